From an optimization exercise on the open Yosys and OpenROAD flow, aimed at small area and a short achievable clock period; shortcuts taken in it are not production practice. Function was checked by simulation only, so behaviour that the tests miss may differ from the original. The runs stand in the order in which they began. Some may have run side by side, so a run need not build on the results above it, and the first need not be the original design. The series may have gaps, and a smaller design here may also do less where the tests do not look. Power figures rest on the tool's default switching activity, not on a simulated workload.

[config.mk]
export PLATFORM = sky130hd
export DESIGN_NAME = ex_top
export DESIGN_NICKNAME = ex_top
export VERILOG_FILES = /design/flow/design.v
export SDC_FILE = /design/flow/constraint.sdc
export NUM_CORES = 4
export LEC_CHECK = 0
export ABC_CLOCK_PERIOD_IN_PS = 10000
export CAP_MARGIN = 20
export CORE_MARGIN = 2
export CORE_UTILIZATION = 40
export SLEW_MARGIN = 20
[run.sh]
#!/bin/bash
# synth_recipe.tcl (not shown) runs the flow's synth.tcl, then flattens the netlist and writes it again
# the make line also repeats each setting of config.mk as NAME=value (left out here)
make -C /OpenROAD-flow-scripts/flow DESIGN_CONFIG=/design/flow/config.mk WORK_HOME=/design/flow/orfs CLKGATE_MAP_FILE= SYNTH_SCRIPT=/design/flow/synth_recipe.tcl finish
[constraint.sdc]
create_clock -name core_clock -period 15.0 [get_ports {clk_i}]
set_input_delay 3.0000 -clock core_clock [delete_from_list [all_inputs] [get_ports {clk_i}]]
set_output_delay 3.0000 -clock core_clock [all_outputs]
set_load 0.01 [all_outputs]
[design.v]
localparam logic [6:0] OP_IMM = 7'b0010011;
localparam logic [6:0] OP     = 7'b0110011;
localparam logic [6:0] LOAD   = 7'b0000011;
localparam logic [6:0] STORE  = 7'b0100011;
localparam logic [6:0] BRANCH = 7'b1100011;
localparam logic [6:0] JAL    = 7'b1101111;
localparam logic [6:0] JALR   = 7'b1100111;
localparam logic [6:0] LUI    = 7'b0110111;
localparam logic [6:0] AUIPC  = 7'b0010111;
localparam logic [2:0] F3_ADD    = 3'b000;
localparam logic [2:0] F3_SLL    = 3'b001;
localparam logic [2:0] F3_SLT    = 3'b010;
localparam logic [2:0] F3_SLTU   = 3'b011;
localparam logic [2:0] F3_XOR    = 3'b100;
localparam logic [2:0] F3_SR     = 3'b101;
localparam logic [2:0] F3_OR     = 3'b110;
localparam logic [2:0] F3_AND    = 3'b111;
localparam logic [2:0] F3_BEQ    = 3'b000;
localparam logic [2:0] F3_BNE    = 3'b001;
localparam logic [2:0] F3_BLT    = 3'b100;
localparam logic [2:0] F3_BGE    = 3'b101;
localparam logic [2:0] F3_BLTU   = 3'b110;
localparam logic [2:0] F3_BGEU   = 3'b111;
localparam logic [2:0] F3_LB     = 3'b000;
localparam logic [2:0] F3_LH     = 3'b001;
localparam logic [2:0] F3_LW     = 3'b010;
localparam logic [2:0] F3_LBU    = 3'b100;
localparam logic [2:0] F3_LHU    = 3'b101;
localparam logic [2:0] F3_SB     = 3'b000;
localparam logic [2:0] F3_SH     = 3'b001;
localparam logic [2:0] F3_SW     = 3'b010;
localparam logic [2:0] F3_MUL    = 3'b000;
localparam logic [2:0] F3_MULH   = 3'b001;
localparam logic [2:0] F3_MULHSU = 3'b010;
localparam logic [2:0] F3_MULHU  = 3'b011;
localparam logic [2:0] F3_JALR   = 3'b000;
localparam logic [6:0] F7_BASE   = 7'b0000000;
localparam logic [6:0] F7_ALT    = 7'b0100000;  
localparam logic [6:0] F7_MULDIV = 7'b0000001;
localparam logic [2:0] CLS_ALU    = 3'd0;
localparam logic [2:0] CLS_MUL    = 3'd1;
localparam logic [2:0] CLS_LOAD   = 3'd2;
localparam logic [2:0] CLS_STORE  = 3'd3;
localparam logic [2:0] CLS_BRANCH = 3'd4;
localparam logic [2:0] CLS_JUMP   = 3'd5;
localparam logic [2:0] CLS_NONE   = 3'd6;
localparam logic [3:0] ADD    = 4'd0;
localparam logic [3:0] SUB    = 4'd1;
localparam logic [3:0] AND    = 4'd2;
localparam logic [3:0] OR     = 4'd3;
localparam logic [3:0] XOR    = 4'd4;
localparam logic [3:0] SLL    = 4'd5;
localparam logic [3:0] SRL    = 4'd6;
localparam logic [3:0] SRA    = 4'd7;
localparam logic [3:0] SLT    = 4'd8;
localparam logic [3:0] SLTU   = 4'd9;
localparam logic [3:0] PASS_B = 4'd10;
localparam logic [3:0] PC_ADD = 4'd11;
`timescale 1ns/100ps
module ex_decode (
	input  logic [31:0]           inst_i,
	input  logic [32-1:0]   pc_i,
	input  logic [32-1:0]   rs1_val_i,
	input  logic [32-1:0]   rs2_val_i,
	output logic [2:0]            cls_o,
	output logic [3:0]            alu_op_o,
	output logic [2:0]            funct3_o,
	output logic [32-1:0]   pc_o,  
	output logic [32-1:0]   op_a_o,
	output logic [32-1:0]   op_b_o,
	output logic [32-1:0]   imm_o,
	output logic [5-1:0] rd_o,
	output logic                  rd_wen_o
);
localparam logic [6:0] OP_IMM = 7'b0010011;
localparam logic [6:0] OP     = 7'b0110011;
localparam logic [6:0] LOAD   = 7'b0000011;
localparam logic [6:0] STORE  = 7'b0100011;
localparam logic [6:0] BRANCH = 7'b1100011;
localparam logic [6:0] JAL    = 7'b1101111;
localparam logic [6:0] JALR   = 7'b1100111;
localparam logic [6:0] LUI    = 7'b0110111;
localparam logic [6:0] AUIPC  = 7'b0010111;
localparam logic [2:0] F3_ADD    = 3'b000;
localparam logic [2:0] F3_SLL    = 3'b001;
localparam logic [2:0] F3_SLT    = 3'b010;
localparam logic [2:0] F3_SLTU   = 3'b011;
localparam logic [2:0] F3_XOR    = 3'b100;
localparam logic [2:0] F3_SR     = 3'b101;
localparam logic [2:0] F3_OR     = 3'b110;
localparam logic [2:0] F3_AND    = 3'b111;
localparam logic [2:0] F3_BEQ    = 3'b000;
localparam logic [2:0] F3_BNE    = 3'b001;
localparam logic [2:0] F3_BLT    = 3'b100;
localparam logic [2:0] F3_BGE    = 3'b101;
localparam logic [2:0] F3_BLTU   = 3'b110;
localparam logic [2:0] F3_BGEU   = 3'b111;
localparam logic [2:0] F3_LB     = 3'b000;
localparam logic [2:0] F3_LH     = 3'b001;
localparam logic [2:0] F3_LW     = 3'b010;
localparam logic [2:0] F3_LBU    = 3'b100;
localparam logic [2:0] F3_LHU    = 3'b101;
localparam logic [2:0] F3_SB     = 3'b000;
localparam logic [2:0] F3_SH     = 3'b001;
localparam logic [2:0] F3_SW     = 3'b010;
localparam logic [2:0] F3_MUL    = 3'b000;
localparam logic [2:0] F3_MULH   = 3'b001;
localparam logic [2:0] F3_MULHSU = 3'b010;
localparam logic [2:0] F3_MULHU  = 3'b011;
localparam logic [2:0] F3_JALR   = 3'b000;
localparam logic [6:0] F7_BASE   = 7'b0000000;
localparam logic [6:0] F7_ALT    = 7'b0100000;  
localparam logic [6:0] F7_MULDIV = 7'b0000001;
localparam logic [2:0] CLS_ALU    = 3'd0;
localparam logic [2:0] CLS_MUL    = 3'd1;
localparam logic [2:0] CLS_LOAD   = 3'd2;
localparam logic [2:0] CLS_STORE  = 3'd3;
localparam logic [2:0] CLS_BRANCH = 3'd4;
localparam logic [2:0] CLS_JUMP   = 3'd5;
localparam logic [2:0] CLS_NONE   = 3'd6;
localparam logic [3:0] ADD    = 4'd0;
localparam logic [3:0] SUB    = 4'd1;
localparam logic [3:0] AND    = 4'd2;
localparam logic [3:0] OR     = 4'd3;
localparam logic [3:0] XOR    = 4'd4;
localparam logic [3:0] SLL    = 4'd5;
localparam logic [3:0] SRL    = 4'd6;
localparam logic [3:0] SRA    = 4'd7;
localparam logic [3:0] SLT    = 4'd8;
localparam logic [3:0] SLTU   = 4'd9;
localparam logic [3:0] PASS_B = 4'd10;
localparam logic [3:0] PC_ADD = 4'd11;
	logic [31:0] ins;
	logic [6:0] opcode;
	logic [2:0] funct3;
	logic [6:0] funct7;
	logic [32-1:0] imm_i;
	logic [32-1:0] imm_s;
	logic [32-1:0] imm_b;
	logic [32-1:0] imm_u;
	logic [32-1:0] imm_j;
	logic use_pc;   
	logic use_imm;  
	function automatic logic [3:0] f3_to_alu(input logic [2:0] f3, input logic sub, input logic arith);
		logic [3:0] op;
		case (f3)
			F3_ADD:  op = sub ? SUB : ADD;
			F3_SLL:  op = SLL;
			F3_SLT:  op = SLT;
			F3_SLTU: op = SLTU;
			F3_XOR:  op = XOR;
			F3_SR:   op = arith ? SRA : SRL;
			F3_OR:   op = OR;
			default: op = AND;
		endcase
		f3_to_alu = op;
	endfunction
	assign ins = inst_i;
	assign opcode = ins[6:0];
	assign funct3 = ins[14:12];
	assign funct7 = ins[31:25];
	assign imm_i = {{(32-12){ins[31]}}, ins[31:20]};
	assign imm_s = {{(32-12){ins[31]}}, ins[31:25], ins[11:7]};
	assign imm_b = {{(32-13){ins[31]}}, ins[31], ins[7], ins[30:25], ins[11:8], 1'b0};
	assign imm_u = {ins[31:12], 12'b0};
	assign imm_j = {{(32-21){ins[31]}}, ins[31], ins[19:12], ins[20], ins[30:21], 1'b0};
	always_comb begin
		cls_o = CLS_NONE;
		alu_op_o = ADD;
		imm_o = imm_i;
		use_pc = 1'b0;
		use_imm = 1'b1;
		case (opcode)
			OP_IMM: begin
				alu_op_o = f3_to_alu(funct3, 1'b0, ins[30]);
				if (funct3 == F3_SLL && funct7 != F7_BASE) begin
					cls_o = CLS_NONE;
				end else if (funct3 == F3_SR && funct7 != F7_BASE && funct7 != F7_ALT) begin
					cls_o = CLS_NONE;
				end else begin
					cls_o = CLS_ALU;
				end
			end
			OP: begin
				use_imm = 1'b0;
				alu_op_o = f3_to_alu(funct3, ins[30], ins[30]);
				if (funct7 == F7_BASE) begin
					cls_o = CLS_ALU;
				end else if (funct7 == F7_ALT && (funct3 == F3_ADD || funct3 == F3_SR)) begin
					cls_o = CLS_ALU;
				end else if (funct7 == F7_MULDIV && (funct3 == F3_MUL || funct3 == F3_MULH ||
						funct3 == F3_MULHSU || funct3 == F3_MULHU)) begin
					cls_o = CLS_MUL;  
				end
			end
			LOAD: begin
				if (funct3 == F3_LB || funct3 == F3_LH || funct3 == F3_LW ||
						funct3 == F3_LBU || funct3 == F3_LHU)
					cls_o = CLS_LOAD;
			end
			STORE: begin
				imm_o = imm_s;
				use_imm = 1'b0;  
				if (funct3 == F3_SB || funct3 == F3_SH || funct3 == F3_SW)
					cls_o = CLS_STORE;
			end
			BRANCH: begin
				imm_o = imm_b;
				use_imm = 1'b0;
				if (funct3 == F3_BEQ || funct3 == F3_BNE || funct3 == F3_BLT ||
						funct3 == F3_BGE || funct3 == F3_BLTU || funct3 == F3_BGEU)
					cls_o = CLS_BRANCH;
			end
			JAL: begin
				imm_o = imm_j;
				use_pc = 1'b1;
				cls_o = CLS_JUMP;
			end
			JALR: begin
				if (funct3 == F3_JALR)
					cls_o = CLS_JUMP;
			end
			LUI: begin
				imm_o = imm_u;
				alu_op_o = PASS_B;
				cls_o = CLS_ALU;
			end
			AUIPC: begin
				imm_o = imm_u;
				use_pc = 1'b1;
				alu_op_o = PC_ADD;
				cls_o = CLS_ALU;
			end
			default: ;
		endcase
		funct3_o = funct3;
		pc_o = pc_i;
		op_a_o = use_pc ? pc_i : rs1_val_i;
		op_b_o = use_imm ? imm_o : rs2_val_i;
		rd_o = ins[11:7];
		rd_wen_o = (cls_o == CLS_ALU) || (cls_o == CLS_MUL) || (cls_o == CLS_LOAD) ||
			(cls_o == CLS_JUMP);
	end
endmodule
`timescale 1ns/100ps
module ex_alu (
	input  logic [3:0]          alu_op_i,
	input  logic [32-1:0] op_a_i,
	input  logic [32-1:0] op_b_i,
	output logic [32-1:0] res_o
);
localparam logic [6:0] OP_IMM = 7'b0010011;
localparam logic [6:0] OP     = 7'b0110011;
localparam logic [6:0] LOAD   = 7'b0000011;
localparam logic [6:0] STORE  = 7'b0100011;
localparam logic [6:0] BRANCH = 7'b1100011;
localparam logic [6:0] JAL    = 7'b1101111;
localparam logic [6:0] JALR   = 7'b1100111;
localparam logic [6:0] LUI    = 7'b0110111;
localparam logic [6:0] AUIPC  = 7'b0010111;
localparam logic [2:0] F3_ADD    = 3'b000;
localparam logic [2:0] F3_SLL    = 3'b001;
localparam logic [2:0] F3_SLT    = 3'b010;
localparam logic [2:0] F3_SLTU   = 3'b011;
localparam logic [2:0] F3_XOR    = 3'b100;
localparam logic [2:0] F3_SR     = 3'b101;
localparam logic [2:0] F3_OR     = 3'b110;
localparam logic [2:0] F3_AND    = 3'b111;
localparam logic [2:0] F3_BEQ    = 3'b000;
localparam logic [2:0] F3_BNE    = 3'b001;
localparam logic [2:0] F3_BLT    = 3'b100;
localparam logic [2:0] F3_BGE    = 3'b101;
localparam logic [2:0] F3_BLTU   = 3'b110;
localparam logic [2:0] F3_BGEU   = 3'b111;
localparam logic [2:0] F3_LB     = 3'b000;
localparam logic [2:0] F3_LH     = 3'b001;
localparam logic [2:0] F3_LW     = 3'b010;
localparam logic [2:0] F3_LBU    = 3'b100;
localparam logic [2:0] F3_LHU    = 3'b101;
localparam logic [2:0] F3_SB     = 3'b000;
localparam logic [2:0] F3_SH     = 3'b001;
localparam logic [2:0] F3_SW     = 3'b010;
localparam logic [2:0] F3_MUL    = 3'b000;
localparam logic [2:0] F3_MULH   = 3'b001;
localparam logic [2:0] F3_MULHSU = 3'b010;
localparam logic [2:0] F3_MULHU  = 3'b011;
localparam logic [2:0] F3_JALR   = 3'b000;
localparam logic [6:0] F7_BASE   = 7'b0000000;
localparam logic [6:0] F7_ALT    = 7'b0100000;  
localparam logic [6:0] F7_MULDIV = 7'b0000001;
localparam logic [2:0] CLS_ALU    = 3'd0;
localparam logic [2:0] CLS_MUL    = 3'd1;
localparam logic [2:0] CLS_LOAD   = 3'd2;
localparam logic [2:0] CLS_STORE  = 3'd3;
localparam logic [2:0] CLS_BRANCH = 3'd4;
localparam logic [2:0] CLS_JUMP   = 3'd5;
localparam logic [2:0] CLS_NONE   = 3'd6;
localparam logic [3:0] ADD    = 4'd0;
localparam logic [3:0] SUB    = 4'd1;
localparam logic [3:0] AND    = 4'd2;
localparam logic [3:0] OR     = 4'd3;
localparam logic [3:0] XOR    = 4'd4;
localparam logic [3:0] SLL    = 4'd5;
localparam logic [3:0] SRL    = 4'd6;
localparam logic [3:0] SRA    = 4'd7;
localparam logic [3:0] SLT    = 4'd8;
localparam logic [3:0] SLTU   = 4'd9;
localparam logic [3:0] PASS_B = 4'd10;
localparam logic [3:0] PC_ADD = 4'd11;
	localparam int SHW = $clog2(32);
	logic [32-1:0] a;
	logic [32-1:0] b;
	logic [SHW-1:0] shamt;
	logic lt;
	logic ltu;
	assign a = op_a_i;
	assign b = op_b_i;
	assign shamt = b[SHW-1:0];
	assign lt = $signed(a) < $signed(b);
	assign ltu = a < b;
	always_comb begin
		case (alu_op_i)
			ADD, PC_ADD: res_o = a + b;  
			SUB:         res_o = a - b;
			AND:         res_o = a & b;
			OR:          res_o = a | b;
			XOR:         res_o = a ^ b;
			SLL:         res_o = a << shamt;
			SRL:         res_o = a >> shamt;
			SRA:         res_o = $signed(a) >>> shamt;
			SLT:         res_o = {{(32-1){1'b0}}, lt};
			SLTU:        res_o = {{(32-1){1'b0}}, ltu};
			PASS_B:      res_o = b;  
			default:     res_o = '0;
		endcase
	end
endmodule
`timescale 1ns/100ps
module ex_mul (
	input  logic [2:0]          funct3_i,
	input  logic [32-1:0] op_a_i,
	input  logic [32-1:0] op_b_i,
	output logic [32-1:0] res_o
);
localparam logic [6:0] OP_IMM = 7'b0010011;
localparam logic [6:0] OP     = 7'b0110011;
localparam logic [6:0] LOAD   = 7'b0000011;
localparam logic [6:0] STORE  = 7'b0100011;
localparam logic [6:0] BRANCH = 7'b1100011;
localparam logic [6:0] JAL    = 7'b1101111;
localparam logic [6:0] JALR   = 7'b1100111;
localparam logic [6:0] LUI    = 7'b0110111;
localparam logic [6:0] AUIPC  = 7'b0010111;
localparam logic [2:0] F3_ADD    = 3'b000;
localparam logic [2:0] F3_SLL    = 3'b001;
localparam logic [2:0] F3_SLT    = 3'b010;
localparam logic [2:0] F3_SLTU   = 3'b011;
localparam logic [2:0] F3_XOR    = 3'b100;
localparam logic [2:0] F3_SR     = 3'b101;
localparam logic [2:0] F3_OR     = 3'b110;
localparam logic [2:0] F3_AND    = 3'b111;
localparam logic [2:0] F3_BEQ    = 3'b000;
localparam logic [2:0] F3_BNE    = 3'b001;
localparam logic [2:0] F3_BLT    = 3'b100;
localparam logic [2:0] F3_BGE    = 3'b101;
localparam logic [2:0] F3_BLTU   = 3'b110;
localparam logic [2:0] F3_BGEU   = 3'b111;
localparam logic [2:0] F3_LB     = 3'b000;
localparam logic [2:0] F3_LH     = 3'b001;
localparam logic [2:0] F3_LW     = 3'b010;
localparam logic [2:0] F3_LBU    = 3'b100;
localparam logic [2:0] F3_LHU    = 3'b101;
localparam logic [2:0] F3_SB     = 3'b000;
localparam logic [2:0] F3_SH     = 3'b001;
localparam logic [2:0] F3_SW     = 3'b010;
localparam logic [2:0] F3_MUL    = 3'b000;
localparam logic [2:0] F3_MULH   = 3'b001;
localparam logic [2:0] F3_MULHSU = 3'b010;
localparam logic [2:0] F3_MULHU  = 3'b011;
localparam logic [2:0] F3_JALR   = 3'b000;
localparam logic [6:0] F7_BASE   = 7'b0000000;
localparam logic [6:0] F7_ALT    = 7'b0100000;  
localparam logic [6:0] F7_MULDIV = 7'b0000001;
localparam logic [2:0] CLS_ALU    = 3'd0;
localparam logic [2:0] CLS_MUL    = 3'd1;
localparam logic [2:0] CLS_LOAD   = 3'd2;
localparam logic [2:0] CLS_STORE  = 3'd3;
localparam logic [2:0] CLS_BRANCH = 3'd4;
localparam logic [2:0] CLS_JUMP   = 3'd5;
localparam logic [2:0] CLS_NONE   = 3'd6;
localparam logic [3:0] ADD    = 4'd0;
localparam logic [3:0] SUB    = 4'd1;
localparam logic [3:0] AND    = 4'd2;
localparam logic [3:0] OR     = 4'd3;
localparam logic [3:0] XOR    = 4'd4;
localparam logic [3:0] SLL    = 4'd5;
localparam logic [3:0] SRL    = 4'd6;
localparam logic [3:0] SRA    = 4'd7;
localparam logic [3:0] SLT    = 4'd8;
localparam logic [3:0] SLTU   = 4'd9;
localparam logic [3:0] PASS_B = 4'd10;
localparam logic [3:0] PC_ADD = 4'd11;
	logic a_neg;
	logic b_neg;
	logic [32-1:0] a_mag;
	logic [32-1:0] b_mag;
	logic [2*32-1:0] prod;
	logic [2*32-1:0] prod_s;
	assign a_neg = (funct3_i == F3_MULH || funct3_i == F3_MULHSU) & op_a_i[32-1];
	assign b_neg = (funct3_i == F3_MULH) & op_b_i[32-1];
	assign a_mag = a_neg ? -op_a_i : op_a_i;
	assign b_mag = b_neg ? -op_b_i : op_b_i;
	assign prod = {{32{1'b0}}, a_mag} * {{32{1'b0}}, b_mag};
	assign prod_s = (a_neg ^ b_neg) ? -prod : prod;
	assign res_o = (funct3_i == F3_MUL) ? prod_s[32-1:0]
		: prod_s[2*32-1:32];
endmodule
`timescale 1ns/100ps
module ex_branch (
	input  logic [2:0]          cls_i,
	input  logic [2:0]          funct3_i,
	input  logic [32-1:0] pc_i,
	input  logic [32-1:0] op_a_i,
	input  logic [32-1:0] op_b_i,
	input  logic [32-1:0] imm_i,
	output logic                jump_o,  
	output logic [32-1:0] target_o,
	output logic [32-1:0] link_o
);
localparam logic [6:0] OP_IMM = 7'b0010011;
localparam logic [6:0] OP     = 7'b0110011;
localparam logic [6:0] LOAD   = 7'b0000011;
localparam logic [6:0] STORE  = 7'b0100011;
localparam logic [6:0] BRANCH = 7'b1100011;
localparam logic [6:0] JAL    = 7'b1101111;
localparam logic [6:0] JALR   = 7'b1100111;
localparam logic [6:0] LUI    = 7'b0110111;
localparam logic [6:0] AUIPC  = 7'b0010111;
localparam logic [2:0] F3_ADD    = 3'b000;
localparam logic [2:0] F3_SLL    = 3'b001;
localparam logic [2:0] F3_SLT    = 3'b010;
localparam logic [2:0] F3_SLTU   = 3'b011;
localparam logic [2:0] F3_XOR    = 3'b100;
localparam logic [2:0] F3_SR     = 3'b101;
localparam logic [2:0] F3_OR     = 3'b110;
localparam logic [2:0] F3_AND    = 3'b111;
localparam logic [2:0] F3_BEQ    = 3'b000;
localparam logic [2:0] F3_BNE    = 3'b001;
localparam logic [2:0] F3_BLT    = 3'b100;
localparam logic [2:0] F3_BGE    = 3'b101;
localparam logic [2:0] F3_BLTU   = 3'b110;
localparam logic [2:0] F3_BGEU   = 3'b111;
localparam logic [2:0] F3_LB     = 3'b000;
localparam logic [2:0] F3_LH     = 3'b001;
localparam logic [2:0] F3_LW     = 3'b010;
localparam logic [2:0] F3_LBU    = 3'b100;
localparam logic [2:0] F3_LHU    = 3'b101;
localparam logic [2:0] F3_SB     = 3'b000;
localparam logic [2:0] F3_SH     = 3'b001;
localparam logic [2:0] F3_SW     = 3'b010;
localparam logic [2:0] F3_MUL    = 3'b000;
localparam logic [2:0] F3_MULH   = 3'b001;
localparam logic [2:0] F3_MULHSU = 3'b010;
localparam logic [2:0] F3_MULHU  = 3'b011;
localparam logic [2:0] F3_JALR   = 3'b000;
localparam logic [6:0] F7_BASE   = 7'b0000000;
localparam logic [6:0] F7_ALT    = 7'b0100000;  
localparam logic [6:0] F7_MULDIV = 7'b0000001;
localparam logic [2:0] CLS_ALU    = 3'd0;
localparam logic [2:0] CLS_MUL    = 3'd1;
localparam logic [2:0] CLS_LOAD   = 3'd2;
localparam logic [2:0] CLS_STORE  = 3'd3;
localparam logic [2:0] CLS_BRANCH = 3'd4;
localparam logic [2:0] CLS_JUMP   = 3'd5;
localparam logic [2:0] CLS_NONE   = 3'd6;
localparam logic [3:0] ADD    = 4'd0;
localparam logic [3:0] SUB    = 4'd1;
localparam logic [3:0] AND    = 4'd2;
localparam logic [3:0] OR     = 4'd3;
localparam logic [3:0] XOR    = 4'd4;
localparam logic [3:0] SLL    = 4'd5;
localparam logic [3:0] SRL    = 4'd6;
localparam logic [3:0] SRA    = 4'd7;
localparam logic [3:0] SLT    = 4'd8;
localparam logic [3:0] SLTU   = 4'd9;
localparam logic [3:0] PASS_B = 4'd10;
localparam logic [3:0] PC_ADD = 4'd11;
	logic eq;
	logic lt;
	logic ltu;
	logic [32-1:0] jump_sum;
	assign eq = op_a_i == op_b_i;
	assign lt = $signed(op_a_i) < $signed(op_b_i);
	assign ltu = op_a_i < op_b_i;
	assign jump_sum = op_a_i + imm_i;
	assign link_o = pc_i + 4;
	always_comb begin
		jump_o = 1'b0;
		target_o = pc_i + imm_i;
		case (cls_i)
			CLS_BRANCH: begin
				case (funct3_i)
					F3_BEQ:  jump_o = eq;
					F3_BNE:  jump_o = ~eq;
					F3_BLT:  jump_o = lt;
					F3_BGE:  jump_o = ~lt;
					F3_BLTU: jump_o = ltu;
					F3_BGEU: jump_o = ~ltu;
					default: jump_o = 1'b0;
				endcase
			end
			CLS_JUMP: begin
				jump_o = 1'b1;
				target_o = {jump_sum[32-1:1], 1'b0};  
			end
			default: ;
		endcase
	end
endmodule
`timescale 1ns/100ps
module ex_lsu (
	input  logic [2:0]            funct3_i,
	input  logic [32-1:0]   op_a_i,
	input  logic [32-1:0]   op_b_i,
	input  logic [32-1:0]   imm_i,
	input  logic [32-1:0]   rdata_i,
	output logic [4-1:0]  wstrb_o,
	output logic [32-1:0]   addr_o,
	output logic [32-1:0]   wdata_o,
	output logic [32-1:0]   load_o
);
localparam logic [6:0] OP_IMM = 7'b0010011;
localparam logic [6:0] OP     = 7'b0110011;
localparam logic [6:0] LOAD   = 7'b0000011;
localparam logic [6:0] STORE  = 7'b0100011;
localparam logic [6:0] BRANCH = 7'b1100011;
localparam logic [6:0] JAL    = 7'b1101111;
localparam logic [6:0] JALR   = 7'b1100111;
localparam logic [6:0] LUI    = 7'b0110111;
localparam logic [6:0] AUIPC  = 7'b0010111;
localparam logic [2:0] F3_ADD    = 3'b000;
localparam logic [2:0] F3_SLL    = 3'b001;
localparam logic [2:0] F3_SLT    = 3'b010;
localparam logic [2:0] F3_SLTU   = 3'b011;
localparam logic [2:0] F3_XOR    = 3'b100;
localparam logic [2:0] F3_SR     = 3'b101;
localparam logic [2:0] F3_OR     = 3'b110;
localparam logic [2:0] F3_AND    = 3'b111;
localparam logic [2:0] F3_BEQ    = 3'b000;
localparam logic [2:0] F3_BNE    = 3'b001;
localparam logic [2:0] F3_BLT    = 3'b100;
localparam logic [2:0] F3_BGE    = 3'b101;
localparam logic [2:0] F3_BLTU   = 3'b110;
localparam logic [2:0] F3_BGEU   = 3'b111;
localparam logic [2:0] F3_LB     = 3'b000;
localparam logic [2:0] F3_LH     = 3'b001;
localparam logic [2:0] F3_LW     = 3'b010;
localparam logic [2:0] F3_LBU    = 3'b100;
localparam logic [2:0] F3_LHU    = 3'b101;
localparam logic [2:0] F3_SB     = 3'b000;
localparam logic [2:0] F3_SH     = 3'b001;
localparam logic [2:0] F3_SW     = 3'b010;
localparam logic [2:0] F3_MUL    = 3'b000;
localparam logic [2:0] F3_MULH   = 3'b001;
localparam logic [2:0] F3_MULHSU = 3'b010;
localparam logic [2:0] F3_MULHU  = 3'b011;
localparam logic [2:0] F3_JALR   = 3'b000;
localparam logic [6:0] F7_BASE   = 7'b0000000;
localparam logic [6:0] F7_ALT    = 7'b0100000;  
localparam logic [6:0] F7_MULDIV = 7'b0000001;
localparam logic [2:0] CLS_ALU    = 3'd0;
localparam logic [2:0] CLS_MUL    = 3'd1;
localparam logic [2:0] CLS_LOAD   = 3'd2;
localparam logic [2:0] CLS_STORE  = 3'd3;
localparam logic [2:0] CLS_BRANCH = 3'd4;
localparam logic [2:0] CLS_JUMP   = 3'd5;
localparam logic [2:0] CLS_NONE   = 3'd6;
localparam logic [3:0] ADD    = 4'd0;
localparam logic [3:0] SUB    = 4'd1;
localparam logic [3:0] AND    = 4'd2;
localparam logic [3:0] OR     = 4'd3;
localparam logic [3:0] XOR    = 4'd4;
localparam logic [3:0] SLL    = 4'd5;
localparam logic [3:0] SRL    = 4'd6;
localparam logic [3:0] SRA    = 4'd7;
localparam logic [3:0] SLT    = 4'd8;
localparam logic [3:0] SLTU   = 4'd9;
localparam logic [3:0] PASS_B = 4'd10;
localparam logic [3:0] PC_ADD = 4'd11;
	localparam int OFF_W = $clog2(4);
	localparam logic [4-1:0] STRB_BYTE = 1;
	localparam logic [4-1:0] STRB_HALF = 3;
	logic [32-1:0] addr;
	logic [OFF_W-1:0] off;
	logic [OFF_W-1:0] half_off;
	logic [32-1:0] byte_lane;
	logic [32-1:0] half_lane;
	assign addr = op_a_i + imm_i;
	assign off = addr[OFF_W-1:0];
	assign half_off = {off[OFF_W-1:1], 1'b0};  
	always_comb begin
		addr_o = addr;
		wstrb_o = '0;
		wdata_o = '0;
		case (funct3_i)
			F3_SW: begin
				wstrb_o = '1;
				wdata_o = op_b_i;
			end
			F3_SH: begin
				wstrb_o = STRB_HALF << half_off;
				wdata_o = {{(32-16){1'b0}}, op_b_i[15:0]} << {half_off, 3'b000};
			end
			F3_SB: begin
				wstrb_o = STRB_BYTE << off;
				wdata_o = {{(32-8){1'b0}}, op_b_i[7:0]} << {off, 3'b000};
			end
			default: ;
		endcase
	end
	assign byte_lane = rdata_i >> {off, 3'b000};
	assign half_lane = rdata_i >> {half_off, 3'b000};
	always_comb begin
		case (funct3_i)
			F3_LB:   load_o = {{(32-8){byte_lane[7]}}, byte_lane[7:0]};
			F3_LH:   load_o = {{(32-16){half_lane[15]}}, half_lane[15:0]};
			F3_LW:   load_o = rdata_i;
			F3_LBU:  load_o = {{(32-8){1'b0}}, byte_lane[7:0]};
			F3_LHU:  load_o = {{(32-16){1'b0}}, half_lane[15:0]};
			default: load_o = '0;
		endcase
	end
endmodule
`timescale 1ns/100ps
module ex_commit (
	input  logic                    clk_i,
	input  logic                    rst_n_i,
	input  logic                    valid_i,
	input  logic [2:0]              cls_i,
	input  logic [5-1:0]   rd_i,
	input  logic                    rd_wen_i,
	input  logic [32-1:0]     alu_i,
	input  logic [32-1:0]     mul_i,
	input  logic [32-1:0]     load_i,
	input  logic [32-1:0]     link_i,
	input  logic [4-1:0]    st_wstrb_i,
	input  logic [32-1:0]     st_addr_i,
	input  logic [32-1:0]     st_wdata_i,
	input  logic                    jump_i,
	input  logic [32-1:0]     target_i,
	output logic                    wb_wen_o,
	output logic [5-1:0]   wb_rd_o,
	output logic [32-1:0]     wb_data_o,
	output logic [4-1:0]    store_wstrb_o,
	output logic [32-1:0]     store_addr_o,
	output logic [32-1:0]     store_wdata_o,
	output logic                    redirect_jump_o,
	output logic [32-1:0]     redirect_target_o
);
localparam logic [6:0] OP_IMM = 7'b0010011;
localparam logic [6:0] OP     = 7'b0110011;
localparam logic [6:0] LOAD   = 7'b0000011;
localparam logic [6:0] STORE  = 7'b0100011;
localparam logic [6:0] BRANCH = 7'b1100011;
localparam logic [6:0] JAL    = 7'b1101111;
localparam logic [6:0] JALR   = 7'b1100111;
localparam logic [6:0] LUI    = 7'b0110111;
localparam logic [6:0] AUIPC  = 7'b0010111;
localparam logic [2:0] F3_ADD    = 3'b000;
localparam logic [2:0] F3_SLL    = 3'b001;
localparam logic [2:0] F3_SLT    = 3'b010;
localparam logic [2:0] F3_SLTU   = 3'b011;
localparam logic [2:0] F3_XOR    = 3'b100;
localparam logic [2:0] F3_SR     = 3'b101;
localparam logic [2:0] F3_OR     = 3'b110;
localparam logic [2:0] F3_AND    = 3'b111;
localparam logic [2:0] F3_BEQ    = 3'b000;
localparam logic [2:0] F3_BNE    = 3'b001;
localparam logic [2:0] F3_BLT    = 3'b100;
localparam logic [2:0] F3_BGE    = 3'b101;
localparam logic [2:0] F3_BLTU   = 3'b110;
localparam logic [2:0] F3_BGEU   = 3'b111;
localparam logic [2:0] F3_LB     = 3'b000;
localparam logic [2:0] F3_LH     = 3'b001;
localparam logic [2:0] F3_LW     = 3'b010;
localparam logic [2:0] F3_LBU    = 3'b100;
localparam logic [2:0] F3_LHU    = 3'b101;
localparam logic [2:0] F3_SB     = 3'b000;
localparam logic [2:0] F3_SH     = 3'b001;
localparam logic [2:0] F3_SW     = 3'b010;
localparam logic [2:0] F3_MUL    = 3'b000;
localparam logic [2:0] F3_MULH   = 3'b001;
localparam logic [2:0] F3_MULHSU = 3'b010;
localparam logic [2:0] F3_MULHU  = 3'b011;
localparam logic [2:0] F3_JALR   = 3'b000;
localparam logic [6:0] F7_BASE   = 7'b0000000;
localparam logic [6:0] F7_ALT    = 7'b0100000;  
localparam logic [6:0] F7_MULDIV = 7'b0000001;
localparam logic [2:0] CLS_ALU    = 3'd0;
localparam logic [2:0] CLS_MUL    = 3'd1;
localparam logic [2:0] CLS_LOAD   = 3'd2;
localparam logic [2:0] CLS_STORE  = 3'd3;
localparam logic [2:0] CLS_BRANCH = 3'd4;
localparam logic [2:0] CLS_JUMP   = 3'd5;
localparam logic [2:0] CLS_NONE   = 3'd6;
localparam logic [3:0] ADD    = 4'd0;
localparam logic [3:0] SUB    = 4'd1;
localparam logic [3:0] AND    = 4'd2;
localparam logic [3:0] OR     = 4'd3;
localparam logic [3:0] XOR    = 4'd4;
localparam logic [3:0] SLL    = 4'd5;
localparam logic [3:0] SRL    = 4'd6;
localparam logic [3:0] SRA    = 4'd7;
localparam logic [3:0] SLT    = 4'd8;
localparam logic [3:0] SLTU   = 4'd9;
localparam logic [3:0] PASS_B = 4'd10;
localparam logic [3:0] PC_ADD = 4'd11;
	logic                  wen_d;
	logic [32-1:0]   data_d;
	logic [4-1:0]  wstrb_d;
	logic                  jump_d;
	always_comb begin
		case (cls_i)
			CLS_ALU:  data_d = alu_i;
			CLS_MUL:  data_d = mul_i;
			CLS_LOAD: data_d = load_i;
			CLS_JUMP: data_d = link_i;  
			default:  data_d = '0;
		endcase
		wen_d = valid_i & rd_wen_i & (rd_i != '0);  
		wstrb_d = st_wstrb_i;
		if (!(valid_i && cls_i == CLS_STORE))
			wstrb_d = '0;
		jump_d = valid_i & jump_i & (cls_i == CLS_BRANCH || cls_i == CLS_JUMP);
	end
	always_ff @(posedge clk_i) begin
		if (!rst_n_i) begin
			wb_wen_o <= 1'b0;
			wb_rd_o <= '0;
			wb_data_o <= '0;
			store_wstrb_o <= '0;
			store_addr_o <= '0;
			store_wdata_o <= '0;
			redirect_jump_o <= 1'b0;
			redirect_target_o <= '0;
		end else begin
			wb_wen_o <= wen_d;
			wb_rd_o <= rd_i;
			wb_data_o <= data_d;
			store_wstrb_o <= wstrb_d;
			store_addr_o <= st_addr_i;
			store_wdata_o <= st_wdata_i;
			redirect_jump_o <= jump_d;
			redirect_target_o <= target_i;
		end
	end
endmodule
`timescale 1ns/100ps
module ex_top (
	input  logic                  clk_i,
	input  logic                  rst_n_i,
	input  logic                  req_valid_i,
	input  logic [31:0]           req_inst_i,
	input  logic [32-1:0]   req_pc_i,
	input  logic [32-1:0]   req_rs1_val_i,
	input  logic [32-1:0]   req_rs2_val_i,
	input  logic [32-1:0]   req_mem_rdata_i,
	output logic                  wb_wen_o,
	output logic [5-1:0] wb_rd_o,
	output logic [32-1:0]   wb_data_o,
	output logic [4-1:0]  store_wstrb_o,
	output logic [32-1:0]   store_addr_o,
	output logic [32-1:0]   store_wdata_o,
	output logic                  redirect_jump_o,
	output logic [32-1:0]   redirect_target_o
);
	logic [2:0]            cls;
	logic [3:0]            alu_op;
	logic [2:0]            funct3;
	logic [32-1:0]   pc;
	logic [32-1:0]   op_a;
	logic [32-1:0]   op_b;
	logic [32-1:0]   imm;
	logic [5-1:0] rd;
	logic                  rd_wen;
	logic [32-1:0]  alu_res;
	logic [32-1:0]  mul_res;
	logic [32-1:0]  load_res;
	logic [32-1:0]  link;
	logic [4-1:0] st_wstrb;
	logic [32-1:0]  st_addr;
	logic [32-1:0]  st_wdata;
	logic                 jump;
	logic [32-1:0]  target;
	ex_decode u_decode (
		.inst_i    (req_inst_i),
		.pc_i      (req_pc_i),
		.rs1_val_i (req_rs1_val_i),
		.rs2_val_i (req_rs2_val_i),
		.cls_o     (cls),
		.alu_op_o  (alu_op),
		.funct3_o  (funct3),
		.pc_o      (pc),
		.op_a_o    (op_a),
		.op_b_o    (op_b),
		.imm_o     (imm),
		.rd_o      (rd),
		.rd_wen_o  (rd_wen)
	);
	ex_alu u_alu (.alu_op_i(alu_op), .op_a_i(op_a), .op_b_i(op_b), .res_o(alu_res));
	ex_mul u_mul (.funct3_i(funct3), .op_a_i(op_a), .op_b_i(op_b), .res_o(mul_res));
	ex_branch u_branch (
		.cls_i    (cls),
		.funct3_i (funct3),
		.pc_i     (pc),
		.op_a_i   (op_a),
		.op_b_i   (op_b),
		.imm_i    (imm),
		.jump_o   (jump),
		.target_o (target),
		.link_o   (link)
	);
	ex_lsu u_lsu (
		.funct3_i (funct3),
		.op_a_i   (op_a),
		.op_b_i   (op_b),
		.imm_i    (imm),
		.rdata_i  (req_mem_rdata_i),
		.wstrb_o  (st_wstrb),
		.addr_o   (st_addr),
		.wdata_o  (st_wdata),
		.load_o   (load_res)
	);
	ex_commit u_commit (
		.clk_i             (clk_i),
		.rst_n_i           (rst_n_i),
		.valid_i           (req_valid_i),
		.cls_i             (cls),
		.rd_i              (rd),
		.rd_wen_i          (rd_wen),
		.alu_i             (alu_res),
		.mul_i             (mul_res),
		.load_i            (load_res),
		.link_i            (link),
		.st_wstrb_i        (st_wstrb),
		.st_addr_i         (st_addr),
		.st_wdata_i        (st_wdata),
		.jump_i            (jump),
		.target_i          (target),
		.wb_wen_o          (wb_wen_o),
		.wb_rd_o           (wb_rd_o),
		.wb_data_o         (wb_data_o),
		.store_wstrb_o     (store_wstrb_o),
		.store_addr_o      (store_addr_o),
		.store_wdata_o     (store_wdata_o),
		.redirect_jump_o   (redirect_jump_o),
		.redirect_target_o (redirect_target_o)
	);
endmodule
==> results of run 1 <==
==> metrics by stage <==
step	worst slack [ns]	util, %	hold slack, ns	cell area (um^2)	cells
6_report	0.317	50.0	3.08	69800	10011
5_1_grt	0.00986	50.0	3.08	69700	10003
4_1_cts	0.133	49.9	3.03	69600	9998
3_5_place_dp	-0.700	49.5	3.53	69000	9966
3_3_place_gp	-0.988	49.4	3.53	69000	9966
2_1_floorplan	0.448	-	3.12	56300	7224
==> worst max-delay path by stage <==
stage	from	endpoint	slack [ns]	cells after the start
final	req_inst_i[6]	u_commit.wb_data_o[29]$_SDFF_PN0_	0.32	45
after global routing	req_inst_i[6]	u_commit.wb_data_o[29]$_SDFF_PN0_	0.01	45
after CTS	req_inst_i[6]	u_commit.wb_data_o[29]$_SDFF_PN0_	0.13	43
after detailed placement	req_inst_i[6]	u_commit.wb_data_o[29]$_SDFF_PN0_	-0.70	45
after global placement	req_inst_i[6]	u_commit.wb_data_o[29]$_SDFF_PN0_	-0.99	45
after floorplan	req_inst_i[6]	u_commit.wb_data_o[29]$_SDFF_PN0_	0.45	48
==> final cells by class <==
cell class	count	area, um^2
inverters	1139	4280
clock inverters	14	155
multi-input cells	5518	48100
clock buffers	18	439
repair buffers	1295	11600
flip-flops and latches	139	2780
fillers	13888	69800
diodes	12	30.0
well taps	1876	2350
==> registers in the layout, summed over array words and instances (netlist names) <==
name / cells
u_commit.store_wstrb_o: 4
u_commit.wb_data_o: 32
u_commit.wb_rd_o: 5
u_commit.redirect_jump_o: 1
u_commit.store_addr_o: 32
u_commit.wb_wen_o: 1
u_commit.redirect_target_o: 32
u_commit.store_wdata_o: 32
==> metal layers <==
metal / wire length [um] / vias up / part of all wire (%) / global-route usage [%]
li1: - / 25476 / - / -
met1: 131000 / 30187 / 41 / 60.6
met2: 127000 / 3825 / 40 / 61.6
met3: 41700 / 786 / 13 / 15.4
met4: 18400 / 30 / 5.8 / 21.0
met5: 246 / - / 0.077 / 0
==> critical path: cells and delay by family <==
family / cells / cell delay (ns)
fa+ha+maj: 9 / 4.41
simple gates: 14 / 2.71
compound gates: 9 / 2.37
buf+inv: 12 / 2.23
xor+xnor: 1 / 0.29
==> cells by family after synthesis <==
kind of cell | count (synthesis) | synth area share (%)
fa+ha+maj | 1326 | 41.5
mux | 104 | 2.37
flops | 139 | 4.95
buf+inv | 1567 | 10.8
compound gates | 1431 | 17.1
simple gates | 2394 | 19.1
xor+xnor | 263 | 4.17
==> timing repair <==
action	4_1_cts	5_1_grt
endpoints found under the setup margin	3	22
endpoints found under the hold margin	0	0
gates resized for setup	2	22
cloned	0	0
pin swaps	0	0
==> cells in the final DEF, fill, tap and decap left out, drive strengths merged, types with 43 or more instances in the layout <==
cell type / Yosys / final
and3: 50 / 50
xnor2: 201 / 201
o21ai: 326 / 326
buf: 142 / 994
a21oi: 336 / 336
nor2: 727 / 727
ha: 426 / 426
nand2: 907 / 907
nor3: 111 / 111
nand3: 202 / 202
fa: 900 / 900
inv: 1137 / 1146
a211oi: 46 / 46
xor2: 62 / 62
a22oi: 43 / 43
a31oi: 63 / 63
o211ai: 74 / 74
and2: 133 / 133
mux2i: 58 / 58
nand4: 54 / 54
dfxtp: 139 / 139
a21o: 78 / 78
clkdlybuf4s50: 0 / 300
==> impl_results.md, run 1 <==
* Status: no timing/DRC/antenna violations
* CP max-delay cell: fa_1
* # rows at 137
* Number of synthesized flops with an enable pin at 0
* Reg clk slew, reported paths at 0.07 ns
* Die Width at 379 um
* Top post-synthesis cells by count: inv_1 (1131), nand2_1 (905), fa_1 (900)
* Worst Hold Launch: rst_n_i
* Hold Path Sink: u_commit.redirect_target_o[12]$_SDFF_PN0_
* CORE AREA at 140000 um^2
* Worst rel slew slack at 8.12%
* Setup-failing EPs final at 0
* CP arrival at 15.07 ns
* IO Pins at 302
* Fin nets at 9599
* DP HPWL at 274000 um
* Worst Path Required at 15.39 ns
* Drt first pass iters at 9
* Post-synth top area cell: fa_1
* CTS tree: built
* Post-synth top area share at 32.0%
* Starting Density at 40.3%
* Pins Over Slew Limit at 0
* GRT Util Overall at 44.2%
* Tcrit/Tclk final at 97.9%
* Fraction of registers with async set/reset at 0%
* FF+latch count, synth at 139
* Crit-path most repeated cell: fa_1
* Hold WC Path Type: in2reg
* Die height at 379 um
* Synth top area cells: fa_1 (32%), ha_1 (9.5%), inv_1 (7.5%), nand2_1 (6.0%), dfxtp_1 (4.9%)
* Worst-path fanout max at 14
* Synthesized net count at 8713
* Clock Path Buffers at 2
* Layout cell share with drive strength beyond 1 at 15.8%
* Max Clk Rate at 68.1 MHz
* Cts bufs inserted at 17
* Top_reg_cell synth: dfxtp_1
* CTS H-tree lvls at 4
* Final Critical Period at 14.68 ns
* Setup CP Type: in2reg
* Cells after Synth at 7224
* Hold Path Depth at 2
* Die area at 144000 um^2
* Area grow syn2layout at 24.0%
* 1st-iter DRT viols at 7525
* Mapped cell area at 56300 um^2
* I/O Buffers at 301
* WL final at 318000 um
* Unrepaired setup endpoints after global routing: false
* Post-CTS Setup Inserts at 0
* Largest net degree at the start of global routing at 56
* DR WL/cell at 31.8 um
* Syn. warnings at 5
* CP max stage delay at 0.68 ns
* Critical Path Start Type: input port
* Max cap viols at 0
* Via Count at 60304
* DRC at 0
* Final hold violation count at 0
* CTS Sinks at 139
* First-pass GRT wire length at 448000 um
* Top-count cell post-synth: inv_1
* Final ANT Viol Nets at 0
* DR vias/cell at 6.02
* Post-synthesis sequential area ratio at 4.95%
* Global placer's final weighted congestion at 1.15
* Worst-Margin Slew at 1.37 ns
* Number of distinct library cells after synthesis at 123
* Antenna violations before repair at 32
* # hold bufs at CTS at 0
* Avg Cell Area, Syn at 7.79 um^2
* Vias in the first global route at 59604
* TNS Setup at 0 ns
* Total grt overflow at 0
* Root buf cell: clkbuf_16
* Crit end category: flop
Power of run 1 is left out: the tool's default activity adds up to more than one toggle a clock period on the data nets, which glitch-free logic cannot reach.
## Run 2: large edit since run 1, in outline
design.v: 859 -> 1599 lines; modules unchanged: 0
  ex_decode: edited, 185 -> 100 lines
  ex_alu: edited, 92 -> 29 lines
  ex_mul: edited, 79 -> 1095 lines, shown in part
  ex_branch: edited, 101 -> 88 lines
  ex_lsu: edited, 113 -> 44 lines
  ex_commit: edited, 123 -> 41 lines
  ex_top: edited, 101 -> 137 lines
==> module ex_decode as of run 2 <==
module ex_decode (
	input  logic [31:0] inst_i,
	output logic        wen_ok_o,    
	output logic        store_ok_o,  
	output logic        branch_ok_o,
	output logic        jump_o,      
	output logic        is_op_o,
	output logic        is_opimm_o,
	output logic        is_load_o,
	output logic        is_store_o,
	output logic        is_lui_o,
	output logic        is_auipc_o,
	output logic        is_jx_o      
);
localparam logic [6:0] OP_IMM = 7'b0010011;
localparam logic [6:0] OP     = 7'b0110011;
localparam logic [6:0] LOAD   = 7'b0000011;
localparam logic [6:0] STORE  = 7'b0100011;
localparam logic [6:0] BRANCH = 7'b1100011;
localparam logic [6:0] JAL    = 7'b1101111;
localparam logic [6:0] JALR   = 7'b1100111;
localparam logic [6:0] LUI    = 7'b0110111;
localparam logic [6:0] AUIPC  = 7'b0010111;
localparam logic [2:0] F3_ADD    = 3'b000;
localparam logic [2:0] F3_SLL    = 3'b001;
localparam logic [2:0] F3_SLT    = 3'b010;
localparam logic [2:0] F3_SLTU   = 3'b011;
localparam logic [2:0] F3_XOR    = 3'b100;
localparam logic [2:0] F3_SR     = 3'b101;
localparam logic [2:0] F3_OR     = 3'b110;
localparam logic [2:0] F3_AND    = 3'b111;
localparam logic [2:0] F3_BEQ    = 3'b000;
localparam logic [2:0] F3_BNE    = 3'b001;
localparam logic [2:0] F3_BLT    = 3'b100;
localparam logic [2:0] F3_BGE    = 3'b101;
localparam logic [2:0] F3_BLTU   = 3'b110;
localparam logic [2:0] F3_BGEU   = 3'b111;
localparam logic [2:0] F3_LB     = 3'b000;
localparam logic [2:0] F3_LH     = 3'b001;
localparam logic [2:0] F3_LW     = 3'b010;
localparam logic [2:0] F3_LBU    = 3'b100;
localparam logic [2:0] F3_LHU    = 3'b101;
localparam logic [2:0] F3_SB     = 3'b000;
localparam logic [2:0] F3_SH     = 3'b001;
localparam logic [2:0] F3_SW     = 3'b010;
localparam logic [2:0] F3_MUL    = 3'b000;
localparam logic [2:0] F3_MULH   = 3'b001;
localparam logic [2:0] F3_MULHSU = 3'b010;
localparam logic [2:0] F3_MULHU  = 3'b011;
localparam logic [2:0] F3_JALR   = 3'b000;
localparam logic [6:0] F7_BASE   = 7'b0000000;
localparam logic [6:0] F7_ALT    = 7'b0100000;  
localparam logic [6:0] F7_MULDIV = 7'b0000001;
localparam logic [2:0] CLS_ALU    = 3'd0;
localparam logic [2:0] CLS_MUL    = 3'd1;
localparam logic [2:0] CLS_LOAD   = 3'd2;
localparam logic [2:0] CLS_STORE  = 3'd3;
localparam logic [2:0] CLS_BRANCH = 3'd4;
localparam logic [2:0] CLS_JUMP   = 3'd5;
localparam logic [2:0] CLS_NONE   = 3'd6;
localparam logic [3:0] ADD    = 4'd0;
localparam logic [3:0] SUB    = 4'd1;
localparam logic [3:0] AND    = 4'd2;
localparam logic [3:0] OR     = 4'd3;
localparam logic [3:0] XOR    = 4'd4;
localparam logic [3:0] SLL    = 4'd5;
localparam logic [3:0] SRL    = 4'd6;
localparam logic [3:0] SRA    = 4'd7;
localparam logic [3:0] SLT    = 4'd8;
localparam logic [3:0] SLTU   = 4'd9;
localparam logic [3:0] PASS_B = 4'd10;
localparam logic [3:0] PC_ADD = 4'd11;
	logic [6:0] opc;
	logic [2:0] f3;
	logic [6:0] f7;
	logic f7_base, f7_alt, f7_mul;
	logic opimm_ok, op_ok, load_ok;
	assign opc = inst_i[6:0];
	assign f3 = inst_i[14:12];
	assign f7 = inst_i[31:25];
	assign f7_base = f7 == F7_BASE;
	assign f7_alt = f7 == F7_ALT;
	assign f7_mul = f7 == F7_MULDIV;
	assign is_op_o = opc == OP;
	assign is_opimm_o = opc == OP_IMM;
	assign is_load_o = opc == LOAD;
	assign is_store_o = opc == STORE;
	assign is_lui_o = opc == LUI;
	assign is_auipc_o = opc == AUIPC;
	assign is_jx_o = (opc == JAL) || (opc == JALR);
	assign opimm_ok = is_opimm_o && (f3 == F3_SLL ? f7_base :
		f3 == F3_SR ? (f7_base || f7_alt) : 1'b1);
	assign op_ok = is_op_o && (f7_base || (f7_alt && (f3 == F3_ADD || f3 == F3_SR)) ||
		(f7_mul && !f3[2]));
	assign load_ok = is_load_o && f3 != 3'b011 && f3 != 3'b110 && f3 != 3'b111;
	assign store_ok_o = is_store_o && (f3 == F3_SB || f3 == F3_SH || f3 == F3_SW);
	assign branch_ok_o = (opc == BRANCH) && f3 != 3'b010 && f3 != 3'b011;
	assign jump_o = (opc == JAL) || (opc == JALR && f3 == F3_JALR);
	assign wen_ok_o = opimm_ok || op_ok || load_ok || is_lui_o || is_auipc_o || jump_o;
endmodule
==> module ex_alu as of run 2 <==
module ex_alu (
	input  logic [2:0]          f3_i,
	input  logic                sub_i,
	input  logic [32-1:0] a_i,
	input  logic [32-1:0] b_i,
	output logic [32-1:0] res_o,  
	output logic                taken_o  
);
	logic [32-1:0] sum;
	logic [32-1:0] x;
	logic lt, ltu, eq, cmp;
	assign sum = a_i + (b_i ^ {32{sub_i}}) + {{(32-1){1'b0}}, sub_i};
	assign x = a_i ^ b_i;
	assign lt = (a_i[32-1] ^ b_i[32-1]) ? a_i[32-1] : sum[32-1];
	assign ltu = (a_i[32-1] ^ b_i[32-1]) ? b_i[32-1] : sum[32-1];
	assign eq = x == '0;
	always_comb begin
		case (f3_i)
			3'b000:  res_o = sum;
			3'b010:  res_o = {{(32-1){1'b0}}, lt};
			3'b011:  res_o = {{(32-1){1'b0}}, ltu};
			3'b100:  res_o = x;
			3'b110:  res_o = a_i | b_i;
			default: res_o = a_i & b_i;
		endcase
		cmp = f3_i[2] ? (f3_i[1] ? ltu : lt) : eq;
		taken_o = cmp ^ f3_i[0];
	end
endmodule
==> module ex_mul, changes in run 2, first 45 of 1172 lines <==
@@ -1,79 +1,1095 @@
 module ex_mul (
-	input  logic [2:0]          funct3_i,
-	input  logic [32-1:0] op_a_i,
-	input  logic [32-1:0] op_b_i,
-	output logic [32-1:0] res_o
+	input  logic [32:0] x_i,
+	input  logic [32:0] y_i,
+	input  logic        sh_i,
+	input  logic [31:0] oh_i,
+	output logic [63:0] p_o
 );
-localparam logic [6:0] OP_IMM = 7'b0010011;
-localparam logic [6:0] OP     = 7'b0110011;
-localparam logic [6:0] LOAD   = 7'b0000011;
-localparam logic [6:0] STORE  = 7'b0100011;
-localparam logic [6:0] BRANCH = 7'b1100011;
-localparam logic [6:0] JAL    = 7'b1101111;
-localparam logic [6:0] JALR   = 7'b1100111;
-localparam logic [6:0] LUI    = 7'b0110111;
-localparam logic [6:0] AUIPC  = 7'b0010111;
-localparam logic [2:0] F3_ADD    = 3'b000;
-localparam logic [2:0] F3_SLL    = 3'b001;
-localparam logic [2:0] F3_SLT    = 3'b010;
-localparam logic [2:0] F3_SLTU   = 3'b011;
-localparam logic [2:0] F3_XOR    = 3'b100;
-localparam logic [2:0] F3_SR     = 3'b101;
-localparam logic [2:0] F3_OR     = 3'b110;
-localparam logic [2:0] F3_AND    = 3'b111;
-localparam logic [2:0] F3_BEQ    = 3'b000;
-localparam logic [2:0] F3_BNE    = 3'b001;
-localparam logic [2:0] F3_BLT    = 3'b100;
-localparam logic [2:0] F3_BGE    = 3'b101;
-localparam logic [2:0] F3_BLTU   = 3'b110;
-localparam logic [2:0] F3_BGEU   = 3'b111;
-localparam logic [2:0] F3_LB     = 3'b000;
-localparam logic [2:0] F3_LH     = 3'b001;
-localparam logic [2:0] F3_LW     = 3'b010;
-localparam logic [2:0] F3_LBU    = 3'b100;
-localparam logic [2:0] F3_LHU    = 3'b101;
-localparam logic [2:0] F3_SB     = 3'b000;
-localparam logic [2:0] F3_SH     = 3'b001;
-localparam logic [2:0] F3_SW     = 3'b010;
-localparam logic [2:0] F3_MUL    = 3'b000;
-localparam logic [2:0] F3_MULH   = 3'b001;
==> module ex_branch, changes in run 2 <==
@@ -1,10 +1,7 @@
 module ex_branch (
-	input  logic [2:0]          cls_i,
-	input  logic [2:0]          funct3_i,
+	input  logic [31:0]         inst_i,
 	input  logic [32-1:0] pc_i,
-	input  logic [32-1:0] op_a_i,
-	input  logic [32-1:0] op_b_i,
-	input  logic [32-1:0] imm_i,
-	output logic                jump_o,  
-	output logic [32-1:0] target_o,
+	input  logic [32-1:0] rs1_i,
+	output logic [32-1:0] sum_o,     
+	output logic [32-1:0] target_o,  
 	output logic [32-1:0] link_o
@@ -69,33 +66,23 @@
 localparam logic [3:0] PC_ADD = 4'd11;
-	logic eq;
-	logic lt;
-	logic ltu;
-	logic [32-1:0] jump_sum;
-	assign eq = op_a_i == op_b_i;
-	assign lt = $signed(op_a_i) < $signed(op_b_i);
-	assign ltu = op_a_i < op_b_i;
-	assign jump_sum = op_a_i + imm_i;
-	assign link_o = pc_i + 4;
+	logic [31:0] ins;
+	logic [32-1:0] base;
+	logic [32-1:0] imm;
+	logic use_pc;
+	logic jx;
+	assign ins = inst_i;
+	assign use_pc = (ins[6] & ~ins[2]) | ins[3] | ins[4];
+	assign jx = ins[6] & ins[2];
+	assign base = use_pc ? pc_i : rs1_i;
 	always_comb begin
-		jump_o = 1'b0;
-		target_o = pc_i + imm_i;
-		case (cls_i)
-			CLS_BRANCH: begin
-				case (funct3_i)
-					F3_BEQ:  jump_o = eq;
-					F3_BNE:  jump_o = ~eq;
-					F3_BLT:  jump_o = lt;
-					F3_BGE:  jump_o = ~lt;
-					F3_BLTU: jump_o = ltu;
-					F3_BGEU: jump_o = ~ltu;
-					default: jump_o = 1'b0;
-				endcase
-			end
-			CLS_JUMP: begin
-				jump_o = 1'b1;
-				target_o = {jump_sum[32-1:1], 1'b0};  
-			end
-			default: ;
+		case (ins[6:2])
+			STORE[6:2]:  imm = {{(32-12){ins[31]}}, ins[31:25], ins[11:7]};
+			BRANCH[6:2]: imm = {{(32-13){ins[31]}}, ins[31], ins[7], ins[30:25], ins[11:8], 1'b0};
+			JAL[6:2]:    imm = {{(32-21){ins[31]}}, ins[31], ins[19:12], ins[20], ins[30:21], 1'b0};
+			AUIPC[6:2]:  imm = {ins[31:12], 12'b0};
+			default:     imm = {{(32-12){ins[31]}}, ins[31:20]};
 		endcase
 	end
+	assign sum_o = base + imm;
+	assign target_o = {sum_o[32-1:1], sum_o[0] & ~jx};
+	assign link_o = {pc_i[32-1:2] + 1'b1, pc_i[1:0]};
 endmodule
==> module ex_lsu as of run 2 <==
module ex_lsu (
	input  logic [2:0]            f3_i,
	input  logic [1:0]            ld_off_i,  
	input  logic [1:0]            st_off_i,  
	input  logic [32-1:0]   rs2_i,
	input  logic [32-1:0]   rdata_i,
	output logic [4-1:0]  wstrb_o,   
	output logic [32-1:0]   wdata_o,
	output logic [32-1:0]   load_o
);
	logic [7:0] byte_l;
	logic [15:0] half_l;
	logic sb, sh, sw;
	logic [3:0] lane_b;
	assign sw = f3_i[1];
	assign sh = ~f3_i[1] & f3_i[0];
	assign sb = ~f3_i[1] & ~f3_i[0];
	assign lane_b = 4'b0001 << st_off_i;
	always_comb begin
		wstrb_o[0] = sw | (sh & ~st_off_i[1]) | (sb & lane_b[0]);
		wstrb_o[1] = sw | (sh & ~st_off_i[1]) | (sb & lane_b[1]);
		wstrb_o[2] = sw | (sh & st_off_i[1]) | (sb & lane_b[2]);
		wstrb_o[3] = sw | (sh & st_off_i[1]) | (sb & lane_b[3]);
		wdata_o[7:0]   = {8{wstrb_o[0]}} & rs2_i[7:0];
		wdata_o[15:8]  = {8{wstrb_o[1]}} & (sb ? rs2_i[7:0] : rs2_i[15:8]);
		wdata_o[23:16] = {8{wstrb_o[2]}} & (sw ? rs2_i[23:16] : rs2_i[7:0]);
		wdata_o[31:24] = {8{wstrb_o[3]}} & (sw ? rs2_i[31:24] : sb ? rs2_i[7:0] : rs2_i[15:8]);
	end
	always_comb begin
		case (ld_off_i)
			2'd0: byte_l = rdata_i[7:0];
			2'd1: byte_l = rdata_i[15:8];
			2'd2: byte_l = rdata_i[23:16];
			default: byte_l = rdata_i[31:24];
		endcase
		half_l = ld_off_i[1] ? rdata_i[31:16] : rdata_i[15:0];
		if (f3_i[1])
			load_o = rdata_i;
		else if (f3_i[0])
			load_o = {{16{half_l[15] & ~f3_i[2]}}, half_l};
		else
			load_o = {{24{byte_l[7] & ~f3_i[2]}}, byte_l};
	end
endmodule
==> module ex_commit as of run 2 <==
module ex_commit (
	input  logic                    clk_i,
	input  logic                    rst_n_i,
	input  logic                    wen_i,
	input  logic [5-1:0]   rd_i,
	input  logic [32-1:0]     data_i,
	input  logic [4-1:0]    wstrb_i,
	input  logic                    jump_i,
	input  logic [32-1:0]     target_i,
	output logic                    wb_wen_o,
	output logic [5-1:0]   wb_rd_o,
	output logic [32-1:0]     wb_data_o,
	output logic [4-1:0]    store_wstrb_o,
	output logic [32-1:0]     store_addr_o,
	output logic [32-1:0]     store_wdata_o,
	output logic                    redirect_jump_o,
	output logic [32-1:0]     redirect_target_o
);
	logic [32-1:0] data_q;
	logic [32-1:0] target_q;
	always_ff @(posedge clk_i) begin
		if (!rst_n_i) begin
			wb_wen_o <= 1'b0;
			store_wstrb_o <= '0;
			redirect_jump_o <= 1'b0;
		end else begin
			wb_wen_o <= wen_i;
			store_wstrb_o <= wstrb_i;
			redirect_jump_o <= jump_i;
		end
	end
	always_ff @(posedge clk_i) begin
		wb_rd_o <= rd_i;
		data_q <= data_i;
		target_q <= target_i;
	end
	assign wb_data_o = data_q;
	assign store_wdata_o = data_q;
	assign store_addr_o = target_q;
	assign redirect_target_o = target_q;
endmodule
==> module ex_top as of run 2 <==
module ex_top (
	input  logic                  clk_i,
	input  logic                  rst_n_i,
	input  logic                  req_valid_i,
	input  logic [31:0]           req_inst_i,
	input  logic [32-1:0]   req_pc_i,
	input  logic [32-1:0]   req_rs1_val_i,
	input  logic [32-1:0]   req_rs2_val_i,
	input  logic [32-1:0]   req_mem_rdata_i,
	output logic                  wb_wen_o,
	output logic [5-1:0] wb_rd_o,
	output logic [32-1:0]   wb_data_o,
	output logic [4-1:0]  store_wstrb_o,
	output logic [32-1:0]   store_addr_o,
	output logic [32-1:0]   store_wdata_o,
	output logic                  redirect_jump_o,
	output logic [32-1:0]   redirect_target_o
);
	logic [31:0] ins;
	logic [2:0]  f3;
	logic wen_ok, store_ok, branch_ok, jump;
	logic is_op, is_opimm, is_load, is_store, is_lui, is_auipc, is_jx;
	logic [32-1:0] op_b;
	logic sub;
	logic [32-1:0] alu_res;
	logic taken;
	logic [4:0] shamt;
	logic [4:0] sh_k;
	logic is_mul, is_sh, sh_right, sa, sb, hi;
	logic [31:0] oh;
	logic [63:0] prod;
	logic [32-1:0] ms_res;
	logic [32-1:0] addr_sum;
	logic [32-1:0] target;
	logic [32-1:0] link;
	logic [1:0] ld_off;
	logic [4-1:0] wstrb;
	logic [32-1:0] st_wdata;
	logic [32-1:0] load_res;
	logic [32-1:0] other;
	logic [32-1:0] data_d;
	assign ins = req_inst_i;
	assign f3 = ins[14:12];
	ex_decode u_decode (
		.inst_i      (ins),
		.wen_ok_o    (wen_ok),
		.store_ok_o  (store_ok),
		.branch_ok_o (branch_ok),
		.jump_o      (jump),
		.is_op_o     (is_op),
		.is_opimm_o  (is_opimm),
		.is_load_o   (is_load),
		.is_store_o  (is_store),
		.is_lui_o    (is_lui),
		.is_auipc_o  (is_auipc),
		.is_jx_o     (is_jx)
	);
	assign op_b = ins[5] ? req_rs2_val_i : {{(32-12){ins[31]}}, ins[31:20]};
	assign sub = (f3 != 3'b000) | (ins[5] & ins[30]);
	ex_alu u_alu (
		.f3_i    (f3),
		.sub_i   (sub),
		.a_i     (req_rs1_val_i),
		.b_i     (op_b),
		.res_o   (alu_res),
		.taken_o (taken)
	);
	assign is_mul = is_op & ins[25];
	assign is_sh = ~is_mul & (f3[1:0] == 2'b01);
	assign shamt = ins[5] ? req_rs2_val_i[4:0] : ins[24:20];
	assign sh_right = f3[2];
	assign sh_k = sh_right ? -shamt : shamt;
	assign oh = 32'd1 << sh_k;
	assign sa = is_mul ? (f3[1] ^ f3[0]) : ins[30];
	assign sb = is_mul & (f3[1:0] == 2'b01);
	assign hi = is_mul ? (f3[1:0] != 2'b00) : (sh_right & (shamt != 5'd0));
	ex_mul u_mul (
		.x_i  ({sa & req_rs1_val_i[32-1], req_rs1_val_i}),
		.y_i  ({sb & req_rs2_val_i[32-1], req_rs2_val_i}),
		.sh_i (~is_mul),
		.oh_i (oh),
		.p_o  (prod)
	);
	assign ms_res = hi ? prod[63:32] : prod[31:0];
	ex_branch u_branch (
		.inst_i   (ins),
		.pc_i     (req_pc_i),
		.rs1_i    (req_rs1_val_i),
		.sum_o    (addr_sum),
		.target_o (target),
		.link_o   (link)
	);
	assign ld_off = req_rs1_val_i[1:0] + ins[21:20];
	ex_lsu u_lsu (
		.f3_i     (f3),
		.ld_off_i (ld_off),
		.st_off_i (addr_sum[1:0]),
		.rs2_i    (req_rs2_val_i),
		.rdata_i  (req_mem_rdata_i),
		.wstrb_o  (wstrb),
		.wdata_o  (st_wdata),
		.load_o   (load_res)
	);
	always_comb begin
		if (is_store)
			other = st_wdata;
		else if (is_load)
			other = load_res;
		else if (is_lui)
			other = {ins[31:12], 12'b0};
		else if (is_auipc)
			other = addr_sum;
		else if (is_jx)
			other = link;
		else
			other = alu_res;
		data_d = ((is_op | is_opimm) & (is_mul | is_sh)) ? ms_res : other;
	end
	ex_commit u_commit (
		.clk_i             (clk_i),
		.rst_n_i           (rst_n_i),
		.wen_i             (req_valid_i & wen_ok & (ins[11:7] != 5'd0)),
		.rd_i              (ins[11:7]),
		.data_i            (data_d),
		.wstrb_i           ({4{req_valid_i & store_ok}} & wstrb),
		.jump_i            (req_valid_i & (jump | (branch_ok & taken))),
		.target_i          (target),
		.wb_wen_o          (wb_wen_o),
		.wb_rd_o           (wb_rd_o),
		.wb_data_o         (wb_data_o),
		.store_wstrb_o     (store_wstrb_o),
		.store_addr_o      (store_addr_o),
		.store_wdata_o     (store_wdata_o),
		.redirect_jump_o   (redirect_jump_o),
		.redirect_target_o (redirect_target_o)
	);
endmodule
==> impl_results.md, run 2 <==
* Status: no timing/DRC/antenna violations
* Drt first pass iters at 6 (-3)
* Crit-path most repeated cell: fa_1
* CTS tree: built
* Most frequent cells in the layout: inv_1 (652), xnor2_1 (620), a22oi_1 (516), fa_1 (471), nand2_1 (271)
* Sequential share of power at 7.3%
* Tcrit/Tclk final at 88.0% (-9.9 points)
* Leakage at 17.7 nW
* CTS H-tree lvls at 3 (-1)
* Die height at 317 um (-16%)
* Critical Path Sink: u_commit.data_q[30]$_DFF_P_
* WP depth at 28 (-38%)
* Peak VDD IR at 0.124 mV
* FF+latch count, synth at 75 (-46%)
* CORE AREA at 96900 um^2 (-31%)
* TNS Setup at 0 ns (unchanged)
* DR WL/cell at 32.9 um (+3.5%)
* Post-CTS Setup Inserts at 0 (unchanged)
* Top_reg_cell synth: dfxtp_1
* Largest net degree at the start of global routing at 41 (-27%)
* First-pass GRT wire length at 290000 um (-35%)
* Antenna violations before repair at 17 (-47%)
* Max cap viols at 0 (unchanged)
* Internal Power at 0.00153 W
* # hold bufs at CTS at 0 (unchanged)
* CP max stage delay at 1.06 ns (+0.38 ns)
* Starting Density at 40.5% (+0.16 points)
* Unrepaired setup endpoints after global routing: false
* Worst-Margin Slew at 1.28 ns (-0.0879 ns)
* Crit end category: flop
* Worst-path fanout max at 18 (+4)
* # rows at 114 (-17%)
* Avg Cell Area, Syn at 7.89 um^2 (+1.3%)
* Switching Share at 61.7%
* DRC at 0 (unchanged)
* Mapped cell area at 39200 um^2 (-30%)
* Clock Path Buffers at 2 (unchanged)
* Setup crit start: req_rs2_val_i[0]
* Worst rel slew slack at 14.6% (+6.5 points)
* Critical Path Start Type: input port
* Number of synthesized flops with an enable pin at 0 (unchanged)
* Setup-failing EPs final at 0 (unchanged)
* IO Pins at 302 (unchanged)
* Worst Path Buf+Inv at 5 (-7)
* Global placer's final weighted congestion at 1.07 (-6.7%)
* Pins Over Slew Limit at 0 (unchanged)
* Final Critical Period at 13.20 ns (-1.48 ns)
* Vias in the first global route at 39420 (-34%)
* Clock share of power at 5.9%
* WL final at 205000 um (-36%)
* Worst Hold Launch: req_inst_i[9]
* CP top delay family: adder cells
* Fin nets at 5821 (-39%)
* CTS Sinks at 75 (-46%)
* Reg clk slew, reported paths at 0.07 ns (about the same)
* Synth top area cells: fa_1 (24%), xnor2_1 (14%), a22oi_1 (9.9%), ha_1 (7.9%), inv_1 (6.3%)
* Worst Path Required at 15.22 ns (-0.17 ns)
* Syn. warnings at 7 (+2)
* DR vias/cell at 6.55 (+8.8%)
* Via Count at 40807 (-32%)
* Most common cell after layout, fill and taps aside: inv_1
* Top post-synthesis cells by count: inv_1 (654), xnor2_1 (620), a22oi_1 (516)
* Post-synth top area share at 24.1% (-8.0 points)
* Final ANT Viol Nets at 0 (unchanged)
* Post-CTS resize count at 0 (-2)
* Top flop regs: u_commit.data_q (32), u_commit.target_q (32), u_commit.wb_rd_o (5)
* GRT Util Overall at 40.0% (-4.2 points)
* Setup CP Type: in2reg
* Switch Pwr at 0.00246 W
* Total grt overflow at 0 (unchanged)
* DP HPWL at 154000 um (-44%)
* Area grow syn2layout at 10.4%
* Layout cell share with drive strength beyond 1 at 6.27% (-9.5 points)
* Layout fillers at 9826 (-29%)
* CP arrival at 13.42 ns (-1.65 ns)
* Number of distinct library cells after synthesis at 86 (-30%)
* Fraction of registers with async set/reset at 0% (unchanged)
* Root buf cell: clkbuf_16
* Hold WC Path Type: in2reg
* Final hold violation count at 0 (unchanged)
* Die Width at 317 um (-16%)
* Cells after Synth at 4970 (-31%)
* Area of the multi-input gates at 33400 um^2 (-31%)
* Post-synth top area cell: fa_1
* PD cells at 92.2 nW/um^2
* Sequential Area at 1500 um^2 (-46%)
* Top-count cell post-synth: inv_1
* Post-synthesis sequential area ratio at 3.83% (-1.1 points)
* Synthesized net count at 5852 (-33%)
* CP max-delay cell: o22ai_2
* Cts bufs inserted at 9 (-8)
* Die area at 101000 um^2 (-30%)
* Power share of the combinational group at 86.8%
* 1st-iter DRT viols at 5980 (-21%)
* Max Clk Rate at 75.7 MHz (+11%)
* I/O Buffers at 301 (unchanged)
* Hold Slack at 3.15 ns (+0.0704 ns)
-- run 2: kinds of logic after synthesis --
logic type	synth area share (%)
adders and majority gates	32.0
AOI/OAI and AO/OA	24.7
buffers and inverters	11.8
muxes	2.25
xor gates and xnor gates	16.2
DFF	3.83
and+or+nand+nor	9.28
-- run 2: worst min-delay path by stage --
stage,slack [ns],depth (start not counted),to
global placement,3.54,1,u_commit.wb_rd_o[2]$_DFF_P_
CTS,3.13,1,u_commit.wb_rd_o[2]$_DFF_P_
finish,3.15,1,u_commit.wb_rd_o[2]$_DFF_P_
global route,3.16,1,u_commit.wb_rd_o[4]$_DFF_P_
detailed placement,3.53,1,u_commit.wb_rd_o[2]$_DFF_P_
floorplan,3.03,0,u_commit.wb_rd_o[0]$_DFF_P_
-- run 2: stage by stage --
stage / instances / power [W] / utilization (%) / cell area, um^2 / worst slack [ns]
floorplan: 4970 / 0.00229 / - / 39200 / 4.32
CTS: 6220 / 0.00381 / 44.6 / 43200 / 2.25
global placement: 6204 / 0.00356 / 44.3 / 42900 / 1.87
global route: 6224 / 0.00416 / 44.7 / 43300 / 1.57
detailed placement: 6204 / 0.00356 / 44.3 / 42900 / 1.86
finish: 6228 / 0.00399 / 44.7 / 43300 / 1.80
-- run 2: power by group through the flow --
stage	Sequential, W	Combinational, W	Clock, W
finish	0.000292	0.00346	0.000235
floorplan	0.000289	0.00200	0
detailed placement	0.000295	0.00327	0
CTS	0.000290	0.00329	0.000237
global route	0.000295	0.00362	0.000244
global placement	0.000294	0.00326	0
-- run 2: area by class of cell --
class                           instances  area share (%)
Clock buffer                            9           0.521
Inverter                              662            5.74
Timing Repair Buffer                  450            9.17
Antenna cell                            8          0.0463
Multi-Input combinational cell       3741            77.2
Tap cell                             1276            3.69
Clock inverter                          7           0.162
Sequential cell                        75            3.47
-- run 2: layer usage --
| layer | global-route usage (%) | up-vias | part of all wire [%] |
|---|---|---|---|
| met4 | 21.5 | 14 | 6.4 |
| met1 | 53.1 | 20054 | 38 |
| met5 | 0 | - | 0.054 |
| met3 | 11.8 | 684 | 14 |
| li1 | - | 16775 | - |
| met2 | 58.3 | 3280 | 41 |
==> run 3: too many edits to list; what changed since run 2 <==
design.v: 1599 -> 2433 lines; modules unchanged: 3
  ex_alu: edited, 29 -> 18 lines
  ex_mul: edited, 1095 -> 1160 lines, shown in part
  ex_add32: new, 217 lines
  ex_add64: new, 520 lines, not shown
  ex_branch: edited, 88 -> 86 lines
  ex_top: edited, 137 -> 182 lines
==> module ex_alu as of run 3 <==
module ex_alu (
	input  logic [2:0]          f3_i,
	input  logic [32-1:0] a_i,
	input  logic [32-1:0] b_i,
	output logic [32-1:0] res_o,  
	output logic                eq_o
);
	logic [32-1:0] x;
	assign x = a_i ^ b_i;
	assign eq_o = x == '0;
	always_comb begin
		case (f3_i[1:0])
			2'b00:   res_o = x;
			2'b10:   res_o = a_i | b_i;
			default: res_o = a_i & b_i;
		endcase
	end
endmodule
==> module ex_mul, changes in run 3, first 56 of 2247 lines <==
@@ -1,1095 +1,1160 @@
 module ex_mul (
-	input  logic [32:0] x_i,
-	input  logic [32:0] y_i,
-	input  logic        sh_i,
-	input  logic [31:0] oh_i,
+	input  logic [31:0] x_i,
+	input  logic        xs_i,   
+	input  logic [32:0] m_i,
+	input  logic [32:0] z_i,
+	input  logic        c0_i,
+	input  logic        c2_i,
 	output logic [63:0] p_o
 );
-	logic [34:0] yy;
-	logic [33:0] xx;
-	logic [16:0] one, two, neg;
-	logic [16:0] one_y, two_y, neg_y;
-	logic [16:0] one_s, two_s;
-	logic [33:0] pp [17];
+	logic [34:0] xx;
+	logic [33:0] mm;
+	logic [15:0] one, two, neg, both;
+	logic [33:0] pp [16];
 	logic [63:0] r0, r1;
-	assign yy = {y_i[32], y_i, 1'b0};
-	assign xx = {x_i[32], x_i};
+	logic dtop;
+	logic [31:0] ptop;
+	assign xx = {{2{xs_i & x_i[31]}}, x_i, 1'b0};
+	assign dtop = x_i[31] & ~xs_i;
+	assign ptop = {32{dtop}} & m_i[31:0];
+	assign mm = {m_i[32], m_i};
 	genvar i, j;
-	for (i = 0; i < 17; i++) begin : g_booth
-		assign one_y[i] = yy[2*i+1] ^ yy[2*i];
-		assign two_y[i] = (yy[2*i+2] & ~yy[2*i+1] & ~yy[2*i]) | (~yy[2*i+2] & yy[2*i+1] & yy[2*i]);
-		assign neg_y[i] = yy[2*i+2];
-		if (2*i < 32) begin : g_sh
-			assign one_s[i] = oh_i[2*i];
-			assign two_s[i] = oh_i[2*i+1];
-		end else begin : g_nosh
-			assign one_s[i] = 1'b0;
-			assign two_s[i] = 1'b0;
-		end
-		assign one[i] = sh_i ? one_s[i] : one_y[i];
-		assign two[i] = sh_i ? two_s[i] : two_y[i];
-		assign neg[i] = ~sh_i & neg_y[i];
-		assign pp[i][0] = (one[i] & xx[0]) ^ neg[i];
+	for (i = 0; i < 16; i++) begin : g_booth
+		assign one[i] = xx[2*i+1] ^ xx[2*i];
+		assign both[i] = xx[2*i+1] & xx[2*i];
+		assign two[i] = xx[2*i+2] ? ~(one[i] | both[i]) : both[i];
+		assign neg[i] = xx[2*i+2];
+		assign pp[i][0] = (one[i] & mm[0]) ^ neg[i];
 		for (j = 1; j <= 33; j++) begin : g_sel
==> module ex_add32 as of run 3 <==
module ex_add32 (
	input  logic [31:0] a_i,
	input  logic [31:0] b_i,
	output logic [31:0] s_o
);
	logic g0_0, p0_0, g0_1, p0_1, g0_2, p0_2, g0_3, p0_3, g0_4, p0_4, g0_5, p0_5, g0_6, p0_6, g0_7, p0_7, g0_8, p0_8, g0_9, p0_9, g0_10, p0_10, g0_11, p0_11, g0_12, p0_12, g0_13, p0_13, g0_14, p0_14, g0_15, p0_15, g0_16, p0_16, g0_17, p0_17, g0_18, p0_18, g0_19, p0_19, g0_20, p0_20, g0_21, p0_21, g0_22, p0_22, g0_23, p0_23, g0_24, p0_24, g0_25, p0_25, g0_26, p0_26, g0_27, p0_27, g0_28, p0_28, g0_29, p0_29, g0_30, p0_30, g0_31, p0_31, gn1, pn1, gn2, pn2, gn3, pn3, gn4, pn4, gn5, pn5, gn6, pn6, gn7, pn7, gn8, pn8, gn9, pn9, gn10, pn10, gn11, pn11, gn12, pn12, gn13, pn13, gn14, pn14, gn15, pn15, gn16, pn16, gn17, pn17, gn18, pn18, gn19, pn19, gn20, pn20, gn21, pn21, gn22, pn22, gn23, pn23, gn24, pn24, gn25, pn25, gn26, pn26, gn27, pn27, gn28, pn28, gn29, pn29, gn30, pn30, gn31, pn31, gn32, pn32, gn33, pn33, gn34, pn34, gn35, pn35, gn36, pn36, gn37, pn37, gn38, pn38, gn39, pn39, gn40, pn40, gn41, pn41, gn42, pn42, gn43, pn43, gn44, pn44, gn45, pn45, gn46, pn46, gn47, pn47, gn48, pn48, gn49, pn49, gn50, pn50, gn51, pn51, gn52, pn52, gn53, pn53, gn54, pn54, gn55, pn55, gn56, pn56, gn57, pn57;
	assign g0_0 = a_i[0] & b_i[0];
	assign p0_0 = a_i[0] ^ b_i[0];
	assign g0_1 = a_i[1] & b_i[1];
	assign p0_1 = a_i[1] ^ b_i[1];
	assign g0_2 = a_i[2] & b_i[2];
	assign p0_2 = a_i[2] ^ b_i[2];
	assign g0_3 = a_i[3] & b_i[3];
	assign p0_3 = a_i[3] ^ b_i[3];
	assign g0_4 = a_i[4] & b_i[4];
	assign p0_4 = a_i[4] ^ b_i[4];
	assign g0_5 = a_i[5] & b_i[5];
	assign p0_5 = a_i[5] ^ b_i[5];
	assign g0_6 = a_i[6] & b_i[6];
	assign p0_6 = a_i[6] ^ b_i[6];
	assign g0_7 = a_i[7] & b_i[7];
	assign p0_7 = a_i[7] ^ b_i[7];
	assign g0_8 = a_i[8] & b_i[8];
	assign p0_8 = a_i[8] ^ b_i[8];
	assign g0_9 = a_i[9] & b_i[9];
	assign p0_9 = a_i[9] ^ b_i[9];
	assign g0_10 = a_i[10] & b_i[10];
	assign p0_10 = a_i[10] ^ b_i[10];
	assign g0_11 = a_i[11] & b_i[11];
	assign p0_11 = a_i[11] ^ b_i[11];
	assign g0_12 = a_i[12] & b_i[12];
	assign p0_12 = a_i[12] ^ b_i[12];
	assign g0_13 = a_i[13] & b_i[13];
	assign p0_13 = a_i[13] ^ b_i[13];
	assign g0_14 = a_i[14] & b_i[14];
	assign p0_14 = a_i[14] ^ b_i[14];
	assign g0_15 = a_i[15] & b_i[15];
	assign p0_15 = a_i[15] ^ b_i[15];
	assign g0_16 = a_i[16] & b_i[16];
	assign p0_16 = a_i[16] ^ b_i[16];
	assign g0_17 = a_i[17] & b_i[17];
	assign p0_17 = a_i[17] ^ b_i[17];
	assign g0_18 = a_i[18] & b_i[18];
	assign p0_18 = a_i[18] ^ b_i[18];
	assign g0_19 = a_i[19] & b_i[19];
	assign p0_19 = a_i[19] ^ b_i[19];
	assign g0_20 = a_i[20] & b_i[20];
	assign p0_20 = a_i[20] ^ b_i[20];
	assign g0_21 = a_i[21] & b_i[21];
	assign p0_21 = a_i[21] ^ b_i[21];
	assign g0_22 = a_i[22] & b_i[22];
	assign p0_22 = a_i[22] ^ b_i[22];
	assign g0_23 = a_i[23] & b_i[23];
	assign p0_23 = a_i[23] ^ b_i[23];
	assign g0_24 = a_i[24] & b_i[24];
	assign p0_24 = a_i[24] ^ b_i[24];
	assign g0_25 = a_i[25] & b_i[25];
	assign p0_25 = a_i[25] ^ b_i[25];
	assign g0_26 = a_i[26] & b_i[26];
	assign p0_26 = a_i[26] ^ b_i[26];
	assign g0_27 = a_i[27] & b_i[27];
	assign p0_27 = a_i[27] ^ b_i[27];
	assign g0_28 = a_i[28] & b_i[28];
	assign p0_28 = a_i[28] ^ b_i[28];
	assign g0_29 = a_i[29] & b_i[29];
	assign p0_29 = a_i[29] ^ b_i[29];
	assign g0_30 = a_i[30] & b_i[30];
	assign p0_30 = a_i[30] ^ b_i[30];
	assign g0_31 = a_i[31] & b_i[31];
	assign p0_31 = a_i[31] ^ b_i[31];
	assign gn1 = g0_1 | (p0_1 & g0_0);
	assign pn1 = p0_1 & p0_0;
	assign gn2 = g0_3 | (p0_3 & g0_2);
	assign pn2 = p0_3 & p0_2;
	assign gn3 = g0_5 | (p0_5 & g0_4);
	assign pn3 = p0_5 & p0_4;
	assign gn4 = g0_7 | (p0_7 & g0_6);
	assign pn4 = p0_7 & p0_6;
	assign gn5 = g0_9 | (p0_9 & g0_8);
	assign pn5 = p0_9 & p0_8;
	assign gn6 = g0_11 | (p0_11 & g0_10);
	assign pn6 = p0_11 & p0_10;
	assign gn7 = g0_13 | (p0_13 & g0_12);
	assign pn7 = p0_13 & p0_12;
	assign gn8 = g0_15 | (p0_15 & g0_14);
	assign pn8 = p0_15 & p0_14;
	assign gn9 = g0_17 | (p0_17 & g0_16);
	assign pn9 = p0_17 & p0_16;
	assign gn10 = g0_19 | (p0_19 & g0_18);
	assign pn10 = p0_19 & p0_18;
	assign gn11 = g0_21 | (p0_21 & g0_20);
	assign pn11 = p0_21 & p0_20;
	assign gn12 = g0_23 | (p0_23 & g0_22);
	assign pn12 = p0_23 & p0_22;
	assign gn13 = g0_25 | (p0_25 & g0_24);
	assign pn13 = p0_25 & p0_24;
	assign gn14 = g0_27 | (p0_27 & g0_26);
	assign pn14 = p0_27 & p0_26;
	assign gn15 = g0_29 | (p0_29 & g0_28);
	assign pn15 = p0_29 & p0_28;
	assign gn16 = g0_31 | (p0_31 & g0_30);
	assign pn16 = p0_31 & p0_30;
	assign gn17 = gn2 | (pn2 & gn1);
	assign pn17 = pn2 & pn1;
	assign gn18 = gn4 | (pn4 & gn3);
	assign pn18 = pn4 & pn3;
	assign gn19 = gn6 | (pn6 & gn5);
	assign pn19 = pn6 & pn5;
	assign gn20 = gn8 | (pn8 & gn7);
	assign pn20 = pn8 & pn7;
	assign gn21 = gn10 | (pn10 & gn9);
	assign pn21 = pn10 & pn9;
	assign gn22 = gn12 | (pn12 & gn11);
	assign pn22 = pn12 & pn11;
	assign gn23 = gn14 | (pn14 & gn13);
	assign pn23 = pn14 & pn13;
	assign gn24 = gn16 | (pn16 & gn15);
	assign pn24 = pn16 & pn15;
	assign gn25 = gn18 | (pn18 & gn17);
	assign pn25 = pn18 & pn17;
	assign gn26 = gn20 | (pn20 & gn19);
	assign pn26 = pn20 & pn19;
	assign gn27 = gn22 | (pn22 & gn21);
	assign pn27 = pn22 & pn21;
	assign gn28 = gn24 | (pn24 & gn23);
	assign pn28 = pn24 & pn23;
	assign gn29 = gn26 | (pn26 & gn25);
	assign pn29 = pn26 & pn25;
	assign gn30 = gn28 | (pn28 & gn27);
	assign pn30 = pn28 & pn27;
	assign gn31 = gn30 | (pn30 & gn29);
	assign pn31 = pn30 & pn29;
	assign gn32 = gn27 | (pn27 & gn29);
	assign pn32 = pn27 & pn29;
	assign gn33 = gn19 | (pn19 & gn25);
	assign pn33 = pn19 & pn25;
	assign gn34 = gn21 | (pn21 & gn29);
	assign pn34 = pn21 & pn29;
	assign gn35 = gn23 | (pn23 & gn32);
	assign pn35 = pn23 & pn32;
	assign gn36 = gn3 | (pn3 & gn17);
	assign pn36 = pn3 & pn17;
	assign gn37 = gn5 | (pn5 & gn25);
	assign pn37 = pn5 & pn25;
	assign gn38 = gn7 | (pn7 & gn33);
	assign pn38 = pn7 & pn33;
	assign gn39 = gn9 | (pn9 & gn29);
	assign pn39 = pn9 & pn29;
	assign gn40 = gn11 | (pn11 & gn34);
	assign pn40 = pn11 & pn34;
	assign gn41 = gn13 | (pn13 & gn32);
	assign pn41 = pn13 & pn32;
	assign gn42 = gn15 | (pn15 & gn35);
	assign pn42 = pn15 & pn35;
	assign gn43 = g0_2 | (p0_2 & gn1);
	assign pn43 = p0_2 & pn1;
	assign gn44 = g0_4 | (p0_4 & gn17);
	assign pn44 = p0_4 & pn17;
	assign gn45 = g0_6 | (p0_6 & gn36);
	assign pn45 = p0_6 & pn36;
	assign gn46 = g0_8 | (p0_8 & gn25);
	assign pn46 = p0_8 & pn25;
	assign gn47 = g0_10 | (p0_10 & gn37);
	assign pn47 = p0_10 & pn37;
	assign gn48 = g0_12 | (p0_12 & gn33);
	assign pn48 = p0_12 & pn33;
	assign gn49 = g0_14 | (p0_14 & gn38);
	assign pn49 = p0_14 & pn38;
	assign gn50 = g0_16 | (p0_16 & gn29);
	assign pn50 = p0_16 & pn29;
	assign gn51 = g0_18 | (p0_18 & gn39);
	assign pn51 = p0_18 & pn39;
	assign gn52 = g0_20 | (p0_20 & gn34);
	assign pn52 = p0_20 & pn34;
	assign gn53 = g0_22 | (p0_22 & gn40);
	assign pn53 = p0_22 & pn40;
	assign gn54 = g0_24 | (p0_24 & gn32);
	assign pn54 = p0_24 & pn32;
	assign gn55 = g0_26 | (p0_26 & gn41);
	assign pn55 = p0_26 & pn41;
	assign gn56 = g0_28 | (p0_28 & gn35);
	assign pn56 = p0_28 & pn35;
	assign gn57 = g0_30 | (p0_30 & gn42);
	assign pn57 = p0_30 & pn42;
	assign s_o[0] = p0_0;
	assign s_o[1] = p0_1 ^ g0_0;
	assign s_o[2] = p0_2 ^ gn1;
	assign s_o[3] = p0_3 ^ gn43;
	assign s_o[4] = p0_4 ^ gn17;
	assign s_o[5] = p0_5 ^ gn44;
	assign s_o[6] = p0_6 ^ gn36;
	assign s_o[7] = p0_7 ^ gn45;
	assign s_o[8] = p0_8 ^ gn25;
	assign s_o[9] = p0_9 ^ gn46;
	assign s_o[10] = p0_10 ^ gn37;
	assign s_o[11] = p0_11 ^ gn47;
	assign s_o[12] = p0_12 ^ gn33;
	assign s_o[13] = p0_13 ^ gn48;
	assign s_o[14] = p0_14 ^ gn38;
	assign s_o[15] = p0_15 ^ gn49;
	assign s_o[16] = p0_16 ^ gn29;
	assign s_o[17] = p0_17 ^ gn50;
	assign s_o[18] = p0_18 ^ gn39;
	assign s_o[19] = p0_19 ^ gn51;
	assign s_o[20] = p0_20 ^ gn34;
	assign s_o[21] = p0_21 ^ gn52;
	assign s_o[22] = p0_22 ^ gn40;
	assign s_o[23] = p0_23 ^ gn53;
	assign s_o[24] = p0_24 ^ gn32;
	assign s_o[25] = p0_25 ^ gn54;
	assign s_o[26] = p0_26 ^ gn41;
	assign s_o[27] = p0_27 ^ gn55;
	assign s_o[28] = p0_28 ^ gn35;
	assign s_o[29] = p0_29 ^ gn56;
	assign s_o[30] = p0_30 ^ gn42;
	assign s_o[31] = p0_31 ^ gn57;
endmodule
==> module ex_branch, changes in run 3 <==
@@ -5,4 +5,3 @@
 	output logic [32-1:0] sum_o,     
-	output logic [32-1:0] target_o,  
-	output logic [32-1:0] link_o
+	output logic [32-1:0] target_o   
 );
@@ -84,5 +83,4 @@
 	end
-	assign sum_o = base + imm;
+	ex_add32 u_add (.a_i(base), .b_i(imm), .s_o(sum_o));
 	assign target_o = {sum_o[32-1:1], sum_o[0] & ~jx};
-	assign link_o = {pc_i[32-1:2] + 1'b1, pc_i[1:0]};
 endmodule
==> module ex_top as of run 3 <==
module ex_top (
	input  logic                  clk_i,
	input  logic                  rst_n_i,
	input  logic                  req_valid_i,
	input  logic [31:0]           req_inst_i,
	input  logic [32-1:0]   req_pc_i,
	input  logic [32-1:0]   req_rs1_val_i,
	input  logic [32-1:0]   req_rs2_val_i,
	input  logic [32-1:0]   req_mem_rdata_i,
	output logic                  wb_wen_o,
	output logic [5-1:0] wb_rd_o,
	output logic [32-1:0]   wb_data_o,
	output logic [4-1:0]  store_wstrb_o,
	output logic [32-1:0]   store_addr_o,
	output logic [32-1:0]   store_wdata_o,
	output logic                  redirect_jump_o,
	output logic [32-1:0]   redirect_target_o
);
	logic [31:0] ins;
	logic [2:0]  f3;
	logic wen_ok, store_ok, branch_ok, jump;
	logic is_op, is_opimm, is_load, is_store, is_lui, is_auipc, is_jx;
	logic l_arith, l_op, l_branch, l_store, l_load, l_auipc, l_lui_jx, l_jx;
	logic c_mul, c_sh, c_shl, c_shr, c_one, alu_op;
	logic [4:0] shamt;
	logic [31:0] dec, sh_m;
	logic [3:0] dec_lo;
	logic [7:0] dec_hi;
	logic c_shb;
	logic [32-1:0] mcand;
	logic [32-1:0] zsrc;
	logic zinv, zen, sgn;
	logic sa, sb;
	logic sel_hi, sel_lo, sel_lt, sel_o;
	logic [63:0] prod;
	logic [32-1:0] op_b;
	logic [32-1:0] logic_res;
	logic eq;
	logic j_any, j_p, j_np;
	logic [32-1:0] addr_sum;
	logic [32-1:0] target;
	logic [1:0] ld_off;
	logic [4-1:0] wstrb;
	logic [32-1:0] st_wdata;
	logic [32-1:0] load_res;
	logic [32-1:0] other;
	logic [32-1:0] data_d;
	assign ins = req_inst_i;
	assign f3 = ins[14:12];
	ex_decode u_decode (
		.inst_i      (ins),
		.wen_ok_o    (wen_ok),
		.store_ok_o  (store_ok),
		.branch_ok_o (branch_ok),
		.jump_o      (jump),
		.is_op_o     (is_op),
		.is_opimm_o  (is_opimm),
		.is_load_o   (is_load),
		.is_store_o  (is_store),
		.is_lui_o    (is_lui),
		.is_auipc_o  (is_auipc),
		.is_jx_o     (is_jx)
	);
	assign l_arith = ~ins[6] & ins[4] & ~ins[2];
	assign l_op = l_arith & ins[5];
	assign l_branch = ins[6] & ~ins[4] & ~ins[2];
	assign l_store = ~ins[6] & ins[5] & ~ins[4];
	assign l_load = ~ins[6] & ~ins[5] & ~ins[4];
	assign l_auipc = ~ins[6] & ~ins[5] & ins[4] & ins[2];
	assign l_jx = ins[6] & ins[2];
	assign l_lui_jx = ins[2] & (ins[6] | ins[5]);
	assign c_mul = l_op & ins[25];
	assign alu_op = l_arith & ~c_mul;
	assign c_sh = alu_op & ~f3[1] & f3[0];
	assign c_shl = c_sh & ~f3[2];
	assign c_shr = c_sh & f3[2];
	assign c_one = l_branch | (alu_op & ~f3[2] & (f3[1] | ~f3[0]));
	assign shamt = ins[5] ? req_rs2_val_i[4:0] : ins[24:20];
	for (genvar k = 0; k < 4; k++) begin : g_lo
		assign dec_lo[k] = shamt[1:0] == k;
	end
	for (genvar k = 0; k < 8; k++) begin : g_hi
		assign dec_hi[k] = shamt[4:2] == k;
	end
	for (genvar k = 0; k < 32; k++) begin : g_dec
		assign dec[k] = dec_lo[k % 4] & dec_hi[k / 4];
	end
	assign c_shb = l_arith & ~(ins[5] & ins[25]) & ~f3[1] & f3[0];
	for (genvar k = 0; k < 32; k++) begin : g_mcand
		assign sh_m[k] = c_shb & (f3[2] ? dec[(32 - k) % 32] : dec[k]);
	end
	assign mcand = ({32{c_mul}} & req_rs2_val_i) | sh_m | {{(32-1){1'b0}}, c_one};
	always_comb begin
		if (l_jx)
			zsrc = req_pc_i;
		else if (ins[5] & ~ins[2])
			zsrc = req_rs2_val_i;
		else if (ins[2])
			zsrc = {ins[31:12], 12'b0};
		else
			zsrc = {{(32-12){ins[31]}}, ins[31:20]};
	end
	assign zinv = (l_branch & f3[2]) | (alu_op & ((ins[5] & ins[30] & ~f3[2] & ~f3[1] & ~f3[0]) |
		(~f3[2] & f3[1])));
	assign zen = ~(c_mul | c_sh);
	assign sgn = l_branch ? ~f3[1] : ~f3[0];
	assign sa = c_mul ? (f3[1] ^ f3[0]) : c_sh ? ins[30] : sgn;
	assign sb = c_mul & ~f3[1] & f3[0];
	ex_mul u_mul (
		.x_i  (req_rs1_val_i),
		.xs_i (sa),
		.m_i  ({sb & req_rs2_val_i[32-1], mcand}),
		.z_i  ({32+1{zen}} & ({sgn & zsrc[32-1], zsrc} ^ {32+1{zinv}})),
		.c0_i (zinv & zen),
		.c2_i (l_jx),
		.p_o  (prod)
	);
	assign op_b = ins[5] ? req_rs2_val_i : {{(32-12){ins[31]}}, ins[31:20]};
	ex_alu u_alu (
		.f3_i  (f3),
		.a_i   (req_rs1_val_i),
		.b_i   (op_b),
		.res_o (logic_res),
		.eq_o  (eq)
	);
	ex_branch u_branch (
		.inst_i   (ins),
		.pc_i     (req_pc_i),
		.rs1_i    (req_rs1_val_i),
		.sum_o    (addr_sum),
		.target_o (target)
	);
	assign ld_off = req_rs1_val_i[1:0] + ins[21:20];
	ex_lsu u_lsu (
		.f3_i     (f3),
		.ld_off_i (ld_off),
		.st_off_i (addr_sum[1:0]),
		.rs2_i    (req_rs2_val_i),
		.rdata_i  (req_mem_rdata_i),
		.wstrb_o  (wstrb),
		.wdata_o  (st_wdata),
		.load_o   (load_res)
	);
	assign sel_hi = (c_mul & (f3[1] | f3[0])) | (c_shr & (shamt != 5'd0));
	assign sel_lo = (c_mul & ~f3[1] & ~f3[0]) | c_shl | (c_shr & (shamt == 5'd0)) |
		(alu_op & ~f3[2] & ~f3[1] & ~f3[0]) | l_lui_jx;
	assign sel_lt = alu_op & ~f3[2] & f3[1];
	assign sel_o = ~(c_mul | c_sh | (alu_op & ~f3[2]) | l_lui_jx);
	always_comb begin
		if (l_store)
			other = st_wdata;
		else if (l_load)
			other = load_res;
		else if (l_auipc)
			other = addr_sum;
		else
			other = logic_res;
		data_d = ({32{sel_hi}} & prod[63:32]) | ({32{sel_lo}} & prod[31:0]) |
			{{(32-1){1'b0}}, sel_lt & prod[63]} | ({32{sel_o}} & other);
	end
	assign j_any = req_valid_i & (jump | (branch_ok & ~f3[2] & (eq ^ f3[0])));
	assign j_p = req_valid_i & branch_ok & f3[2] & ~f3[0];
	assign j_np = req_valid_i & branch_ok & f3[2] & f3[0];
	ex_commit u_commit (
		.clk_i             (clk_i),
		.rst_n_i           (rst_n_i),
		.wen_i             (req_valid_i & wen_ok & (ins[11:7] != 5'd0)),
		.rd_i              (ins[11:7]),
		.data_i            (data_d),
		.wstrb_i           ({4{req_valid_i & store_ok}} & wstrb),
		.jump_i            (j_any | (j_p & prod[63]) | (j_np & ~prod[63])),
		.target_i          (target),
		.wb_wen_o          (wb_wen_o),
		.wb_rd_o           (wb_rd_o),
		.wb_data_o         (wb_data_o),
		.store_wstrb_o     (store_wstrb_o),
		.store_addr_o      (store_addr_o),
		.store_wdata_o     (store_wdata_o),
		.redirect_jump_o   (redirect_jump_o),
		.redirect_target_o (redirect_target_o)
	);
endmodule
removed: run.sh
==> flow/run.sh (new file) <==
#!/bin/bash
# The standard layout (standard.sh, standard synthesis unchanged), with
# one change: the buffers that buffer_ports puts on every input and output port
# are buf_1 cells (the resizer upsizes the ones on critical paths) instead of the cell buffer_ports picks by itself.
set -euo pipefail
export BUFFER_PORTS_ARGS="-buffer_cell sky130_fd_sc_hd__buf_1"
bash standard.sh > standard_flow.log 2>&1
==> standard.sh (new file) <==
#!/bin/bash
# synth_recipe.tcl (not shown) runs the flow's synth.tcl, then flattens the netlist and writes it again
# the make line also repeats each setting of config.mk as NAME=value (left out here)
make -C /OpenROAD-flow-scripts/flow DESIGN_CONFIG=/design/flow/config.mk WORK_HOME=/design/flow/orfs CLKGATE_MAP_FILE= SYNTH_SCRIPT=/design/flow/synth_recipe.tcl "${@:-finish}"
--- a/config.mk
+++ b/config.mk
@@ -10,3 +10,4 @@
 export CORE_MARGIN = 2
-export CORE_UTILIZATION = 40
+export CORE_UTILIZATION = 45
+export SETUP_SLACK_MARGIN = 4.5
 export SLEW_MARGIN = 20
==> impl_results.md, run 3 <==
* Global placer's final weighted congestion at 1.06 (-1.1%)
* CORE AREA at 77500 um^2 (-20%)
* Hold Path Sink: u_commit.wb_rd_o[2]$_DFF_P_
* Total grt overflow at 0 (unchanged)
* CTS H-tree lvls at 3 (unchanged)
* CP max stage delay at 0.52 ns (-0.54 ns)
* Setup-failing EPs final at 0 (unchanged)
* Post-synth top area share at 29.8% (+5.8 points)
* Area grow syn2layout at 14.9%
* Top-count cell post-synth: xnor2_1
* Post-synthesis sequential area ratio at 4.27% (+0.44 points)
* Crit end category: flop
* Status: no timing/DRC/antenna violations
* Root buf cell: clkbuf_16
* Syn. warnings at 7 (unchanged)
* Die Width at 284 um (-11%)
* IO Pins at 302 (unchanged)
* Mapped cell area at 35200 um^2 (-10%)
* First-pass GRT wire length at 253000 um (-12%)
* Worst-Margin Slew at 1.23 ns (-0.0560 ns)
* Top_reg_cell synth: dfxtp_1
* Top flop regs: u_commit.data_q (32), u_commit.target_q (32), u_commit.wb_rd_o (5)
* Cells after Synth at 4052 (-18%)
* DR vias/cell at 6.66 (+1.6%)
* DP HPWL at 127000 um (-17%)
* Vias in the first global route at 33848 (-14%)
* Cts bufs inserted at 9 (unchanged)
* Largest net degree at the start of global routing at 71 (+73%)
* CP max-delay cell: fa_2
* Fraction of registers with async set/reset at 0% (unchanged)
* Unrepaired setup endpoints after global routing: true
* Drt first pass iters at 9 (+3)
* Final Critical Period at 10.63 ns (-2.57 ns)
* CTS Sinks at 75 (unchanged)
* Max Clk Rate at 94.1 MHz (+24%)
* Starting Density at 45.4% (+4.9 points)
* Die area at 80500 um^2 (-20%)
* GRT Util Overall at 43.7% (+3.6 points)
* Tcrit/Tclk final at 70.9% (-17 points)
* I/O Buffers at 301 (unchanged)
* Clock Path Buffers at 2 (unchanged)
* DRC at 0 (unchanged)
* Number of synthesized flops with an enable pin at 0 (unchanged)
* Setup crit start: req_inst_i[6]
* Placed cells at 5074 (-18%)
* Worst Hold Launch: req_inst_i[9]
* Die height at 284 um (-11%)
* Setup CP Type: in2reg
* Worst rel slew slack at 17.7% (+3.1 points)
* Post-Layout Cell Count at 5256 (-16%)
* Most common cell after layout, fill and taps aside: xnor2_1
* 1st-iter DRT viols at 5071 (-15%)
* Max cap viols at 0 (unchanged)
* # rows at 102 (-11%)
* Area of the multi-input gates at 31700 um^2 (-5.1%)
* Worst-path fanout max at 6 (-12)
* Number of distinct library cells after synthesis at 86 (unchanged)
* Most frequent cells in the layout: xnor2_1 (553), a22oi_1 (521), fa_1 (457), inv_1 (369), buf_1 (291)
* Pins Over Slew Limit at 0 (unchanged)
* # hold bufs at CTS at 0 (unchanged)
* Critical Path Start Type: input port
* Layout cell share with drive strength beyond 1 at 15.0% (+8.7 points)
* TNS Setup at 0 ns (unchanged)
* Layout fillers at 7377 (-25%)
* FF+latch count, synth at 75 (unchanged)
* CTS tree: built
* Via Count at 34992 (-14%)
* CP arrival at 10.88 ns (-2.54 ns)
* Synth top area cells: fa_1 (30%), xnor2_1 (14%), a22oi_1 (11%), ha_1 (8.7%), dfxtp_1 (4.3%)
* Post-synth top area cell: fa_1
* Antenna violations before repair at 12 (-5)
* Worst Path Required at 15.25 ns (+0.03 ns)
* Final ANT Viol Nets at 0 (unchanged)
* Synthesized net count at 4983 (-15%)
* Hold WC Path Type: in2reg
* Avg Cell Area, Syn at 8.68 um^2 (+10%)
* Hold Path Depth at 1 (unchanged)
* Sequential Area at 1500 um^2 (unchanged)
* Reg clk slew, reported paths at 0.06 ns (about the same)
* DR WL/cell at 34.7 um (+5.7%)
* Final hold violation count at 0 (unchanged)
* Top post-synthesis cells by count: xnor2_1 (573), a22oi_1 (533), fa_1 (524)
* WL final at 182000 um (-11%)
* Fin nets at 5134 (-12%)
-- run 3: layer usage --
metal / wire length, um / up-vias / track usage [%] / part of all wire (%)
li1: - / 14044 / - / -
met1: 66200 / 17142 / 55.6 / 36
met2: 73100 / 3047 / 62.5 / 40
met3: 29300 / 749 / 18.1 / 16
met4: 13700 / 10 / 23.9 / 7.5
met5: 123 / - / 0.0595 / 0.067
-- run 3: how the worst max path moves through the flow --
stage	end	slack, ns	depth (start not counted)
final	u_commit.data_q[31]$_DFF_P_	4.37	32
after global routing	u_commit.data_q[31]$_DFF_P_	4.24	31
after CTS	u_commit.data_q[27]$_DFF_P_	4.45	32
after detailed placement	u_commit.data_q[21]$_DFF_P_	2.15	29
after global placement	u_commit.data_q[21]$_DFF_P_	2.23	29
after floorplan	u_commit.data_q[31]$_DFF_P_	4.50	27
-- run 3: final cells by class --
type                       count  share of cell area, %
multi-input combinational   3129                   78.4
antenna                        8                 0.0495
tap                         1040                   3.22
clock buffer                  10                  0.566
sequential                    75                   3.71
inverter                     396                   3.72
timing repair buffer         592                   10.2
clock inverter                 6                  0.161
-- run 3: worst max-delay path, delay by kind of cell --
| kind | cells | cell delay [ns] |
|---|---|---|
| buffers and inverters | 7 | 0.82 |
| adders and majority gates | 7 | 3.15 |
| xor gates and xnor gates | 1 | 0.25 |
| AOI/OAI and AO/OA | 7 | 1.76 |
| and+or+nand+nor | 10 | 1.88 |
-- run 3: per-stage QoR --
step | utilization [%] | worst slack [ns] | instance area (um^2) | hold WS [ns]
global route | 52.2 | 4.24 | 40400 | 2.78
detailed placement | 47.5 | 2.15 | 36800 | 3.18
CTS | 50.2 | 4.45 | 38900 | 2.77
global placement | 47.5 | 2.23 | 36800 | 3.18
floorplan | - | 4.50 | 35200 | 3.03
finish | 52.2 | 4.37 | 40400 | 2.79
-- run 3: repair_timing --
action | 4_1_cts | 5_1_grt
cloned | 7 | 7
pin swaps | 71 | 129
gates resized for setup | 204 | 203
hold endpoints to repair | 0 | 0
setup endpoints to repair | 33 | 33
setup buffers | 85 | 59
-- run 3: cells by family (layout without fill, tap and decap cells) --
family	Yosys count	after routing	synth area share, %
AO/OA/AOI/OAI	1097	1100	21.9
XOR/XNOR	602	602	15.0
adder cells (fa/ha/maj)	768	768	38.5
buffers and inverters	851	1004	9.98
flip-flops	75	75	4.27
multiplexers	101	101	3.09
other	0	8	0
AND/OR/NAND/NOR	558	558	7.27
Power of run 3 is not shown: the default activity estimate is doubtful for this run.
==> run 4: changes to the inputs <==
--- a/design.v
+++ b/design.v
@@ -2276,3 +2276,3 @@
 	logic [4:0] shamt;
-	logic [31:0] dec, sh_m;
+	logic [31:0] sh_m;
 	logic [3:0] dec_lo;
@@ -2329,2 +2329,3 @@
 	assign shamt = ins[5] ? req_rs2_val_i[4:0] : ins[24:20];
+	assign c_shb = l_arith & ~(ins[5] & ins[25]) & ~f3[1] & f3[0];
 	for (genvar k = 0; k < 4; k++) begin : g_lo
@@ -2333,10 +2334,7 @@
 	for (genvar k = 0; k < 8; k++) begin : g_hi
-		assign dec_hi[k] = shamt[4:2] == k;
-	end
-	for (genvar k = 0; k < 32; k++) begin : g_dec
-		assign dec[k] = dec_lo[k % 4] & dec_hi[k / 4];
+		assign dec_hi[k] = c_shb & (shamt[4:2] == k);
 	end
-	assign c_shb = l_arith & ~(ins[5] & ins[25]) & ~f3[1] & f3[0];
 	for (genvar k = 0; k < 32; k++) begin : g_mcand
-		assign sh_m[k] = c_shb & (f3[2] ? dec[(32 - k) % 32] : dec[k]);
+		assign sh_m[k] = f3[2] ? (dec_lo[((32 - k) % 32) % 4] & dec_hi[((32 - k) % 32) / 4]) :
+			(dec_lo[k % 4] & dec_hi[k / 4]);
 	end
==> impl_results.md, run 4 <==
* Crit-path most repeated cell: fa_1
* Final Critical Period at 10.45 ns (-0.178 ns)
* I/O Buffers at 301 (unchanged)
* Ant diodes at 0 (-8)
* Clock Path Buffers at 2 (unchanged)
* CTS Sinks at 75 (unchanged)
* Pins Over Slew Limit at 0 (unchanged)
* # hold bufs at CTS at 0 (unchanged)
* Max cap viols at 0 (unchanged)
* Worst Path Required at 15.20 ns (-0.05 ns)
* CTS tree: built
* Status: no timing/DRC/antenna violations
* CP max-delay cell: xor2_1
* Total grt overflow at 0 (unchanged)
* Worst-path fanout max at 16 (+10)
* Post-synth top area share at 30.1% (+0.24 points)
* Crit end category: flop
* Critical Path Start Type: input port
* First-pass GRT wire length at 242000 um (-4.3%)
* DRC at 0 (unchanged)
* Die height at 283 um (-0.40%)
* Top_reg_cell synth: dfxtp_1
* Top post-synthesis cells by count: xnor2_1 (569), a22oi_1 (547), fa_1 (524)
* Post-synthesis sequential area ratio at 4.30% (+0.035 points)
* Number of distinct library cells after synthesis at 84 (-2.3%)
* Reg clk slew, reported paths at 0.08 ns (+0.02 ns)
* FF+latch count, synth at 75 (unchanged)
* Utilization after layout at 50.9% (-1.2 points)
* CORE AREA at 77100 um^2 (-0.49%)
* Fin nets at 5092 (-0.82%)
* Setup CP Type: in2reg
* Drt first pass iters at 6 (-3)
* IO Pins at 302 (unchanged)
* Most common cell after layout, fill and taps aside: xnor2_1
* Cts bufs inserted at 9 (unchanged)
* Antenna violations before repair at 5 (-7)
* Vias in the first global route at 33279 (-1.7%)
* CP arrival at 10.65 ns (-0.23 ns)
* DR WL/cell at 33.3 um (-4.2%)
* Setup-failing EPs final at 0 (unchanged)
* Worst-Margin Slew at 1.27 ns (+0.0404 ns)
* CTS H-tree lvls at 3 (unchanged)
* Avg Cell Area, Syn at 8.65 um^2 (-0.39%)
* Cells after Synth at 4035 (-0.42%)
* Synth top area cells: fa_1 (30%), xnor2_1 (14%), a22oi_1 (12%), ha_1 (8.7%), dfxtp_1 (4.3%)
* Number of synthesized flops with an enable pin at 0 (unchanged)
* Root buf cell: clkbuf_16
* Starting Density at 45.3% (-0.14 points)
* Placed Area at 36600 um^2 (-0.59%)
* Layout cell share with drive strength beyond 1 at 10.9% (-4.1 points)
* 1st-iter DRT viols at 5046 (-0.49%)
* Syn. warnings at 7 (unchanged)
* CP max stage delay at 0.69 ns (+0.17 ns)
* Die Width at 283 um (-0.40%)
* Worst rel slew slack at 15.4% (-2.4 points)
* Final hold violation count at 0 (unchanged)
* Post-synth top area cell: fa_1
* DP HPWL at 120000 um (-5.9%)
* # rows at 102 (unchanged)
* Global placer's final weighted congestion at 1.09 (+2.8%)
* Unrepaired setup endpoints after global routing: true
* Tcrit/Tclk final at 69.7% (-1.2 points)
* Max Clk Rate at 95.7 MHz (+1.7%)
* Top flop regs: u_commit.data_q (32), u_commit.target_q (32), u_commit.wb_rd_o (5)
* WL final at 173000 um (-5.1%)
* GRT Util Overall at 42.6% (-1.1 points)
* Synthesized net count at 4966 (-0.34%)
* Fraction of registers with async set/reset at 0% (unchanged)
* TNS Setup at 0 ns (unchanged)
* Mapped cell area at 34900 um^2 (-0.80%)
* DR vias/cell at 6.57 (-1.2%)
* Top-count cell post-synth: xnor2_1
* Post-route cell area at 39300 um^2 (-2.9%)
* Final ANT Viol Nets at 0 (unchanged)
* Most frequent cells in the layout: xnor2_1 (568), a22oi_1 (546), fa_1 (508), inv_1 (373), buf_1 (291)
* Die area at 79800 um^2 (-0.79%)
* Hold WC Path Type: in2reg
* Via Count at 34229 (-2.2%)
* Largest net degree at the start of global routing at 65 (-8.5%)
* Area grow syn2layout at 12.5%
[run 4: area by class of cell]
| cell class | count | area [um^2] |
|---|---|---|
| Timing Repair Buffer | 551 | 3750 |
| Multi-Input combinational cell | 3133 | 30900 |
| Clock buffer | 9 | 225 |
| Inverter | 391 | 1470 |
| Clock inverter | 7 | 106 |
| Sequential cell | 75 | 1500 |
| Tap cell | 1040 | 1300 |
| Fill cell | 7481 | 37800 |
[run 4: final timing paths]
| kind | startpoint | to | slack [ns] | cells past startpoint |
|---|---|---|---|---|
| worst max-delay path | req_rs2_val_i[4] | u_commit.data_q[23]$_DFF_P_ | 4.55 | 30 |
| worst min-delay path | req_inst_i[8] | u_commit.wb_rd_o[1]$_DFF_P_ | 2.76 | 1 |
[run 4: per-layer routing]
metal  GRT usage, %  wire length [um]
met1           52.7             61900
met2           61.1             70200
met3           14.4             24100
met4           32.3             16900
met5              0               132
[run 4: critical path, delay by kind of cell]
kind,cells,cell delay [ns]
adder cells (fa/ha/maj),5,2.15
XOR/XNOR,1,0.69
AND/OR/NAND/NOR,6,1.35
AO/OA/AOI/OAI,9,1.79
buffers and inverters,7,1.19
multiplexers,2,0.45
[run 4: what timing repair did]
item	4_1_cts	5_1_grt
pin swaps	22	63
setup buffers	48	61
resized for setup	110	136
endpoints found under the setup margin	33	33
gates cloned	3	9
[run 4: per-stage QoR]
stage               hold WS [ns]  std cells  setup WS (ns)
detailed placement          3.16       5069           2.48
CTS                         2.76       5136           4.49
global route                2.76       5206           4.41
floorplan                   3.03       4035           4.55
global placement            3.16       5069           2.53
finish                      2.76       5206           4.55
[run 4: logic make-up after synthesis]
| kind of cell | after synthesis | share of synthesized area, % |
|---|---|---|
| AOI/OAI and AO/OA | 1098 | 21.6 |
| xor gates and xnor gates | 616 | 15.6 |
| adders and majority gates | 768 | 38.8 |
| buffers and inverters | 829 | 9.65 |
| DFF | 75 | 4.30 |
| muxes | 94 | 2.77 |
| and+or+nand+nor | 555 | 7.33 |
Power of run 4 is not shown: the default activity estimate is doubtful for this run.
==> run 5: changes to the inputs <==
--- a/config.mk
+++ b/config.mk
@@ -7,2 +7,3 @@
 export LEC_CHECK = 0
+export ABC_AREA = 1
 export ABC_CLOCK_PERIOD_IN_PS = 10000
==> impl_results.md, run 5 <==
* Pins Over Slew Limit at 0 (unchanged)
* Avg Cell Area, Syn at 7.73 um^2 (-11%)
* Die area at 81700 um^2 (+2.3%)
* Mapped cell area at 35700 um^2 (+2.3%)
* Largest net degree at the start of global routing at 65 (unchanged)
* Top post-synthesis cells by count: inv_1 (578), nand2_1 (526), xor2_1 (526)
* CP max stage delay at 0.73 ns (+0.04 ns)
* Antenna violations before repair at 8 (+3)
* CP top delay family: adder cells
* DR WL/cell at 32.6 um (-2.1%)
* WL final at 186000 um (+7.5%)
* Top-count cell post-synth: inv_1
* Fin nets at 5590 (+9.8%)
* Tcrit/Tclk final at 70.2% (+0.49 points)
* Pre-CTS setup slack at 3.23 ns (+0.744 ns)
* Adder and majority gate portion of the synthesized area at 37.9% (-0.89 points)
* Root buf cell: clkbuf_16
* Top flop regs: u_commit.data_q (32), u_commit.target_q (32), u_commit.wb_rd_o (5)
* Cts bufs inserted at 9 (unchanged)
* CP arrival at 10.85 ns (+0.20 ns)
* GRT Util Overall at 44.5% (+1.9 points)
* Die Width at 286 um (+1.1%)
* Utilization after layout at 48.6% (-2.4 points)
* Fraction of registers with async set/reset at 0% (unchanged)
* Setup CP Type: in2reg
* Global placer's final weighted congestion at 1.06 (-2.7%)
* DR vias/cell at 6.48 (-1.4%)
* Post-Layout Cell Count at 5716 (+9.8%)
* Starting Density at 45.4% (+0.083 points)
* Final Critical Period at 10.52 ns (+0.0730 ns)
* Compound-Gate Fraction of Synth Area at 19.0% (-2.6 points)
* Worst rel slew slack at 18.8% (+3.5 points)
* CORE AREA at 78700 um^2 (+2.2%)
* Status: no timing/DRC/antenna violations
* Top_reg_cell synth: dfxtp_1
* Hold Path Depth at 1 (unchanged)
* Number of synthesized flops with an enable pin at 0 (unchanged)
* FF+latch count, synth at 75 (unchanged)
* CTS tree: built
* Final hold violation count at 0 (unchanged)
* 1st-iter DRT viols at 5618 (+11%)
* Worst-path fanout max at 34 (+18)
* CTS Sinks at 75 (unchanged)
* WP depth at 29 (-3.3%)
* Largest family of logic cells by synthesized area: adder cells
* Layout cell share with drive strength beyond 1 at 7.63% (-3.3 points)
* Setup-failing EPs final at 0 (unchanged)
* Die height at 286 um (+1.1%)
* Area grow syn2layout at 7.08%
* TNS Setup at 0 ns (unchanged)
* Synth top area cells: fa_1 (29%), xor2_1 (13%), o22ai_1 (8.9%), ha_1 (8.5%), inv_1 (6.1%)
* Max Clk Rate at 95.0 MHz (-0.69%)
* Setup crit start: req_rs1_val_i[13]
* Critical Path Start Type: input port
* # hold bufs at CTS at 0 (unchanged)
* Total grt overflow at 0 (unchanged)
* CP max-delay cell: buf_4
* Crit end category: flop
* Synthesized net count at 5555 (+12%)
* Setup WS post-layout at 4.48 ns (-0.0730 ns)
* Final ANT Viol Nets at 0 (unchanged)
* Max cap viols at 0 (unchanged)
* DRC at 0 (unchanged)
* IO Pins at 302 (unchanged)
* CTS H-tree lvls at 3 (unchanged)
* I/O Buffers at 301 (unchanged)
* Most frequent cells in the layout: inv_1 (561), xor2_1 (525), nand2_1 (524), fa_1 (524), o22ai_1 (505)
* Placed cells at 5673 (+12%)
* Most common cell after layout, fill and taps aside: inv_1
* Unrepaired setup endpoints after global routing: true
* Vias in the first global route at 35212 (+5.8%)
* Worst Path Required at 15.33 ns (+0.13 ns)
* Reg clk slew, reported paths at 0.08 ns (about the same)
* Cells after Synth at 4624 (+15%)
* Post-synthesis sequential area ratio at 4.20% (-0.098 points)
* Simple-gate share of the synthesized area at 13.1% (+5.8 points)
* DP HPWL at 138000 um (+15%)
* Number of distinct library cells after synthesis at 63 (-25%)
* Drt first pass iters at 7 (+1)
* Mux contribution to synthesized area at 0.168% (-2.6 points)
* Xor and xnor area share after synthesis at 13.5% (-2.1 points)
* Hold WC Path Type: in2reg
* # rows at 103 (+0.98%)
* Post-synth top area cell: fa_1
* Worst-Margin Slew at 1.20 ns (-0.0665 ns)
* Post-synth top area share at 29.4% (-0.69 points)
* Via Count at 37058 (+8.3%)
* Syn. warnings at 7 (unchanged)
* First-pass GRT wire length at 261000 um (+7.7%)
* Clock Path Buffers at 2 (unchanged)
* Worst Path Buf+Inv at 7 (unchanged)
* Critical Path Sink: u_commit.data_q[0]$_DFF_P_
## run 5: changes by cell type after synthesis, moves of 106 or more
cell / before / now
nor2_1: 119 / 225
nand2_1: 265 / 526
a22oi_1: 547 / 4
o22ai_1: 12 / 507
xnor2_1: 569 / 25
clkbuf_1: 328 / 182
nand3_1: 12 / 154
xor2_1: 43 / 526
inv_1: 375 / 578
## run 5: repair_timing
item	4_1_cts	5_1_grt
gates resized for setup	41	74
endpoints found under the setup margin	33	33
setup buffers	16	8
pin swaps	5	3
cloned	0	1
## run 5: how the worst min path moves through the flow
stage	slack, ns	endpoint	from
after floorplan	3.03	u_commit.wb_rd_o[0]$_DFF_P_	req_inst_i[7]
after global placement	3.13	u_commit.wb_rd_o[4]$_DFF_P_	req_inst_i[11]
after detailed placement	3.13	u_commit.wb_rd_o[1]$_DFF_P_	req_inst_i[8]
after CTS	2.71	u_commit.wb_rd_o[1]$_DFF_P_	req_inst_i[8]
after global routing	2.72	u_commit.wb_rd_o[1]$_DFF_P_	req_inst_i[8]
final	2.72	u_commit.wb_rd_o[1]$_DFF_P_	req_inst_i[8]
## run 5: metrics by stage
stage | instance area [um^2] | hold slack, ns
2_1_floorplan | 35700 | 3.03
3_5_place_dp | 37300 | 3.13
5_1_grt | 38200 | 2.72
4_1_cts | 37800 | 2.71
3_3_place_gp | 37300 | 3.13
6_report | 38300 | 2.72
## run 5: final cells by class
type	count	area, um^2
tap	1050	1310
fill	7974	40500
multi-input combinational	3505	30400
timing repair inverter	1	8.76
antenna	2	5.00
sequential	75	1500
inverter	628	2450
timing repair buffer	439	2290
clock inverter	7	65.1
clock buffer	9	225
## run 5: cell families (layout without fill, tap and decap cells)
family / after synthesis / after routing
other: 0 / 2
multiplexers: 6 / 6
AO/OA/AOI/OAI: 1122 / 1122
XOR/XNOR: 551 / 551
buffers and inverters: 1044 / 1084
adder cells (fa/ha/maj): 768 / 768
AND/OR/NAND/NOR: 1058 / 1058
flip-flops: 75 / 75
## run 5: per-layer routing
layer  vias to the layer above  routed length (um)  track usage [%]
met5                         -                 151                0
met4                         8               13200             24.1
met3                       756               27300             15.6
met2                      3060               76000             64.0
met1                     17912               69600             58.3
li1                      15322                   -                -
Power of run 5 is not shown: the default activity estimate is doubtful for this run.
==> run 6: changes to the inputs <==
--- a/design.v
+++ b/design.v
@@ -2331,6 +2331,6 @@
 	for (genvar k = 0; k < 4; k++) begin : g_lo
-		assign dec_lo[k] = shamt[1:0] == k;
+		assign dec_lo[k] = ins[5] ? (req_rs2_val_i[1:0] == k) : (ins[21:20] == k);
 	end
 	for (genvar k = 0; k < 8; k++) begin : g_hi
-		assign dec_hi[k] = c_shb & (shamt[4:2] == k);
+		assign dec_hi[k] = c_shb & (ins[5] ? (req_rs2_val_i[4:2] == k) : (ins[24:22] == k));
 	end
==> impl_results.md, run 6 <==
* Status: no timing/DRC/antenna violations
* Adder and majority gate portion of the synthesized area at 37.8% (-0.068 points)
* Layout fillers at 8045 (+0.89%)
* I/O Buffers at 301 (unchanged)
* DP HPWL at 132000 um (-4.1%)
* Crit-path most repeated cell: fa_1
* Final hold violation count at 0 (unchanged)
* Number of synthesized flops with an enable pin at 0 (unchanged)
* Unrepaired setup endpoints after global routing: false
* CP top delay family: adder cells
* DRC at 0 (unchanged)
* Final ANT Viol Nets at 0 (unchanged)
* CTS H-tree lvls at 3 (unchanged)
* FF+latch count, synth at 75 (unchanged)
* Die area at 81800 um^2 (+0.18%)
* Cells after Synth at 4680 (+1.2%)
* Top post-synthesis cells by count: inv_1 (610), nand2_1 (564), o22ai_1 (526)
* Synthesized net count at 5611 (+1.0%)
* Compound-Gate Fraction of Synth Area at 18.8% (-0.16 points)
* Utilization after layout at 48.5% (-0.13 points)
* Via Count at 36686 (-1.0%)
* Starting Density at 45.4% (about the same)
* Pre-CTS setup slack at 3.07 ns (-0.161 ns)
* Vias in the first global route at 36171 (+2.7%)
* First-pass GRT wire length at 261000 um (+0.17%)
* Most frequent cells in the layout: inv_1 (576), nand2_1 (558), o22ai_1 (525), fa_1 (523), xor2_1 (516)
* Tcrit/Tclk final at 69.4% (-0.76 points)
* Layout cell share with drive strength beyond 1 at 7.54% (-0.097 points)
* Global placer's final weighted congestion at 1.08 (+1.5%)
* Pins Over Slew Limit at 0 (unchanged)
* Post-synthesis sequential area ratio at 4.20% (-0.0075 points)
* WL final at 183000 um (-1.8%)
* Setup CP Type: in2reg
* Clock Path Buffers at 2 (unchanged)
* Root buf cell: clkbuf_16
* Xor and xnor area share after synthesis at 13.3% (-0.22 points)
* Mux contribution to synthesized area at 0.280% (+0.11 points)
* Hold WC Path Type: in2reg
* Top-count cell post-synth: inv_1
* Mapped cell area at 35800 um^2 (+0.18%)
* CTS tree: built
* Worst-path fanout max at 33 (-2.9%)
* DR WL/cell at 31.6 um (-2.9%)
* CP max stage delay at 0.74 ns (about the same)
* Simple-gate share of the synthesized area at 13.2% (+0.050 points)
* Setup WS post-layout at 4.59 ns (+0.114 ns)
* Final Critical Period at 10.41 ns (-0.114 ns)
* Drt first pass iters at 8 (+1)
* Die Width at 286 um (about the same)
* Worst-Margin Slew at 1.19 ns (-0.00609 ns)
* # hold bufs at CTS at 0 (unchanged)
* Largest family of logic cells by synthesized area: adder cells
* Area grow syn2layout at 6.78%
* Top flop regs: u_commit.data_q (32), u_commit.target_q (32), u_commit.wb_rd_o (5)
* Reg clk slew, reported paths at 0.07 ns (about the same)
* GRT Util Overall at 44.2% (-0.23 points)
* Worst Path Required at 15.24 ns (-0.09 ns)
* CP max-delay cell: xnor2_1
* CTS Sinks at 75 (unchanged)
* Hold Slack at 2.78 ns (+0.0585 ns)
* CORE AREA at 78900 um^2 (+0.16%)
* Fraction of registers with async set/reset at 0% (unchanged)
* 1st-iter DRT viols at 5091 (-9.4%)
* Cts bufs inserted at 9 (unchanged)
* Post-synth top area share at 29.3% (-0.052 points)
* Die height at 286 um (about the same)
* Crit end category: flop
* Total grt overflow at 0 (unchanged)
* Setup-failing EPs final at 0 (unchanged)
* Avg Cell Area, Syn at 7.65 um^2 (-1.0%)
* CP arrival at 10.65 ns (-0.20 ns)
* Fin nets at 5650 (+1.1%)
* Post-synth top area cell: fa_1
* Max cap viols at 0 (unchanged)
* IO Pins at 302 (unchanged)
* # rows at 103 (unchanged)
* Synth top area cells: fa_1 (29%), xor2_1 (13%), o22ai_1 (9.2%), ha_1 (8.5%), inv_1 (6.4%)
* Max Clk Rate at 96.1 MHz (+1.1%)
* Worst Path Buf+Inv at 7 (unchanged)
* Critical Path Start Type: input port
* Most common cell after layout, fill and taps aside: inv_1
* Number of distinct library cells after synthesis at 51 (-19%)
* Top_reg_cell synth: dfxtp_1
* Antenna violations before repair at 8 (unchanged)
* Largest net degree at the start of global routing at 65 (unchanged)
* TNS Setup at 0 ns (unchanged)
* DR vias/cell at 6.35 (-2.0%)
* Syn. warnings at 7 (unchanged)
* Worst rel slew slack at 19.6% (+0.83 points)
==> run 6: cell types whose count changed in the layout (fill, tap and decap cells not counted), sizes merged, moves of 19 or more <==
cell    previous run  this run
nand2            533       569
a21oi            207       252
o22ai            512       531
inv              614       636
o21ai            249       210
a221oi            29        10
==> run 6: through the flow <==
step                      std cells  cell area, um^2
final                          5777            38200
after global placement         5735            37300
after CTS                      5760            37800
after floorplan                4680            35800
after global routing           5774            38200
after detailed placement       5735            37300
==> run 6: area by class of cell <==
class / count / area (um^2) / share of cell area (%)
antenna: 3 / 7.51 / 0.0196
sequential: 75 / 1500 / 3.93
timing repair inverter: 1 / 5.00 / 0.0131
timing repair buffer: 445 / 2330 / 6.10
inverter: 652 / 2510 / 6.58
tap: 1050 / 1310 / 3.44
clock inverter: 7 / 58.8 / 0.154
clock buffer: 9 / 225 / 0.589
multi-input combinational: 3535 / 30300 / 79.2
==> run 6: what timing repair did <==
| item | in CTS | in global routing |
|---|---|---|
| endpoints found under the setup margin | 33 | 33 |
| resized for setup | 27 | 75 |
| setup buffers | 8 | 14 |
| pin swaps | 4 | 3 |
| cloned | 1 | 0 |
==> run 6: metal layers <==
metal	wire (um)	vias up	GRT usage, %
li1	-	15464	-
met1	67800	17683	55.8
met2	74900	2823	63.7
met3	22700	708	12.4
met4	17300	8	34.3
met5	51	-	0
==> run 6: kinds of logic (layout without fill, tap and decap cells) <==
kind of cell,count (synthesis),in the layout
other cells,0,3
xor+xnor,543,543
simple gates,1085,1085
compound gates,1129,1129
fa+ha+maj,768,768
buf+inv,1070,1114
flops,75,75
mux,10,10
==> run 6: final timing paths <==
path,from,endpoint,slack (ns),cells after the start
worst max-delay path,req_inst_i[20],u_commit.data_q[17]$_DFF_P_,4.59,25
worst min-delay path,req_inst_i[11],u_commit.wb_rd_o[4]$_DFF_P_,2.78,1
Power of run 6 is not shown: the default activity estimate is doubtful for this run.
==> run 7: changes to the inputs <==
--- a/config.mk
+++ b/config.mk
@@ -12,3 +12,3 @@
 export CORE_UTILIZATION = 45
-export SETUP_SLACK_MARGIN = 4.5
+export SETUP_SLACK_MARGIN = 5
 export SLEW_MARGIN = 20
==> impl_results.md, run 7 <==
* Status: no timing/DRC/antenna violations
* Die height at 286 um (unchanged)
* Top_reg_cell synth: dfxtp_1
* Met2 usage at 64.2% (+0.47 points)
* Syn. warnings at 7 (unchanged)
* Pre-CTS setup slack at 3.07 ns (unchanged)
* GR Util met1 at 56.4% (+0.59 points)
* Top-count cell post-synth: inv_1
* DR vias/cell at 6.45 (+1.5%)
* Hold WC Path Type: in2reg
* Setup-failing EPs final at 0 (unchanged)
* DR WL/cell at 32.0 um (+1.2%)
* Met3 Use GR at 11.6% (-0.86 points)
* Placed Area at 37300 um^2 (unchanged)
* # rows at 103 (unchanged)
* Setup WS post-layout at 4.99 ns (+0.394 ns)
* Max cap viols at 0 (unchanged)
* Number of synthesized flops with an enable pin at 0 (unchanged)
* Worst Path Required at 15.27 ns (+0.03 ns)
* Vias in the first global route at 36316 (+0.40%)
* Layout cell share with drive strength beyond 1 at 9.51% (+2.0 points)
* Synth top area cells: fa_1 (29%), xor2_1 (13%), o22ai_1 (9.2%), ha_1 (8.5%), inv_1 (6.4%)
* Total grt overflow at 0 (unchanged)
* Post-synthesis sequential area ratio at 4.20% (unchanged)
* Worst Path Buf+Inv at 9 (+2)
* Final hold violation count at 0 (unchanged)
* Starting Density at 45.4% (unchanged)
* Top post-synthesis cells by count: inv_1 (610), nand2_1 (564), o22ai_1 (526)
* Die Width at 286 um (unchanged)
* Most common cell after layout, fill and taps aside: inv_1
* Setup crit start: req_rs1_val_i[7]
* Reg clk slew, reported paths at 0.07 ns (about the same)
* Worst-path fanout max at 34 (+3.0%)
* Drt first pass iters at 7 (-1)
* Post-route cell area at 39300 um^2 (+2.9%)
* CP max-delay cell: fa_1
* Top flop regs: u_commit.data_q (32), u_commit.target_q (32), u_commit.wb_rd_o (5)
* Root buf cell: clkbuf_16
* Hold Path Depth at 1 (unchanged)
* CP max stage delay at 0.53 ns (-0.21 ns)
* I/O Buffers at 301 (unchanged)
* Largest family of logic cells by synthesized area: adder cells
* Final Critical Period at 10.01 ns (-0.394 ns)
* Hold Path Sink: u_commit.wb_rd_o[4]$_DFF_P_
* CP arrival at 10.29 ns (-0.36 ns)
* 1st-iter DRT viols at 5061 (-0.59%)
* Area grow syn2layout at 9.85%
* DP HPWL at 132000 um (unchanged)
* Die area at 81800 um^2 (unchanged)
* Worst-Margin Slew at 1.25 ns (+0.0525 ns)
* Max Clk Rate at 99.9 MHz (+3.9%)
* Mux contribution to synthesized area at 0.280% (unchanged)
* CORE AREA at 78900 um^2 (unchanged)
* Simple-gate share of the synthesized area at 13.2% (unchanged)
* First-pass GRT wire length at 263000 um (+0.42%)
* Most frequent cells in the layout: inv_1 (570), nand2_1 (552), o22ai_1 (522), fa_1 (521), xor2_1 (515)
* Global placer's final weighted congestion at 1.08 (unchanged)
* IO Pins at 302 (unchanged)
* Layout fillers at 7946 (-1.2%)
* Compound-Gate Fraction of Synth Area at 18.8% (unchanged)
* Xor and xnor area share after synthesis at 13.3% (unchanged)
* Tcrit/Tclk final at 66.8% (-2.6 points)
* Pins Over Slew Limit at 0 (unchanged)
* Avg Cell Area, Syn at 7.65 um^2 (unchanged)
* CTS tree: built
* Synthesized net count at 5611 (unchanged)
* Setup CP Type: in2reg
* Worst rel slew slack at 16.1% (-3.5 points)
* Via Count at 37498 (+2.2%)
* Mapped cell area at 35800 um^2 (unchanged)
* CTS Sinks at 75 (unchanged)
* Critical Path Start Type: input port
* Clock Path Buffers at 2 (unchanged)
* Adder and majority gate portion of the synthesized area at 37.8% (unchanged)
* Antenna violations before repair at 5 (-3)
* DRC at 0 (unchanged)
* GRT Util Overall at 44.4% (+0.18 points)
* Cts bufs inserted at 9 (unchanged)
* Largest net degree at the start of global routing at 65 (unchanged)
* Fraction of registers with async set/reset at 0% (unchanged)
* CP top delay family: adder cells
* WL final at 186000 um (+1.8%)
* Worst Hold Launch: req_inst_i[11]
* Fin nets at 5688 (+0.67%)
* FF+latch count, synth at 75 (unchanged)
* Unrepaired setup endpoints after global routing: true
* Crit-path most repeated cell: fa_1
* CTS H-tree lvls at 3 (unchanged)
* Top Usage Layer GRT: met2
* TNS Setup at 0 ns (unchanged)
* Crit end category: flop
* Number of distinct library cells after synthesis at 51 (unchanged)
* Post-synth top area share at 29.3% (unchanged)
* Cells after Synth at 4680 (unchanged)
* Post-synth top area cell: fa_1
* Final ANT Viol Nets at 0 (unchanged)
[run 7: changes by cell type in the layout (fill, tap and decap cells not counted), moves of 7 or more]
cell	previous run	this run
buf_6	8	23
nor3_2	12	20
buf_12	5	21
buf_4	127	120
nor2_2	8	17
a21oi_1	242	233
nor3_1	30	16
nor2_1	207	196
[run 7: worst max-delay path by stage]
stage / slack (ns) / endpoint / depth (start not counted)
after detailed placement: 3.07 / u_commit.data_q[8]$_DFF_P_ / 29
after CTS: 5.00 / u_commit.data_q[1]$_DFF_P_ / 30
final: 4.99 / u_commit.data_q[19]$_DFF_P_ / 29
after global placement: 3.04 / u_commit.data_q[8]$_DFF_P_ / 29
after floorplan: 5.17 / u_commit.data_q[19]$_DFF_P_ / 30
after global routing: 4.86 / u_commit.data_q[19]$_DFF_P_ / 34
[run 7: logic make-up (layout without fill, tap and decap cells)]
family,count (synthesis),in the layout
AOI/OAI and AO/OA,1129,1129
and+or+nand+nor,1085,1087
buffers and inverters,1070,1150
adders and majority gates,768,768
xor gates and xnor gates,543,543
DFF,75,75
muxes,10,10
other,0,3
[run 7: metrics by stage]
step,util (%),std cells,hold slack (ns)
CTS,48.5,5779,2.77
detailed placement,47.3,5735,3.15
finish,49.8,5815,2.78
global route,49.8,5812,2.78
global placement,47.3,5735,3.13
floorplan,-,4680,3.03
[run 7: repair_timing]
item	in CTS	in global routing
hold buffers	0	0
endpoints found under the setup margin	33	33
cloned	2	10
setup buffers	26	23
pin swaps	6	14
resized for setup	97	178
[run 7: layout make-up]
cell class | count | area, um^2 | share of cell area, %
inverter | 652 | 2560 | 6.52
clock buffer | 9 | 225 | 0.573
sequential | 75 | 1500 | 3.82
clock inverter | 7 | 58.8 | 0.150
tap | 1050 | 1310 | 3.34
multi-input combinational | 3537 | 30700 | 78.0
antenna | 3 | 7.51 | 0.0191
timing repair buffer | 477 | 2930 | 7.46
timing repair inverter | 5 | 38.8 | 0.0987
[run 7: routing by layer]
metal | vias to the layer above | wire [um]
met3 | 764 | 24300
met5 | - | 27
li1 | 15546 | -
met1 | 18068 | 67800
met2 | 3116 | 75900
met4 | 4 | 18000
Power of run 7 is not shown: the default activity estimate is doubtful for this run.
==> run 8: changes to the inputs <==
--- a/design.v
+++ b/design.v
@@ -168,11 +168,7 @@
 	logic [32-1:0] x;
+	logic [32-1:0] c;
 	assign x = a_i ^ b_i;
+	assign c = a_i & b_i;
 	assign eq_o = x == '0;
-	always_comb begin
-		case (f3_i[1:0])
-			2'b00:   res_o = x;
-			2'b10:   res_o = a_i | b_i;
-			default: res_o = a_i & b_i;
-		endcase
-	end
+	assign res_o = (x & {32{~(f3_i[1] & f3_i[0])}}) | (c & {32{f3_i[1]}});
 endmodule
--- a/config.mk
+++ b/config.mk
@@ -12,3 +12,3 @@
 export CORE_UTILIZATION = 45
-export SETUP_SLACK_MARGIN = 5
+export SETUP_SLACK_MARGIN = 4.5
 export SLEW_MARGIN = 20
==> impl_results.md, run 8 <==
* Final Critical Period at 10.44 ns (+0.423 ns)
* Worst rel slew slack at 7.43% (-8.7 points)
* Mapped cell area at 35200 um^2 (-1.7%)
* Critical Path Start Type: input port
* Top post-synthesis cells by count: inv_1 (556), nand2_1 (544), xor2_1 (526)
* Die Width at 284 um (-0.82%)
* 1st-iter DRT viols at 5675 (+12%)
* I/O Buffers at 301 (unchanged)
* DP HPWL at 128000 um (-3.4%)
* Post-synthesis sequential area ratio at 4.27% (+0.071 points)
* Top_reg_cell synth: dfxtp_1
* Die area at 80500 um^2 (-1.6%)
* Layout cell share with drive strength beyond 1 at 8.63% (-0.89 points)
* Utilization after layout at 48.6% (-1.3 points)
* TNS Setup at 0 ns (unchanged)
* Hold WC Path Type: in2reg
* First-pass GRT wire length at 250000 um (-4.6%)
* CP arrival at 10.69 ns (+0.40 ns)
* Final hold violation count at 0 (unchanged)
* Top flop regs: u_commit.data_q (32), u_commit.target_q (32), u_commit.wb_rd_o (5)
* Vias in the first global route at 35022 (-3.6%)
* Drt first pass iters at 7 (unchanged)
* Cts bufs inserted at 9 (unchanged)
* Cells after Synth at 4530 (-3.2%)
* Starting Density at 45.4% (+0.058 points)
* FF+latch count, synth at 75 (unchanged)
* Top-count cell post-synth: inv_1
* Status: no timing/DRC/antenna violations
* Number of distinct library cells after synthesis at 62 (+22%)
* Max Clk Rate at 95.8 MHz (-4.1%)
* Post-synth top area cell: fa_1
* CP max stage delay at 0.56 ns (+0.03 ns)
* Worst Path Required at 15.25 ns (-0.02 ns)
* WL final at 177000 um (-5.0%)
* GRT Util Overall at 42.7% (-1.7 points)
* DR vias/cell at 6.48 (+0.55%)
* Reg clk slew, reported paths at 0.07 ns (about the same)
* Max cap viols at 0 (unchanged)
* Fin nets at 5473 (-3.8%)
* CP max-delay cell: fa_1
* Setup WS post-layout at 4.56 ns (-0.423 ns)
* Most common cell after layout, fill and taps aside: nand2_1
* Synth top area cells: fa_1 (30%), xor2_1 (13%), o22ai_1 (8.9%), ha_1 (7.5%), inv_1 (5.9%)
* # rows at 102 (-0.97%)
* Tcrit/Tclk final at 69.6% (+2.8 points)
* CTS Sinks at 75 (unchanged)
* Met2 usage at 60.2% (-4.1 points)
* Clock Path Buffers at 2 (unchanged)
* Fraction of registers with async set/reset at 0% (unchanged)
* Setup-failing EPs final at 0 (unchanged)
* DR WL/cell at 31.5 um (-1.7%)
* DRC at 0 (unchanged)
* Via Count at 36452 (-2.8%)
* Post-route cell area at 37600 um^2 (-4.3%)
* GR Util met1 at 54.8% (-1.6 points)
* Synthesized net count at 5429 (-3.2%)
* Pins Over Slew Limit at 0 (unchanged)
* Root buf cell: clkbuf_16
* Number of synthesized flops with an enable pin at 0 (unchanged)
* Largest net degree at the start of global routing at 65 (unchanged)
* Area grow syn2layout at 6.91%
* Unrepaired setup endpoints after global routing: true
* Worst-path fanout max at 33 (-2.9%)
* Placed Area at 36600 um^2 (-2.1%)
* IO Pins at 302 (unchanged)
* Post-synth top area share at 29.8% (+0.49 points)
* Die height at 284 um (-0.82%)
* Avg Cell Area, Syn at 7.77 um^2 (+1.6%)
* Setup CP Type: in2reg
* Final ANT Viol Nets at 0 (unchanged)
* CTS tree: built
* CORE AREA at 77500 um^2 (-1.8%)
* Worst-Margin Slew at 1.37 ns (+0.129 ns)
* Syn. warnings at 6 (-1)
* Global placer's final weighted congestion at 1.07 (-0.45%)
* Met3 Use GR at 18.0% (+6.5 points)
* Antenna violations before repair at 9 (+4)
* Pre-CTS setup slack at 3.19 ns (+0.121 ns)
* Crit end category: flop
* Most frequent cells in the layout: nand2_1 (540), inv_1 (526), xor2_1 (525), fa_1 (523), o22ai_1 (498)
* CTS H-tree lvls at 3 (unchanged)
* Total grt overflow at 0 (unchanged)
* Top Usage Layer GRT: met2
run 8: cell types whose count changed in the layout (fill, tap and decap cells not counted), sizes merged, moves of 19 or more:
cell	delta
o21ai	+33
buf	-32
nor2	-52
ha	-32
o22ai	-19
inv	-48
a21oi	-48
run 8: area by class of cell:
cell class / instances / area (um^2)
Timing Repair Buffer: 443 / 2310
Clock inverter: 7 / 90.1
Fill cell: 7823 / 39800
Inverter: 608 / 2380
Antenna cell: 3 / 7.51
Tap cell: 1040 / 1300
Sequential cell: 75 / 1500
Timing Repair inverter: 5 / 27.5
Clock buffer: 9 / 225
Multi-Input combinational cell: 3432 / 29800
run 8: repair_timing:
action	in CTS	in global routing
cloned	2	3
setup buffers	25	12
hold buffers	0	0
resized for setup	35	74
pin swaps	6	6
endpoints found under the setup margin	33	33
run 8: logic make-up after synthesis:
family | synth area share [%]
AND/OR/NAND/NOR | 13.4
adder cells (fa/ha/maj) | 37.3
multiplexers | 0.0853
buffers and inverters | 12.2
flip-flops | 4.27
AO/OA/AOI/OAI | 19.3
XOR/XNOR | 13.5
run 8: metal layers:
layer / share of wire (%) / vias up / routed length (um)
li1: - / 15055 / -
met5: 0.13 / - / 229
met1: 37 / 17546 / 64600
met2: 40 / 3150 / 71400
met3: 16 / 689 / 28400
met4: 6.9 / 12 / 12200
run 8: through the flow:
stage	hold WS, ns	std cells
finish	2.74	5622
global route	2.75	5620
CTS	2.74	5603
detailed placement	3.14	5560
global placement	3.13	5560
floorplan	3.03	4530
run 8: worst paths after layout:
path                          from                     endpoint  slack, ns  depth (start not counted)
setup / recovery  req_rs1_val_i[7]  u_commit.data_q[17]$_DFF_P_       4.56                         31
hold / removal       req_inst_i[8]  u_commit.wb_rd_o[1]$_DFF_P_       2.74                          1
run 8: critical path, delay by kind of cell:
family	cells	cell delay, ns
adders and majority gates	8	3.61
buffers and inverters	9	1.85
and+or+nand+nor	9	1.08
AOI/OAI and AO/OA	4	0.87
xor gates and xnor gates	1	0.19
Power of run 8 is not shown: the default activity estimate is doubtful for this run.
==> run 9: changes to the inputs <==
--- a/design.v
+++ b/design.v
@@ -2278,3 +2278,4 @@
 	logic [32-1:0] zsrc;
-	logic zinv, zen, sgn;
+	logic zinv, sgn;
+	logic z_arith, zs_rs2, zs_imm, zs_u;
 	logic sa, sb;
@@ -2337,15 +2338,11 @@
 	assign mcand = ({32{c_mul}} & req_rs2_val_i) | sh_m | {{(32-1){1'b0}}, c_one};
-	always_comb begin
-		if (l_jx)
-			zsrc = req_pc_i;
-		else if (ins[5] & ~ins[2])
-			zsrc = req_rs2_val_i;
-		else if (ins[2])
-			zsrc = {ins[31:12], 12'b0};
-		else
-			zsrc = {{(32-12){ins[31]}}, ins[31:20]};
-	end
+	assign z_arith = alu_op & ~(~f3[1] & f3[0]);
+	assign zs_rs2 = l_branch | (z_arith & ins[5]);
+	assign zs_imm = z_arith & ~ins[5];
+	assign zs_u = ~ins[6] & ins[5] & ins[4] & ins[2];
+	assign zsrc = ({32{l_jx}} & req_pc_i) | ({32{zs_rs2}} & req_rs2_val_i) |
+		({32{zs_u}} & {ins[31:12], 12'b0}) |
+		({32{zs_imm}} & {{(32-12){ins[31]}}, ins[31:20]});
 	assign zinv = (l_branch & f3[2]) | (alu_op & ((ins[5] & ins[30] & ~f3[2] & ~f3[1] & ~f3[0]) |
 		(~f3[2] & f3[1])));
-	assign zen = ~(c_mul | c_sh);
 	assign sgn = l_branch ? ~f3[1] : ~f3[0];
@@ -2357,4 +2354,4 @@
 		.m_i  ({sb & req_rs2_val_i[32-1], mcand}),
-		.z_i  ({32+1{zen}} & ({sgn & zsrc[32-1], zsrc} ^ {32+1{zinv}})),
-		.c0_i (zinv & zen),
+		.z_i  ({sgn & zsrc[32-1], zsrc} ^ {32+1{zinv}}),
+		.c0_i (zinv),
 		.c2_i (l_jx),
==> impl_results.md, run 9 <==
* Status: no timing/DRC/antenna violations
* Most frequent cells in the layout: inv_1 (586), xor2_1 (553), nand2_1 (536), fa_1 (524), o22ai_1 (494)
* Pins Over Slew Limit at 0 (unchanged)
* IO Pins at 302 (unchanged)
* Clock Path Buffers at 2 (unchanged)
* Syn. warnings at 6 (unchanged)
* DR vias/cell at 6.44 (-0.67%)
* Setup CP Type: in2reg
* Cells after Synth at 4504 (-0.57%)
* CP max-delay cell: fa_1
* Top_reg_cell synth: dfxtp_1
* Number of synthesized flops with an enable pin at 0 (unchanged)
* Die Width at 282 um (-0.49%)
* Top flop regs: u_commit.data_q (32), u_commit.target_q (32), u_commit.wb_rd_o (5)
* Post-synthesis sequential area ratio at 4.31% (+0.043 points)
* DRC at 0 (unchanged)
* Via Count at 36150 (-0.83%)
* Post-synth top area cell: fa_1
* CTS H-tree lvls at 3 (unchanged)
* DP HPWL at 132000 um (+3.1%)
* First-pass GRT wire length at 247000 um (-1.5%)
* Tcrit/Tclk final at 69.2% (-0.35 points)
* Unrepaired setup endpoints after global routing: true
* Vias in the first global route at 34166 (-2.4%)
* Avg Cell Area, Syn at 7.74 um^2 (-0.42%)
* Crit end category: flop
* CP top delay family: adder cells
* GRT Util Overall at 43.2% (+0.48 points)
* Root buf cell: clkbuf_16
* Utilization after layout at 48.8% (+0.18 points)
* Global placer's final weighted congestion at 1.13 (+5.1%)
* Post-Layout Cell Count at 5613 (-0.16%)
* CORE AREA at 77100 um^2 (-0.49%)
* Final Critical Period at 10.39 ns (-0.0523 ns)
* Drt first pass iters at 6 (-1)
* Die height at 282 um (-0.49%)
* TNS Setup at 0 ns (unchanged)
* Final ANT Viol Nets at 0 (unchanged)
* CTS Sinks at 75 (unchanged)
* Placed cells at 5560 (unchanged)
* CP arrival at 10.73 ns (+0.04 ns)
* Post-route cell area at 37600 um^2 (-0.12%)
* Starting Density at 45.2% (-0.23 points)
* Synthesized net count at 5403 (-0.48%)
* Crit-path most repeated cell: fa_1
* Setup-failing EPs final at 0 (unchanged)
* Hold WC Path Type: in2reg
* Reg clk slew, reported paths at 0.09 ns (+0.02 ns)
* FF+latch count, synth at 75 (unchanged)
* Cts bufs inserted at 9 (unchanged)
* Most common cell after layout, fill and taps aside: inv_1
* CP max stage delay at 0.63 ns (+0.07 ns)
* Post-synth top area share at 30.1% (+0.30 points)
* CTS tree: built
* Worst Path Buf+Inv at 6 (-3)
* Die area at 79700 um^2 (-0.98%)
* Antenna violations before repair at 7 (-2)
* Critical Path Start Type: input port
* Total grt overflow at 0 (unchanged)
* Worst-path fanout max at 30 (-9.1%)
* Layout cell share with drive strength beyond 1 at 7.29% (-1.3 points)
* Worst rel slew slack at 12.4% (+5.0 points)
* Number of distinct library cells after synthesis at 60 (-3.2%)
* Worst Path Required at 15.34 ns (+0.09 ns)
* I/O Buffers at 301 (unchanged)
* Fraction of registers with async set/reset at 0% (unchanged)
* 1st-iter DRT viols at 5297 (-6.7%)
* DR WL/cell at 31.3 um (-0.39%)
* Placed Area at 36500 um^2 (-0.21%)
* Synth top area cells: fa_1 (30%), xor2_1 (14%), o22ai_1 (8.9%), ha_1 (7.6%), inv_1 (6.6%)
* Max cap viols at 0 (unchanged)
* Final hold violation count at 0 (unchanged)
* Area grow syn2layout at 7.85%
* Max Clk Rate at 96.3 MHz (+0.50%)
* Worst-Margin Slew at 1.30 ns (-0.0742 ns)
* Fin nets at 5465 (-0.15%)
* Mapped cell area at 34800 um^2 (-1.0%)
* WL final at 176000 um (-0.55%)
* Top-count cell post-synth: inv_1
* Largest net degree at the start of global routing at 54 (-17%)
* # rows at 102 (unchanged)
* Top post-synthesis cells by count: inv_1 (610), xor2_1 (558), nand2_1 (541)
run 9: cell types whose count changed after synthesis, sizes merged, moves of 15 or more:
cell    before  now
inv        599  633
o21ai      243  211
xor2       526  558
nor2       171  200
a21oi      204  176
o211ai      43   18
or2         28    8
buf        246  231
run 9: stage by stage:
step / hold slack (ns) / setup WS, ns
final: 2.74 / 4.61
after global routing: 2.75 / 4.46
after CTS: 2.73 / 4.53
after detailed placement: 3.15 / 3.46
after global placement: 3.13 / 3.40
after floorplan: 3.03 / 5.21
run 9: worst paths after layout:
path	endpoint	depth (start not counted)	from
worst min-delay path	u_commit.wb_rd_o[4]$_DFF_P_	1	req_inst_i[11]
worst max-delay path	u_commit.data_q[0]$_DFF_P_	31	req_inst_i[24]
run 9: cell families after synthesis:
family | after synthesis | share of synthesized area (%)
xor+xnor | 564 | 14.2
mux | 4 | 0.115
buf+inv | 1048 | 12.4
compound gates | 1047 | 18.5
flops | 75 | 4.31
simple gates | 1030 | 12.8
fa+ha+maj | 736 | 37.7
run 9: routing by layer:
| layer | part of all wire (%) | track usage (%) | vias up |
|---|---|---|---|
| li1 | - | - | 14933 |
| met1 | 37 | 57.4 | 17567 |
| met2 | 41 | 60.8 | 3015 |
| met3 | 16 | 16.6 | 627 |
| met4 | 6.2 | 21.8 | 8 |
| met5 | 0.033 | 0.305 | - |
run 9: cell type report:
class                      instances  area, um^2
antenna                            2        5.00
clock buffer                       9         225
clock inverter                     7        90.1
fill                            7790       39500
inverter                         644        2470
multi-input combinational       3382       29600
sequential                        75        1500
tap                             1040        1300
timing repair buffer             453        2430
timing repair inverter             1        5.00
run 9: timing repair:
action	in CTS	in global routing
pin swaps	3	7
resized for setup	28	108
cloned	1	1
hold buffers	0	0
setup buffers	9	23
endpoints found under the setup margin	33	33
Power of run 9 is not shown: the default activity estimate is doubtful for this run.
==> run 10: changes to the inputs <==
--- a/config.mk
+++ b/config.mk
@@ -11,3 +11,3 @@
 export CORE_MARGIN = 2
-export CORE_UTILIZATION = 45
+export CORE_UTILIZATION = 50
 export SETUP_SLACK_MARGIN = 4.5
==> impl_results.md, run 10 <==
* 1st-iter DRT viols at 4933 (-6.9%)
* Worst-Margin Slew at 1.24 ns (-0.0567 ns)
* Setup crit start: req_inst_i[21]
* Final ANT Viol Nets at 0 (unchanged)
* Antenna violations before repair at 11 (+4)
* CORE AREA at 68800 um^2 (-11%)
* Root buf cell: clkbuf_16
* Crit end category: flop
* Crit-path most repeated cell: inv_1
* CP arrival at 10.64 ns (-0.09 ns)
* Tcrit/Tclk final at 69.0% (-0.24 points)
* Largest net degree at the start of global routing at 65 (+20%)
* Total grt overflow at 0 (unchanged)
* Die Width at 268 um (-5.1%)
* Mux contribution to synthesized area at 0.115% (unchanged)
* Fraction of registers with async set/reset at 0% (unchanged)
* Top_reg_cell synth: dfxtp_1
* DRC at 0 (unchanged)
* Final Critical Period at 10.35 ns (-0.0366 ns)
* Largest family of logic cells by synthesized area: adder cells
* Setup-failing EPs final at 0 (unchanged)
* DP HPWL at 132000 um (+0.14%)
* Clock Path Buffers at 2 (unchanged)
* Worst rel slew slack at 16.3% (+3.8 points)
* DR vias/cell at 6.48 (+0.56%)
* Xor and xnor area share after synthesis at 14.2% (unchanged)
* DR WL/cell at 32.1 um (+2.4%)
* Adder and majority gate portion of the synthesized area at 37.7% (unchanged)
* IO Pins at 302 (unchanged)
* Max cap viols at 0 (unchanged)
* WL final at 177000 um (+0.41%)
* Compound-Gate Fraction of Synth Area at 18.5% (unchanged)
* GRT Util Overall at 48.7% (+5.5 points)
* Top flop regs: u_commit.data_q (32), u_commit.target_q (32), u_commit.wb_rd_o (5)
* Post-synth top area share at 30.1% (unchanged)
* Drt first pass iters at 10 (+4)
* Critical Path Start Type: input port
* Status: no timing/DRC/antenna violations
* Global placer's final weighted congestion at 1.06 (-5.6%)
* FF+latch count, synth at 75 (unchanged)
* CP max stage delay at 0.52 ns (-0.11 ns)
* Die area at 71800 um^2 (-9.9%)
* Most common cell after layout, fill and taps aside: inv_1
* Cts bufs inserted at 9 (unchanged)
* Worst-path fanout max at 33 (+10%)
* Number of distinct library cells after synthesis at 60 (unchanged)
* CTS tree: built
* Worst Hold Launch: req_inst_i[11]
* Layout cell share with drive strength beyond 1 at 6.90% (-0.38 points)
* Top post-synthesis cells by count: inv_1 (610), xor2_1 (558), nand2_1 (541)
* Via Count at 35652 (-1.4%)
* Synth top area cells: fa_1 (30%), xor2_1 (14%), o22ai_1 (8.9%), ha_1 (7.6%), inv_1 (6.6%)
* Die height at 268 um (-5.1%)
* Avg Cell Area, Syn at 7.74 um^2 (unchanged)
* Hold WC Path Type: in2reg
* Unrepaired setup endpoints after global routing: true
* Number of synthesized flops with an enable pin at 0 (unchanged)
* Hold Slack at 2.76 ns (+0.0202 ns)
* # rows at 96 (-5.9%)
* Reg clk slew, reported paths at 0.08 ns (about the same)
* Most frequent cells in the layout: inv_1 (584), xor2_1 (555), nand2_1 (538), fa_1 (524), o22ai_1 (495)
* Vias in the first global route at 34262 (+0.28%)
* Final hold violation count at 0 (unchanged)
* Syn. warnings at 6 (unchanged)
* Area grow syn2layout at 6.96%
* Fin nets at 5459 (-0.11%)
* Synthesized net count at 5403 (unchanged)
* TNS Setup at 0 ns (unchanged)
* Post-synth top area cell: fa_1
* Mapped cell area at 34800 um^2 (unchanged)
* Post-synthesis sequential area ratio at 4.31% (unchanged)
* Pins Over Slew Limit at 0 (unchanged)
* CTS H-tree lvls at 3 (unchanged)
* Simple-gate share of the synthesized area at 12.8% (unchanged)
* Max Clk Rate at 96.6 MHz (+0.35%)
* First-pass GRT wire length at 248000 um (+0.62%)
* CP max-delay cell: fa_1
* CTS Sinks at 75 (unchanged)
* Top-count cell post-synth: inv_1
* Cells after Synth at 4504 (unchanged)
* Worst Path Required at 15.29 ns (-0.05 ns)
* I/O Buffers at 301 (unchanged)
* Setup CP Type: in2reg
* Hold Path Depth at 1 (unchanged)
* Starting Density at 50.6% (+5.4 points)
## run 10: cell counts after synthesis
No cell type changed its count.
## run 10: cell families after synthesis
| kind of cell | count (synthesis) |
|---|---|
| compound gates | 1047 |
| flops | 75 |
| mux | 4 |
| buf+inv | 1048 |
| xor+xnor | 564 |
| simple gates | 1030 |
| fa+ha+maj | 736 |
## run 10: layout make-up
cell class / instances / area [um^2]
Inverter: 644 / 2490
Antenna cell: 9 / 22.5
Sequential cell: 75 / 1500
Clock buffer: 10 / 239
Timing Repair inverter: 1 / 5.00
Multi-Input combinational cell: 3382 / 29400
Timing Repair Buffer: 447 / 2340
Fill cell: 6885 / 31600
Clock inverter: 6 / 53.8
Tap cell: 931 / 1160
## run 10: critical path: cells and delay by family
family,cells,cell delay [ns]
compound gates,7,1.44
xor+xnor,1,0.25
fa+ha+maj,7,3.05
buf+inv,10,1.55
simple gates,6,1.24
## run 10: worst paths after layout
path | slack, ns | end
max | 4.65 | u_commit.data_q[1]$_DFF_P_
min | 2.76 | u_commit.wb_rd_o[4]$_DFF_P_
## run 10: repair_timing
item                                    4_1_cts  5_1_grt
hold buffers                                  0        0
cloned                                        0        2
setup buffers                                18       18
resized for setup                            24       75
endpoints found under the setup margin       33       33
pin swaps                                     5        4
endpoints found under the hold margin         0        0
## run 10: per-layer routing
metal | up-vias | routed length [um] | GRT usage (%)
met2 | 2806 | 70100 | 67.5
met4 | 8 | 10900 | 23.2
met1 | 17291 | 67100 | 63.1
met3 | 632 | 28500 | 23.4
met5 | - | 52 | 0.338
li1 | 14915 | - | -
## run 10: metrics by stage
stage / instance area (um^2) / cells / setup WS (ns) / utilization, %
floorplan: 34800 / 4504 / 5.21 / -
CTS: 36800 / 5476 / 4.50 / 53.5
global route: 37200 / 5497 / 4.46 / 54.1
detailed placement: 36300 / 5442 / 3.15 / 52.7
global placement: 36300 / 5441 / 3.21 / 52.7
finish: 37300 / 5505 / 4.65 / 54.1
Power of run 10 is not shown: the default activity estimate is doubtful for this run.
==> run 11: changes to the inputs <==
--- a/config.mk
+++ b/config.mk
@@ -11,3 +11,3 @@
 export CORE_MARGIN = 2
-export CORE_UTILIZATION = 50
+export CORE_UTILIZATION = 55
 export SETUP_SLACK_MARGIN = 4.5
==> impl_results.md, run 11 <==
* Reg clk slew, reported paths at 0.08 ns (about the same)
* Global placer's final weighted congestion at 1.07 (+0.79%)
* Crit-path most repeated cell: nand2_1
* CORE AREA at 62900 um^2 (-8.7%)
* IO Pins at 302 (unchanged)
* Hold WC Path Type: in2reg
* # rows at 92 (-4.2%)
* Top-count cell post-synth: inv_1
* CP max-delay cell: inv_2
* Worst-Margin Slew at 1.27 ns (+0.0256 ns)
* Setup crit start: req_rs1_val_i[27]
* Most frequent cells in the layout: inv_1 (592), xor2_1 (555), nand2_1 (538), fa_1 (524), o22ai_1 (495)
* Starting Density at 55.4% (+4.8 points)
* Cts bufs inserted at 9 (unchanged)
* Cells after Synth at 4504 (unchanged)
* Area grow syn2layout at 6.34%
* Synthesized net count at 5403 (unchanged)
* Layout cell share with drive strength beyond 1 at 6.39% (-0.51 points)
* I/O Buffers at 301 (unchanged)
* Setup-failing EPs final at 0 (unchanged)
* CP max stage delay at 0.71 ns (+0.19 ns)
* Setup CP Type: in2reg
* Top post-synthesis cells by count: inv_1 (610), xor2_1 (558), nand2_1 (541)
* First-pass GRT wire length at 243000 um (-2.1%)
* Largest net degree at the start of global routing at 65 (unchanged)
* Most common cell after layout, fill and taps aside: inv_1
* Top_reg_cell synth: dfxtp_1
* DR WL/cell at 31.5 um (-2.0%)
* Tcrit/Tclk final at 69.7% (+0.67 points)
* Worst rel slew slack at 14.5% (-1.7 points)
* Final ANT Viol Nets at 0 (unchanged)
* Post-synth top area cell: fa_1
* Layout fillers at 6006 (-13%)
* Final Critical Period at 10.45 ns (+0.101 ns)
* Unrepaired setup endpoints after global routing: false
* CTS H-tree lvls at 3 (unchanged)
* Worst Path Required at 15.33 ns (+0.04 ns)
* Max cap viols at 0 (unchanged)
* Clock Path Buffers at 2 (unchanged)
* Total grt overflow at 0 (unchanged)
* WL final at 170000 um (-3.7%)
* Drt first pass iters at 7 (-3)
* Critical Path Sink: u_commit.data_q[0]$_DFF_P_
* Number of synthesized flops with an enable pin at 0 (unchanged)
* Number of distinct library cells after synthesis at 60 (unchanged)
* GRT Util Overall at 51.0% (+2.4 points)
* Vias in the first global route at 34173 (-0.26%)
* Root buf cell: clkbuf_16
* Die area at 65400 um^2 (-9.0%)
* 1st-iter DRT viols at 5387 (+9.2%)
* Syn. warnings at 6 (unchanged)
* CTS tree: built
* Top flop regs: u_commit.data_q (32), u_commit.target_q (32), u_commit.wb_rd_o (5)
* Post-synth top area share at 30.1% (unchanged)
* Via Count at 36023 (+1.0%)
* Status: no timing/DRC/antenna violations
* DP HPWL at 125000 um (-5.0%)
* Pins Over Slew Limit at 0 (unchanged)
* FF+latch count, synth at 75 (unchanged)
* Fraction of registers with async set/reset at 0% (unchanged)
* Post-synthesis sequential area ratio at 4.31% (unchanged)
* Critical Path Start Type: input port
* Avg Cell Area, Syn at 7.74 um^2 (unchanged)
* Crit end category: flop
* CTS Sinks at 75 (unchanged)
* Worst-path fanout max at 33 (unchanged)
* Max Clk Rate at 95.7 MHz (-0.97%)
* DR vias/cell at 6.66 (+2.9%)
* Synth top area cells: fa_1 (30%), xor2_1 (14%), o22ai_1 (8.9%), ha_1 (7.6%), inv_1 (6.6%)
* Antenna violations before repair at 10 (-1)
* Mapped cell area at 34800 um^2 (unchanged)
* DRC at 0 (unchanged)
* Final hold violation count at 0 (unchanged)
* Die height at 256 um (-4.6%)
* Die Width at 256 um (-4.6%)
* Fin nets at 5447 (-0.22%)
* TNS Setup at 0 ns (unchanged)
* CP arrival at 10.78 ns (+0.14 ns)
-- run 11: worst max-delay path: cells and delay by family --
| kind | cells | cell delay (ns) |
|---|---|---|
| AOI/OAI and AO/OA | 3 | 0.79 |
| xor gates and xnor gates | 1 | 0.20 |
| adders and majority gates | 7 | 3.45 |
| buffers and inverters | 7 | 1.74 |
| and+or+nand+nor | 11 | 1.53 |
-- run 11: worst min-delay path by stage --
stage	start	to	cells past startpoint
6_report	req_inst_i[11]	u_commit.wb_rd_o[4]$_DFF_P_	1
5_1_grt	req_inst_i[11]	u_commit.wb_rd_o[4]$_DFF_P_	1
4_1_cts	req_inst_i[11]	u_commit.wb_rd_o[4]$_DFF_P_	1
3_5_place_dp	req_inst_i[11]	u_commit.wb_rd_o[4]$_DFF_P_	1
3_3_place_gp	req_inst_i[11]	u_commit.wb_rd_o[4]$_DFF_P_	1
2_1_floorplan	req_inst_i[7]	u_commit.wb_rd_o[0]$_DFF_P_	0
-- run 11: layout make-up --
| cell class | count | area (um^2) | share of cell area, % |
|---|---|---|---|
| multi-input combinational | 3381 | 29500 | 79.5 |
| antenna | 7 | 17.5 | 0.0473 |
| timing repair buffer | 436 | 2260 | 6.10 |
| inverter | 644 | 2460 | 6.63 |
| clock inverter | 6 | 53.8 | 0.145 |
| tap | 846 | 1060 | 2.86 |
| timing repair inverter | 1 | 7.51 | 0.0203 |
| clock buffer | 10 | 239 | 0.645 |
| sequential | 75 | 1500 | 4.05 |
-- run 11: logic make-up after synthesis --
kind of cell               share of synthesized area [%]
and+or+nand+nor                                     12.8
AOI/OAI and AO/OA                                   18.5
muxes                                              0.115
xor gates and xnor gates                            14.2
adders and majority gates                           37.7
buffers and inverters                               12.4
DFF                                                 4.31
-- run 11: repair_timing --
item / in CTS / in global routing
pin swaps: 2 / 1
gates cloned: 1 / 0
endpoints found under the setup margin: 33 / 33
hold buffers: 0 / 0
setup buffers: 14 / 4
resized for setup: 16 / 85
hold endpoints to repair: 0 / 0
-- run 11: layer usage --
layer  share of wire (%)  GRT usage, %
met2                  40          71.2
met5               0.044         0.585
met1                  35          64.1
met3                  18          25.6
met4                 7.1          26.9
-- run 11: through the flow --
stage | cell area (um^2) | setup slack [ns] | util [%] | std cells | hold WS [ns]
final | 37100 | 4.55 | 59.0 | 5406 | 2.75
after global routing | 37000 | 4.50 | 58.9 | 5400 | 2.74
after CTS | 36700 | 4.58 | 58.3 | 5395 | 2.74
after detailed placement | 36200 | 3.51 | 57.6 | 5364 | 3.13
after global placement | 36200 | 3.53 | 57.6 | 5364 | 3.14
after floorplan | 34800 | 5.21 | - | 4504 | 3.03
Power of run 11 is not shown: the default activity estimate is doubtful for this run.
==> run 12: changes to the inputs <==
--- a/config.mk
+++ b/config.mk
@@ -11,4 +11,4 @@
 export CORE_MARGIN = 2
-export CORE_UTILIZATION = 55
-export SETUP_SLACK_MARGIN = 4.5
+export CORE_UTILIZATION = 50
+export SETUP_SLACK_MARGIN = 5
 export SLEW_MARGIN = 20
==> impl_results.md, run 12 <==
* Sequential Area at 1500 um^2 (unchanged)
* Fin nets at 5509 (+1.1%)
* # hold bufs at CTS at 0 (unchanged)
* Worst-path fanout max at 11 (-67%)
* Area grow syn2layout at 11.0%
* CP max stage delay at 0.96 ns (+0.25 ns)
* Post-synthesis sequential area ratio at 4.31% (unchanged)
* CP arrival at 10.24 ns (-0.54 ns)
* Status: no timing/DRC/antenna violations
* Die area at 71800 um^2 (+9.8%)
* Via Count at 36168 (+0.40%)
* Max cap viols at 0 (unchanged)
* Layout cell share with drive strength beyond 1 at 10.6% (+4.2 points)
* Worst-Margin Slew at 1.32 ns (+0.0520 ns)
* Layout fillers at 6697 (+12%)
* Synthesized net count at 5403 (unchanged)
* # rows at 96 (+4.3%)
* Global placer's final weighted congestion at 1.06 (-0.78%)
* Antenna violations before repair at 13 (+3)
* Tcrit/Tclk final at 66.7% (-3.0 points)
* WL final at 179000 um (+5.4%)
* Final hold violation count at 0 (unchanged)
* DRC at 0 (unchanged)
* CTS H-tree lvls at 3 (unchanged)
* Setup-failing EPs final at 0 (unchanged)
* FF+latch count, synth at 75 (unchanged)
* DR WL/cell at 32.3 um (+2.6%)
* Starting Density at 50.6% (-4.8 points)
* Pre-CTS setup slack at 3.15 ns (-0.363 ns)
* Drt first pass iters at 8 (+1)
* Unrepaired setup endpoints after global routing: true
* Hold WC Path Type: in2reg
* Vias in the first global route at 34407 (+0.68%)
* GRT Util Overall at 48.7% (-2.3 points)
* CTS Sinks at 75 (unchanged)
* Worst Path Buf+Inv at 9 (+2)
* Syn. warnings at 6 (unchanged)
* I/O Buffers at 301 (unchanged)
* Cts bufs inserted at 9 (unchanged)
* CORE AREA at 68800 um^2 (+9.5%)
* Most frequent cells in the layout: inv_1 (575), xor2_1 (551), nand2_1 (522), fa_1 (494), o22ai_1 (485)
* Top flop regs: u_commit.data_q (32), u_commit.target_q (32), u_commit.wb_rd_o (5)
* CP max-delay cell: o21ai_0
* Post-route cell area at 38700 um^2 (+4.4%)
* TNS Setup at 0 ns (unchanged)
* Die Width at 268 um (+4.8%)
* Worst rel slew slack at 11.0% (-3.5 points)
* Final ANT Viol Nets at 0 (unchanged)
* Worst Path Required at 15.24 ns (-0.09 ns)
* Synth top area cells: fa_1 (30%), xor2_1 (14%), o22ai_1 (8.9%), ha_1 (7.6%), inv_1 (6.6%)
* Setup CP Type: in2reg
* Avg Cell Area, Syn at 7.74 um^2 (unchanged)
* Die height at 268 um (+4.8%)
* Top-count cell post-synth: inv_1
* Pins Over Slew Limit at 0 (unchanged)
* Critical Path Start Type: input port
* Total grt overflow at 0 (unchanged)
* Most common cell after layout, fill and taps aside: inv_1
* Placed Area at 36300 um^2 (+0.15%)
* Post-synth top area share at 30.1% (unchanged)
* Number of synthesized flops with an enable pin at 0 (unchanged)
* Area of the multi-input gates at 30100 um^2 (+2.2%)
* Number of distinct library cells after synthesis at 60 (unchanged)
* Max Clk Rate at 100 MHz (+4.5%)
* First-pass GRT wire length at 249000 um (+2.2%)
* Post-synth top area cell: fa_1
* Crit end category: flop
* DR vias/cell at 6.51 (-2.3%)
* Clock Path Buffers at 2 (unchanged)
* Fraction of registers with async set/reset at 0% (unchanged)
* Top post-synthesis cells by count: inv_1 (610), xor2_1 (558), nand2_1 (541)
* Setup WS post-layout at 5.00 ns (+0.450 ns)
* Mapped cell area at 34800 um^2 (unchanged)
* 1st-iter DRT viols at 5150 (-4.4%)
* Cells after Synth at 4504 (unchanged)
* IO Pins at 302 (unchanged)
* Final Critical Period at 10.0 ns (-0.450 ns)
* CP top delay family: compound AO/OA/AOI/OAI gates
* Reg clk slew, reported paths at 0.08 ns (about the same)
* DP HPWL at 132000 um (+5.2%)
* Utilization after layout at 56.2% (-2.8 points)
* CTS tree: built
* Largest net degree at the start of global routing at 65 (unchanged)
* Top_reg_cell synth: dfxtp_1
* Root buf cell: clkbuf_16
run 12: cells by family after synthesis:
kind of cell / Yosys count / share of synthesized area, %
fa+ha+maj: 736 / 37.7
simple gates: 1030 / 12.8
compound gates: 1047 / 18.5
buf+inv: 1048 / 12.4
mux: 4 / 0.115
flops: 75 / 4.31
xor+xnor: 564 / 14.2
run 12: path summary, 6_finish.rpt:
| kind | start | to | slack, ns | cells after the start |
|---|---|---|---|---|
| worst min-delay path | req_inst_i[11] | u_commit.wb_rd_o[4]$_DFF_P_ | 2.76 | 1 |
| worst max-delay path | req_inst_i[5] | u_commit.data_q[19]$_DFF_P_ | 5.00 | 30 |
run 12: final cells by class:
cell class	count	area share [%]
timing repair inverter	3	0.0582
sequential	75	3.88
tap	931	3.01
clock inverter	6	0.139
timing repair buffer	496	7.83
clock buffer	10	0.618
inverter	644	6.56
multi-input combinational	3381	77.8
antenna	8	0.0517
run 12: per-layer routing:
layer / wire, um / vias up / global-route usage (%)
met5: 161 / - / 0.338
met4: 11100 / 16 / 22.9
met3: 28900 / 636 / 23.0
met2: 71800 / 2967 / 68.3
met1: 67200 / 17504 / 63.1
li1: - / 15045 / -
run 12: repair_timing:
item,4_1_cts,5_1_grt
cloned,0,7
gates resized for setup,97,222
pin swaps,9,36
endpoints found under the setup margin,33,33
setup buffers,33,48
endpoints found under the hold margin,0,0
run 12: stage by stage:
step / hold WS, ns / instances
global route: 2.78 / 5547
finish: 2.76 / 5554
CTS: 2.75 / 5491
floorplan: 3.03 / 4504
detailed placement: 3.15 / 5442
global placement: 3.14 / 5441
Power of run 12 is not shown: the default activity estimate is doubtful for this run.

[static timing again, ports no longer ideal]
The results above use ideal ports. As a check the final layouts listed here were re-extracted and re-timed, cells and wires unchanged.
Step 1 (the two cells are an assumption about what drives the block):
set clk [get_ports {clk_i}]
set_driving_cell -lib_cell sky130_fd_sc_hd__clkbuf_16 $clk
set_driving_cell -lib_cell sky130_fd_sc_hd__buf_2 [delete_from_list [all_inputs] $clk]
Step 2 times the ports against the registers' clock, not the clock port: input delays grow and output delays shrink by t, the midpoint of the rising clock arrivals with the driver on.
Three values: ideal, step 1, step 2; two values: the first two.
| run | shift t [ns] | slack for setup (ns) | hold slack, ns | worst setup path at the end | cell pins on the clock port's net |
|---|---|---|---|---|---|
| run 1 | 0.551 | 0.317 / 0.360 / -0.191 | 3.078 / 3.025 / 3.576 | input to register | 1 |
| run 2 | 0.446 | 1.798 / 1.744 / 1.299 | 3.148 / 3.122 / 3.567 | input to register | 1 |
| run 3 | 0.432 | 4.372 / 4.377 / 3.945 | 2.791 / 2.756 / 3.188 | input to register | 1 |
| run 4 | 0.447 | 4.550 / 4.520 / 4.074 | 2.764 / 2.730 / 3.176 | input to register | 1 |
| run 5 | 0.456 | 4.477 / 4.521 / 4.066 | 2.724 / 2.682 / 3.138 | input to register | 1 |
| run 6 | 0.431 | 4.591 / 4.613 / 4.182 | 2.782 / 2.749 / 3.180 | input to register | 1 |
| run 7 | 0.428 | 4.986 / 5.014 / 4.586 | 2.778 / 2.746 / 3.174 | input to register | 1 |
| run 8 | 0.458 | 4.563 / 4.608 / 4.150 | 2.745 / 2.702 / 3.160 | input to register | 1 |
| run 9 | 0.449 | 4.615 / 4.655 / 4.207 | 2.740 / 2.700 / 3.149 | input to register | 1 |
| run 10 | 0.455 | 4.652 / 4.686 / 4.231 | 2.761 / 2.714 / 3.168 | input to register | 1 |
| run 11 | 0.453 | 4.550 / 4.594 / 4.141 | 2.747 / 2.710 / 3.163 | input to register | 1 |
| run 12 | 0.453 | 5.001 / 5.048 / 4.595 | 2.764 / 2.718 / 3.171 | input to register | 1 |
Met with ideal ports but missed after step 2: setup timing in run 1. For run 1, which loses most, drivers alone change the setup slack by +0.043 ns; drivers and shift together by -0.508 ns.
